Context: an optimization exercise on an open-source flow, tuned for small area, a short achievable clock period and few clock cycles. The choices shown serve that exercise and are no tape-out recipe. Where RTL was checked, it was by simulation tests only, not by an equivalence proof against the original. Runs are listed by start time; runs that overlapped did not see each other's results, and the first one shown may already differ from the original design. The series may have gaps, and a smaller design here may also do less where the tests do not look. For runs 5, 7 to 9, 11, 14 and 15, only the layout was checked, not whether the RTL still works. Power is estimated from default activity; no workload was simulated.

## design/flow/run.sh

```bash
#!/bin/bash
# synth_recipe.tcl (not shown) runs the flow's synth.tcl, then flattens the netlist and writes it again
# the make line also repeats each setting of config.mk as NAME=value (left out here)
make -C /OpenROAD-flow-scripts/flow DESIGN_CONFIG=/design/flow/config.mk WORK_HOME=/design/flow/orfs CLKGATE_MAP_FILE= SYNTH_SCRIPT=/design/flow/synth_recipe.tcl finish
```

## design/flow/config.mk

```make
export PLATFORM = sky130hd
export DESIGN_NAME = key_debounce_repeat_unit
export DESIGN_NICKNAME = key_debounce_repeat_unit
export VERILOG_FILES = /design/flow/design.v
export SDC_FILE = /design/flow/constraint.sdc
export NUM_CORES = 4
export LEC_CHECK = 0
export CAP_MARGIN = 20
export CORE_MARGIN = 2
export CORE_UTILIZATION = 40
export SLEW_MARGIN = 20
```

## design/flow/constraint.sdc

```tcl
create_clock -name core_clock -period 5.0 [get_ports {clk}]
set_input_delay 1.0000 -clock core_clock [delete_from_list [all_inputs] [get_ports {clk}]]
set_output_delay 1.0000 -clock core_clock [all_outputs]
set_load 0.01 [all_outputs]
```

## design/flow/design.v

```verilog
`default_nettype none
package kdr_pkg;
  localparam int DATA_W = 32;
  localparam int PARAM_W = 16;
  localparam int ACT_W = 3;
  localparam int CFG_IDX_W = 3;
  localparam int KEY_COUNT_DEF = 32;
  localparam int TIMER_BITS_DEF = 16;
  localparam logic [ACT_W-1:0] ACT_TICK   = 3'd0;
  localparam logic [ACT_W-1:0] ACT_PRESS  = 3'd1;
  localparam logic [ACT_W-1:0] ACT_REPEAT = 3'd2;
  localparam logic [ACT_W-1:0] ACT_SHORT  = 3'd3;
  localparam logic [ACT_W-1:0] ACT_LONG   = 3'd4;
  localparam logic [ACT_W-1:0] ACT_CHORD  = 3'd5;
  localparam logic [CFG_IDX_W-1:0] REG_ENABLED     = 3'd0;
  localparam logic [CFG_IDX_W-1:0] REG_ACTIVE_HIGH = 3'd1;
  localparam logic [CFG_IDX_W-1:0] REG_REPEAT_KEYS = 3'd2;
  localparam logic [CFG_IDX_W-1:0] REG_FIRST_DELAY = 3'd3;
  localparam logic [CFG_IDX_W-1:0] REG_PERIOD      = 3'd4;
  localparam logic [PARAM_W-1:0] FIRST_DELAY_RST = 16'd50;
  localparam logic [PARAM_W-1:0] PERIOD_RST      = 16'd20;
  typedef struct packed {
    logic [DATA_W-1:0]  enabled_keys;
    logic [DATA_W-1:0]  active_high_keys;
    logic [DATA_W-1:0]  repeat_keys;
    logic [PARAM_W-1:0] repeat_first_delay;
    logic [PARAM_W-1:0] repeat_period;
  } kdr_cfg_t;
  typedef struct packed {
    logic [ACT_W-1:0]  action;
    logic [DATA_W-1:0] pin_levels;
    logic [DATA_W-1:0] query_mask;
  } kdr_item_t;
  typedef struct packed {
    logic [DATA_W-1:0] selected_keys;
    logic [DATA_W-1:0] pending_presses;
    logic [DATA_W-1:0] debounced_keys;
  } kdr_res_t;
endpackage
`default_nettype wire
`default_nettype none
import kdr_pkg::*;
module kdr_cfg_regs (
  input  wire logic  clk,
  input  wire logic  rst_n,
  input  wire logic                 cfg_valid,
  output      logic                 cfg_ready,
  input  wire logic [CFG_IDX_W-1:0] cfg_index,
  input  wire logic [DATA_W-1:0]    cfg_data,
  output kdr_pkg::kdr_cfg_t   cfg
);
  kdr_pkg::kdr_cfg_t cfg_r;
  kdr_pkg::kdr_cfg_t cfg_nxt;
  assign cfg_ready = 1'b1;
  assign cfg = cfg_r;
  always_comb begin
    cfg_nxt = cfg_r;
    if (cfg_valid) begin
      case (cfg_index)
        REG_ENABLED:     cfg_nxt.enabled_keys = cfg_data;
        REG_ACTIVE_HIGH: cfg_nxt.active_high_keys = cfg_data;
        REG_REPEAT_KEYS: cfg_nxt.repeat_keys = cfg_data;
        REG_FIRST_DELAY: cfg_nxt.repeat_first_delay = cfg_data[PARAM_W-1:0];
        REG_PERIOD:      cfg_nxt.repeat_period = cfg_data[PARAM_W-1:0];
        default:         cfg_nxt = cfg_r;
      endcase
    end
  end
  always_ff @(posedge clk) begin
    if (!rst_n) begin
      cfg_r.enabled_keys       <= '0;
      cfg_r.active_high_keys   <= '0;
      cfg_r.repeat_keys        <= '0;
      cfg_r.repeat_first_delay <= FIRST_DELAY_RST;
      cfg_r.repeat_period      <= PERIOD_RST;
    end else begin
      cfg_r <= cfg_nxt;
    end
  end
endmodule
`default_nettype wire
`default_nettype none
import kdr_pkg::*;
module kdr_state #(
  parameter int KEY_COUNT  = KEY_COUNT_DEF,
  parameter int TIMER_BITS = TIMER_BITS_DEF
) (
  input  wire logic      clk,
  input  wire logic      rst_n,
  input  wire logic      upd,
  input  wire kdr_pkg::kdr_item_t item,
  input  wire kdr_pkg::kdr_cfg_t  cfg,
  output kdr_pkg::kdr_res_t       res
);
  localparam int KW = (KEY_COUNT >= DATA_W) ? DATA_W : KEY_COUNT;
  logic [KW-1:0] press_r, press_nxt;
  logic [KW-1:0] stable_r, stable_nxt;
  logic [KW-1:0] rep_r, rep_nxt;
  logic [KW-1:0] cnt_lo_r, cnt_lo_nxt;
  logic [KW-1:0] cnt_hi_r, cnt_hi_nxt;
  logic [TIMER_BITS-1:0] tmr_r, tmr_nxt;
  logic [KW-1:0] q;
  logic [KW-1:0] pins;
  logic [KW-1:0] rkeys;
  logic [KW-1:0] chg;
  logic [KW-1:0] toggle;
  logic [KW-1:0] sel;
  logic [KW-1:0] rsel;
  logic [TIMER_BITS-1:0] tmr_base;
  logic [TIMER_BITS-1:0] tmr_dec;
  assign q     = item.query_mask[KW-1:0];
  assign pins  = item.pin_levels[KW-1:0];
  assign rkeys = cfg.repeat_keys[KW-1:0];
  always_comb begin
    press_nxt  = press_r;
    stable_nxt = stable_r;
    rep_nxt    = rep_r;
    cnt_lo_nxt = cnt_lo_r;
    cnt_hi_nxt = cnt_hi_r;
    tmr_nxt    = tmr_r;
    sel        = '0;
    rsel       = '0;
    chg        = (stable_r ^ ~(pins ^ cfg.active_high_keys[KW-1:0]))
                 & cfg.enabled_keys[KW-1:0];
    toggle     = '0;
    tmr_base   = tmr_r;
    tmr_dec    = '0;
    case (item.action)
      ACT_TICK: begin
        cnt_lo_nxt = ~(cnt_lo_r & chg);
        cnt_hi_nxt = cnt_lo_nxt ^ (cnt_hi_r & chg);
        toggle     = chg & cnt_lo_nxt & cnt_hi_nxt;
        stable_nxt = stable_r ^ toggle;
        press_nxt  = press_r | (stable_nxt & toggle);
        tmr_base   = ((stable_nxt & rkeys) == '0) ?
                     TIMER_BITS'(cfg.repeat_first_delay) : tmr_r;
        tmr_dec    = tmr_base - 1'b1;
        if (tmr_dec == '0) begin
          tmr_nxt = TIMER_BITS'(cfg.repeat_period);
          rep_nxt = rep_r | (stable_nxt & rkeys);
        end else begin
          tmr_nxt = tmr_dec;
        end
      end
      ACT_PRESS: begin
        sel       = q & press_r;
        press_nxt = press_r ^ sel;
      end
      ACT_REPEAT: begin
        sel     = q & rep_r;
        rep_nxt = rep_r ^ sel;
      end
      ACT_SHORT: begin
        sel       = ~stable_r & q & press_r;
        press_nxt = press_r ^ sel;
      end
      ACT_LONG: begin
        rsel      = q & rep_r;
        rep_nxt   = rep_r ^ rsel;
        sel       = rsel & press_r;
        press_nxt = press_r ^ sel;
      end
      ACT_CHORD: begin
        if ((press_r & q) == q) begin
          sel       = q;
          press_nxt = press_r ^ q;
        end
      end
      default: begin
        sel = '0;
      end
    endcase
  end
  assign res.selected_keys   = DATA_W'(sel);
  assign res.pending_presses = DATA_W'(press_nxt);
  assign res.debounced_keys  = DATA_W'(stable_nxt);
  always_ff @(posedge clk) begin
    if (!rst_n) begin
      press_r  <= '0;
      stable_r <= '0;
      rep_r    <= '0;
      cnt_lo_r <= '1;
      cnt_hi_r <= '1;
      tmr_r    <= '0;
    end else if (upd) begin
      press_r  <= press_nxt;
      stable_r <= stable_nxt;
      rep_r    <= rep_nxt;
      cnt_lo_r <= cnt_lo_nxt;
      cnt_hi_r <= cnt_hi_nxt;
      tmr_r    <= tmr_nxt;
    end
  end
endmodule
`default_nettype wire
`default_nettype none
import kdr_pkg::*;
module key_debounce_repeat_unit #(
  parameter int KEY_COUNT  = KEY_COUNT_DEF,
  parameter int TIMER_BITS = TIMER_BITS_DEF
) (
  input wire logic   clk,
  input wire logic   rst_n,
  input  wire logic                 in_valid,
  output      logic                 in_ready,
  input  wire logic [ACT_W-1:0]     in_action,
  input  wire logic [DATA_W-1:0]    in_pin_levels,
  input  wire logic [DATA_W-1:0]    in_query_mask,
  output      logic                 out_valid,
  input  wire logic                 out_ready,
  output      logic [DATA_W-1:0]    out_selected_keys,
  output      logic [DATA_W-1:0]    out_pending_presses,
  output      logic [DATA_W-1:0]    out_debounced_keys,
  input  wire logic                 cfg_valid,
  output      logic                 cfg_ready,
  input  wire logic [CFG_IDX_W-1:0] cfg_index,
  input  wire logic [DATA_W-1:0]    cfg_data
);
  kdr_pkg::kdr_cfg_t  cfg;
  kdr_pkg::kdr_item_t in_item_r;
  kdr_pkg::kdr_res_t  out_res_r;
  kdr_pkg::kdr_res_t  res;
  logic      in_v_r;
  logic      out_v_r;
  logic      adv;
  kdr_cfg_regs u_cfg (
    .clk    (clk),
    .rst_n  (rst_n),
    .cfg_valid (cfg_valid),
    .cfg_ready (cfg_ready),
    .cfg_index (cfg_index),
    .cfg_data  (cfg_data),
    .cfg    (cfg)
  );
  kdr_state #(
    .KEY_COUNT  (KEY_COUNT),
    .TIMER_BITS (TIMER_BITS)
  ) u_state (
    .clk   (clk),
    .rst_n (rst_n),
    .upd   (adv),
    .item  (in_item_r),
    .cfg   (cfg),
    .res   (res)
  );
  assign adv         = in_v_r && (!out_v_r || out_ready);
  assign in_ready = !in_v_r || adv;
  always_ff @(posedge clk) begin
    if (!rst_n) begin
      in_v_r  <= 1'b0;
      out_v_r <= 1'b0;
    end else begin
      if (in_ready) begin
        in_v_r <= in_valid;
      end
      if (!out_v_r || out_ready) begin
        out_v_r <= in_v_r;
      end
    end
  end
  always_ff @(posedge clk) begin
    if (in_valid && in_ready) begin
      in_item_r.action     <= in_action;
      in_item_r.pin_levels <= in_pin_levels;
      in_item_r.query_mask <= in_query_mask;
    end
    if (adv) begin
      out_res_r <= res;
    end
  end
  assign out_valid           = out_v_r;
  assign out_selected_keys   = out_res_r.selected_keys;
  assign out_pending_presses = out_res_r.pending_presses;
  assign out_debounced_keys  = out_res_r.debounced_keys;
endmodule
`default_nettype wire
```

==> results.toml, run 1 <==
[status]
outcome = "finished clean"

[power_and_ir_drop]
switching_share_pct = 24.2
total_power_mw = 8.78
p_int_mw = 6.66
p_comb_share_pct = 8.2
clkPwrFrac_pct = 44.8
p_sw_mw = 2.13
ir_drop_uv = 252
p_seq_share_pct = 47.0
power.density_nw_per_um2 = 303
cellLeakagePower_nw = 10.4

[global_routing]
gr-total-overflow = 0
track_usage_pct = 25.1
grt_max_degree = 147
grt_pass1_vias = 19400
grt_pass1_wl_um = 121000
antenna_found_initial = 0

[synth]
syn_inst = 2714
syn_avg_cell_area_um2 = 8.94
synth_cell_type_count = 72
syn-num-nets = 2919
synth_xor_area_share_pct = 3.21
synth.top_cells.by_area = "dfxtp_1, edfxtp_1, nand2_1"
syn-cell-area_um2 = 24300
synth_seq_cells = 469
yosysSeqAreaShare_pct = 45.4
synth_compound_area_share_pct = 21.0
yosys.area.top_type_share_pct = 25.2
synthArstFlopShare_pct = 0
netlist_top_cells_count = "nand2_1, dfxtp_1, nor2_1"
yosys.area.top_type = "dfxtp_1"
synth_ff_type = "dfxtp_1"
yosysMostFrequentCell = "nand2_1"
synth_edf_count = 163
synth_warnings = 3
synth_comb_area_leader = "compound AO/OA/AOI/OAI gates"
synth_fa_ha_area_share_pct = 5.05
synth_simple_gate_area_share_pct = 19.8
synthMuxAreaShare_pct = 0.294

[timing]
finalSetupViolCount = 0
hold_viol_final = 0
fin_skew_ns = 0.0267
slew_viol_final = 0
rsz0062_at_grt = "true"
worst_pin_slew_ns = 1.05
fmax_mhz = 209
fin_crit_sh_pct = 95.6
period_needed_ns = 4.78
maxSlewHeadroom_pct = 29.7

[setup_path]
required_ns = 5.52
worstPathArrival_ns = 5.30
critPathKind = "reg2reg"
crit_buf_inv = 4
worst-path-max-fanout = 8
endpoint_kind = "flop"
reg2reg_setup_slack_ns = 0.22
cpMaxStageDelayCell = "edfxtp_1"
crit_family = "simple AND/OR/NAND/NOR gates"
r2r_start = "in_item_r[35]$_DFFE_PP_"
reg2reg_to = "u_state.rep_r[8]$_SDFFE_PN0P_"
reg2reg_depth = 22
worstSetupStartpointType = "flop"
slowest_delay_ns = 0.41
cp_cell_sequence = "xnor2_2 -> xnor2_2 -> nand2_2 -> nor3_2 -> ha_1 -> or2b_4 -> nand4_1 -> nor4_4 -> and2_4 -> mux2i_4 -> ha_4 -> buf_6 -> buf_8 -> and3b_2 -> a31oi_2 -> a2111oi_4 -> a21bo_1 -> a221oi_4 -> buf_12 -> clkbuf_16 -> o2111ai_1 -> a21oi_1"
cpMostUsedCell = "xnor2_2"

[layout]
syn2layout_area_growth_pct = 19.4
nNetsFinal = 3049
fillers = 5658
antennaDiodeCount = 0
seq_area_um2 = 11000
final_cell_area_um2 = 29000
drive_above_1_share_pct = 8.60
multiInputGateArea_um2 = 12200
final_util_pct = 48.2

[cts]
cts_sinks = 469
cts-root-buf = "clkbuf_16"
worstSkewPairLatency_ns = 0.61
cts_htree_levels = 2
hold_buffers = 0
cts_buffers = 51
clkSlewWorstSetupHoldPaths_ns = 0.06
cts_tree = "built"
cts_buffer_depth = 3

[job]
cap_viol_max_count = 0

[die]
dieArea_um2 = 62700
io_pins = 206
die_y_um = 250
die_w_um = 250
core_area_um2 = 60100
start_util_pct = 40.4
row_count = 90

[place]
gp_congestion = 0.871
portBuffers = 204
dpl_cell_area_um2 = 26900
dp_hpwl_um = 55200

[hold_path]
worst_hold_path.endpoint = "u_cfg.cfg_r[1]$_SDFFE_PN0P_"
hold_depth = 2
hp-class = "reg2reg"
hold_path.startpoint = "u_cfg.cfg_r[1]$_SDFFE_PN0P_"

[drt]
drc = 0
vias = 21000
drt_iter0_markers = 1852
ant_nets = 0
routed_wl_um = 81000
vias_per_cell = 5.72
drtPass1Iterations = 6
wl_per_cell_um = 22.1
## tightest hold or removal path, cell delays in order (launching register included)
cell and delay (ns):
dfxtp_1 0.30, nand2_1 0.04, a21boi_0 0.06
## worst max path at each step
stage / start / end / slack (ns) / depth (start not counted)
2_1_floorplan: in_item_r[33]$_DFFE_PP_ / u_state.rep_r[10]$_SDFFE_PN0P_ / 0.13 / 22
3_3_place_gp: in_item_r[39]$_DFFE_PP_ / u_state.rep_r[19]$_SDFFE_PN0P_ / -0.07 / 20
3_5_place_dp: in_item_r[39]$_DFFE_PP_ / u_state.rep_r[10]$_SDFFE_PN0P_ / -0.17 / 20
4_1_cts: in_item_r[63]$_DFFE_PP_ / u_state.rep_r[4]$_SDFFE_PN0P_ / 0.007 / 21
5_1_grt: in_item_r[35]$_DFFE_PP_ / u_state.tmr_r[15]$_SDFFE_PN0P_ / -0.02 / 20
6_report: in_item_r[35]$_DFFE_PP_ / u_state.rep_r[8]$_SDFFE_PN0P_ / 0.22 / 22
## layout by cell type (no fill, tap or decap), drive strengths merged, types with 33 or more instances in the layout
cell type / Yosys / layout
o2111ai: 49 / 49
o32ai: 63 / 63
a21boi: 124 / 124
a21oi: 139 / 139
edfxtp: 163 / 163
o211a: 33 / 33
a22oi: 33 / 33
nand2: 593 / 593
o21ai: 93 / 93
nand3: 49 / 49
nor3: 39 / 39
ha: 98 / 98
inv: 100 / 102
and3: 35 / 35
clkbuf: 149 / 75
xnor2: 75 / 75
nor2: 216 / 216
dfxtp: 306 / 306
buf: 27 / 52
clkdlybuf4s50: 0 / 203
and2: 36 / 36
## power groups by stage
stage                     combinational (mW)  clock (mW)  sequential (mW)
after floorplan                        0.362           0             4.20
after global placement                 0.703           0             4.20
after detailed placement               0.711           0             4.21
after CTS                              0.717        4.00             4.13
after global routing                   0.777        4.15             4.13
final                                  0.724        3.93             4.13
## final cells by class
cell class	instances	share of cell area (%)
flip-flops and latches	469	38.0
repair buffers	257	9.08
well taps	782	3.38
multi-input cells	1965	42.2
clock inverters	21	0.898
inverters	100	1.30
clock buffers	73	5.11
## cell families (layout without fill, tap and decap cells)
| logic type | after synthesis | after routing |
|---|---|---|
| AO/OA/AOI/OAI | 694 | 694 |
| XOR/XNOR | 89 | 89 |
| adder cells (fa/ha/maj) | 98 | 98 |
| buffers and inverters | 280 | 451 |
| flip-flops | 469 | 469 |
| multiplexers | 7 | 7 |
| other | 1 | 1 |
| AND/OR/NAND/NOR | 1076 | 1076 |
## state kept, by name (all words and copies together) (netlist names)
name              count
in_item_r            67
in_v_r                1
out_res_r            96
out_v_r               1
u_cfg.cfg_r         128
u_state.cnt_hi_r     32
u_state.cnt_lo_r     32
u_state.press_r      32
u_state.rep_r        32
u_state.stable_r     32
u_state.tmr_r        16
## metal layers
metal | up-vias | track usage [%] | share of wire [%]
met2 | 824 | 39.2 | 45
li1 | 9899 | - | -
met1 | 10200 | 35.8 | 45
met5 | - | 0 | 0
met3 | 103 | 4.21 | 7.2
met4 | 0 | 6.95 | 2.5
## through the flow
step | hold slack [ns] | setup slack, ns | setup TNS, ns | std cells
floorplan | 0.434 | 0.133 | 0 | 2714
global placement | 0.448 | -0.0718 | -2.00 | 3564
detailed placement | 0.451 | -0.173 | -4.72 | 3565
CTS | 0.460 | 0.00668 | 0 | 3661
global route | 0.473 | -0.0245 | -0.0833 | 3667
finish | 0.461 | 0.219 | 0 | 3667
## repair_timing
item	CTS	global route
resized for setup	13	22
cloned	1	1
setup endpoints to repair	41	42
setup buffers	1	6
pin swaps	5	18
Testbench counts, summed over its fixed seeds: cycles 24,139.
==> run 2, diff against run 1 <==
==> design/flow/design.v (replaced) <==
`default_nettype none
package kdr_pkg;
  localparam int DATA_W = 32;
  localparam int PARAM_W = 16;
  localparam int ACT_W = 3;
  localparam int CFG_IDX_W = 3;
  localparam int KEY_COUNT_DEF = 32;
  localparam int TIMER_BITS_DEF = 16;
  localparam logic [ACT_W-1:0] ACT_TICK   = 3'd0;
  localparam logic [ACT_W-1:0] ACT_PRESS  = 3'd1;
  localparam logic [ACT_W-1:0] ACT_REPEAT = 3'd2;
  localparam logic [ACT_W-1:0] ACT_SHORT  = 3'd3;
  localparam logic [ACT_W-1:0] ACT_LONG   = 3'd4;
  localparam logic [ACT_W-1:0] ACT_CHORD  = 3'd5;
  localparam logic [CFG_IDX_W-1:0] REG_ENABLED     = 3'd0;
  localparam logic [CFG_IDX_W-1:0] REG_ACTIVE_HIGH = 3'd1;
  localparam logic [CFG_IDX_W-1:0] REG_REPEAT_KEYS = 3'd2;
  localparam logic [CFG_IDX_W-1:0] REG_FIRST_DELAY = 3'd3;
  localparam logic [CFG_IDX_W-1:0] REG_PERIOD      = 3'd4;
  localparam logic [PARAM_W-1:0] FIRST_DELAY_RST = 16'd50;
  localparam logic [PARAM_W-1:0] PERIOD_RST      = 16'd20;
  typedef struct packed {
    logic [DATA_W-1:0]  enabled_keys;
    logic [DATA_W-1:0]  active_high_keys;
    logic [DATA_W-1:0]  repeat_keys;
    logic [PARAM_W-1:0] repeat_first_delay;
    logic [PARAM_W-1:0] repeat_period;
  } kdr_cfg_t;
  typedef struct packed {
    logic [ACT_W-1:0]  action;
    logic [DATA_W-1:0] pin_levels;
    logic [DATA_W-1:0] query_mask;
  } kdr_item_t;
  typedef struct packed {
    logic [DATA_W-1:0] selected_keys;
    logic [DATA_W-1:0] pending_presses;
    logic [DATA_W-1:0] debounced_keys;
  } kdr_res_t;
endpackage
`default_nettype wire
`default_nettype none
import kdr_pkg::*;
module kdr_cfg_regs (
  input  wire logic  clk,
  input  wire logic  rst_n,
  input  wire logic                 cfg_valid,
  output      logic                 cfg_ready,
  input  wire logic [CFG_IDX_W-1:0] cfg_index,
  input  wire logic [DATA_W-1:0]    cfg_data,
  output kdr_pkg::kdr_cfg_t   cfg
);
  kdr_pkg::kdr_cfg_t cfg_r;
  kdr_pkg::kdr_cfg_t cfg_nxt;
  assign cfg_ready = 1'b1;
  assign cfg = cfg_r;
  always_comb begin
    cfg_nxt = cfg_r;
    if (cfg_valid) begin
      case (cfg_index)
        REG_ENABLED:     cfg_nxt.enabled_keys = cfg_data;
        REG_ACTIVE_HIGH: cfg_nxt.active_high_keys = cfg_data;
        REG_REPEAT_KEYS: cfg_nxt.repeat_keys = cfg_data;
        REG_FIRST_DELAY: cfg_nxt.repeat_first_delay = cfg_data[PARAM_W-1:0];
        REG_PERIOD:      cfg_nxt.repeat_period = cfg_data[PARAM_W-1:0];
        default:         cfg_nxt = cfg_r;
      endcase
    end
  end
  always_ff @(posedge clk) begin
    if (!rst_n) begin
      cfg_r.enabled_keys       <= '0;
      cfg_r.active_high_keys   <= '0;
      cfg_r.repeat_keys        <= '0;
      cfg_r.repeat_first_delay <= FIRST_DELAY_RST;
      cfg_r.repeat_period      <= PERIOD_RST;
    end else begin
      cfg_r <= cfg_nxt;
    end
  end
endmodule
`default_nettype wire
`default_nettype none
import kdr_pkg::*;
module kdr_state (
  input  wire logic                 clk,
  input  wire logic                 rst_n,
  input  wire logic                 acc,
  input  wire logic [ACT_W-1:0]     action,
  input  wire logic [DATA_W-1:0]    pins,
  input  wire logic [DATA_W-1:0]    q,
  input  wire kdr_pkg::kdr_cfg_t    cfg,
  output      logic [DATA_W-1:0]    sel_o,
  output      logic [DATA_W-1:0]    press_o,
  output      logic [DATA_W-1:0]    stable_o
);
  logic [DATA_W-1:0]  press_r, stable_r, rep_r, lo_r, hi_r, sel_r;
  logic [PARAM_W-1:0] tmr_r;
  logic               tpend_r;
  logic [DATA_W-1:0] en, ah, rk;
  assign en = cfg.enabled_keys;
  assign ah = cfg.active_high_keys;
  assign rk = cfg.repeat_keys;
  logic                any_rk;
  logic                fire;
  logic [PARAM_W-1:0]  tmr_dec, fd_dec;
  logic [DATA_W-1:0]   rep_eff;
  assign any_rk  = |(stable_r & rk);
  assign tmr_dec = tmr_r - 1'b1;
  assign fd_dec  = cfg.repeat_first_delay - 1'b1;
  assign fire    = tpend_r && (any_rk ? (tmr_r == PARAM_W'(1))
                                      : (cfg.repeat_first_delay == PARAM_W'(1)));
  assign rep_eff = rep_r | ({DATA_W{fire}} & stable_r & rk);
  logic a_tick, a_press, a_rep, a_short, a_long, a_chord;
  assign a_tick  = (action == ACT_TICK);
  assign a_press = (action == ACT_PRESS);
  assign a_rep   = (action == ACT_REPEAT);
  assign a_short = (action == ACT_SHORT);
  assign a_long  = (action == ACT_LONG);
  assign a_chord = (action == ACT_CHORD);
  logic [DATA_W-1:0] chg, lo_n, hi_n, toggle, stable_n;
  assign chg      = (stable_r ^ ~(pins ^ ah)) & en;
  assign lo_n     = ~(lo_r & chg);
  assign hi_n     = lo_n ^ (hi_r & chg);
  assign toggle   = chg & lo_n & hi_n;
  assign stable_n = stable_r ^ toggle;
  logic              chord_ok;
  logic [DATA_W-1:0] rsel, pclr, sel, press_n, rep_n;
  assign chord_ok = &(press_r | ~q);
  assign rsel     = q & rep_eff & {DATA_W{a_rep | a_long}};
  assign pclr     = q & press_r & ({DATA_W{a_press | (a_chord & chord_ok)}} |
                                   ({DATA_W{a_short}} & ~stable_r) |
                                   ({DATA_W{a_long}} & rep_eff));
  assign sel      = a_rep ? rsel : pclr;
  assign press_n  = a_tick ? (press_r | (stable_n & toggle)) : (press_r & ~pclr);
  assign rep_n    = rep_eff & ~rsel;
  always_ff @(posedge clk) begin
    if (!rst_n) begin
      press_r  <= '0;
      stable_r <= '0;
      rep_r    <= '0;
      lo_r     <= '1;
      hi_r     <= '1;
      tmr_r    <= '0;
      tpend_r  <= 1'b0;
    end else begin
      tpend_r <= acc && a_tick;
      if (fire) begin
        tmr_r <= cfg.repeat_period;
      end else if (tpend_r) begin
        tmr_r <= any_rk ? tmr_dec : fd_dec;
      end
      if (acc) begin
        press_r <= press_n;
        rep_r   <= rep_n;
      end else begin
        rep_r   <= rep_eff;
      end
      if (acc && a_tick) begin
        stable_r <= stable_n;
        lo_r     <= lo_n;
        hi_r     <= hi_n;
      end
    end
  end
  always_ff @(posedge clk) begin
    if (acc) begin
      sel_r <= sel;
    end
  end
  assign sel_o    = sel_r;
  assign press_o  = press_r;
  assign stable_o = stable_r;
endmodule
`default_nettype wire
`default_nettype none
import kdr_pkg::*;
module key_debounce_repeat_unit #(
  parameter int KEY_COUNT  = KEY_COUNT_DEF,
  parameter int TIMER_BITS = TIMER_BITS_DEF
) (
  input wire logic   clk,
  input wire logic   rst_n,
  input  wire logic                 in_valid,
  output      logic                 in_ready,
  input  wire logic [ACT_W-1:0]     in_action,
  input  wire logic [DATA_W-1:0]    in_pin_levels,
  input  wire logic [DATA_W-1:0]    in_query_mask,
  output      logic                 out_valid,
  input  wire logic                 out_ready,
  output      logic [DATA_W-1:0]    out_selected_keys,
  output      logic [DATA_W-1:0]    out_pending_presses,
  output      logic [DATA_W-1:0]    out_debounced_keys,
  input  wire logic                 cfg_valid,
  output      logic                 cfg_ready,
  input  wire logic [CFG_IDX_W-1:0] cfg_index,
  input  wire logic [DATA_W-1:0]    cfg_data
);
  kdr_pkg::kdr_cfg_t cfg;
  logic              out_v_r;
  logic              acc;
  kdr_cfg_regs u_cfg (
    .clk       (clk),
    .rst_n     (rst_n),
    .cfg_valid (cfg_valid),
    .cfg_ready (cfg_ready),
    .cfg_index (cfg_index),
    .cfg_data  (cfg_data),
    .cfg       (cfg)
  );
  assign in_ready = !out_v_r || out_ready;
  assign acc      = in_valid && in_ready;
  kdr_state u_state (
    .clk      (clk),
    .rst_n    (rst_n),
    .acc      (acc),
    .action   (in_action),
    .pins     (in_pin_levels),
    .q        (in_query_mask),
    .cfg      (cfg),
    .sel_o    (out_selected_keys),
    .press_o  (out_pending_presses),
    .stable_o (out_debounced_keys)
  );
  always_ff @(posedge clk) begin
    if (!rst_n) begin
      out_v_r <= 1'b0;
    end else if (in_ready) begin
      out_v_r <= in_valid;
    end
  end
  assign out_valid = out_v_r;
endmodule
`default_nettype wire
==> results.toml, run 2 <==
[synth]
netlist_top_cells_count = "nand2_1, dfxtp_1, a21oi_1"
synth_warnings = 3
synth_edf_count = 32
yosysSeqAreaShare_pct = 44.4
syn_inst = 1976
yosysMostFrequentCell = "nand2_1"
syn-num-nets = 2119
synthArstFlopShare_pct = 0
synth.top_cells.by_area = "dfxtp_1, nand2_1, edfxtp_1"
synth_seq_cells = 338
synth_ff_type = "dfxtp_1"
yosys.area.top_type_share_pct = 38.4
syn_avg_cell_area_um2 = 8.07
synth_cell_type_count = 54
syn-cell-area_um2 = 15900
yosys.area.top_type = "dfxtp_1"

[die]
row_count = 73
io_pins = 206
dieArea_um2 = 41500
start_util_pct = 40.3
die_y_um = 204
core_area_um2 = 39500
die_w_um = 204

[global_routing]
gr-total-overflow = 0
grt_pass1_wl_um = 82800
grt_pass1_vias = 14000
antenna_found_initial = 4
grt_max_degree = 101
track_usage_pct = 25.9

[timing]
fin_skew_ns = 0.0215
worst_pin_slew_ns = 1.11
fin_crit_sh_pct = 65.6
finalSetupTns_ns = 0
period_needed_ns = 3.28
slew_viol_final = 0
maxSlewHeadroom_pct = 25.8
finalSetupViolCount = 0
rsz0062_at_grt = "false"
fmax_mhz = 305
hold_viol_final = 0

[drt]
drc = 0
wl_per_cell_um = 20.2
vias_per_cell = 5.57
drt_iter0_markers = 1231
ant_nets = 0
routed_wl_um = 54300
vias = 14900
drtPass1Iterations = 5

[power_and_ir_drop]
ir_drop_uv = 216
p_comb_share_pct = 8.4
p_int_mw = 4.77
p_seq_share_pct = 45.0
p_sw_mw = 1.52
switching_share_pct = 24.2
cellLeakagePower_nw = 6.80
power.density_nw_per_um2 = 317
clkPwrFrac_pct = 46.6

[cts]
hold_buffers = 0
cts_resized = 0
postCtsSetupRepairBufs = 0
clkSlewWorstSetupHoldPaths_ns = 0.06
cts-root-buf = "clkbuf_16"
cts_buffer_depth = 3
cts_tree = "built"
worstSkewPairLatency_ns = 0.56
cts_buffers = 40
cts_htree_levels = 2
cts_sinks = 338

[place]
dp_hpwl_um = 36900
portBuffers = 204
gp_congestion = 0.863
dpl_cell_area_um2 = 18500

[layout]
largest_register_ffs = 128
final_cell_area_um2 = 19800
final_common_cell = "nand2_1"
drive_above_1_share_pct = 4.87
final_cell_mix = "nand2_1, dfxtp_1, clkdlybuf4s50_1, a21oi_1, inv_1"
regMostFlops = "u_cfg.cfg_r"
nNetsFinal = 2269
seq_area_um2 = 7090
fillers = 3720
multiInputGateArea_um2 = 8170
syn2layout_area_growth_pct = 24.2

[setup_path]
required_ns = 5.31
critPathKind = "reg2reg"
worstSetupStartpointType = "flop"
worstPathArrival_ns = 3.59
endpoint_kind = "flop"
worst-path-max-fanout = 20

[hold_path]
hp-class = "reg2reg"

[status]
outcome = "finished clean"

[job]
cap_viol_max_count = 0
[run 2: final cells by class]
type                            instances  share of cell area [%]
Antenna cell                            3                  0.0379
Clock buffer                           65                    6.51
Clock inverter                          7                   0.265
Inverter                               67                    1.29
Multi-Input combinational cell       1449                    41.2
Sequential cell                       338                    35.8
Tap cell                              525                    3.32
Timing Repair Buffer                  230                    11.6
[run 2: worst max-delay path, stage by stage, from the launching register on]
cell     delay [ns]
dfxtp_1        0.42
nand2_1        0.22
nand4_1        0.19
nor4_1         0.81
nand2_1        0.17
mux2_2         0.52
buf_4          0.38
o21ai_0        0.13
o21a_1         0.18
[run 2: per-layer routing]
| layer | track usage [%] | vias up | share of wire (%) |
|---|---|---|---|
| li1 | - | 7247 | - |
| met1 | 35.3 | 7117 | 45 |
| met2 | 41.2 | 483 | 46 |
| met3 | 4.30 | 98 | 6.5 |
| met4 | 9.20 | 2 | 3.0 |
| met5 | 0 | - | 0.024 |
[run 2: final timing paths]
check / cells after the start / to / start / slack, ns
max: 8 / u_state.sel_r[31]$_DFFE_PP_ / u_state.stable_r[29]$_SDFFE_PN0P_ / 1.72
min: 2 / u_cfg.cfg_r[0]$_SDFFE_PN0P_ / u_cfg.cfg_r[0]$_SDFFE_PN0P_ / 0.46
max reg2reg: 8 / u_state.sel_r[31]$_DFFE_PP_ / u_state.stable_r[29]$_SDFFE_PN0P_ / 1.72
min reg2reg: 2 / u_cfg.cfg_r[0]$_SDFFE_PN0P_ / u_cfg.cfg_r[0]$_SDFFE_PN0P_ / 0.46
[run 2: cells by family after synthesis]
kind of cell    synth area share, %
compound gates                 23.0
xor+xnor                       4.89
fa+ha+maj                      2.82
buf+inv                        4.57
flops                          44.4
mux                           0.392
other cells                  0.0235
simple gates                   19.9
[run 2: through the flow]
step | worst slack, ns | hold slack [ns] | std cells | utilization [%] | power, mW
after floorplan | 2.21 | 0.437 | 1976 | - | 3.14
after global placement | 1.30 | 0.443 | 2609 | 46.7 | 3.41
after detailed placement | 1.28 | 0.447 | 2609 | 46.7 | 3.41
after CTS | 1.78 | 0.455 | 2681 | 50.1 | 6.33
after global routing | 1.61 | 0.469 | 2684 | 50.1 | 6.50
final | 1.72 | 0.456 | 2684 | 50.1 | 6.29
[run 2: power by group through the flow]
stage | Sequential [mW] | Combinational, mW | Clock [mW]
CTS | 2.83 | 0.530 | 2.97
finish | 2.83 | 0.530 | 2.93
global route | 2.83 | 0.576 | 3.09
floorplan | 2.88 | 0.258 | 0
detailed placement | 2.89 | 0.527 | 0
global placement | 2.89 | 0.521 | 0
Testbench counts for the RTL of run 2, summed over its fixed seeds: cycles 24,131.
==> run 3, diff against run 2 <==
--- a/design/flow/config.mk
+++ b/design/flow/config.mk
@@ -8,4 +8,5 @@
 export CAP_MARGIN = 20
 export CORE_MARGIN = 2
-export CORE_UTILIZATION = 40
+export CORE_UTILIZATION = 60
+export SETUP_SLACK_MARGIN = 2.4
 export SLEW_MARGIN = 20
==> results.toml, run 3 <==
[status]
outcome = "finished clean"

[setup_path]
cpMaxStageDelayCell = "clkdlybuf4s50_1"
crit_buf_inv = 1
reg2reg_depth = 8
crit_family = "buffers and inverters"
reg2reg_to = "u_state.sel_r[30]$_DFFE_PP_"
critPathKind = "reg2out"
r2r_start = "u_cfg.cfg_r[23]$_SDFFE_PN0P_"
required_ns = 4.00
worstPathArrival_ns = 1.61
endpoint_kind = "primary output"
worst-path-max-fanout = 4
worstSetupStartpointType = "flop"
cp_cell_sequence = "clkdlybuf4s50_1"
reg2reg_setup_slack_ns = 2.42
slowest_delay_ns = 0.67

[layout]
nNetsFinal = 2297
final_cell_count_no_fill = 2518
largest_register_ffs = 128
syn2layout_area_growth_pct = 26.0
regMostFlops = "u_cfg.cfg_r"
drive_above_1_share_pct = 10.0
final_common_cell = "nand2_1"
final_cell_mix = "nand2_1, dfxtp_1, a21oi_1, clkdlybuf4s50_1, a211oi_1"

[synth]
yosys.area.top_type = "dfxtp_1"
synth_edf_count = 32
synth.top_cells.by_area = "dfxtp_1, nand2_1, edfxtp_1"
netlist_top_cells_count = "nand2_1, dfxtp_1, a21oi_1"
synthArstFlopShare_pct = 0
syn_avg_cell_area_um2 = 8.07
syn-num-nets = 2119
synth_warnings = 3
yosys.area.top_type_share_pct = 38.4
yosysSeqAreaShare_pct = 44.4
synth_ff_type = "dfxtp_1"
synth_cell_type_count = 54
yosysMostFrequentCell = "nand2_1"
synth_seq_cells = 338
syn-cell-area_um2 = 15900
syn_inst = 1976

[global_routing]
track_usage_pct = 37.2
grt.busiest_layer = "met2"
grt_pass1_wl_um = 82200
grt_max_degree = 120
grt_pass1_vias = 14700
use_met2_pct = 58.4
gr-total-overflow = 0
use_met1_pct = 50.0
grtUsageMet3_pct = 7.89
antenna_found_initial = 9

[drt]
vias = 16000
ant_nets = 0
drt_iter0_markers = 2132
routed_wl_um = 54500
vias_per_cell = 6.35
drc = 0
wl_per_cell_um = 21.6
drtPass1Iterations = 7

[die]
start_util_pct = 61.2
row_count = 59
die_y_um = 167
dieArea_um2 = 27900
io_pins = 206
core_area_um2 = 26100
die_w_um = 167

[timing]
fin_crit_sh_pct = 52.2
fin_skew_ns = 0.0136
finalSetupTns_ns = 0
worst_pin_slew_ns = 1.04
slew_viol_final = 0
rsz0062_at_grt = "true"
fmax_mhz = 383
finalSetupViolCount = 0
hold_viol_final = 0
period_needed_ns = 2.61
maxSlewHeadroom_pct = 30.7

[cts]
cts_buffers = 37
worstSkewPairLatency_ns = 0.52
cts_buffer_depth = 3
cts_htree_levels = 2
cts_sinks = 338
cts-root-buf = "clkbuf_16"
cts_tree = "built"
clkSlewWorstSetupHoldPaths_ns = 0.06

[power_and_ir_drop]
cellLeakagePower_nw = 7.21
ir_drop_uv = 277
power.density_nw_per_um2 = 299

[job]
cap_viol_max_count = 0

[hold_path]
worst_hold_path.endpoint = "u_cfg.cfg_r[3]$_SDFFE_PN0P_"
hold_depth = 2
hold_path.startpoint = "u_cfg.cfg_r[3]$_SDFFE_PN0P_"
hp-class = "reg2reg"

[place]
portBuffers = 204
dp_cells = 2419
gp_congestion = 0.976
dp_hpwl_um = 33600
## run 3: cell counts after synthesis
Identical to the previous run, type by type.
## run 3: final cells by class
class                   instances  area [µm²]
well taps                     335         419
fillers                      1898        5970
clock inverters                 8        42.5
flip-flops and latches        338        7130
clock buffers                  52        1100
repair buffers                259        2650
multi-input cells            1451        8460
diodes                          8        20.0
inverters                      67         260
## run 3: worst max path at each step
| stage | start | to | slack [ns] | depth (start not counted) |
|---|---|---|---|---|
| after CTS | u_state.press_r[20]$_SDFFE_PN0P_ | out_pending_presses[20] | 2.39 | 1 |
| final | u_state.press_r[28]$_SDFFE_PN0P_ | out_pending_presses[28] | 2.39 | 1 |
| after global routing | in_query_mask[4] | u_state.sel_r[30]$_DFFE_PP_ | 2.31 | 12 |
| after floorplan | out_ready | u_state.hi_r[22]$_SDFFE_PN1P_ | 2.39 | 8 |
| after global placement | cfg_valid | u_cfg.cfg_r[35]$_SDFFE_PN0P_ | 1.52 | 7 |
| after detailed placement | in_action[2] | u_state.hi_r[9]$_SDFFE_PN1P_ | 1.36 | 7 |
## run 3: metrics by stage
step / utilization, % / power [mW] / hold slack (ns) / setup WS, ns / cell area (µm²)
finish: 77.1 / 6.02 / 0.452 / 2.39 / 20100
global route: 77.1 / 6.17 / 0.473 / 2.31 / 20100
CTS: 76.2 / 5.99 / 0.454 / 2.39 / 19900
detailed placement: 69.9 / 3.40 / 0.447 / 1.36 / 18200
global placement: 69.9 / 3.39 / 0.442 / 1.52 / 18200
floorplan: - / 3.14 / 0.437 / 2.39 / 16000
## run 3: repair_timing
| action | in CTS | in global routing |
|---|---|---|
| hold buffers | 0 | 0 |
| pin swaps | 11 | 11 |
| setup endpoints to repair | 240 | 203 |
| resized for setup | 97 | 68 |
| setup buffers | 17 | 8 |
| cloned | 6 | 0 |
## run 3: power by group
part | internal [mW] | switching (mW)
registers | 2.78 | 0.0492
logic | 0.234 | 0.336
clock network | 1.53 | 1.09
total | 4.54 | 1.47
## run 3: kinds of logic after synthesis
kind of cell / after synthesis / synth area share (%)
muxes: 6 / 0.392
and+or+nand+nor: 746 / 19.9
AOI/OAI and AO/OA: 571 / 23.0
other: 1 / 0.0235
DFF: 338 / 44.4
buffers and inverters: 189 / 4.57
adders and majority gates: 36 / 2.82
xor gates and xnor gates: 89 / 4.89
## run 3: routing by layer
| layer | vias to the layer above | part of all wire (%) | wire [µm] |
|---|---|---|---|
| met5 | - | 0.013 | 7 |
| met4 | 2 | 4.2 | 2280 |
| met3 | 176 | 12 | 6440 |
| met2 | 1027 | 44 | 24200 |
| met1 | 7478 | 39 | 21500 |
| li1 | 7295 | - | - |
==> run 4, diff against run 3 <==
--- a/design/flow/config.mk
+++ b/design/flow/config.mk
@@ -9,4 +9,4 @@
 export CORE_MARGIN = 2
 export CORE_UTILIZATION = 60
-export SETUP_SLACK_MARGIN = 2.4
+export CTS_BUF_LIST = sky130_fd_sc_hd__clkbuf_4 sky130_fd_sc_hd__clkbuf_8
 export SLEW_MARGIN = 20
==> results.toml, run 4 <==
[status]
outcome = "finished clean"

[timing]
worst_pin_slew_ns = 1.09
finalSetupTns_ns = 0
maxSlewHeadroom_pct = 27.4
hold_viol_final = 0
finalSetupViolCount = 0
fin_crit_sh_pct = 68.9
period_needed_ns = 3.45
rsz0062_at_grt = "false"
slew_viol_final = 0
fin_skew_ns = 0.0245
fmax_mhz = 290

[synth]
syn-num-nets = 2119
synth_comb_area_leader = "compound AO/OA/AOI/OAI gates"
syn_avg_cell_area_um2 = 8.07
synth_seq_cells = 338
synthMuxAreaShare_pct = 0.392
syn-cell-area_um2 = 15900
yosysMostFrequentCell = "nand2_1"
synth_compound_area_share_pct = 23.0
yosys.area.top_type = "dfxtp_1"
syn_inst = 1976
synth_fa_ha_area_share_pct = 2.82
synthArstFlopShare_pct = 0
synth_warnings = 3
synth_edf_count = 32
synth_ff_type = "dfxtp_1"
synth_xor_area_share_pct = 4.89
yosys.area.top_type_share_pct = 38.4
synth_cell_type_count = 54
yosysSeqAreaShare_pct = 44.4
synth.top_cells.by_area = "dfxtp_1, nand2_1, edfxtp_1"
netlist_top_cells_count = "nand2_1, dfxtp_1, a21oi_1"
synth_simple_gate_area_share_pct = 19.9

[die]
dieArea_um2 = 27900
row_count = 59
die_y_um = 167
start_util_pct = 61.2
die_w_um = 167
core_area_um2 = 26100
io_pins = 206

[global_routing]
grt_pass1_wl_um = 78500
track_usage_pct = 35.2
use_met2_pct = 54.1
grt_pass1_vias = 14300
gr-total-overflow = 0
antenna_found_initial = 0
use_met1_pct = 49.1
grt_max_degree = 131
grtUsageMet3_pct = 7.39
grt.busiest_layer = "met2"

[layout]
multiInputGateArea_um2 = 8170
final_util_pct = 74.3
fillers = 2084
final_common_cell = "nand2_1"
final_cell_mix = "nand2_1, dfxtp_1, clkdlybuf4s50_1, a21oi_1, clkbuf_8"
seq_area_um2 = 7090
regMostFlops = "u_cfg.cfg_r"
nNetsFinal = 2284
syn2layout_area_growth_pct = 21.4
drive_above_1_share_pct = 6.64
antennaDiodeCount = 0
largest_register_ffs = 128

[cts]
cts_resized = 0
cts_buffer_depth = 3
clkSlewWorstSetupHoldPaths_ns = 0.06
cts-root-buf = "clkbuf_8"
hold_buffers = 0
worstSkewPairLatency_ns = 0.61
postCtsSetupRepairBufs = 0
cts_tree = "built"
cts_buffers = 55
cts_sinks = 338
cts_htree_levels = 2

[place]
portBuffers = 204
dp_hpwl_um = 33200
gp_congestion = 0.930

[setup_path]
endpoint_kind = "flop"
worst-path-max-fanout = 31
critPathKind = "reg2reg"
cp_cell_sequence = "nand2_1 -> nand4_1 -> nor4_1 -> nand2_1 -> buf_4 -> mux2_2 -> buf_4 -> o21ai_1 -> o21a_1"
cpMaxStageDelayCell = "nor4_1"
worstSetupStartpointType = "flop"
required_ns = 5.34
slowest_delay_ns = 0.82
crit_family = "simple AND/OR/NAND/NOR gates"
crit_buf_inv = 2
worstPathArrival_ns = 3.79

[power_and_ir_drop]
cellLeakagePower_nw = 6.76
power.density_nw_per_um2 = 303
ir_drop_uv = 268

[drt]
vias = 15400
wl_per_cell_um = 20.1
ant_nets = 0
drt_iter0_markers = 1757
drc = 0
routed_wl_um = 50500
vias_per_cell = 6.10
drtPass1Iterations = 5

[job]
cap_viol_max_count = 0

[hold_path]
hp-class = "reg2reg"
-- run 4: cell families (layout without fill, tap and decap cells) --
kind of cell             after synthesis  count (layout)
AO/OA/AOI/OAI                        571             571
XOR/XNOR                              89              89
flip-flops                           338             338
multiplexers                           6               6
buffers and inverters                189             398
other                                  1               1
adder cells (fa/ha/maj)               36              36
AND/OR/NAND/NOR                      746             746
-- run 4: worst reg2reg max path, stage by stage, from the launching register on --
cell and delay (ns):
dfxtp_1 0.42, nand2_1 0.23, nand4_1 0.11, nor4_1 0.82, nand2_1 0.10, buf_4 0.29
mux2_2 0.63, buf_4 0.31, o21ai_1 0.09, o21a_1 0.18
-- run 4: cell type report --
class / count / share of cell area, %
Sequential cell: 338 / 36.6
Multi-Input combinational cell: 1449 / 42.2
Inverter: 67 / 1.33
Clock inverter: 7 / 0.213
Clock buffer: 94 / 5.84
Timing Repair Buffer: 230 / 11.7
Tap cell: 335 / 2.17
-- run 4: layer usage --
layer	routed length (µm)	share of wire, %	up-vias
met5	0	0	-
met4	1880	3.7	0
met3	5510	11	128
met2	21900	43	843
met1	21200	42	7125
li1	-	-	7271
-- run 4: power breakdown --
part	internal, mW	total (mW)	switching, mW
clock network	1.42	2.51	1.10
registers	2.78	2.83	0.0485
logic	0.218	0.528	0.309
total	4.41	5.87	1.46
-- run 4: final timing paths --
path | start | to | slack [ns] | cells past startpoint
worst max-delay path | u_state.stable_r[24]$_SDFFE_PN0P_ | u_state.sel_r[17]$_DFFE_PP_ | 1.55 | 9
worst min-delay path | u_cfg.cfg_r[11]$_SDFFE_PN0P_ | u_cfg.cfg_r[11]$_SDFFE_PN0P_ | 0.46 | 2
worst max register to register | u_state.stable_r[24]$_SDFFE_PN0P_ | u_state.sel_r[17]$_DFFE_PP_ | 1.55 | 9
worst min register to register | u_cfg.cfg_r[11]$_SDFFE_PN0P_ | u_cfg.cfg_r[11]$_SDFFE_PN0P_ | 0.46 | 2
-- run 4: stage by stage --
| step | total power [mW] | worst slack [ns] | hold WS [ns] | area, µm² | std cells |
|---|---|---|---|---|---|
| global placement | 3.39 | 1.41 | 0.443 | 18200 | 2419 |
| finish | 5.87 | 1.55 | 0.456 | 19400 | 2520 |
| detailed placement | 3.40 | 1.33 | 0.448 | 18200 | 2419 |
| CTS | 5.87 | 1.67 | 0.457 | 19400 | 2520 |
| floorplan | 3.14 | 2.21 | 0.437 | 15900 | 1976 |
| global route | 6.04 | 1.44 | 0.477 | 19400 | 2520 |
==> run 5, diff against run 4 <==
--- a/design/flow/design.v
+++ b/design/flow/design.v
@@ -50,32 +50,30 @@
   output kdr_pkg::kdr_cfg_t   cfg
 );
-  kdr_pkg::kdr_cfg_t cfg_r;
-  kdr_pkg::kdr_cfg_t cfg_nxt;
+  logic [DATA_W-1:0]  en_r, ah_r, rk_r;
+  logic [PARAM_W-1:0] fd_r, per_r;
+  logic [DATA_W-1:0]  wd;
+  logic [PARAM_W-1:0] wd_fd, wd_per;
+  logic               we_en, we_ah, we_rk, we_fd, we_per;
   assign cfg_ready = 1'b1;
-  assign cfg = cfg_r;
-  always_comb begin
-    cfg_nxt = cfg_r;
-    if (cfg_valid) begin
-      case (cfg_index)
-        REG_ENABLED:     cfg_nxt.enabled_keys = cfg_data;
-        REG_ACTIVE_HIGH: cfg_nxt.active_high_keys = cfg_data;
-        REG_REPEAT_KEYS: cfg_nxt.repeat_keys = cfg_data;
-        REG_FIRST_DELAY: cfg_nxt.repeat_first_delay = cfg_data[PARAM_W-1:0];
-        REG_PERIOD:      cfg_nxt.repeat_period = cfg_data[PARAM_W-1:0];
-        default:         cfg_nxt = cfg_r;
-      endcase
-    end
-  end
-  always_ff @(posedge clk) begin
-    if (!rst_n) begin
-      cfg_r.enabled_keys       <= '0;
-      cfg_r.active_high_keys   <= '0;
-      cfg_r.repeat_keys        <= '0;
-      cfg_r.repeat_first_delay <= FIRST_DELAY_RST;
-      cfg_r.repeat_period      <= PERIOD_RST;
-    end else begin
-      cfg_r <= cfg_nxt;
-    end
-  end
+  assign wd     = cfg_data & {DATA_W{rst_n}};
+  assign wd_fd  = (cfg_data[PARAM_W-1:0] & {PARAM_W{rst_n}}) | (FIRST_DELAY_RST & {PARAM_W{~rst_n}});
+  assign wd_per = (cfg_data[PARAM_W-1:0] & {PARAM_W{rst_n}}) | (PERIOD_RST & {PARAM_W{~rst_n}});
+  assign we_en  = ~rst_n | (cfg_valid & (cfg_index == REG_ENABLED));
+  assign we_ah  = ~rst_n | (cfg_valid & (cfg_index == REG_ACTIVE_HIGH));
+  assign we_rk  = ~rst_n | (cfg_valid & (cfg_index == REG_REPEAT_KEYS));
+  assign we_fd  = ~rst_n | (cfg_valid & (cfg_index == REG_FIRST_DELAY));
+  assign we_per = ~rst_n | (cfg_valid & (cfg_index == REG_PERIOD));
+  always_ff @(posedge clk) begin
+    if (we_en)  en_r  <= wd;
+    if (we_ah)  ah_r  <= wd;
+    if (we_rk)  rk_r  <= wd;
+    if (we_fd)  fd_r  <= wd_fd;
+    if (we_per) per_r <= wd_per;
+  end
+  assign cfg.enabled_keys       = en_r;
+  assign cfg.active_high_keys   = ah_r;
+  assign cfg.repeat_keys        = rk_r;
+  assign cfg.repeat_first_delay = fd_r;
+  assign cfg.repeat_period      = per_r;
 endmodule
 `default_nettype wire
@@ -94,5 +92,5 @@
   output      logic [DATA_W-1:0]    stable_o
 );
-  logic [DATA_W-1:0]  press_r, stable_r, rep_r, lo_r, hi_r, sel_r;
+  logic [DATA_W-1:0]  press_r, stable_r, rep_r, cnt_a_r, cnt_b_r, sel_r;
   logic [PARAM_W-1:0] tmr_r;
   logic               tpend_r;
@@ -111,19 +109,19 @@
                                       : (cfg.repeat_first_delay == PARAM_W'(1)));
   assign rep_eff = rep_r | ({DATA_W{fire}} & stable_r & rk);
-  logic a_tick, a_press, a_rep, a_short, a_long, a_chord;
-  assign a_tick  = (action == ACT_TICK);
-  assign a_press = (action == ACT_PRESS);
-  assign a_rep   = (action == ACT_REPEAT);
-  assign a_short = (action == ACT_SHORT);
-  assign a_long  = (action == ACT_LONG);
-  assign a_chord = (action == ACT_CHORD);
-  logic [DATA_W-1:0] chg, lo_n, hi_n, toggle, stable_n;
-  assign chg      = (stable_r ^ ~(pins ^ ah)) & en;
-  assign lo_n     = ~(lo_r & chg);
-  assign hi_n     = lo_n ^ (hi_r & chg);
-  assign toggle   = chg & lo_n & hi_n;
-  assign stable_n = stable_r ^ toggle;
+  logic t_tick, a_press, a_rep, a_short, a_long, a_chord;
+  assign t_tick  = acc && (action == ACT_TICK);
+  assign a_press = acc && (action == ACT_PRESS);
+  assign a_rep   = acc && (action == ACT_REPEAT);
+  assign a_short = acc && (action == ACT_SHORT);
+  assign a_long  = acc && (action == ACT_LONG);
+  assign a_chord = acc && (action == ACT_CHORD);
+  logic [DATA_W-1:0] lvl, te, dis, upd_s, set_p;
+  assign lvl   = ~(pins ^ ah);                          
+  assign te    = {DATA_W{t_tick}} & en;                 
+  assign dis   = te & (stable_r ^ lvl);                 
+  assign upd_s = te & cnt_b_r & ~cnt_a_r;               
+  assign set_p = upd_s & lvl & ~stable_r;               
   logic              chord_ok;
-  logic [DATA_W-1:0] rsel, pclr, sel, press_n, rep_n;
+  logic [DATA_W-1:0] rsel, pclr, sel;
   assign chord_ok = &(press_r | ~q);
   assign rsel     = q & rep_eff & {DATA_W{a_rep | a_long}};
@@ -132,6 +130,4 @@
                                    ({DATA_W{a_long}} & rep_eff));
   assign sel      = a_rep ? rsel : pclr;
-  assign press_n  = a_tick ? (press_r | (stable_n & toggle)) : (press_r & ~pclr);
-  assign rep_n    = rep_eff & ~rsel;
   always_ff @(posedge clk) begin
     if (!rst_n) begin
@@ -139,10 +135,10 @@
       stable_r <= '0;
       rep_r    <= '0;
-      lo_r     <= '1;
-      hi_r     <= '1;
+      cnt_a_r  <= '0;
+      cnt_b_r  <= '0;
       tmr_r    <= '0;
       tpend_r  <= 1'b0;
     end else begin
-      tpend_r <= acc && a_tick;
+      tpend_r <= t_tick;
       if (fire) begin
         tmr_r <= cfg.repeat_period;
@@ -150,14 +146,10 @@
         tmr_r <= any_rk ? tmr_dec : fd_dec;
       end
-      if (acc) begin
-        press_r <= press_n;
-        rep_r   <= rep_n;
-      end else begin
-        rep_r   <= rep_eff;
-      end
-      if (acc && a_tick) begin
-        stable_r <= stable_n;
-        lo_r     <= lo_n;
-        hi_r     <= hi_n;
+      press_r  <= (press_r | set_p) & ~pclr;
+      rep_r    <= rep_eff & ~rsel;
+      stable_r <= (upd_s & lvl) | (~upd_s & stable_r);
+      if (t_tick) begin
+        cnt_a_r <= dis & ~cnt_b_r;
+        cnt_b_r <= dis & cnt_a_r;
       end
     end
==> design/flow/flow/run.sh (new file) <==
#!/bin/bash
# The standard layout, with two changes: ports are buffered with plain buf_1
# cells (timing repair may upsize them) instead of the delay cells buffer_ports
# picks by default, and clock tree synthesis inserts no dummy loads.
set -euo pipefail
export BUFFER_PORTS_ARGS="-buffer_cell sky130_fd_sc_hd__buf_1"
export CTS_ARGS="-sink_clustering_enable -repair_clock_nets -dont_use_dummy_load -buf_list {sky130_fd_sc_hd__clkbuf_4 sky130_fd_sc_hd__clkbuf_8}"
bash standard.sh > standard_flow.log 2>&1
==> design/flow/standard.sh (new file) <==
#!/bin/bash
# synth_recipe.tcl (not shown) runs the flow's synth.tcl, then flattens the netlist and writes it again
# the make line also repeats each setting of config.mk as NAME=value (left out here)
make -C /OpenROAD-flow-scripts/flow DESIGN_CONFIG=/design/flow/config.mk WORK_HOME=/design/flow/orfs CLKGATE_MAP_FILE= SYNTH_SCRIPT=/design/flow/synth_recipe.tcl "${@:-finish}"
--- a/design/flow/config.mk
+++ b/design/flow/config.mk
@@ -8,5 +8,5 @@
 export CAP_MARGIN = 20
 export CORE_MARGIN = 2
-export CORE_UTILIZATION = 60
-export CTS_BUF_LIST = sky130_fd_sc_hd__clkbuf_4 sky130_fd_sc_hd__clkbuf_8
+export CORE_UTILIZATION = 45
+export SETUP_SLACK_MARGIN = 2.7
 export SLEW_MARGIN = 20
removed: design/flow/run.sh
==> results.toml, run 5 <==
[die]
core_area_um2 = 33600
die_y_um = 189
die_w_um = 189
dieArea_um2 = 35700
start_util_pct = 45.8
io_pins = 206
row_count = 67

[setup_path]
worst-path-max-fanout = 6
crit_cells = 9
slowest_delay_ns = 0.54
r2r_start = "u_cfg.rk_r[16]$_DFFE_PP_"
worstPathArrival_ns = 3.24
crit_family = "compound AO/OA/AOI/OAI gates"
required_ns = 5.34
reg2reg_setup_slack_ns = 2.10
critPathKind = "reg2reg"
reg2reg_to = "u_state.sel_r[31]$_DFFE_PP_"
crit_buf_inv = 2
reg2reg_depth = 9
worstSetupStartpointType = "flop"
cpMaxStageDelayCell = "or4_4"
cp_cell_sequence = "a22o_4 -> a221oi_2 -> nand3_1 -> or4_4 -> buf_12 -> mux2_8 -> clkbuf_16 -> a31oi_4 -> o21ai_1"
endpoint_kind = "flop"

[synth]
synth_warnings = 3
synth_xor_area_share_pct = 5.01
netlist_top_cells_count = "dfxtp_1, edfxtp_1, nand2_1"
synth.top_cells.by_area = "edfxtp_1, dfxtp_1, nand4b_1"
yosys.area.top_type = "edfxtp_1"
synthMuxAreaShare_pct = 2.51
synth_seq_cells = 338
syn_avg_cell_area_um2 = 10.6
yosysSeqAreaShare_pct = 54.4
syn-cell-area_um2 = 15400
synth_edf_count = 160
synth_comb_area_leader = "simple AND/OR/NAND/NOR gates"
synth_cell_type_count = 54
synth_ff_type = "dfxtp_1"
yosys.area.top_type_share_pct = 31.2
synth_compound_area_share_pct = 15.1
syn-num-nets = 1565
synthArstFlopShare_pct = 0
yosysMostFrequentCell = "dfxtp_1"
syn_inst = 1454
synth_fa_ha_area_share_pct = 0.325
synth_simple_gate_area_share_pct = 19.0

[drt]
wl_per_cell_um = 24.1
vias_per_cell = 6.10
vias = 12900
drc = 0
routed_wl_um = 51000
drtPass1Iterations = 6
ant_nets = 0
drt_iter0_markers = 1259

[cts]
cts_tree = "built"
cts_htree_levels = 2
cts_sinks = 338
worstSkewPairLatency_ns = 0.62
cts_buffer_depth = 3
clkSlewWorstSetupHoldPaths_ns = 0.06
cts_buffers = 56
cts-root-buf = "clkbuf_8"

[place]
pre_cts_ws_ns = 1.26
dp_hpwl_um = 33100
portBuffers = 204
gp_congestion = 0.862

[global_routing]
grt.busiest_layer = "met2"
use_met1_pct = 35.9
gr-total-overflow = 0
grt_pass1_vias = 12300
antenna_found_initial = 4
track_usage_pct = 27.2
grtUsageMet3_pct = 5.10
grt_pass1_wl_um = 73800
grt_max_degree = 97
use_met2_pct = 45.3

[timing]
fin_skew_ns = 0.0546
worst_pin_slew_ns = 1.08
layout_setup_ws_ns = 2.10
fmax_mhz = 345
finalSetupViolCount = 0
fin_crit_sh_pct = 58.0
period_needed_ns = 2.90
slew_viol_final = 0
maxSlewHeadroom_pct = 28.1
finalSetupTns_ns = 0
hold_viol_final = 0
rsz0062_at_grt = "true"

[power_and_ir_drop]
power.density_nw_per_um2 = 296
cellLeakagePower_nw = 6.63
ir_drop_uv = 177

[layout]
drive_above_1_share_pct = 15.9
fillers = 2939
final_util_pct = 55.7
final_common_cell = "buf_1"
nNetsFinal = 1778
syn2layout_area_growth_pct = 21.7
final_cell_mix = "buf_1, edfxtp_1, dfxtp_1, nand2_1, nor2_1"

[hold_path]
hold_depth = 2
hp-class = "reg2reg"
worst_hold_path.endpoint = "u_state.cnt_a_r[10]$_SDFFE_PN0P_"
hold_path.startpoint = "u_state.cnt_a_r[10]$_SDFFE_PN0P_"

[job]
cap_viol_max_count = 0

[status]
outcome = "finished clean"
-- run 5: cell types whose count changed after synthesis, moves of 36 or more --
| cell | before | now |
|---|---|---|
| nand4b_1 | 0 | 66 |
| nand2_1 | 526 | 145 |
| a2111oi_0 | 1 | 37 |
| a21oi_1 | 190 | 69 |
| nand4_1 | 11 | 74 |
| nor2_1 | 51 | 87 |
| inv_1 | 66 | 20 |
| nor3b_1 | 0 | 43 |
| edfxtp_1 | 32 | 160 |
| dfxtp_1 | 306 | 178 |
-- run 5: cells by family (layout without fill, tap and decap cells) --
| logic type | Yosys count | count (layout) |
|---|---|---|
| AO/OA/AOI/OAI | 325 | 325 |
| AND/OR/NAND/NOR | 526 | 529 |
| other | 1 | 3 |
| adder cells (fa/ha/maj) | 4 | 4 |
| flip-flops | 338 | 338 |
| XOR/XNOR | 88 | 88 |
| buffers and inverters | 134 | 336 |
| multiplexers | 38 | 44 |
-- run 5: timing repair --
item,in CTS,in global routing
hold buffers,0,0
gates cloned,5,7
endpoints found under the setup margin,165,153
setup buffers,14,6
gates resized for setup,78,47
pin swaps,2,16
-- run 5: area by class of cell --
type	count	area (µm²)	area share, %
flip-flops and latches	338	8430	45.0
inverters	21	83.8	0.448
multi-input cells	991	7500	40.0
diodes	2	5.00	0.0267
clock buffers	56	771	4.12
well taps	448	561	2.99
repair buffers	259	1380	7.36
-- run 5: power by group --
group	leakage, nW	internal, mW	switching [mW]
Sequential	3.03	3.02	0.0976
Combinational	3.20	0.144	0.299
Clock	0.403	0.981	0.991
Total	6.63	4.15	1.39
-- run 5: worst max path at each step --
stage	startpoint	end	slack, ns
floorplan	in_query_mask[14]	u_state.press_r[30]$_SDFF_PN0_	2.24
global placement	in_query_mask[7]	u_state.press_r[19]$_SDFF_PN0_	1.24
detailed placement	in_query_mask[7]	u_state.sel_r[14]$_DFFE_PP_	1.26
CTS	flop	u_state.sel_r[4]$_DFFE_PP_	2.17
global route	u_cfg.rk_r[16]$_DFFE_PP_	u_state.sel_r[27]$_DFFE_PP_	2.06
finish	u_cfg.rk_r[16]$_DFFE_PP_	u_state.sel_r[31]$_DFFE_PP_	2.10
-- run 5: worst min-delay path, delay by kind of cell, from the launching register on --
| kind | cells | cell delay [ns] |
|---|---|---|
| simple gates | 1 | 0.05 |
| flops | 1 | 0.31 |
| compound gates | 1 | 0.05 |
-- run 5: routing by layer --
layer  up-vias  part of all wire (%)
li1       5908                     -
met1      6339                    41
met2       562                    48
met3        92                   8.2
met4         4                   2.7
met5         -                 0.047
-- run 5: through the flow --
step / instance area (µm²) / instances / power [mW] / hold WS, ns
2_1_floorplan: 16300 / 1454 / 3.41 / 0.440
3_3_place_gp: 17300 / 2025 / 3.59 / 0.446
3_5_place_dp: 17300 / 2025 / 3.60 / 0.452
4_1_cts: 18400 / 2100 / 5.58 / 0.462
5_1_grt: 18700 / 2114 / 5.74 / 0.478
6_report: 18700 / 2115 / 5.54 / 0.461
==> run 6, diff against run 5 <==
==> design/flow/design.v: back to that of run 2 <==
==> results.toml, run 6 <==
[synth]
yosysMostFrequentCell = "nand2_1"
yosysSeqAreaShare_pct = 44.4
synth_warnings = 3
synth_edf_count = 32
syn-cell-area_um2 = 15900
netlist_top_cells_count = "nand2_1, dfxtp_1, a21oi_1"
syn-num-nets = 2119
synth_seq_cells = 338
syn_inst = 1976
synth_cell_type_count = 54
yosys.area.top_type_share_pct = 38.4
syn_avg_cell_area_um2 = 8.07
synthArstFlopShare_pct = 0
yosys.area.top_type = "dfxtp_1"
synth_ff_type = "dfxtp_1"
synth.top_cells.by_area = "dfxtp_1, nand2_1, edfxtp_1"

[setup_path]
r2r_start = "u_cfg.cfg_r[24]$_SDFFE_PN0P_"
endpoint_kind = "flop"
worstSetupStartpointType = "flop"
reg2reg_depth = 8
reg2reg_setup_slack_ns = 2.64
worstPathArrival_ns = 2.87
critPathKind = "reg2reg"
setup.worst_path.start = "u_cfg.cfg_r[24]$_SDFFE_PN0P_"
required_ns = 5.51
worst-path-max-fanout = 9
reg2reg_to = "u_state.sel_r[7]$_DFFE_PP_"

[drt]
drc = 0
vias_per_cell = 5.84
ant_nets = 0
wl_per_cell_um = 21.4
vias = 15400
topRoutingLayerUsed = "met4"
drtPass1Iterations = 7
dr_wl_met2_um = 25500
routed_wl_um = 56400
drt_iter0_markers = 1195
met3_length_um = 5040
met1_length_um = 24100

[job]
cap_viol_max_count = 0

[global_routing]
grt_pass1_vias = 14000
track_usage_pct = 29.6
grt_pass1_wl_um = 83200
antenna_found_initial = 5
gr-total-overflow = 0
grt_max_degree = 116

[timing]
fin_skew_ns = 0.0368
maxSlewHeadroom_pct = 30.0
slew_viol_final = 0
period_needed_ns = 2.36
rsz0062_at_grt = "true"
worst_pin_slew_ns = 1.05
finalSetupViolCount = 0
fin_crit_sh_pct = 47.1
fmax_mhz = 425
hold_viol_final = 0
finalSetupTns_ns = 0

[die]
die_w_um = 192
row_count = 68
io_pins = 206
die_y_um = 192
core_area_um2 = 34700
dieArea_um2 = 37000
start_util_pct = 45.9

[status]
outcome = "finished clean"

[layout]
final_util_pct = 54.2
final_common_cell = "nand2_1"
syn2layout_area_growth_pct = 17.9
fillers = 3359
final_cell_mix = "nand2_1, dfxtp_1, a21oi_1, buf_1"
drive_above_1_share_pct = 12.1
largest_register_ffs = 128
nNetsFinal = 2324
regMostFlops = "u_cfg.cfg_r"

[power_and_ir_drop]
cellLeakagePower_nw = 6.54
ir_drop_uv = 205
power.density_nw_per_um2 = 286
total_power_mw = 5.38

[cts]
cts_tree = "built"
clkSlewWorstSetupHoldPaths_ns = 0.06
worstSkewPairLatency_ns = 0.65
cts-root-buf = "clkbuf_8"
cts_buffer_depth = 3
cts_buffers = 58
cts_htree_levels = 2
cts_sinks = 338

[hold_path]
hp-class = "reg2reg"
hold_path.startpoint = "u_cfg.cfg_r[0]$_SDFFE_PN0P_"
hold_depth = 2
worst_hold_path.endpoint = "u_cfg.cfg_r[0]$_SDFFE_PN0P_"

[place]
dp_hpwl_um = 35300
portBuffers = 204
gp_congestion = 0.862
-- run 6: changes by cell type after synthesis, moves of 36 or more --
cell | before | now
nand4b_1 | 66 | 0
nand4_1 | 74 | 11
nor3b_1 | 43 | 0
dfxtp_1 | 178 | 306
inv_1 | 20 | 66
nor2_1 | 87 | 51
edfxtp_1 | 160 | 32
nand2_1 | 145 | 526
a2111oi_0 | 37 | 1
a21oi_1 | 69 | 190
-- run 6: power by group --
part           internal, mW  total (mW)  switching, mW
Clock                  1.01        2.06           1.05
Sequential             2.78        2.83         0.0511
Combinational         0.158       0.486          0.327
-- run 6: final cells by class --
type	count	area (µm²)	area share, %
antenna	5	12.5	0.0665
clock buffer	58	798	4.24
inverter	67	264	1.40
multi-input combinational	1454	8610	45.8
sequential	338	7160	38.1
tap	455	569	3.03
timing repair buffer	262	1400	7.43
-- run 6: metrics by stage --
stage                     worst slack (ns)  hold WS [ns]  instances  area, µm²
after floorplan                       2.56         0.437       1976      16100
after global placement                1.45         0.444       2536      17100
after detailed placement              1.43         0.449       2536      17100
after CTS                             2.66         0.456       2620      18400
after global routing                  2.61         0.478       2638      18800
final                                 2.64         0.454       2639      18800
-- run 6: metal layers --
layer | GRT usage, % | vias up
li1 | - | 7318
met5 | 0 | -
met3 | 5.75 | 112
met4 | 10.0 | 0
met2 | 46.4 | 635
met1 | 40.8 | 7353
-- run 6: repair_timing --
action | in CTS | in global routing
setup endpoints to repair | 221 | 116
setup buffers | 20 | 12
resized for setup | 80 | 73
hold buffers | 0 | 0
pin swaps | 9 | 32
gates cloned | 6 | 2
-- run 6: logic make-up after synthesis --
family	Yosys count	synth area share (%)
other	1	0.0235
multiplexers	6	0.392
XOR/XNOR	89	4.89
buffers and inverters	189	4.57
AO/OA/AOI/OAI	571	23.0
adder cells (fa/ha/maj)	36	2.82
flip-flops	338	44.4
AND/OR/NAND/NOR	746	19.9
-- run 6: critical path, stage by stage, from the launching register on --
cell and delay [ns]:
dfxtp_4 0.36, or4_4 0.56, nor3_4 0.17, and4b_2 0.31, nand2_4 0.09, mux2_4 0.33, buf_12 0.16, o21ai_1 0.13
o21a_1 0.12
-- run 6: worst max-delay path by stage --
stage,endpoint,slack [ns],cells after the start
after CTS,u_state.sel_r[29]$_DFFE_PP_,2.66,8
final,u_state.sel_r[7]$_DFFE_PP_,2.64,8
after detailed placement,u_state.sel_r[26]$_DFFE_PP_,1.43,9
after global placement,u_state.sel_r[23]$_DFFE_PP_,1.45,9
after global routing,u_state.sel_r[1]$_DFFE_PP_,2.61,10
after floorplan,u_state.hi_r[22]$_SDFFE_PN1P_,2.56,8
Testbench counts for the RTL of run 6, summed over its fixed seeds: cycles 24,131.
==> run 7, diff against run 6 <==
--- a/design/flow/design.v
+++ b/design/flow/design.v
@@ -50,32 +50,30 @@
   output kdr_pkg::kdr_cfg_t   cfg
 );
-  kdr_pkg::kdr_cfg_t cfg_r;
-  kdr_pkg::kdr_cfg_t cfg_nxt;
+  logic [DATA_W-1:0]  en_r, ah_r, rk_r;
+  logic [PARAM_W-1:0] fd_r, per_r;
+  logic [DATA_W-1:0]  wd;
+  logic [PARAM_W-1:0] wd_fd, wd_per;
+  logic               we_en, we_ah, we_rk, we_fd, we_per;
   assign cfg_ready = 1'b1;
-  assign cfg = cfg_r;
-  always_comb begin
-    cfg_nxt = cfg_r;
-    if (cfg_valid) begin
-      case (cfg_index)
-        REG_ENABLED:     cfg_nxt.enabled_keys = cfg_data;
-        REG_ACTIVE_HIGH: cfg_nxt.active_high_keys = cfg_data;
-        REG_REPEAT_KEYS: cfg_nxt.repeat_keys = cfg_data;
-        REG_FIRST_DELAY: cfg_nxt.repeat_first_delay = cfg_data[PARAM_W-1:0];
-        REG_PERIOD:      cfg_nxt.repeat_period = cfg_data[PARAM_W-1:0];
-        default:         cfg_nxt = cfg_r;
-      endcase
-    end
-  end
-  always_ff @(posedge clk) begin
-    if (!rst_n) begin
-      cfg_r.enabled_keys       <= '0;
-      cfg_r.active_high_keys   <= '0;
-      cfg_r.repeat_keys        <= '0;
-      cfg_r.repeat_first_delay <= FIRST_DELAY_RST;
-      cfg_r.repeat_period      <= PERIOD_RST;
-    end else begin
-      cfg_r <= cfg_nxt;
-    end
-  end
+  assign wd     = cfg_data & {DATA_W{rst_n}};
+  assign wd_fd  = (cfg_data[PARAM_W-1:0] & {PARAM_W{rst_n}}) | (FIRST_DELAY_RST & {PARAM_W{~rst_n}});
+  assign wd_per = (cfg_data[PARAM_W-1:0] & {PARAM_W{rst_n}}) | (PERIOD_RST & {PARAM_W{~rst_n}});
+  assign we_en  = ~rst_n | (cfg_valid & (cfg_index == REG_ENABLED));
+  assign we_ah  = ~rst_n | (cfg_valid & (cfg_index == REG_ACTIVE_HIGH));
+  assign we_rk  = ~rst_n | (cfg_valid & (cfg_index == REG_REPEAT_KEYS));
+  assign we_fd  = ~rst_n | (cfg_valid & (cfg_index == REG_FIRST_DELAY));
+  assign we_per = ~rst_n | (cfg_valid & (cfg_index == REG_PERIOD));
+  always_ff @(posedge clk) begin
+    if (we_en)  en_r  <= wd;
+    if (we_ah)  ah_r  <= wd;
+    if (we_rk)  rk_r  <= wd;
+    if (we_fd)  fd_r  <= wd_fd;
+    if (we_per) per_r <= wd_per;
+  end
+  assign cfg.enabled_keys       = en_r;
+  assign cfg.active_high_keys   = ah_r;
+  assign cfg.repeat_keys        = rk_r;
+  assign cfg.repeat_first_delay = fd_r;
+  assign cfg.repeat_period      = per_r;
 endmodule
 `default_nettype wire
@@ -94,5 +92,5 @@
   output      logic [DATA_W-1:0]    stable_o
 );
-  logic [DATA_W-1:0]  press_r, stable_r, rep_r, lo_r, hi_r, sel_r;
+  logic [DATA_W-1:0]  press_r, stable_r, rep_r, cnt_a_r, cnt_b_r, sel_r;
   logic [PARAM_W-1:0] tmr_r;
   logic               tpend_r;
@@ -102,62 +100,57 @@
   assign rk = cfg.repeat_keys;
   logic                any_rk;
-  logic                fire;
-  logic [PARAM_W-1:0]  tmr_dec, fd_dec;
-  logic [DATA_W-1:0]   rep_eff;
-  assign any_rk  = |(stable_r & rk);
-  assign tmr_dec = tmr_r - 1'b1;
-  assign fd_dec  = cfg.repeat_first_delay - 1'b1;
-  assign fire    = tpend_r && (any_rk ? (tmr_r == PARAM_W'(1))
-                                      : (cfg.repeat_first_delay == PARAM_W'(1)));
-  assign rep_eff = rep_r | ({DATA_W{fire}} & stable_r & rk);
-  logic a_tick, a_press, a_rep, a_short, a_long, a_chord;
-  assign a_tick  = (action == ACT_TICK);
-  assign a_press = (action == ACT_PRESS);
-  assign a_rep   = (action == ACT_REPEAT);
-  assign a_short = (action == ACT_SHORT);
-  assign a_long  = (action == ACT_LONG);
-  assign a_chord = (action == ACT_CHORD);
-  logic [DATA_W-1:0] chg, lo_n, hi_n, toggle, stable_n;
-  assign chg      = (stable_r ^ ~(pins ^ ah)) & en;
-  assign lo_n     = ~(lo_r & chg);
-  assign hi_n     = lo_n ^ (hi_r & chg);
-  assign toggle   = chg & lo_n & hi_n;
-  assign stable_n = stable_r ^ toggle;
-  logic              chord_ok;
-  logic [DATA_W-1:0] rsel, pclr, sel, press_n, rep_n;
+  logic                rep_fire;
+  logic [PARAM_W-1:0]  tmr_any, tmr_none;
+  assign any_rk   = |(stable_r & rk);
+  assign tmr_any  = (tmr_r == PARAM_W'(1)) ? cfg.repeat_period : tmr_r - 1'b1;
+  assign tmr_none = (cfg.repeat_first_delay == PARAM_W'(1)) ? cfg.repeat_period
+                                                            : cfg.repeat_first_delay - 1'b1;
+  assign rep_fire = tpend_r && (tmr_r == PARAM_W'(1));
+  logic d_tick, d_press, d_rep, d_short, d_long, d_chord, chord_ok;
+  assign d_tick  = (action == ACT_TICK);
+  assign d_press = (action == ACT_PRESS);
+  assign d_rep   = (action == ACT_REPEAT);
+  assign d_short = (action == ACT_SHORT);
+  assign d_long  = (action == ACT_LONG);
+  assign d_chord = (action == ACT_CHORD);
   assign chord_ok = &(press_r | ~q);
-  assign rsel     = q & rep_eff & {DATA_W{a_rep | a_long}};
-  assign pclr     = q & press_r & ({DATA_W{a_press | (a_chord & chord_ok)}} |
-                                   ({DATA_W{a_short}} & ~stable_r) |
-                                   ({DATA_W{a_long}} & rep_eff));
-  assign sel      = a_rep ? rsel : pclr;
-  assign press_n  = a_tick ? (press_r | (stable_n & toggle)) : (press_r & ~pclr);
-  assign rep_n    = rep_eff & ~rsel;
+  logic t_run;       
+  logic t_hold;      
+  logic c_all;       
+  logic c_short;     
+  logic c_long;      
+  logic c_rep;       
+  assign t_run   = acc & d_tick & rst_n;
+  assign t_hold  = ~(acc & d_tick) & rst_n;
+  assign c_all   = acc & (d_press | (d_chord & chord_ok));
+  assign c_short = acc & d_short;
+  assign c_long  = acc & d_long;
+  assign c_rep   = acc & (d_rep | d_long);
+  logic [DATA_W-1:0] lvl, dis, tg, reff, pclr, sel;
+  assign lvl  = ~(pins ^ ah);                             
+  assign dis  = {DATA_W{t_run}} & en & (stable_r ^ lvl);   
+  assign tg   = dis & cnt_b_r & ~cnt_a_r;                 
+  assign reff = rep_r | ({DATA_W{rep_fire}} & stable_r & rk);
+  assign pclr = q & (({DATA_W{c_all}}) | ({DATA_W{c_short}} & ~stable_r) |
+                     ({DATA_W{c_long}} & reff));
+  assign sel  = q & (({DATA_W{d_rep}} & reff) |
+                     (press_r & (({DATA_W{d_press | (d_chord & chord_ok)}}) |
+                                 ({DATA_W{d_short}} & ~stable_r) |
+                                 ({DATA_W{d_long}} & reff))));
+  always_ff @(posedge clk) begin
+    cnt_a_r  <= (dis & ~cnt_b_r) | ({DATA_W{t_hold}} & cnt_a_r);
+    cnt_b_r  <= (dis & cnt_a_r)  | ({DATA_W{t_hold}} & cnt_b_r);
+    stable_r <= (stable_r & {DATA_W{rst_n}}) ^ tg;
+    press_r  <= (press_r & ~pclr & {DATA_W{rst_n}}) | (tg & lvl);
+    rep_r    <= reff & ~(q & {DATA_W{c_rep}}) & {DATA_W{rst_n}};
+  end
   always_ff @(posedge clk) begin
     if (!rst_n) begin
-      press_r  <= '0;
-      stable_r <= '0;
-      rep_r    <= '0;
-      lo_r     <= '1;
-      hi_r     <= '1;
-      tmr_r    <= '0;
-      tpend_r  <= 1'b0;
+      tmr_r   <= '0;
+      tpend_r <= 1'b0;
     end else begin
-      tpend_r <= acc && a_tick;
-      if (fire) begin
-        tmr_r <= cfg.repeat_period;
-      end else if (tpend_r) begin
-        tmr_r <= any_rk ? tmr_dec : fd_dec;
-      end
-      if (acc) begin
-        press_r <= press_n;
-        rep_r   <= rep_n;
-      end else begin
-        rep_r   <= rep_eff;
-      end
-      if (acc && a_tick) begin
-        stable_r <= stable_n;
-        lo_r     <= lo_n;
-        hi_r     <= hi_n;
+      tpend_r <= acc && d_tick;
+      if (tpend_r) begin
+        tmr_r <= any_rk ? tmr_any : tmr_none;
       end
     end
==> design/flow/flow/run.sh (replaced) <==
#!/bin/bash
# The standard layout, with two changes: ports are buffered with plain buf_1
# cells (timing repair may upsize them) instead of the delay cells buffer_ports
# picks by default, and clock tree synthesis uses larger sink clusters and
# inserts no dummy loads.
set -euo pipefail
export BUFFER_PORTS_ARGS="-buffer_cell sky130_fd_sc_hd__buf_1"
export CTS_ARGS="-sink_clustering_enable -repair_clock_nets -dont_use_dummy_load -sink_clustering_size 14 -sink_clustering_max_diameter 60 -buf_list {sky130_fd_sc_hd__clkbuf_4 sky130_fd_sc_hd__clkbuf_8 sky130_fd_sc_hd__clkbuf_16}"
bash standard.sh > standard_flow.log 2>&1
==> results.toml, run 7 <==
[timing]
fin_skew_ns = 0.0362
maxSlewHeadroom_pct = 30.7
period_needed_ns = 2.81
fmax_mhz = 355
hold_viol_final = 0
fin_crit_sh_pct = 56.3
finalSetupTns_ns = 0
rsz0062_at_grt = "true"
worst_pin_slew_ns = 1.04
finalSetupViolCount = 0
slew_viol_final = 0

[synth]
yosys.area.top_type_share_pct = 32.3
synth_seq_cells = 338
synth_cell_type_count = 60
synth_ff_type = "dfxtp_1"
syn_inst = 1453
synthArstFlopShare_pct = 0
yosysSeqAreaShare_pct = 56.3
syn_avg_cell_area_um2 = 10.2
syn-num-nets = 1564
yosys.area.top_type = "edfxtp_1"
synth_edf_count = 160
yosysMostFrequentCell = "nand2_1"
synth.top_cells.by_area = "edfxtp_1, dfxtp_1, nand2_1"
netlist_top_cells_count = "nand2_1, dfxtp_1, edfxtp_1"
synth_warnings = 3
syn-cell-area_um2 = 14900

[die]
die_w_um = 186
row_count = 66
start_util_pct = 45.7
core_area_um2 = 32500
dieArea_um2 = 34500
io_pins = 206
die_y_um = 186

[power_and_ir_drop]
cellLeakagePower_nw = 6.27
p_seq_share_pct = 53.5
power.density_nw_per_um2 = 305
clkPwrFrac_pct = 37.4
p_int_mw = 4.42
switching_share_pct = 24.1
p_sw_mw = 1.41
ir_drop_uv = 240
p_comb_share_pct = 9.1

[global_routing]
grt_max_degree = 80
track_usage_pct = 27.0
gr-total-overflow = 0
grtUsageMet3_pct = 6.40
use_met2_pct = 42.4
grt.busiest_layer = "met2"
grt_pass1_wl_um = 70000
use_met1_pct = 37.0
antenna_found_initial = 2
grt_pass1_vias = 11700

[setup_path]
slowest_delay_ns = 0.34
endpoint_kind = "flop"
reg2reg_depth = 11
cpMaxStageDelayCell = "a2111oi_4"
reg2reg_to = "u_state.press_r[8]$_DFF_P_"
r2r_start = "u_state.tmr_r[1]$_SDFFE_PN0P_"
cpMostUsedCell = "buf_12"
reg2reg_setup_slack_ns = 2.26
required_ns = 5.40
worstSetupStartpointType = "input port"
cp_cell_sequence = "buf_8 -> nor2b_4 -> a2111oi_4 -> buf_4 -> nand4_1 -> o41ai_4 -> and3b_4 -> buf_12 -> buf_12 -> a311oi_2 -> o221a_2"
endpoint = "u_state.press_r[22]$_DFF_P_"
worst-path-max-fanout = 6
critPathKind = "in2reg"
setup.worst_path.start = "in_query_mask[29]"
worstPathArrival_ns = 3.22

[status]
outcome = "finished clean"

[place]
dp_hpwl_um = 31300
dp_cells = 2048
portBuffers = 204
gp_congestion = 0.857

[drt]
routed_wl_um = 48500
vias = 12600
drt_iter0_markers = 1157
drc = 0
wl_per_cell_um = 22.5
drtPass1Iterations = 5
ant_nets = 0
vias_per_cell = 5.85

[layout]
drive_above_1_share_pct = 20.1
final_cell_count_no_fill = 2152
final_cell_mix = "nand2_1, buf_1, dfxtp_1, edfxtp_1, o21ai_0"
final_common_cell = "nand2_1"
nNetsFinal = 1822
syn2layout_area_growth_pct = 28.6

[job]
cap_viol_max_count = 0

[cts]
clkSlewWorstSetupHoldPaths_ns = 0.07
cts_buffer_depth = 3
cts_htree_levels = 2
worstSkewPairLatency_ns = 0.52
cts_tree = "built"
cts_buffers = 34
cts-root-buf = "clkbuf_16"
cts_sinks = 338

[hold_path]
hold_depth = 2
hp-class = "reg2reg"
==> run 7: cell count changes after synthesis, moves of 29 or more <==
cell,change
nand2_1,-301
a21oi_1,-157
dfxtp_1,-128
edfxtp_1,+128
clkbuf_1,-52
o21ai_0,+50
o22ai_1,+33
ha_1,-32
o32ai_1,-32
o22a_1,-31
a211oi_1,-30
o21ai_1,-30
o21a_1,-29
==> run 7: worst min-delay path by stage <==
stage / slack [ns] / startpoint / endpoint
6_report: 0.46 / u_state.cnt_a_r[3]$_DFF_P_ / u_state.cnt_a_r[3]$_DFF_P_
5_1_grt: 0.48 / u_state.cnt_a_r[16]$_DFF_P_ / u_state.cnt_a_r[16]$_DFF_P_
4_1_cts: 0.46 / u_state.cnt_a_r[3]$_DFF_P_ / u_state.cnt_a_r[3]$_DFF_P_
3_5_place_dp: 0.45 / u_state.cnt_a_r[3]$_DFF_P_ / u_state.cnt_a_r[3]$_DFF_P_
3_3_place_gp: 0.44 / u_state.cnt_a_r[24]$_DFF_P_ / u_state.cnt_a_r[24]$_DFF_P_
2_1_floorplan: 0.43 / u_state.cnt_a_r[0]$_DFF_P_ / u_state.cnt_a_r[0]$_DFF_P_
==> run 7: timing repair <==
item	4_1_cts	5_1_grt
resized for setup	101	133
cloned	7	4
pin swaps	49	88
hold buffers	0	0
endpoints found under the setup margin	330	220
setup buffers	36	22
==> run 7: cells by family (layout without fill, tap and decap cells) <==
family / Yosys count / in the layout / share of synthesized area (%)
and+or+nand+nor: 479 / 483 / 15.6
AOI/OAI and AO/OA: 387 / 388 / 17.6
DFF: 338 / 338 / 56.3
buffers and inverters: 128 / 379 / 3.35
xor gates and xnor gates: 113 / 113 / 6.65
adders and majority gates: 4 / 4 / 0.336
muxes: 3 / 3 / 0.210
other: 1 / 2 / 0.0252
==> run 7: power by group through the flow <==
| stage | clock network [mW] | logic [mW] | registers [mW] |
|---|---|---|---|
| after global placement | 0 | 0.431 | 3.16 |
| after floorplan | 0 | 0.272 | 3.14 |
| after global routing | 2.31 | 0.571 | 3.13 |
| after CTS | 2.21 | 0.483 | 3.10 |
| after detailed placement | 0 | 0.435 | 3.17 |
| final | 2.18 | 0.530 | 3.12 |
==> run 7: final cells by class <==
| cell class | instances | area, µm² |
|---|---|---|
| antenna | 1 | 2.50 |
| clock buffer | 34 | 851 |
| fill | 2786 | 13400 |
| inverter | 58 | 220 |
| multi-input combinational | 992 | 7370 |
| sequential | 338 | 8390 |
| tap | 442 | 553 |
| timing repair buffer | 287 | 1740 |
==> run 7: critical path: cells and delay by family <==
family / cells / cell delay (ns)
AOI/OAI and AO/OA: 4 / 1.00
and+or+nand+nor: 3 / 0.64
buffers and inverters: 4 / 0.57
==> run 7: metrics by stage <==
stage,instance area (µm²),utilization (%),power [mW],setup WS (ns),hold slack (ns)
final,19100,58.8,5.83,2.19,0.455
after global routing,19100,58.8,6.01,2.11,0.476
after CTS,18100,55.7,5.80,2.32,0.457
after detailed placement,16400,50.6,3.60,1.04,0.447
after global placement,16400,50.6,3.59,1.04,0.435
after floorplan,15400,-,3.41,2.21,0.425
==> run 7: per-layer routing <==
layer	wire [µm]	vias up
li1	-	5827
met1	21000	6107
met2	22000	566
met3	4210	97
met4	1370	0
met5	0	-
==> run 8, diff against run 7 <==
--- a/design/flow/config.mk
+++ b/design/flow/config.mk
@@ -9,4 +9,4 @@
 export CORE_MARGIN = 2
 export CORE_UTILIZATION = 45
-export SETUP_SLACK_MARGIN = 2.7
+export SETUP_SLACK_MARGIN = 3.0
 export SLEW_MARGIN = 20
==> results.toml, run 8 <==
[status]
outcome = "finished clean"

[cts]
cts_buffer_depth = 3
cts_tree = "built"
worstSkewPairLatency_ns = 0.51
cts_htree_levels = 2
clkSlewWorstSetupHoldPaths_ns = 0.06
cts-root-buf = "clkbuf_16"
cts_buffers = 34
hold_buffers = 0
cts_sinks = 338

[synth]
netlist_top_cells_count = "nand2_1, dfxtp_1, edfxtp_1"
synth.top_cells.by_area = "edfxtp_1, dfxtp_1, nand2_1"
synth_ff_type = "dfxtp_1"
synth_seq_cells = 338
synthArstFlopShare_pct = 0
synth_warnings = 3
syn_avg_cell_area_um2 = 10.2
synth_edf_count = 160
yosysMostFrequentCell = "nand2_1"
yosys.area.top_type = "edfxtp_1"
yosys.area.top_type_share_pct = 32.3
synth_cell_type_count = 60
syn-cell-area_um2 = 14900
syn-num-nets = 1564
syn_inst = 1453
yosysSeqAreaShare_pct = 56.3

[drt]
vias_per_cell = 5.82
routed_wl_um = 50100
wl_per_cell_um = 22.6
drtPass1Iterations = 5
drc = 0
ant_nets = 0
drt_iter0_markers = 994
vias = 12900

[die]
core_area_um2 = 32500
io_pins = 206
row_count = 66
die_w_um = 186
die_y_um = 186
start_util_pct = 45.7
dieArea_um2 = 34500

[timing]
fin_skew_ns = 0.0486
hold_viol_final = 0
finalSetupViolCount = 0
period_needed_ns = 2.68
maxSlewHeadroom_pct = 54.0
slew_viol_final = 0
worst_pin_slew_ns = 0.684
fmax_mhz = 373
finalSetupTns_ns = 0
fin_crit_sh_pct = 53.6
rsz0062_at_grt = "true"

[layout]
syn2layout_area_growth_pct = 40.2
final_common_cell = "nand2_1"
fillers = 2558
final_cell_mix = "nand2_1, edfxtp_1, dfxtp_1, buf_4, buf_1"
seq_area_um2 = 8610
nNetsFinal = 1884
drive_above_1_share_pct = 34.2
multiInputGateArea_um2 = 7810

[setup_path]
cpMostUsedCell = "buf_12"
worst-path-max-fanout = 6
required_ns = 5.40
cp_cell_sequence = "buf_8 -> inv_6 -> o22ai_4 -> or4_4 -> o41ai_2 -> and3b_4 -> buf_12 -> buf_12 -> buf_4 -> a311oi_1 -> o221a_2"
endpoint_kind = "flop"
slowest_delay_ns = 0.54
critPathKind = "in2reg"
crit_family = "simple AND/OR/NAND/NOR gates"
worstSetupStartpointType = "input port"
worstPathArrival_ns = 3.08
cpMaxStageDelayCell = "or4_4"
crit_buf_inv = 5

[power_and_ir_drop]
total_power_mw = 5.84
cellLeakagePower_nw = 7.12
p_int_mw = 4.40
ir_drop_uv = 281
clkPwrFrac_pct = 37.4
p_seq_share_pct = 53.0
switching_share_pct = 24.6
p_comb_share_pct = 9.6
power.density_nw_per_um2 = 280
p_sw_mw = 1.43

[global_routing]
antenna_found_initial = 1
track_usage_pct = 28.3
grt_pass1_vias = 12200
gr-total-overflow = 0
grt_max_degree = 77
grt_pass1_wl_um = 73000

[job]
cap_viol_max_count = 0

[place]
gp_congestion = 0.846
portBuffers = 204
dp_hpwl_um = 31700

[hold_path]
hp-class = "reg2reg"
==> run 8: timing repair <==
item                       CTS  global route
gates resized for setup    386           162
hold endpoints to repair     0             0
setup buffers               91            29
pin swaps                   60            43
cloned                       7             1
setup endpoints to repair  491           306
==> run 8: through the flow <==
stage / instance area (µm²) / hold slack, ns / instances / util (%) / setup WS (ns)
final: 20800 / 0.446 / 2214 / 64.1 / 2.32
after global routing: 20800 / 0.468 / 2213 / 64.1 / 2.27
after CTS: 20000 / 0.450 / 2183 / 61.3 / 2.40
after detailed placement: 17100 / 0.441 / 2051 / 52.6 / 0.998
after global placement: 17100 / 0.433 / 2051 / 52.6 / 1.05
after floorplan: 16100 / 0.425 / 1453 / - / 2.21
==> run 8: power groups by stage <==
stage / registers [mW] / clock network (mW) / logic [mW]
global route: 3.10 / 2.31 / 0.604
CTS: 3.09 / 2.21 / 0.523
finish: 3.09 / 2.18 / 0.561
detailed placement: 3.18 / 0 / 0.458
global placement: 3.18 / 0 / 0.451
floorplan: 3.16 / 0 / 0.301
==> run 8: worst paths after layout <==
check	slack, ns	cells past startpoint	endpoint	startpoint
worst max-delay path	2.32	11	u_state.press_r[7]$_DFF_P_	in_query_mask[1]
worst min-delay path	0.45	2	u_state.cnt_a_r[4]$_DFF_P_	u_state.cnt_a_r[4]$_DFF_P_
worst max register to register	2.35	10	u_state.press_r[27]$_DFF_P_	u_state.tmr_r[0]$_SDFFE_PN0P_
worst min register to register	0.45	2	u_state.cnt_a_r[4]$_DFF_P_	u_state.cnt_a_r[4]$_DFF_P_
==> run 8: layer usage <==
layer  wire length (µm)  GRT usage [%]  vias up
li1                   -              -     5981
met1              20900           38.9     6275
met2              23100           44.5      547
met3               4530           5.85       90
met4               1580           9.73        0
met5                  0              0        -
==> run 8: kinds of logic (layout without fill, tap and decap cells) <==
| logic type | count (synthesis) | after routing | share of synthesized area, % |
|---|---|---|---|
| compound gates | 387 | 388 | 17.6 |
| flops | 338 | 338 | 56.3 |
| xor+xnor | 113 | 113 | 6.65 |
| fa+ha+maj | 4 | 4 | 0.336 |
| simple gates | 479 | 481 | 15.6 |
| other cells | 1 | 2 | 0.0252 |
| buf+inv | 128 | 443 | 3.35 |
| mux | 3 | 3 | 0.210 |
==> run 8: worst register-to-register path, cell delays in order, from the launching register on <==
cell and delay [ns]:
dfxtp_2 0.35, ha_4 0.13, or4b_4 0.45, or3_4 0.36, nor4b_4 0.32, buf_12 0.20, buf_4 0.13, a31oi_4 0.11
o22ai_2 0.19, nor2_4 0.05, a311o_1 0.26
==> run 8: final cells by class <==
class	instances	area share (%)
Antenna cell	1	0.0120
Clock buffer	34	4.08
Inverter	58	1.09
Multi-Input combinational cell	990	37.5
Sequential cell	338	41.3
Tap cell	442	2.65
Timing Repair Buffer	351	13.4
==> run 9, diff against run 8 <==
--- a/design/flow/design.v
+++ b/design/flow/design.v
@@ -48,8 +48,10 @@
   input  wire logic [CFG_IDX_W-1:0] cfg_index,
   input  wire logic [DATA_W-1:0]    cfg_data,
-  output kdr_pkg::kdr_cfg_t   cfg
+  output kdr_pkg::kdr_cfg_t   cfg,
+  output      logic                 fd_one     
 );
   logic [DATA_W-1:0]  en_r, ah_r, rk_r;
   logic [PARAM_W-1:0] fd_r, per_r;
+  logic               fd_one_r;
   logic [DATA_W-1:0]  wd;
   logic [PARAM_W-1:0] wd_fd, wd_per;
@@ -69,6 +71,8 @@
     if (we_rk)  rk_r  <= wd;
     if (we_fd)  fd_r  <= wd_fd;
+    if (we_fd)  fd_one_r <= (wd_fd == PARAM_W'(1));
     if (we_per) per_r <= wd_per;
   end
+  assign fd_one                 = fd_one_r;
   assign cfg.enabled_keys       = en_r;
   assign cfg.active_high_keys   = ah_r;
@@ -88,4 +92,5 @@
   input  wire logic [DATA_W-1:0]    q,
   input  wire kdr_pkg::kdr_cfg_t    cfg,
+  input  wire logic                 fd_one,    
   output      logic [DATA_W-1:0]    sel_o,
   output      logic [DATA_W-1:0]    press_o,
@@ -104,5 +109,5 @@
   assign any_rk   = |(stable_r & rk);
   assign tmr_any  = (tmr_r == PARAM_W'(1)) ? cfg.repeat_period : tmr_r - 1'b1;
-  assign tmr_none = (cfg.repeat_first_delay == PARAM_W'(1)) ? cfg.repeat_period
+  assign tmr_none = fd_one ? cfg.repeat_period
                                                             : cfg.repeat_first_delay - 1'b1;
   assign rep_fire = tpend_r && (tmr_r == PARAM_W'(1));
@@ -190,4 +195,5 @@
 );
   kdr_pkg::kdr_cfg_t cfg;
+  logic              fd_one;
   logic              out_v_r;
   logic              acc;
@@ -199,5 +205,6 @@
     .cfg_index (cfg_index),
     .cfg_data  (cfg_data),
-    .cfg       (cfg)
+    .cfg       (cfg),
+    .fd_one    (fd_one)
   );
   assign in_ready = !out_v_r || out_ready;
@@ -211,4 +218,5 @@
     .q        (in_query_mask),
     .cfg      (cfg),
+    .fd_one   (fd_one),
     .sel_o    (out_selected_keys),
     .press_o  (out_pending_presses),
--- a/design/flow/config.mk
+++ b/design/flow/config.mk
@@ -9,4 +9,4 @@
 export CORE_MARGIN = 2
 export CORE_UTILIZATION = 45
-export SETUP_SLACK_MARGIN = 3.0
+export SETUP_SLACK_MARGIN = 2.65
 export SLEW_MARGIN = 20
==> results.toml, run 9 <==
[die]
dieArea_um2 = 36400
die_w_um = 191
io_pins = 206
die_y_um = 191
start_util_pct = 45.6
row_count = 68
core_area_um2 = 34500

[timing]
finalSetupViolCount = 0
rsz0062_at_grt = "true"
maxSlewHeadroom_pct = 30.4
finalSetupTns_ns = 0
layout_setup_ws_ns = 2.67
fmax_mhz = 430
slew_viol_final = 0
worst_pin_slew_ns = 1.04
fin_crit_sh_pct = 46.5
fin_skew_ns = 0.0441
holdWs_ns = 0.469
hold_viol_final = 0
period_needed_ns = 2.33

[power_and_ir_drop]
cellLeakagePower_nw = 6.34
total_power_mw = 5.65
power.density_nw_per_um2 = 305
ir_drop_uv = 249

[setup_path]
required_ns = 5.37
cpMaxStageDelayCell = "nor4_2"
cp_cell_sequence = "buf_1 -> inv_6 -> o22ai_1 -> nor4_2 -> a41oi_2 -> or2_4 -> buf_4 -> a311oi_1"
worstSetupStartpointType = "input port"
worstPathArrival_ns = 2.70
reg2reg_setup_slack_ns = 2.77
endpoint_kind = "flop"
critPathKind = "in2reg"
crit_buf_inv = 3
crit_family = "simple AND/OR/NAND/NOR gates"
worst-path-max-fanout = 9
slowest_delay_ns = 0.37

[place]
gp_congestion = 0.826
dpl_cell_area_um2 = 17100
dp_cells = 2144
portBuffers = 204
pre_cts_ws_ns = 1.39
dp_hpwl_um = 31900

[synth]
synth_cell_type_count = 66
syn_avg_cell_area_um2 = 10.2
syn-num-nets = 1648
synth_warnings = 3
yosys.area.top_type = "edfxtp_1"
synth_ff_type = "dfxtp_1"
yosysMostFrequentCell = "dfxtp_1"
syn_inst = 1538
synth_edf_count = 161
syn-cell-area_um2 = 15700
yosys.area.top_type_share_pct = 30.8
synthArstFlopShare_pct = 0
synth.top_cells.by_area = "edfxtp_1, dfxtp_1, nand2_1"
synth_seq_cells = 339
netlist_top_cells_count = "dfxtp_1, nand2_1, edfxtp_1"
yosysSeqAreaShare_pct = 53.4

[drt]
drc = 0
drtPass1Iterations = 5
vias_per_cell = 5.76
routed_wl_um = 47900
drt_iter0_markers = 847
ant_nets = 0
vias = 12800
wl_per_cell_um = 21.6

[layout]
final_cell_area_um2 = 18500
drive_above_1_share_pct = 12.2
syn2layout_area_growth_pct = 17.7
final_cell_mix = "buf_1, dfxtp_1, nand2_1, edfxtp_1, nor2_1"
final_util_pct = 53.7
final_cell_count_no_fill = 2215
fillers = 3114
nNetsFinal = 1869
final_common_cell = "buf_1"

[status]
outcome = "finished clean"

[cts]
cts_tree = "built"
worstSkewPairLatency_ns = 0.57
hold_buffers = 0
clkSlewWorstSetupHoldPaths_ns = 0.06
cts-root-buf = "clkbuf_16"
cts_htree_levels = 1
cts_sinks = 339
cts_buffer_depth = 3
cts_buffers = 31

[global_routing]
grt_pass1_vias = 12000
gr-total-overflow = 0
grt_max_degree = 83
antenna_found_initial = 4
grt_pass1_wl_um = 70900
track_usage_pct = 25.5

[hold_path]
hp-class = "reg2reg"

[job]
cap_viol_max_count = 0
run 9: cell count changes after synthesis, moves of 20 or more:
cell,change
a32o_1,+20
nor3b_1,+20
nor2_1,+27
a31oi_1,-40
nand2_1,-58
a211oi_1,-20
nor4bb_1,+20
o21ai_1,+24
inv_1,+26
o21ai_0,-31
a21boi_0,+21
run 9: cell families (layout without fill, tap and decap cells):
kind of cell	count (synthesis)	after routing	synth area share, %
compound gates	403	403	18.2
xor+xnor	117	117	6.57
fa+ha+maj	3	3	0.239
buf+inv	159	374	3.89
flops	339	339	53.4
mux	10	10	0.677
other cells	1	4	0.0239
simple gates	506	510	16.9
run 9: final timing paths:
kind | end | start | cells past startpoint
worst max register to register | u_state.tmr_r[15]$_SDFFE_PN0P_ | u_cfg.fd_r[0]$_DFFE_PP_ | 6
worst min register to register | u_state.cnt_a_r[28]$_DFF_P_ | u_state.cnt_b_r[28]$_DFF_P_ | 1
worst max-delay path | u_state.sel_r[19]$_DFFE_PP_ | in_query_mask[12] | 8
worst min-delay path | u_state.cnt_a_r[28]$_DFF_P_ | u_state.cnt_b_r[28]$_DFF_P_ | 1
run 9: final cells by class:
class | count | area (µm²) | share of cell area (%)
Antenna cell | 3 | 7.51 | 0.0406
Clock buffer | 31 | 776 | 4.19
Inverter | 84 | 347 | 1.87
Multi-Input combinational cell | 1044 | 7090 | 38.3
Sequential cell | 339 | 8400 | 45.4
Tap cell | 455 | 569 | 3.08
Timing Repair Buffer | 258 | 1310 | 7.07
Timing Repair inverter | 1 | 11.3 | 0.0609
run 9: repair_timing:
item,in CTS,in global routing
setup buffers,14,17
gates cloned,4,2
resized for setup,23,45
endpoints found under the hold margin,0,0
setup endpoints to repair,198,102
pin swaps,9,8
run 9: power by group:
part	internal, mW	switching, mW
Clock	1.08	0.974
Sequential	3.03	0.0604
Combinational	0.182	0.316
run 9: metal layers:
layer / global-route usage (%) / part of all wire, % / vias up / wire, µm
li1: - / - / 6034 / -
met1: 35.6 / 44 / 6192 / 21200
met2: 41.1 / 46 / 465 / 22100
met3: 3.78 / 7.0 / 75 / 3350
met4: 7.57 / 2.7 / 2 / 1300
met5: 0 / 0.023 / - / 11
==> run 10, diff against run 9 <==
--- a/design/flow/design.v
+++ b/design/flow/design.v
@@ -122,30 +122,23 @@
   logic t_run;       
   logic t_hold;      
-  logic c_all;       
-  logic c_short;     
-  logic c_long;      
+  logic s_all;       
   logic c_rep;       
   assign t_run   = acc & d_tick & rst_n;
   assign t_hold  = ~(acc & d_tick) & rst_n;
-  assign c_all   = acc & (d_press | (d_chord & chord_ok));
-  assign c_short = acc & d_short;
-  assign c_long  = acc & d_long;
+  assign s_all   = d_press | (d_chord & chord_ok);
   assign c_rep   = acc & (d_rep | d_long);
-  logic [DATA_W-1:0] lvl, dis, tg, reff, pclr, sel;
+  logic [DATA_W-1:0] lvl, dis, tg, reff, psel, sel;
   assign lvl  = ~(pins ^ ah);                             
   assign dis  = {DATA_W{t_run}} & en & (stable_r ^ lvl);   
   assign tg   = dis & cnt_b_r & ~cnt_a_r;                 
   assign reff = rep_r | ({DATA_W{rep_fire}} & stable_r & rk);
-  assign pclr = q & (({DATA_W{c_all}}) | ({DATA_W{c_short}} & ~stable_r) |
-                     ({DATA_W{c_long}} & reff));
-  assign sel  = q & (({DATA_W{d_rep}} & reff) |
-                     (press_r & (({DATA_W{d_press | (d_chord & chord_ok)}}) |
-                                 ({DATA_W{d_short}} & ~stable_r) |
-                                 ({DATA_W{d_long}} & reff))));
+  assign psel = q & press_r & ({DATA_W{s_all}} | ({DATA_W{d_short}} & ~stable_r) |
+                               ({DATA_W{d_long}} & reff));
+  assign sel  = (q & reff & {DATA_W{d_rep}}) | psel;
   always_ff @(posedge clk) begin
     cnt_a_r  <= (dis & ~cnt_b_r) | ({DATA_W{t_hold}} & cnt_a_r);
     cnt_b_r  <= (dis & cnt_a_r)  | ({DATA_W{t_hold}} & cnt_b_r);
     stable_r <= (stable_r & {DATA_W{rst_n}}) ^ tg;
-    press_r  <= (press_r & ~pclr & {DATA_W{rst_n}}) | (tg & lvl);
+    press_r  <= (press_r & ~(psel & {DATA_W{acc}}) & {DATA_W{rst_n}}) | (tg & lvl);
     rep_r    <= reff & ~(q & {DATA_W{c_rep}}) & {DATA_W{rst_n}};
   end
==> design/flow/flow/run.sh (replaced) <==
#!/bin/bash
# The standard layout, with two changes: ports are buffered with plain buf_1
# cells (timing repair may upsize them) instead of the delay cells buffer_ports
# picks by default, and clock tree synthesis uses larger sink clusters and
# inserts no dummy loads.
set -euo pipefail
export BUFFER_PORTS_ARGS="-buffer_cell sky130_fd_sc_hd__buf_1"
export CTS_ARGS="-sink_clustering_enable -repair_clock_nets -dont_use_dummy_load -sink_clustering_size 12 -sink_clustering_max_diameter 50 -buf_list {sky130_fd_sc_hd__clkbuf_8}"
bash standard.sh > standard_flow.log 2>&1
==> results.toml, run 10 <==
[power_and_ir_drop]
ir_drop_uv = 180
total_power_mw = 5.26
cellLeakagePower_nw = 5.93
power.density_nw_per_um2 = 296

[drt]
wl_per_cell_um = 22.1
vias = 12500
drtPass1Iterations = 5
drt_iter0_markers = 1285
routed_wl_um = 47400
drc = 0
ant_nets = 0
vias_per_cell = 5.84

[layout]
drive_above_1_share_pct = 13.7
fillers = 2921
final_common_cell = "nand2_1"
syn2layout_area_growth_pct = 18.5
final_util_pct = 54.4
final_cell_mix = "nand2_1, buf_1, dfxtp_1, edfxtp_1, o21ai_0"
final_cell_count_no_fill = 2148
nNetsFinal = 1815

[synth]
synth_warnings = 3
syn_avg_cell_area_um2 = 10.1
synth_cell_type_count = 57
yosysMostFrequentCell = "nand2_1"
synth_ff_type = "dfxtp_1"
synth.top_cells.by_area = "edfxtp_1, dfxtp_1, nand2_1"
synthArstFlopShare_pct = 0
synth_seq_cells = 339
netlist_top_cells_count = "nand2_1, dfxtp_1, edfxtp_1"
syn-cell-area_um2 = 15000
yosys.area.top_type = "edfxtp_1"
yosysSeqAreaShare_pct = 55.9
yosys.area.top_type_share_pct = 32.2
syn-num-nets = 1594
syn_inst = 1484
synth_edf_count = 161

[timing]
fin_crit_sh_pct = 47.1
layout_setup_ws_ns = 2.64
hold_viol_final = 0
fmax_mhz = 424
fin_skew_ns = 0.0452
period_needed_ns = 2.36
slew_viol_final = 0
worst_pin_slew_ns = 0.986
finalSetupViolCount = 0
finalSetupTns_ns = 0
maxSlewHeadroom_pct = 34.2
rsz0062_at_grt = "true"

[cts]
cts_sinks = 339
worstSkewPairLatency_ns = 0.57
cts_buffers = 40
cts-root-buf = "clkbuf_8"
clkSlewWorstSetupHoldPaths_ns = 0.08
cts_buffer_depth = 3
cts_tree = "built"
cts_htree_levels = 2

[setup_path]
critPathKind = "in2reg"
worstSetupStartpointType = "input port"
endpoint_kind = "flop"
cpMaxStageDelayCell = "nor4_4"
cp_cell_sequence = "buf_1 -> inv_1 -> o22ai_2 -> nor4_4 -> nand4_1 -> a21oi_4 -> buf_12 -> buf_12 -> a311oi_2 -> o22ai_1"
crit_buf_inv = 4
cpMostUsedCell = "buf_12"
setup.worst_path.start = "in_query_mask[4]"
required_ns = 5.40
r2r_start = "u_state.press_r[30]$_DFF_P_"
crit_family = "compound AO/OA/AOI/OAI gates"
worstPathArrival_ns = 2.75
worst-path-max-fanout = 7
slowest_delay_ns = 0.26

[global_routing]
grtUsageMet3_pct = 4.29
gr-total-overflow = 0
use_met1_pct = 35.6
use_met2_pct = 41.0
grt_pass1_vias = 11700
grt_max_degree = 52
grt.busiest_layer = "met2"
grt_pass1_wl_um = 69800
track_usage_pct = 25.9
antenna_found_initial = 3

[die]
start_util_pct = 45.9
io_pins = 206
core_area_um2 = 32700
row_count = 66
dieArea_um2 = 34800
die_w_um = 187
die_y_um = 187

[status]
outcome = "finished clean"

[hold_path]
hp-class = "reg2reg"
hold_path.startpoint = "u_state.cnt_a_r[17]$_DFF_P_"

[place]
pre_cts_ws_ns = 1.44
portBuffers = 204
gp_congestion = 0.842
dp_cells = 2078
dp_hpwl_um = 31300

[job]
cap_viol_max_count = 0
==> run 10: kinds of logic (layout without fill, tap and decap cells) <==
family / Yosys count / in the layout / synth area share [%]
other: 1 / 4 / 0.0250
muxes: 3 / 3 / 0.200
DFF: 339 / 339 / 55.9
AOI/OAI and AO/OA: 368 / 369 / 16.9
buffers and inverters: 144 / 361 / 3.78
and+or+nand+nor: 520 / 521 / 16.8
xor gates and xnor gates: 106 / 106 / 6.18
adders and majority gates: 3 / 3 / 0.250
==> run 10: power breakdown <==
part / internal, mW / switching, mW
Sequential: 3.03 / 0.0851
Clock: 0.712 / 0.921
Combinational: 0.181 / 0.325
Total: 3.93 / 1.33
==> run 10: through the flow <==
stage | instance area, µm² | hold slack, ns
final | 17800 | 0.459
after global routing | 17800 | 0.483
after CTS | 17200 | 0.447
after detailed placement | 16300 | 0.444
after global placement | 16300 | 0.434
after floorplan | 15100 | 0.425
==> run 10: worst reg2reg max path, cell delays in order, from the launching register on <==
cell      delay [ns]
dfxtp_1         0.50
o22ai_1         0.17
nor4_1          0.31
nand4_1         0.24
a21oi_4         0.24
buf_12          0.17
buf_12          0.16
a311oi_2        0.07
o22ai_1         0.23
==> run 10: per-layer routing <==
layer / up-vias / share of wire [%]
met1: 6040 / 43
met5: - / 0.027
met4: 2 / 3.2
met3: 96 / 8.2
met2: 590 / 46
li1: 5819 / -
==> run 10: cell type report <==
type                            instances  area, µm²  area share, %
Multi-Input combinational cell       1003       6630           37.2
Clock buffer                           40        551           3.09
Sequential cell                       339       8410           47.3
Tap cell                              442        553           3.11
Inverter                               69        259           1.46
Antenna cell                            3       7.51         0.0422
Timing Repair Buffer                  252       1380           7.76
==> run 10: worst paths after layout <==
check,to,slack (ns),depth (start not counted)
max,u_state.sel_r[25]$_DFFE_PP_,2.64,10
min,u_state.cnt_a_r[17]$_DFF_P_,0.46,2
max reg2reg,u_state.sel_r[25]$_DFFE_PP_,2.77,8
min reg2reg,u_state.cnt_a_r[17]$_DFF_P_,0.46,2
==> run 10: timing repair <==
action,in CTS,in global routing
endpoints found under the setup margin,196,145
resized for setup,33,92
setup buffers,11,9
hold buffers,0,0
pin swaps,8,22
cloned,1,6
Testbench counts for the RTL of run 10, summed over its fixed seeds: cycles 24,131.
==> run 11, diff against run 10 <==
--- a/design/flow/design.v
+++ b/design/flow/design.v
@@ -122,23 +122,30 @@
   logic t_run;       
   logic t_hold;      
-  logic s_all;       
+  logic c_all;       
+  logic c_short;     
+  logic c_long;      
   logic c_rep;       
   assign t_run   = acc & d_tick & rst_n;
   assign t_hold  = ~(acc & d_tick) & rst_n;
-  assign s_all   = d_press | (d_chord & chord_ok);
+  assign c_all   = acc & (d_press | (d_chord & chord_ok));
+  assign c_short = acc & d_short;
+  assign c_long  = acc & d_long;
   assign c_rep   = acc & (d_rep | d_long);
-  logic [DATA_W-1:0] lvl, dis, tg, reff, psel, sel;
+  logic [DATA_W-1:0] lvl, dis, tg, reff, pclr, sel;
   assign lvl  = ~(pins ^ ah);                             
   assign dis  = {DATA_W{t_run}} & en & (stable_r ^ lvl);   
   assign tg   = dis & cnt_b_r & ~cnt_a_r;                 
   assign reff = rep_r | ({DATA_W{rep_fire}} & stable_r & rk);
-  assign psel = q & press_r & ({DATA_W{s_all}} | ({DATA_W{d_short}} & ~stable_r) |
-                               ({DATA_W{d_long}} & reff));
-  assign sel  = (q & reff & {DATA_W{d_rep}}) | psel;
+  assign pclr = q & (({DATA_W{c_all}}) | ({DATA_W{c_short}} & ~stable_r) |
+                     ({DATA_W{c_long}} & reff));
+  assign sel  = q & (({DATA_W{d_rep}} & reff) |
+                     (press_r & (({DATA_W{d_press | (d_chord & chord_ok)}}) |
+                                 ({DATA_W{d_short}} & ~stable_r) |
+                                 ({DATA_W{d_long}} & reff))));
   always_ff @(posedge clk) begin
     cnt_a_r  <= (dis & ~cnt_b_r) | ({DATA_W{t_hold}} & cnt_a_r);
     cnt_b_r  <= (dis & cnt_a_r)  | ({DATA_W{t_hold}} & cnt_b_r);
     stable_r <= (stable_r & {DATA_W{rst_n}}) ^ tg;
-    press_r  <= (press_r & ~(psel & {DATA_W{acc}}) & {DATA_W{rst_n}}) | (tg & lvl);
+    press_r  <= (press_r & ~pclr & {DATA_W{rst_n}}) | (tg & lvl);
     rep_r    <= reff & ~(q & {DATA_W{c_rep}}) & {DATA_W{rst_n}};
   end
==> results.toml, run 11 <==
[status]
outcome = "finished clean"

[cts]
cts_buffer_depth = 3
cts_htree_levels = 2
cts_buffers = 41
clkSlewWorstSetupHoldPaths_ns = 0.07
cts-root-buf = "clkbuf_8"
cts_sinks = 339
cts_tree = "built"
worstSkewPairLatency_ns = 0.57
hold_buffers = 0

[drt]
drc = 0
routed_wl_um = 47500
wl_per_cell_um = 21.5
ant_nets = 0
vias_per_cell = 5.72
drt_iter0_markers = 1024
drtPass1Iterations = 5
vias = 12700

[setup_path]
slowest_delay_ns = 0.35
worstPathArrival_ns = 2.73
worstSetupStartpointType = "input port"
worst-path-max-fanout = 9
critPathKind = "in2reg"
cp_cell_sequence = "buf_1 -> inv_1 -> o22ai_1 -> nor4_2 -> a41oi_2 -> or2_4 -> buf_12 -> a311oi_1"
crit_family = "simple AND/OR/NAND/NOR gates"
cpMaxStageDelayCell = "nor4_2"
required_ns = 5.34
reg2reg_setup_slack_ns = 2.71
crit_buf_inv = 3
endpoint_kind = "flop"

[place]
dpl_cell_area_um2 = 17100
gp_congestion = 0.826
portBuffers = 204
dp_hpwl_um = 31900
pre_cts_ws_ns = 1.39

[synth]
synth_warnings = 3
yosys.area.top_type = "edfxtp_1"
synth_ff_type = "dfxtp_1"
synth_edf_count = 161
syn-num-nets = 1648
yosys.area.top_type_share_pct = 30.8
netlist_top_cells_count = "dfxtp_1, nand2_1, edfxtp_1"
yosysSeqAreaShare_pct = 53.4
synthArstFlopShare_pct = 0
syn-cell-area_um2 = 15700
synth_cell_type_count = 66
syn_inst = 1538
synth_seq_cells = 339
syn_avg_cell_area_um2 = 10.2
synth.top_cells.by_area = "edfxtp_1, dfxtp_1, nand2_1"
yosysMostFrequentCell = "dfxtp_1"

[layout]
final_common_cell = "buf_1"
final_cell_area_um2 = 18100
final_util_pct = 52.6
drive_above_1_share_pct = 10.9
syn2layout_area_growth_pct = 15.3
final_cell_mix = "buf_1, dfxtp_1, nand2_1, edfxtp_1, nor2_1"
nNetsFinal = 1867

[die]
core_area_um2 = 34500
row_count = 68
io_pins = 206
start_util_pct = 45.6
dieArea_um2 = 36400
die_y_um = 191
die_w_um = 191

[global_routing]
track_usage_pct = 25.6
grt_max_degree = 83
gr-total-overflow = 0
antenna_found_initial = 7
grt_pass1_wl_um = 70500
grt_pass1_vias = 12000

[timing]
fin_skew_ns = 0.0417
worst_pin_slew_ns = 1.06
period_needed_ns = 2.39
hold_viol_final = 0
fin_crit_sh_pct = 47.8
holdWs_ns = 0.468
finalSetupTns_ns = 0
layout_setup_ws_ns = 2.61
rsz0062_at_grt = "true"
finalSetupViolCount = 0
slew_viol_final = 0
fmax_mhz = 419
maxSlewHeadroom_pct = 29.4

[power_and_ir_drop]
power.density_nw_per_um2 = 289
ir_drop_uv = 136
cellLeakagePower_nw = 6.15

[job]
cap_viol_max_count = 0

[hold_path]
hp-class = "reg2reg"
==> run 11: through the flow <==
| step | instances | power [mW] |
|---|---|---|
| floorplan | 1538 | 3.42 |
| global placement | 2144 | 3.60 |
| detailed placement | 2144 | 3.61 |
| CTS | 2201 | 5.28 |
| global route | 2213 | 5.45 |
| finish | 2214 | 5.25 |
==> run 11: layout make-up <==
cell class	count	area, µm²
sequential	339	8400
tap	455	569
clock buffer	41	564
multi-input combinational	1043	7000
antenna	4	10.0
timing repair buffer	247	1210
timing repair inverter	1	11.3
inverter	84	357
fill	3162	16300
==> run 11: cell families (layout without fill, tap and decap cells) <==
logic type	count (synthesis)	after routing	synth area share (%)
AOI/OAI and AO/OA	403	403	18.2
xor gates and xnor gates	117	117	6.57
muxes	10	10	0.677
DFF	339	339	53.4
and+or+nand+nor	506	509	16.9
buffers and inverters	159	373	3.89
other	1	5	0.0239
adders and majority gates	3	3	0.239
==> run 11: repair_timing <==
item | CTS | global route
pin swaps | 9 | 7
setup endpoints to repair | 194 | 105
setup buffers | 13 | 8
resized for setup | 24 | 18
cloned | 3 | 1
==> run 11: worst paths after layout <==
path | depth (start not counted) | endpoint | from
max | 8 | u_state.sel_r[19]$_DFFE_PP_ | in_query_mask[5]
min | 1 | u_state.cnt_a_r[10]$_DFF_P_ | u_state.cnt_b_r[10]$_DFF_P_
max reg2reg | 9 | u_state.sel_r[11]$_DFFE_PP_ | u_state.tmr_r[1]$_SDFFE_PN0P_
min reg2reg | 1 | u_state.cnt_a_r[10]$_DFF_P_ | u_state.cnt_b_r[10]$_DFF_P_
==> run 11: per-layer routing <==
metal  global-route usage, %  share of wire, %
met1                    35.0                44
met4                    8.86               3.0
met5                       0             0.053
met2                    40.8                46
met3                    4.74               7.1
==> run 11: power by group <==
part / total, mW / leakage, nW / switching (mW) / internal (mW)
sequential: 3.09 / 3.02 / 0.0613 / 3.03
clock: 1.67 / 0.295 / 0.940 / 0.729
combinational: 0.483 / 2.84 / 0.309 / 0.174
total: 5.25 / 6.15 / 1.31 / 3.93
==> run 12, diff against run 11 <==
--- a/design/flow/design.v
+++ b/design/flow/design.v
@@ -122,30 +122,23 @@
   logic t_run;       
   logic t_hold;      
-  logic c_all;       
-  logic c_short;     
-  logic c_long;      
+  logic s_all;       
   logic c_rep;       
   assign t_run   = acc & d_tick & rst_n;
   assign t_hold  = ~(acc & d_tick) & rst_n;
-  assign c_all   = acc & (d_press | (d_chord & chord_ok));
-  assign c_short = acc & d_short;
-  assign c_long  = acc & d_long;
+  assign s_all   = d_press | (d_chord & chord_ok);
   assign c_rep   = acc & (d_rep | d_long);
-  logic [DATA_W-1:0] lvl, dis, tg, reff, pclr, sel;
+  logic [DATA_W-1:0] lvl, dis, tg, reff, psel, sel;
   assign lvl  = ~(pins ^ ah);                             
   assign dis  = {DATA_W{t_run}} & en & (stable_r ^ lvl);   
   assign tg   = dis & cnt_b_r & ~cnt_a_r;                 
   assign reff = rep_r | ({DATA_W{rep_fire}} & stable_r & rk);
-  assign pclr = q & (({DATA_W{c_all}}) | ({DATA_W{c_short}} & ~stable_r) |
-                     ({DATA_W{c_long}} & reff));
-  assign sel  = q & (({DATA_W{d_rep}} & reff) |
-                     (press_r & (({DATA_W{d_press | (d_chord & chord_ok)}}) |
-                                 ({DATA_W{d_short}} & ~stable_r) |
-                                 ({DATA_W{d_long}} & reff))));
+  assign psel = q & press_r & ({DATA_W{s_all}} | ({DATA_W{d_short}} & ~stable_r) |
+                               ({DATA_W{d_long}} & reff));
+  assign sel  = (q & reff & {DATA_W{d_rep}}) | psel;
   always_ff @(posedge clk) begin
     cnt_a_r  <= (dis & ~cnt_b_r) | ({DATA_W{t_hold}} & cnt_a_r);
     cnt_b_r  <= (dis & cnt_a_r)  | ({DATA_W{t_hold}} & cnt_b_r);
     stable_r <= (stable_r & {DATA_W{rst_n}}) ^ tg;
-    press_r  <= (press_r & ~pclr & {DATA_W{rst_n}}) | (tg & lvl);
+    press_r  <= (press_r & ~(psel & {DATA_W{acc}}) & {DATA_W{rst_n}}) | (tg & lvl);
     rep_r    <= reff & ~(q & {DATA_W{c_rep}}) & {DATA_W{rst_n}};
   end
--- a/design/flow/flow/run.sh
+++ b/design/flow/flow/run.sh
@@ -6,4 +6,4 @@
 set -euo pipefail
 export BUFFER_PORTS_ARGS="-buffer_cell sky130_fd_sc_hd__buf_1"
-export CTS_ARGS="-sink_clustering_enable -repair_clock_nets -dont_use_dummy_load -sink_clustering_size 12 -sink_clustering_max_diameter 50 -buf_list {sky130_fd_sc_hd__clkbuf_8}"
+export CTS_ARGS="-sink_clustering_enable -repair_clock_nets -dont_use_dummy_load -sink_clustering_size 16 -sink_clustering_max_diameter 60 -buf_list {sky130_fd_sc_hd__clkbuf_8}"
 bash standard.sh > standard_flow.log 2>&1
==> results.toml, run 12 <==
[timing]
finalSetupTns_ns = 0
maxSlewHeadroom_pct = 27.6
fin_skew_ns = 0.0534
hold_viol_final = 0
holdWs_ns = 0.459
period_needed_ns = 2.38
fin_crit_sh_pct = 47.6
fmax_mhz = 420
slew_viol_final = 0
worst_pin_slew_ns = 1.09
rsz0062_at_grt = "true"
finalSetupViolCount = 0

[die]
start_util_pct = 45.9
io_pins = 206
core_area_um2 = 32700
row_count = 66
dieArea_um2 = 34800
die_w_um = 187
die_y_um = 187

[cts]
cts_tree = "built"
cts_sinks = 339
cts-root-buf = "clkbuf_8"
cts_buffers = 31
clkSlewWorstSetupHoldPaths_ns = 0.10
cts_htree_levels = 1
worstSkewPairLatency_ns = 0.63
hold_buffers = 0
cts_buffer_depth = 3

[synth]
syn-num-nets = 1594
synth_edf_count = 161
syn-cell-area_um2 = 15000
netlist_top_cells_count = "nand2_1, dfxtp_1, edfxtp_1"
yosys.area.top_type_share_pct = 32.2
syn_avg_cell_area_um2 = 10.1
syn_inst = 1484
yosysSeqAreaShare_pct = 55.9
synth_warnings = 3
synth_ff_type = "dfxtp_1"
yosysMostFrequentCell = "nand2_1"
yosys.area.top_type = "edfxtp_1"
synth.top_cells.by_area = "edfxtp_1, dfxtp_1, nand2_1"
synth_seq_cells = 339
synthArstFlopShare_pct = 0
synth_cell_type_count = 57

[global_routing]
grtUsageMet3_pct = 3.91
grt.busiest_layer = "met2"
track_usage_pct = 26.1
grt_pass1_vias = 11600
antenna_found_initial = 3
grt_pass1_wl_um = 70400
grt_max_degree = 52
use_met1_pct = 35.9
use_met2_pct = 42.1
gr-total-overflow = 0

[layout]
fillers = 2953
final_cell_mix = "nand2_1, buf_1, edfxtp_1, dfxtp_1, o21ai_0"
syn2layout_area_growth_pct = 17.5
final_util_pct = 54.0
nNetsFinal = 1813
final_common_cell = "nand2_1"
drive_above_1_share_pct = 14.0

[setup_path]
cpMaxStageDelayCell = "nor4_2"
worst-path-max-fanout = 5
crit_buf_inv = 4
required_ns = 5.41
critPathKind = "in2reg"
worstSetupStartpointType = "input port"
crit_family = "simple AND/OR/NAND/NOR gates"
cp_cell_sequence = "buf_1 -> inv_2 -> o22ai_1 -> nor4_2 -> nand4_1 -> a21oi_4 -> buf_12 -> buf_12 -> a311oi_1 -> o22ai_1"
worstPathArrival_ns = 2.79
endpoint_kind = "flop"
slowest_delay_ns = 0.39

[power_and_ir_drop]
power.density_nw_per_um2 = 287
cellLeakagePower_nw = 5.87
total_power_mw = 5.07
ir_drop_uv = 225

[drt]
drtPass1Iterations = 6
drc = 0
wl_per_cell_um = 22.4
vias_per_cell = 5.83
routed_wl_um = 48000
drt_iter0_markers = 1304
ant_nets = 0
vias = 12500

[place]
gp_congestion = 0.842
dp_hpwl_um = 31300
portBuffers = 204

[hold_path]
hp-class = "reg2reg"

[status]
outcome = "finished clean"

[job]
cap_viol_max_count = 0
[run 12: kinds of logic (layout without fill, tap and decap cells)]
logic type | after synthesis | in the layout | share of synthesized area [%]
and+or+nand+nor | 520 | 521 | 16.8
AOI/OAI and AO/OA | 368 | 369 | 16.9
DFF | 339 | 339 | 55.9
buffers and inverters | 144 | 359 | 3.78
xor gates and xnor gates | 106 | 106 | 6.18
adders and majority gates | 3 | 3 | 0.250
muxes | 3 | 3 | 0.200
other | 1 | 3 | 0.0250
[run 12: metrics by stage]
step	setup slack [ns]	instance area [µm²]	cells
2_1_floorplan	2.51	15100	1484
3_3_place_gp	1.44	16300	2078
3_5_place_dp	1.44	16300	2078
4_1_cts	2.58	17100	2123
5_1_grt	2.60	17600	2145
6_report	2.62	17600	2145
[run 12: repair_timing]
action	4_1_cts	5_1_grt
pin swaps	6	13
resized for setup	56	67
cloned	2	6
hold endpoints to repair	0	0
setup buffers	12	14
setup endpoints to repair	199	136
[run 12: power breakdown]
| part | switching, mW | internal, mW | total [mW] |
|---|---|---|---|
| combinational | 0.326 | 0.178 | 0.504 |
| sequential | 0.0824 | 3.03 | 3.11 |
| clock | 0.899 | 0.548 | 1.45 |
[run 12: final timing paths]
path / cells past startpoint / slack, ns / startpoint / to
min: 1 / 0.46 / u_state.cnt_b_r[1]$_DFF_P_ / u_state.cnt_a_r[1]$_DFF_P_
max reg2reg: 9 / 2.69 / u_state.press_r[29]$_DFF_P_ / u_state.sel_r[15]$_DFFE_PP_
min reg2reg: 1 / 0.46 / u_state.cnt_b_r[1]$_DFF_P_ / u_state.cnt_a_r[1]$_DFF_P_
max: 10 / 2.62 / in_query_mask[3] / u_state.sel_r[15]$_DFFE_PP_
[run 12: cell type report]
cell class              instances  area, µm²  share of cell area, %
clock buffers                  31        427                   2.42
repair buffers                259       1470                   8.35
inverters                      69        259                   1.47
well taps                     442        553                   3.13
multi-input cells            1003       6490                   36.8
flip-flops and latches        339       8440                   47.8
diodes                          2       5.00                 0.0284
[run 12: layer usage]
| metal | share of wire, % | vias up |
|---|---|---|
| li1 | - | 5807 |
| met1 | 43 | 6050 |
| met2 | 46 | 544 |
| met3 | 7.7 | 102 |
| met4 | 3.2 | 2 |
| met5 | 0.027 | - |
Testbench counts for the RTL of run 12, summed over its fixed seeds: cycles 24,131.
==> run 13, diff against run 12 <==
--- a/design/flow/flow/run.sh
+++ b/design/flow/flow/run.sh
@@ -6,4 +6,4 @@
 set -euo pipefail
 export BUFFER_PORTS_ARGS="-buffer_cell sky130_fd_sc_hd__buf_1"
-export CTS_ARGS="-sink_clustering_enable -repair_clock_nets -dont_use_dummy_load -sink_clustering_size 16 -sink_clustering_max_diameter 60 -buf_list {sky130_fd_sc_hd__clkbuf_8}"
+export CTS_ARGS="-sink_clustering_enable -repair_clock_nets -dont_use_dummy_load -sink_clustering_size 12 -sink_clustering_max_diameter 50 -buf_list {sky130_fd_sc_hd__clkbuf_8}"
 bash standard.sh > standard_flow.log 2>&1
--- a/design/flow/config.mk
+++ b/design/flow/config.mk
@@ -9,4 +9,4 @@
 export CORE_MARGIN = 2
 export CORE_UTILIZATION = 45
-export SETUP_SLACK_MARGIN = 2.65
+export SETUP_SLACK_MARGIN = 2.55
 export SLEW_MARGIN = 20
==> results.toml, run 13 <==
[status]
outcome = "finished clean"

[synth]
syn_inst = 1484
yosysMostFrequentCell = "nand2_1"
syn-num-nets = 1594
synth_cell_type_count = 57
synth_warnings = 3
synthArstFlopShare_pct = 0
syn-cell-area_um2 = 15000
synth_ff_type = "dfxtp_1"
synth.top_cells.by_area = "edfxtp_1, dfxtp_1, nand2_1"
syn_avg_cell_area_um2 = 10.1
synth_seq_cells = 339
yosys.area.top_type_share_pct = 32.2
yosysSeqAreaShare_pct = 55.9
yosys.area.top_type = "edfxtp_1"
netlist_top_cells_count = "nand2_1, dfxtp_1, edfxtp_1"
synth_edf_count = 161

[power_and_ir_drop]
p_seq_share_pct = 59.6
ir_drop_uv = 154
switching_share_pct = 25.4
p_int_mw = 3.90
cellLeakagePower_nw = 5.77
clkPwrFrac_pct = 31.1
p_sw_mw = 1.33
p_comb_share_pct = 9.3
power.density_nw_per_um2 = 300
total_power_mw = 5.22

[timing]
period_needed_ns = 2.50
finalSetupTns_ns = 0
fin_crit_sh_pct = 49.9
fmax_mhz = 401
worst_pin_slew_ns = 1.01
holdWs_ns = 0.453
hold_viol_final = 0
maxSlewHeadroom_pct = 32.7
rsz0062_at_grt = "false"
finalSetupViolCount = 0
slew_viol_final = 0
fin_skew_ns = 0.0499

[die]
die_y_um = 187
io_pins = 206
core_area_um2 = 32700
row_count = 66
start_util_pct = 45.9
dieArea_um2 = 34800
die_w_um = 187

[drt]
drt_iter0_markers = 1033
ant_nets = 0
routed_wl_um = 46900
wl_per_cell_um = 22.0
drc = 0
drtPass1Iterations = 5
vias_per_cell = 5.86
vias = 12500

[layout]
final_cell_area_um2 = 17400
final_cell_mix = "nand2_1, buf_1, dfxtp_1, edfxtp_1, o21ai_0"
nNetsFinal = 1799
final_common_cell = "nand2_1"
drive_above_1_share_pct = 11.3
syn2layout_area_growth_pct = 16.0

[cts]
cts_buffers = 39
cts_tree = "built"
worstSkewPairLatency_ns = 0.56
cts_htree_levels = 2
cts-root-buf = "clkbuf_8"
cts_sinks = 339
cts_buffer_depth = 3
clkSlewWorstSetupHoldPaths_ns = 0.07

[global_routing]
gr-total-overflow = 0
grt_pass1_vias = 11600
grt_max_degree = 61
antenna_found_initial = 1
track_usage_pct = 25.7
grt_pass1_wl_um = 69100

[setup_path]
critPathKind = "in2reg"
reg2reg_setup_slack_ns = 2.69
endpoint_kind = "flop"
worstSetupStartpointType = "input port"
worst-path-max-fanout = 8
worstPathArrival_ns = 2.77
required_ns = 5.27

[place]
gp_congestion = 0.837
dp_hpwl_um = 30700
portBuffers = 204
dpl_cell_area_um2 = 16300

[job]
cap_viol_max_count = 0

[hold_path]
hp-class = "reg2reg"
run 13: cell counts after synthesis:
Identical to the previous run, type by type.
run 13: power groups by stage:
stage	combinational (mW)	clock (mW)	sequential (mW)
finish	0.486	1.62	3.11
global route	0.525	1.77	3.13
CTS	0.456	1.66	3.11
detailed placement	0.444	0	3.17
global placement	0.441	0	3.17
floorplan	0.269	0	3.15
run 13: cell type report:
type / count / area [µm²]
Clock buffer: 39 / 537
Inverter: 69 / 262
Sequential cell: 339 / 8400
Multi-Input combinational cell: 1002 / 6480
Fill cell: 2971 / 15300
Tap cell: 442 / 553
Timing Repair Buffer: 238 / 1170
Antenna cell: 1 / 2.50
run 13: final timing paths:
kind | cells past startpoint | end | from
worst max-delay path | 10 | u_state.sel_r[31]$_DFFE_PP_ | in_query_mask[5]
worst min-delay path | 2 | u_state.cnt_a_r[1]$_DFF_P_ | u_state.cnt_a_r[1]$_DFF_P_
worst max register to register | 8 | u_state.tmr_r[12]$_SDFFE_PN0P_ | u_cfg.rk_r[25]$_DFFE_PP_
worst min register to register | 2 | u_state.cnt_a_r[1]$_DFF_P_ | u_state.cnt_a_r[1]$_DFF_P_
run 13: kinds of logic after synthesis:
logic type	synth area share (%)
AOI/OAI and AO/OA	16.9
xor gates and xnor gates	6.18
adders and majority gates	0.250
buffers and inverters	3.78
DFF	55.9
muxes	0.200
other	0.0250
and+or+nand+nor	16.8
run 13: worst max-delay path, stage by stage:
cell	delay, ns
buf_1	0.22
inv_1	0.15
o22ai_2	0.26
nor3_1	0.08
nand4_1	0.21
a21oi_4	0.09
buf_12	0.16
clkbuf_16	0.17
a311oi_1	0.29
o22ai_1	0.14
run 13: metal layers:
metal  routed length [µm]  track usage [%]  vias up
li1                     -                -     5795
met1                20200             35.2     5991
met2                21300             40.8      603
met3                 3720             3.93      103
met4                 1620             10.4        0
met5                    0                0        -
run 13: per-stage QoR:
| stage | util [%] | std cells | worst slack, ns |
|---|---|---|---|
| floorplan | - | 1484 | 2.50 |
| global placement | 49.7 | 2074 | 1.62 |
| detailed placement | 49.7 | 2074 | 1.61 |
| CTS | 51.8 | 2120 | 2.56 |
| global route | 53.2 | 2129 | 2.52 |
| finish | 53.2 | 2130 | 2.50 |
run 13: timing repair:
item | 4_1_cts | 5_1_grt
setup buffers | 6 | 5
pin swaps | 3 | 10
gates resized for setup | 23 | 70
cloned | 1 | 4
endpoints found under the setup margin | 197 | 102
hold buffers | 0 | 0
==> run 14, diff against run 13 <==
--- a/design/flow/design.v
+++ b/design/flow/design.v
@@ -104,11 +104,11 @@
   assign ah = cfg.active_high_keys;
   assign rk = cfg.repeat_keys;
-  logic                any_rk;
+  logic                any_r;
+  logic                fire;
   logic                rep_fire;
-  logic [PARAM_W-1:0]  tmr_any, tmr_none;
-  assign any_rk   = |(stable_r & rk);
-  assign tmr_any  = (tmr_r == PARAM_W'(1)) ? cfg.repeat_period : tmr_r - 1'b1;
-  assign tmr_none = fd_one ? cfg.repeat_period
-                                                            : cfg.repeat_first_delay - 1'b1;
+  logic [PARAM_W-1:0]  tmr_base, tmr_dec;
+  assign tmr_base = any_r ? tmr_r : cfg.repeat_first_delay;
+  assign tmr_dec  = tmr_base - 1'b1;
+  assign fire     = tpend_r && (any_r ? (tmr_r == PARAM_W'(1)) : fd_one);
   assign rep_fire = tpend_r && (tmr_r == PARAM_W'(1));
   logic d_tick, d_press, d_rep, d_short, d_long, d_chord, chord_ok;
@@ -136,8 +136,11 @@
                                ({DATA_W{d_long}} & reff));
   assign sel  = (q & reff & {DATA_W{d_rep}}) | psel;
-  always_ff @(posedge clk) begin
+  logic [DATA_W-1:0] stable_d;
+  assign stable_d = (stable_r & {DATA_W{rst_n}}) ^ tg;
+  always_ff @(posedge clk) begin
+    any_r    <= |(stable_d & rk);
     cnt_a_r  <= (dis & ~cnt_b_r) | ({DATA_W{t_hold}} & cnt_a_r);
     cnt_b_r  <= (dis & cnt_a_r)  | ({DATA_W{t_hold}} & cnt_b_r);
-    stable_r <= (stable_r & {DATA_W{rst_n}}) ^ tg;
+    stable_r <= stable_d;
     press_r  <= (press_r & ~(psel & {DATA_W{acc}}) & {DATA_W{rst_n}}) | (tg & lvl);
     rep_r    <= reff & ~(q & {DATA_W{c_rep}}) & {DATA_W{rst_n}};
@@ -149,6 +152,8 @@
     end else begin
       tpend_r <= acc && d_tick;
-      if (tpend_r) begin
-        tmr_r <= any_rk ? tmr_any : tmr_none;
+      if (fire) begin
+        tmr_r <= cfg.repeat_period;
+      end else if (tpend_r) begin
+        tmr_r <= tmr_dec;
       end
     end
--- a/design/flow/config.mk
+++ b/design/flow/config.mk
@@ -9,4 +9,6 @@
 export CORE_MARGIN = 2
 export CORE_UTILIZATION = 45
-export SETUP_SLACK_MARGIN = 2.55
+export SETUP_SLACK_MARGIN = 2.65
 export SLEW_MARGIN = 20
+export SYNTH_HIERARCHICAL = 1
+export SYNTH_MINIMUM_KEEP_SIZE = 0
==> results.toml, run 14 <==
[timing]
finalSetupTns_ns = 0
fmax_mhz = 326
rsz0062_at_grt = "true"
maxSlewHeadroom_pct = 26.2
fin_skew_ns = 0.0652
slew_viol_final = 0
finalSetupViolCount = 0
hold_viol_final = 0
layout_setup_ws_ns = 1.93
worst_pin_slew_ns = 1.08
period_needed_ns = 3.07
fin_crit_sh_pct = 61.3

[setup_path]
worstPathArrival_ns = 3.52
endpoint_kind = "flop"
r2r_start = "out_v_r$_SDFFE_PN0P_"
reg2reg_setup_slack_ns = 2.20
critPathKind = "in2reg"
cp_cell_sequence = "buf_1 -> or4b_4 -> or4b_4 -> o2111ai_4 -> o2111ai_4 -> a2111oi_4 -> nand4_1 -> a2111o_1"
worstSetupStartpointType = "input port"
slowest_delay_ns = 0.63
reg2reg_to = "u_state.any_r$_DFF_P_"
worst-path-max-fanout = 8
required_ns = 5.45
cpMaxStageDelayCell = "or4b_4"
reg2reg_depth = 9

[die]
io_pins = 206
dieArea_um2 = 34700
row_count = 66
die_w_um = 186
start_util_pct = 45.8
die_y_um = 186
core_area_um2 = 32600

[cts]
cts_sinks = 340
cts_tree = "built"
cts-root-buf = "clkbuf_8"
cts_buffers = 39
cts_htree_levels = 2
hold_buffers = 0
worstSkewPairLatency_ns = 0.56
cts_buffer_depth = 3
clkSlewWorstSetupHoldPaths_ns = 0.08

[global_routing]
gr-total-overflow = 0
track_usage_pct = 28.2
grt_pass1_vias = 12000
grt_pass1_wl_um = 72800
grt_max_degree = 47
antenna_found_initial = 2

[synth]
synth_ff_type = "dfxtp_1"
syn_avg_cell_area_um2 = 10.4
syn_inst = 1437
yosysSeqAreaShare_pct = 56.3
synth_cell_type_count = 71
netlist_top_cells_count = "dfxtp_1, edfxtp_1, nand2_1"
synth_seq_cells = 340
synth.top_cells.by_area = "edfxtp_1, dfxtp_1, nand2_1"
syn-num-nets = 1545
syn-cell-area_um2 = 15000
synth_edf_count = 161
yosys.area.top_type_share_pct = 32.3
synth_warnings = 9
synthArstFlopShare_pct = 0
yosys.area.top_type = "edfxtp_1"
yosysMostFrequentCell = "dfxtp_1"

[power_and_ir_drop]
cellLeakagePower_nw = 6.14
ir_drop_uv = 235
power.density_nw_per_um2 = 286

[drt]
drt_iter0_markers = 1080
vias_per_cell = 5.99
vias = 12800
ant_nets = 0
drtPass1Iterations = 5
wl_per_cell_um = 23.6
routed_wl_um = 50300
drc = 0

[layout]
final_cell_mix = "buf_1, dfxtp_1, edfxtp_1, nand2_1, o21ai_1"
nNetsFinal = 1799
drive_above_1_share_pct = 20.8
fillers = 2823
final_cell_area_um2 = 18700
final_common_cell = "buf_1"
final_cell_count_no_fill = 2132
syn2layout_area_growth_pct = 25.2

[place]
pre_cts_ws_ns = 0.819
gp_congestion = 0.894
dpl_cell_area_um2 = 16700
dp_hpwl_um = 32400
dp_cells = 2034
portBuffers = 204

[hold_path]
hold_depth = 2
hp-class = "reg2reg"
hold_path.startpoint = "u_state.cnt_a_r[28]$_DFF_P_"
worst_hold_path.endpoint = "u_state.cnt_a_r[28]$_DFF_P_"

[status]
outcome = "finished clean"

[job]
cap_viol_max_count = 0
run 14: cell count changes after synthesis, sizes merged, moves of 24 or more:
cell and delta:
o22ai -29, a31o +37, a31oi +32, o221a -31, nand2b -24, nand2 -104
a311oi -26
run 14: power breakdown:
| part | internal [mW] | switching (mW) |
|---|---|---|
| Combinational | 0.221 | 0.389 |
| Sequential | 3.04 | 0.0842 |
| Clock | 0.694 | 0.922 |
run 14: through the flow:
stage	util (%)	hold WS [ns]	power, mW
after floorplan	-	0.425	3.47
after global placement	51.2	0.432	3.67
after detailed placement	51.2	0.438	3.68
after CTS	56.2	0.448	5.35
after global routing	57.4	0.466	5.54
final	57.4	0.446	5.35
run 14: final cells by class:
cell class	instances	area, µm²	share of cell area, %
Clock buffer	39	537	2.87
Tap cell	442	553	2.95
Inverter	61	267	1.42
Timing Repair inverter	1	11.3	0.0602
Multi-Input combinational cell	962	7190	38.4
Antenna cell	1	2.50	0.0134
Timing Repair Buffer	286	1730	9.26
Sequential cell	340	8430	45.0
run 14: cell families after synthesis:
family / synth area share [%]
adders and majority gates: 0.0837
DFF: 56.3
buffers and inverters: 3.58
muxes: 1.41
AOI/OAI and AO/OA: 18.0
and+or+nand+nor: 15.6
other: 0.0251
xor gates and xnor gates: 5.05
run 14: layer usage:
metal  vias to the layer above  track usage, %  wire length (µm)
met5                         -               0                13
li1                       5864               -                 -
met4                         2            11.7              2020
met3                       125            5.51              3720
met2                       511            46.9             24000
met1                      6278            36.0             20500
run 14: what timing repair did:
item,4_1_cts,5_1_grt
cloned,6,1
setup endpoints to repair,172,115
gates resized for setup,162,58
pin swaps,43,43
setup buffers,34,17
run 14: Yosys stat by module (local to each module, per instance):
| module | flip-flops and latches | cells inside | times used | cell area [µm²] |
|---|---|---|---|---|
| kdr_state | 210 | 1246 | 1 | 10700 |
| kdr_cfg_regs | 129 | 186 | 1 | 4220 |
| key_debounce_repeat_unit | 1 | 5 | 1 | 57.6 |
run 14: worst max-delay path by stage:
stage / from / endpoint / slack [ns] / depth (start not counted)
after global placement: out_ready / u_state.any_r$_DFF_P_ / 0.93 / 10
after floorplan: out_ready / u_state.any_r$_DFF_P_ / 1.23 / 11
final: in_action[2] / u_state.any_r$_DFF_P_ / 1.93 / 8
after global routing: out_ready / u_state.any_r$_DFF_P_ / 1.84 / 10
after detailed placement: out_ready / u_state.any_r$_DFF_P_ / 0.82 / 10
after CTS: out_ready / u_state.any_r$_DFF_P_ / 1.80 / 10
run 14: critical path, delay by kind of cell:
family,cells,cell delay [ns]
buffers and inverters,1,0.27
AOI/OAI and AO/OA,4,0.90
and+or+nand+nor,3,1.34
==> run 15, diff against run 14 <==
--- a/design/flow/config.mk
+++ b/design/flow/config.mk
@@ -11,4 +11,2 @@
 export SETUP_SLACK_MARGIN = 2.65
 export SLEW_MARGIN = 20
-export SYNTH_HIERARCHICAL = 1
-export SYNTH_MINIMUM_KEEP_SIZE = 0
==> results.toml, run 15 <==
[layout]
final_cell_mix = "buf_1, nand2_1, dfxtp_1, edfxtp_1, nand3_1"
nNetsFinal = 1799
final_common_cell = "buf_1"
syn2layout_area_growth_pct = 21.5
drive_above_1_share_pct = 16.6

[synth]
yosys.area.top_type_share_pct = 31.3
synthArstFlopShare_pct = 0
synth_ff_type = "dfxtp_1"
syn_avg_cell_area_um2 = 10.6
synth_seq_cells = 340
syn-cell-area_um2 = 15400
yosysMostFrequentCell = "dfxtp_1"
syn-num-nets = 1563
synth_edf_count = 161
yosysSeqAreaShare_pct = 54.5
synth_warnings = 3
syn_inst = 1455
netlist_top_cells_count = "dfxtp_1, nand2_1, edfxtp_1"
yosys.area.top_type = "edfxtp_1"
synth_cell_type_count = 62
synth.top_cells.by_area = "edfxtp_1, dfxtp_1, nand2_1"

[cts]
cts_htree_levels = 2
cts_sinks = 340
cts_buffers = 40
cts_buffer_depth = 3
cts-root-buf = "clkbuf_8"
cts_tree = "built"
clkSlewWorstSetupHoldPaths_ns = 0.07
worstSkewPairLatency_ns = 0.58

[setup_path]
required_ns = 5.46
reg2reg_setup_slack_ns = 2.45
setup.worst_path.start = "in_query_mask[19]"
worstSetupStartpointType = "input port"
worst-path-max-fanout = 6
reg2reg_depth = 9
endpoint = "u_state.press_r[14]$_DFF_P_"
worstPathArrival_ns = 3.09
r2r_start = "u_state.press_r[4]$_DFF_P_"
critPathKind = "in2reg"
reg2reg_to = "u_state.press_r[14]$_DFF_P_"
endpoint_kind = "flop"

[power_and_ir_drop]
p_int_mw = 3.97
p_seq_share_pct = 57.7
p_comb_share_pct = 11.5
cellLeakagePower_nw = 6.49
p_sw_mw = 1.42
power.density_nw_per_um2 = 287
total_power_mw = 5.39
ir_drop_uv = 186
clkPwrFrac_pct = 30.8
switching_share_pct = 26.4

[drt]
routed_wl_um = 53600
vias_per_cell = 6.14
drt_iter0_markers = 1518
vias = 13100
wl_per_cell_um = 25.1
drtPass1Iterations = 6
drc = 0
ant_nets = 0

[die]
dieArea_um2 = 35800
start_util_pct = 45.8
die_y_um = 189
io_pins = 206
row_count = 67
die_w_um = 189
core_area_um2 = 33700

[timing]
finalSetupTns_ns = 0
finalSetupViolCount = 0
fmax_mhz = 379
layout_setup_ws_ns = 2.36
slew_viol_final = 0
period_needed_ns = 2.64
worst_pin_slew_ns = 1.15
hold_viol_final = 0
fin_crit_sh_pct = 52.7
fin_skew_ns = 0.0781
maxSlewHeadroom_pct = 23.1
rsz0062_at_grt = "true"

[global_routing]
grt_pass1_wl_um = 78900
track_usage_pct = 29.2
grt_max_degree = 67
grt_pass1_vias = 12600
gr-total-overflow = 0
antenna_found_initial = 3

[job]
cap_viol_max_count = 0

[place]
portBuffers = 204
gp_congestion = 0.862
dp_hpwl_um = 33800
pre_cts_ws_ns = 1.24

[hold_path]
hp-class = "reg2reg"

[status]
outcome = "finished clean"
-- run 15: how the worst min path moves through the flow --
stage,startpoint,endpoint,cells after the start
final,u_state.cnt_a_r[30]$_DFF_P_,u_state.cnt_a_r[30]$_DFF_P_,2
after global placement,u_state.cnt_a_r[30]$_DFF_P_,u_state.cnt_a_r[30]$_DFF_P_,2
after global routing,u_state.cnt_b_r[23]$_DFF_P_,u_state.cnt_b_r[23]$_DFF_P_,1
after floorplan,u_state.cnt_a_r[30]$_DFF_P_,u_state.cnt_a_r[30]$_DFF_P_,2
after CTS,u_state.cnt_a_r[30]$_DFF_P_,u_state.cnt_a_r[30]$_DFF_P_,2
after detailed placement,u_state.cnt_a_r[30]$_DFF_P_,u_state.cnt_a_r[30]$_DFF_P_,2
-- run 15: per-stage QoR --
step                      utilization [%]  instance area [µm²]  instances  hold slack, ns
after floorplan                         -                15600       1455           0.425
after global placement               49.7                16800       2053           0.437
after detailed placement             49.7                16800       2053           0.455
after CTS                            54.3                18300       2126           0.471
after global routing                 55.7                18800       2138           0.492
final                                55.7                18800       2139           0.466
-- run 15: area by class of cell --
class                           count  area [µm²]
Fill cell                        2995       14900
Sequential cell                   340        8420
Multi-Input combinational cell    977        7250
Timing Repair Buffer              272        1720
Tap cell                          448         561
Clock buffer                       40         551
Inverter                           59         241
Timing Repair inverter              1        6.26
Antenna cell                        2        5.00
-- run 15: power by group through the flow --
stage                     registers (mW)  clock network (mW)  logic [mW]
after global placement              3.17                   0       0.483
after detailed placement            3.17                   0       0.490
after floorplan                     3.15                   0       0.293
final                               3.11                1.66       0.618
after CTS                           3.11                1.68       0.580
after global routing                3.12                1.78       0.655
-- run 15: repair_timing --
item | 4_1_cts | 5_1_grt
gates cloned | 8 | 1
endpoints found under the hold margin | 0 | 0
pin swaps | 36 | 42
resized for setup | 140 | 65
setup buffers | 25 | 10
setup endpoints to repair | 176 | 94
hold buffers | 0 | 0
-- run 15: cells by family after synthesis --
logic type               share of synthesized area (%)
AO/OA/AOI/OAI                                     15.0
XOR/XNOR                                          4.80
adder cells (fa/ha/maj)                         0.0810
buffers and inverters                             3.81
flip-flops                                        54.5
multiplexers                                      4.19
other                                           0.0243
AND/OR/NAND/NOR                                   17.6
-- run 15: critical path: stages --
cell,delay [ns]
buf_2,0.14
inv_2,0.07
o22ai_2,0.11
or4_4,0.56
o41ai_4,0.36
buf_6,0.24
buf_12,0.12
buf_16,0.14
a21oi_4,0.07
o221a_2,0.28
-- run 15: metal layers --
metal | part of all wire (%) | wire length, µm | global-route usage [%] | vias up
li1 | - | - | - | 5919
met1 | 43 | 22800 | 41.1 | 6414
met2 | 45 | 24300 | 46.0 | 686
met3 | 8.8 | 4700 | 4.71 | 121
met4 | 3.3 | 1760 | 10.2 | 0
met5 | 0 | 0 | 0 | -
==> run 16, diff against run 15 <==
--- a/design/flow/design.v
+++ b/design/flow/design.v
@@ -104,11 +104,11 @@
   assign ah = cfg.active_high_keys;
   assign rk = cfg.repeat_keys;
-  logic                any_r;
-  logic                fire;
+  logic                any_rk;
   logic                rep_fire;
-  logic [PARAM_W-1:0]  tmr_base, tmr_dec;
-  assign tmr_base = any_r ? tmr_r : cfg.repeat_first_delay;
-  assign tmr_dec  = tmr_base - 1'b1;
-  assign fire     = tpend_r && (any_r ? (tmr_r == PARAM_W'(1)) : fd_one);
+  logic [PARAM_W-1:0]  tmr_any, tmr_none;
+  assign any_rk   = |(stable_r & rk);
+  assign tmr_any  = (tmr_r == PARAM_W'(1)) ? cfg.repeat_period : tmr_r - 1'b1;
+  assign tmr_none = fd_one ? cfg.repeat_period
+                                                            : cfg.repeat_first_delay - 1'b1;
   assign rep_fire = tpend_r && (tmr_r == PARAM_W'(1));
   logic d_tick, d_press, d_rep, d_short, d_long, d_chord, chord_ok;
@@ -136,11 +136,8 @@
                                ({DATA_W{d_long}} & reff));
   assign sel  = (q & reff & {DATA_W{d_rep}}) | psel;
-  logic [DATA_W-1:0] stable_d;
-  assign stable_d = (stable_r & {DATA_W{rst_n}}) ^ tg;
-  always_ff @(posedge clk) begin
-    any_r    <= |(stable_d & rk);
+  always_ff @(posedge clk) begin
     cnt_a_r  <= (dis & ~cnt_b_r) | ({DATA_W{t_hold}} & cnt_a_r);
     cnt_b_r  <= (dis & cnt_a_r)  | ({DATA_W{t_hold}} & cnt_b_r);
-    stable_r <= stable_d;
+    stable_r <= (stable_r & {DATA_W{rst_n}}) ^ tg;
     press_r  <= (press_r & ~(psel & {DATA_W{acc}}) & {DATA_W{rst_n}}) | (tg & lvl);
     rep_r    <= reff & ~(q & {DATA_W{c_rep}}) & {DATA_W{rst_n}};
@@ -152,8 +149,6 @@
     end else begin
       tpend_r <= acc && d_tick;
-      if (fire) begin
-        tmr_r <= cfg.repeat_period;
-      end else if (tpend_r) begin
-        tmr_r <= tmr_dec;
+      if (tpend_r) begin
+        tmr_r <= any_rk ? tmr_any : tmr_none;
       end
     end
--- a/design/flow/config.mk
+++ b/design/flow/config.mk
@@ -8,5 +8,5 @@
 export CAP_MARGIN = 20
 export CORE_MARGIN = 2
-export CORE_UTILIZATION = 45
+export CORE_UTILIZATION = 55
 export SETUP_SLACK_MARGIN = 2.65
 export SLEW_MARGIN = 20
==> results.toml, run 16 <==
[cts]
cts_buffer_depth = 3
worstSkewPairLatency_ns = 0.55
cts_tree = "built"
clkSlewWorstSetupHoldPaths_ns = 0.08
cts_sinks = 339
cts_htree_levels = 2
cts_buffers = 37
cts-root-buf = "clkbuf_8"

[power_and_ir_drop]
cellLeakagePower_nw = 5.90
p_int_mw = 3.88
switching_share_pct = 25.4
clkPwrFrac_pct = 30.2
p_sw_mw = 1.32
ir_drop_uv = 219
p_seq_share_pct = 60.0
total_power_mw = 5.19
power.density_nw_per_um2 = 296
p_comb_share_pct = 9.8

[timing]
period_needed_ns = 2.37
holdWs_ns = 0.450
finalSetupViolCount = 0
hold_viol_final = 0
finalSetupTns_ns = 0
fin_crit_sh_pct = 47.4
fin_skew_ns = 0.0355
rsz0062_at_grt = "true"
fmax_mhz = 422
slew_viol_final = 0
maxSlewHeadroom_pct = 26.3
worst_pin_slew_ns = 1.11
layout_setup_ws_ns = 2.63

[drt]
topRoutingLayerUsed = "met5"
drc = 0
met3_length_um = 4330
wl_per_cell_um = 22.6
vias_per_cell = 6.20
drtPass1Iterations = 6
dr_wl_met2_um = 21300
drt_iter0_markers = 1378
ant_nets = 0
vias = 12700
routed_wl_um = 46100
met1_length_um = 19100

[global_routing]
grt_pass1_vias = 11600
antenna_found_initial = 1
track_usage_pct = 30.5
grt_pass1_wl_um = 67100
gr-total-overflow = 0
grt_max_degree = 66

[setup_path]
crit_buf_inv = 2
crit_family = "simple AND/OR/NAND/NOR gates"
cpMaxStageDelayCell = "or4bb_1"
worstPathArrival_ns = 2.73
endpoint_kind = "flop"
worstSetupStartpointType = "input port"
critPathKind = "in2reg"
required_ns = 5.36
cp_cell_sequence = "clkbuf_4 -> buf_4 -> and2_1 -> or4bb_1 -> nor3_1"
crit_cells = 5
worst-path-max-fanout = 65
slowest_delay_ns = 0.55
reg2reg_depth = 8

[hold_path]
hold_depth = 1
hp-class = "reg2reg"

[synth]
synth_cell_type_count = 57
yosysMostFrequentCell = "nand2_1"
syn-num-nets = 1594
synth_ff_type = "dfxtp_1"
synthArstFlopShare_pct = 0
synth.top_cells.by_area = "edfxtp_1, dfxtp_1, nand2_1"
netlist_top_cells_count = "nand2_1, dfxtp_1, edfxtp_1"
synth_edf_count = 161
yosysSeqAreaShare_pct = 55.9
synth_warnings = 3
yosys.area.top_type_share_pct = 32.2
yosys.area.top_type = "edfxtp_1"
syn_inst = 1484
syn_avg_cell_area_um2 = 10.1
syn-cell-area_um2 = 15000
synth_seq_cells = 339

[layout]
final_cell_mix = "nand2_1, buf_1, dfxtp_1, edfxtp_1, o21ai_0"
final_cell_area_um2 = 17600
syn2layout_area_growth_pct = 17.0
final_common_cell = "nand2_1"
antennaDiodeCount = 0
nNetsFinal = 1815
drive_above_1_share_pct = 13.6

[job]
cap_viol_max_count = 0

[die]
io_pins = 206
die_w_um = 169
die_y_um = 169
core_area_um2 = 26900
row_count = 60
dieArea_um2 = 28600
start_util_pct = 55.9

[place]
dpl_cell_area_um2 = 16200
dp_hpwl_um = 29600
gp_congestion = 0.842
portBuffers = 204
pre_cts_ws_ns = 1.79

[status]
outcome = "finished clean"
## run 16: power groups by stage
stage          registers, mW  logic, mW  clock network (mW)
2_1_floorplan           3.15      0.272                   0
3_3_place_gp            3.17      0.439                   0
3_5_place_dp            3.17      0.446                   0
4_1_cts                 3.11      0.465                1.59
5_1_grt                 3.12      0.547                1.69
6_report                3.11      0.509                1.57
## run 16: kinds of logic (layout without fill, tap and decap cells)
kind of cell	Yosys count	after routing	share of synthesized area, %
adders and majority gates	3	3	0.250
buffers and inverters	144	361	3.78
DFF	339	339	55.9
xor gates and xnor gates	106	106	6.18
muxes	3	3	0.200
other	1	1	0.0250
AOI/OAI and AO/OA	368	369	16.9
and+or+nand+nor	520	521	16.8
## run 16: layout make-up
class	instances	area, µm²
Inverter	69	262
Fill cell	2231	9310
Sequential cell	339	8410
Timing Repair Buffer	255	1400
Clock buffer	37	509
Multi-Input combinational cell	1003	6560
Tap cell	341	427
## run 16: stage by stage
stage	instances	util (%)
final	2044	65.4
after global routing	2044	65.4
after CTS	2020	62.8
after detailed placement	1975	60.3
after global placement	1974	60.2
after floorplan	1484	-
## run 16: timing repair
action | in CTS | in global routing
setup endpoints to repair | 172 | 110
pin swaps | 6 | 23
setup buffers | 6 | 17
gates cloned | 2 | 7
gates resized for setup | 25 | 98
hold buffers | 0 | 0
## run 16: metal layers
metal	GRT usage, %	up-vias
li1	-	5818
met3	4.59	103
met5	0	-
met4	9.10	2
met2	49.3	666
met1	42.9	6080
## run 16: worst reg2reg max path, cell delays in order, from the launching register on
cell	delay, ns
edfxtp_1	0.42
a22oi_1	0.23
nand2_1	0.17
nor4_4	0.41
nand2_2	0.14
buf_12	0.18
mux2i_4	0.30
nor2_1	0.08
o31ai_1	0.24
## run 16: final timing paths
path / from / endpoint / slack [ns]
min reg2reg: u_state.cnt_b_r[5]$_DFF_P_ / u_state.cnt_a_r[5]$_DFF_P_ / 0.45
max reg2reg: u_cfg.rk_r[4]$_DFFE_PP_ / u_state.tmr_r[0]$_SDFFE_PN0P_ / 2.73
min: u_state.cnt_b_r[5]$_DFF_P_ / u_state.cnt_a_r[5]$_DFF_P_ / 0.45
max: rst_n / u_cfg.fd_one_r$_DFFE_PP_ / 2.63
Testbench counts for the RTL of run 16, summed over its fixed seeds: cycles 24,131.
==> run 17, diff against run 16 <==
--- a/design/flow/config.mk
+++ b/design/flow/config.mk
@@ -8,5 +8,6 @@
 export CAP_MARGIN = 20
 export CORE_MARGIN = 2
-export CORE_UTILIZATION = 55
+export CORE_UTILIZATION = 45
 export SETUP_SLACK_MARGIN = 2.65
 export SLEW_MARGIN = 20
+export TNS_END_PERCENT = 20
==> results.toml, run 17 <==
[layout]
final_util_pct = 54.5
seq_area_um2 = 8400
multiInputGateArea_um2 = 6620
nNetsFinal = 1814
drive_above_1_share_pct = 14.5
final_common_cell = "nand2_1"
syn2layout_area_growth_pct = 18.8
final_cell_mix = "nand2_1, dfxtp_1, buf_1, edfxtp_1, o21ai_0"
final_cell_count_no_fill = 2145
fillers = 2953

[drt]
drt_iter0_markers = 915
vias = 12500
ant_nets = 0
routed_wl_um = 47200
drc = 0
wl_per_cell_um = 22.0
drtPass1Iterations = 6
vias_per_cell = 5.80

[hold_path]
hp-class = "reg2reg"

[power_and_ir_drop]
clkPwrFrac_pct = 31.2
switching_share_pct = 25.5
p_seq_share_pct = 59.1
p_comb_share_pct = 9.7
p_int_mw = 3.93
p_sw_mw = 1.34
total_power_mw = 5.27
power.density_nw_per_um2 = 296
cellLeakagePower_nw = 5.94
ir_drop_uv = 157

[global_routing]
track_usage_pct = 26.1
antenna_found_initial = 1
grt_max_degree = 57
grt_pass1_wl_um = 70400
gr-total-overflow = 0
grt_pass1_vias = 12100

[synth]
yosys.area.top_type = "edfxtp_1"
yosys.area.top_type_share_pct = 32.2
syn-cell-area_um2 = 15000
synth_edf_count = 161
synth_fa_ha_area_share_pct = 0.250
synth_ff_type = "dfxtp_1"
syn-num-nets = 1594
synth_compound_area_share_pct = 16.9
synthArstFlopShare_pct = 0
synth_xor_area_share_pct = 6.18
synth_seq_cells = 339
synth_warnings = 3
synth_cell_type_count = 57
netlist_top_cells_count = "nand2_1, dfxtp_1, edfxtp_1"
syn_inst = 1484
synthMuxAreaShare_pct = 0.200
synth.top_cells.by_area = "edfxtp_1, dfxtp_1, nand2_1"
synth_simple_gate_area_share_pct = 16.8
yosysSeqAreaShare_pct = 55.9
synth_comb_area_leader = "compound AO/OA/AOI/OAI gates"
yosysMostFrequentCell = "nand2_1"
syn_avg_cell_area_um2 = 10.1

[setup_path]
worst-path-max-fanout = 5
cpMaxStageDelayCell = "a21oi_4"
slowest_delay_ns = 0.36
worstPathArrival_ns = 2.86
endpoint_kind = "flop"
crit_family = "compound AO/OA/AOI/OAI gates"
worstSetupStartpointType = "input port"
crit_buf_inv = 3
critPathKind = "in2reg"
cp_cell_sequence = "clkbuf_2 -> nand2b_1 -> o2111ai_2 -> nor3_1 -> nand4_1 -> a21oi_4 -> buf_6 -> clkbuf_16 -> a311oi_2 -> o221a_2"
required_ns = 5.46

[job]
cap_viol_max_count = 0

[die]
dieArea_um2 = 34800
core_area_um2 = 32700
io_pins = 206
row_count = 66
start_util_pct = 45.9
die_y_um = 187
die_w_um = 187

[cts]
clkSlewWorstSetupHoldPaths_ns = 0.08
worstSkewPairLatency_ns = 0.56
cts_tree = "built"
cts-root-buf = "clkbuf_8"
cts_htree_levels = 2
cts_buffers = 40
cts_sinks = 339
cts_buffer_depth = 3

[place]
gp_congestion = 0.822
portBuffers = 204
dp_cells = 2077
dp_hpwl_um = 31100

[timing]
hold_viol_final = 0
maxSlewHeadroom_pct = 33.9
finalSetupViolCount = 0
fin_skew_ns = 0.0339
fmax_mhz = 416
worst_pin_slew_ns = 0.991
period_needed_ns = 2.41
slew_viol_final = 0
fin_crit_sh_pct = 48.1
rsz0062_at_grt = "true"
finalSetupTns_ns = 0

[status]
outcome = "finished clean"
[run 17: metrics by stage]
step	cell area (µm²)	hold WS (ns)	setup slack [ns]
after floorplan	15100	0.425	2.51
final	17800	0.453	2.59
after CTS	17200	0.454	2.56
after global routing	17800	0.486	2.52
after global placement	16300	0.434	1.55
after detailed placement	16300	0.443	1.47
[run 17: cell type report]
type / count / share of cell area (%)
timing repair buffer: 253 / 7.99
inverter: 69 / 1.55
multi-input combinational: 1001 / 37.1
clock buffer: 40 / 3.09
sequential: 339 / 47.1
antenna: 1 / 0.0140
tap: 442 / 3.10
[run 17: power groups by stage]
stage / Clock [mW] / Sequential, mW / Combinational [mW]
global placement: 0 / 3.17 / 0.443
detailed placement: 0 / 3.17 / 0.447
finish: 1.65 / 3.12 / 0.510
floorplan: 0 / 3.15 / 0.270
global route: 1.79 / 3.13 / 0.552
CTS: 1.68 / 3.11 / 0.473
[run 17: cell families (layout without fill, tap and decap cells)]
logic type               after synthesis  after routing
buffers and inverters                144            362
AO/OA/AOI/OAI                        368            368
other                                  1              2
flip-flops                           339            339
adder cells (fa/ha/maj)                3              3
multiplexers                           3              3
XOR/XNOR                             106            106
AND/OR/NAND/NOR                      520            520
[run 17: path summary, 6_finish.rpt]
| kind | startpoint | depth (start not counted) | slack, ns | to |
|---|---|---|---|---|
| worst max register to register | u_cfg.fd_r[1]$_DFFE_PP_ | 9 | 2.62 | u_state.tmr_r[12]$_SDFFE_PN0P_ |
| worst min register to register | u_state.cnt_b_r[8]$_DFF_P_ | 1 | 0.45 | u_state.cnt_a_r[8]$_DFF_P_ |
| worst min-delay path | u_state.cnt_b_r[8]$_DFF_P_ | 1 | 0.45 | u_state.cnt_a_r[8]$_DFF_P_ |
| worst max-delay path | in_query_mask[7] | 10 | 2.59 | u_state.press_r[11]$_DFF_P_ |
[run 17: worst reg2reg max path: cells and delay by family, from the launching register on]
kind | cells | cell delay [ns]
flip-flops | 1 | 0.41
buffers and inverters | 1 | 0.08
XOR/XNOR | 1 | 0.11
AND/OR/NAND/NOR | 4 | 1.33
AO/OA/AOI/OAI | 2 | 0.15
adder cells (fa/ha/maj) | 1 | 0.18
[run 17: per-layer routing]
layer | vias to the layer above | track usage [%] | part of all wire (%)
met3 | 98 | 4.76 | 8.0
met4 | 0 | 10.5 | 3.5
met5 | - | 0 | 0
met1 | 5991 | 34.8 | 42
met2 | 544 | 42.1 | 47
li1 | 5817 | - | -
[run 17: repair_timing]
action / in CTS / in global routing
setup endpoints to repair: 214 / 170
hold buffers: 0 / 0
resized for setup: 52 / 120
endpoints found under the hold margin: 0 / 0
cloned: 2 / 4
pin swaps: 7 / 28
setup buffers: 8 / 13
==> run 18, diff against run 17 <==
--- a/design/flow/config.mk
+++ b/design/flow/config.mk
@@ -9,5 +9,4 @@
 export CORE_MARGIN = 2
 export CORE_UTILIZATION = 45
-export SETUP_SLACK_MARGIN = 2.65
+export SETUP_SLACK_MARGIN = 2.72
 export SLEW_MARGIN = 20
-export TNS_END_PERCENT = 20
==> results.toml, run 18 <==
[place]
dp_hpwl_um = 30500
portBuffers = 204
gp_congestion = 0.822

[timing]
rsz0062_at_grt = "true"
slew_viol_final = 0
maxSlewHeadroom_pct = 28.2
fin_skew_ns = 0.0436
fmax_mhz = 419
holdWs_ns = 0.459
fin_crit_sh_pct = 47.8
worst_pin_slew_ns = 1.08
finalSetupViolCount = 0
period_needed_ns = 2.39
finalSetupTns_ns = 0
hold_viol_final = 0

[hold_path]
hp-class = "reg2reg"

[cts]
cts_buffers = 40
worstSkewPairLatency_ns = 0.56
hold_buffers = 0
clkSlewWorstSetupHoldPaths_ns = 0.06
cts_buffer_depth = 3
cts_tree = "built"
cts-root-buf = "clkbuf_8"
cts_htree_levels = 2
cts_sinks = 339

[power_and_ir_drop]
ir_drop_uv = 173
p_seq_share_pct = 58.8
p_sw_mw = 1.36
p_comb_share_pct = 10.3
clkPwrFrac_pct = 30.9
switching_share_pct = 25.6
total_power_mw = 5.31
p_int_mw = 3.95
cellLeakagePower_nw = 6.16
power.density_nw_per_um2 = 288

[global_routing]
antenna_found_initial = 2
gr-total-overflow = 0
grt_pass1_vias = 12000
grt_pass1_wl_um = 71200
track_usage_pct = 26.5
grt_max_degree = 51

[layout]
fillers = 2926
syn2layout_area_growth_pct = 22.7
nNetsFinal = 1850
final_cell_mix = "nand2_1, buf_1, edfxtp_1, dfxtp_1, o21ai_0"
final_common_cell = "nand2_1"
drive_above_1_share_pct = 21.1

[die]
start_util_pct = 45.9
dieArea_um2 = 34800
row_count = 66
io_pins = 206
core_area_um2 = 32700
die_w_um = 187
die_y_um = 187

[job]
cap_viol_max_count = 0

[synth]
netlist_top_cells_count = "nand2_1, dfxtp_1, edfxtp_1"
syn-cell-area_um2 = 15000
synth.top_cells.by_area = "edfxtp_1, dfxtp_1, nand2_1"
yosysMostFrequentCell = "nand2_1"
syn_inst = 1484
synth_cell_type_count = 57
yosys.area.top_type_share_pct = 32.2
synthArstFlopShare_pct = 0
yosys.area.top_type = "edfxtp_1"
syn-num-nets = 1594
yosysSeqAreaShare_pct = 55.9
syn_avg_cell_area_um2 = 10.1
synth_seq_cells = 339
synth_ff_type = "dfxtp_1"
synth_warnings = 3
synth_edf_count = 161

[drt]
wl_per_cell_um = 22.7
vias_per_cell = 5.89
drtPass1Iterations = 6
drc = 0
vias = 12800
drt_iter0_markers = 1101
ant_nets = 0
routed_wl_um = 49600

[status]
outcome = "finished clean"

[setup_path]
worstSetupStartpointType = "input port"
critPathKind = "in2reg"
cpMaxStageDelayCell = "nor3_4"
endpoint_kind = "flop"
crit_family = "simple AND/OR/NAND/NOR gates"
crit_buf_inv = 3
cp_cell_sequence = "buf_12 -> nor3_4 -> nand3_4 -> buf_12 -> nor2_4 -> buf_12 -> and3_4 -> nand3b_1 -> nor2_1 -> o221a_2"
slowest_delay_ns = 0.35
worst-path-max-fanout = 5
cpMostUsedCell = "buf_12"
worstPathArrival_ns = 2.87
required_ns = 5.48
## run 18: path summary, 6_finish.rpt
| kind | to | cells past startpoint | slack, ns | from |
|---|---|---|---|---|
| max | u_state.press_r[23]$_DFF_P_ | 10 | 2.61 | in_action[0] |
| min | u_state.cnt_a_r[26]$_DFF_P_ | 2 | 0.46 | u_state.cnt_a_r[26]$_DFF_P_ |
| max reg2reg | u_state.tmr_r[12]$_SDFFE_PN0P_ | 8 | 2.74 | u_cfg.rk_r[17]$_DFFE_PP_ |
| min reg2reg | u_state.cnt_a_r[26]$_DFF_P_ | 2 | 0.46 | u_state.cnt_a_r[26]$_DFF_P_ |
## run 18: timing repair
item                                    4_1_cts  5_1_grt
setup buffers                                24       30
cloned                                        4        7
pin swaps                                    14       54
endpoints found under the setup margin      248      164
gates resized for setup                      69      186
## run 18: power groups by stage
stage | clock network, mW | registers (mW) | logic, mW
floorplan | 0 | 3.15 | 0.278
global placement | 0 | 3.17 | 0.442
detailed placement | 0 | 3.17 | 0.449
CTS | 1.67 | 3.11 | 0.485
global route | 1.79 | 3.13 | 0.588
finish | 1.64 | 3.12 | 0.549
## run 18: kinds of logic after synthesis
| group | synth area share [%] |
|---|---|
| other cells | 0.0250 |
| simple gates | 16.8 |
| xor+xnor | 6.18 |
| flops | 55.9 |
| buf+inv | 3.78 |
| fa+ha+maj | 0.250 |
| compound gates | 16.9 |
| mux | 0.200 |
## run 18: cell type report
class / instances / area (µm²) / share of cell area, %
Timing Repair Buffer: 285 / 1750 / 9.48
Clock buffer: 40 / 551 / 2.99
Multi-Input combinational cell: 1005 / 6870 / 37.3
Sequential cell: 339 / 8440 / 45.8
Tap cell: 442 / 553 / 3.00
Inverter: 69 / 259 / 1.41
Antenna cell: 1 / 2.50 / 0.0136
## run 18: metal layers
layer	vias to the layer above	track usage [%]	wire, µm
li1	5895	-	-
met1	6263	35.2	20800
met2	580	44.0	23600
met3	109	4.29	3530
met4	0	9.04	1680
met5	-	0	0
## run 18: per-stage QoR
stage                     setup WS (ns)  instances  util [%]  cell area [µm²]
final                              2.61       2181      56.3            18400
after detailed placement           1.54       2075      50.0            16300
after global routing               2.60       2180      56.3            18400
after CTS                          2.62       2143      53.1            17400
after floorplan                    2.51       1484         -            15200
after global placement             1.63       2075      50.0            16300
## run 18: worst reg2reg max path, cell delays in order (launching register included)
cell	delay, ns
edfxtp_1	0.44
a22oi_2	0.33
nand2_2	0.12
nor4_4	0.35
nand2_2	0.13
buf_12	0.17
or3_1	0.38
o2111ai_1	0.12
a21oi_1	0.09
==> run 19, diff against run 18 <==
--- a/design/flow/flow/run.sh
+++ b/design/flow/flow/run.sh
@@ -6,4 +6,4 @@
 set -euo pipefail
 export BUFFER_PORTS_ARGS="-buffer_cell sky130_fd_sc_hd__buf_1"
-export CTS_ARGS="-sink_clustering_enable -repair_clock_nets -dont_use_dummy_load -sink_clustering_size 12 -sink_clustering_max_diameter 50 -buf_list {sky130_fd_sc_hd__clkbuf_8}"
+export CTS_ARGS="-sink_clustering_enable -repair_clock_nets -dont_use_dummy_load -sink_clustering_size 8 -sink_clustering_max_diameter 40 -buf_list {sky130_fd_sc_hd__clkbuf_4}"
 bash standard.sh > standard_flow.log 2>&1
--- a/design/flow/config.mk
+++ b/design/flow/config.mk
@@ -9,4 +9,4 @@
 export CORE_MARGIN = 2
 export CORE_UTILIZATION = 45
-export SETUP_SLACK_MARGIN = 2.72
+export SETUP_SLACK_MARGIN = 2.65
 export SLEW_MARGIN = 20
==> results.toml, run 19 <==
[die]
die_w_um = 187
die_y_um = 187
row_count = 66
core_area_um2 = 32700
io_pins = 206
start_util_pct = 45.9
dieArea_um2 = 34800

[synth]
synth_xor_area_share_pct = 6.18
synth_seq_cells = 339
synth_compound_area_share_pct = 16.9
netlist_top_cells_count = "nand2_1, dfxtp_1, edfxtp_1"
syn_avg_cell_area_um2 = 10.1
synth_edf_count = 161
synth_fa_ha_area_share_pct = 0.250
synth_warnings = 3
synth.top_cells.by_area = "edfxtp_1, dfxtp_1, nand2_1"
yosysMostFrequentCell = "nand2_1"
syn-cell-area_um2 = 15000
syn-num-nets = 1594
synth_ff_type = "dfxtp_1"
synth_comb_area_leader = "compound AO/OA/AOI/OAI gates"
yosysSeqAreaShare_pct = 55.9
yosys.area.top_type_share_pct = 32.2
synthMuxAreaShare_pct = 0.200
synth_cell_type_count = 57
yosys.area.top_type = "edfxtp_1"
syn_inst = 1484
synth_simple_gate_area_share_pct = 16.8
synthArstFlopShare_pct = 0

[drt]
routed_wl_um = 47200
drtPass1Iterations = 5
ant_nets = 0
wl_per_cell_um = 21.7
vias_per_cell = 5.85
drc = 0
vias = 12700
drt_iter0_markers = 1288

[layout]
final_cell_area_um2 = 17700
syn2layout_area_growth_pct = 17.6
nNetsFinal = 1846
drive_above_1_share_pct = 18.9
fillers = 2970
final_cell_mix = "nand2_1, edfxtp_1, buf_1, dfxtp_1, o21ai_0"
final_common_cell = "nand2_1"

[hold_path]
hp-class = "reg2reg"
hold_path.startpoint = "u_state.cnt_a_r[9]$_DFF_P_"

[global_routing]
grt_pass1_vias = 12000
grt_pass1_wl_um = 70300
grt_max_degree = 52
track_usage_pct = 26.0
antenna_found_initial = 4
gr-total-overflow = 0

[timing]
hold_viol_final = 0
rsz0062_at_grt = "true"
finalSetupTns_ns = 0
fin_skew_ns = 0.0762
maxSlewHeadroom_pct = 24.8
holdWs_ns = 0.433
slew_viol_final = 0
period_needed_ns = 2.36
fin_crit_sh_pct = 47.2
finalSetupViolCount = 0
fmax_mhz = 424
worst_pin_slew_ns = 1.13

[place]
gp_congestion = 0.842
portBuffers = 204
dpl_cell_area_um2 = 16300
dp_hpwl_um = 31300

[power_and_ir_drop]
ir_drop_uv = 158
cellLeakagePower_nw = 6.14
power.density_nw_per_um2 = 283

[cts]
clkSlewWorstSetupHoldPaths_ns = 0.09
cts_sinks = 339
cts_htree_levels = 2
cts_buffers = 56
cts_buffer_depth = 3
worstSkewPairLatency_ns = 0.76
cts-root-buf = "clkbuf_4"
cts_tree = "built"

[job]
cap_viol_max_count = 0

[setup_path]
worstSetupStartpointType = "flop"
worst-path-max-fanout = 1
setup.worst_path.start = "u_state.sel_r[31]$_DFFE_PP_"
crit_family = "flip-flops"
crit_buf_inv = 1
cpMaxStageDelayCell = "edfxtp_1"
endpoint_kind = "primary output"
critPathKind = "reg2out"
cp_cell_sequence = "clkbuf_2"
required_ns = 4.00
worstPathArrival_ns = 1.36
r2r_start = "u_state.tmr_r[0]$_SDFFE_PN0P_"
slowest_delay_ns = 0.44

[status]
outcome = "finished clean"
==> run 19: cell types whose count changed in the layout (fill, tap and decap cells not counted), sizes merged <==
| cell | change |
|---|---|
| a21oi | -1 |
| and2 | -1 |
| buf | -7 |
| clkbuf | +5 |
| diode | +2 |
| nand2 | +1 |
| nand3b | -1 |
==> run 19: timing repair <==
item                                    4_1_cts  5_1_grt
cloned                                        0        2
resized for setup                           172       52
hold buffers                                  0        0
endpoints found under the setup margin      182      151
setup buffers                                20       20
pin swaps                                     8       13
==> run 19: cells by family (layout without fill, tap and decap cells) <==
family,Yosys count,count (layout)
DFF,339,339
AOI/OAI and AO/OA,368,369
buffers and inverters,144,392
muxes,3,3
adders and majority gates,3,3
other,1,4
and+or+nand+nor,520,521
xor gates and xnor gates,106,106
==> run 19: stage by stage <==
step / util (%) / power, mW / setup slack (ns) / cells
floorplan: - / 3.42 / 2.51 / 1484
global placement: 50.0 / 3.61 / 1.44 / 2078
detailed placement: 50.0 / 3.62 / 1.44 / 2078
CTS: 52.9 / 5.03 / 2.60 / 2154
global route: 54.0 / 5.21 / 2.57 / 2179
finish: 54.0 / 5.00 / 2.64 / 2179
==> run 19: path summary, 6_finish.rpt <==
| kind | endpoint | slack (ns) | cells after the start |
|---|---|---|---|
| max | out_selected_keys[31] | 2.64 | 1 |
| min | u_state.cnt_b_r[9]$_DFF_P_ | 0.43 | 1 |
| max reg2reg | u_state.rep_r[13]$_DFF_P_ | 2.72 | 9 |
| min reg2reg | u_state.cnt_b_r[9]$_DFF_P_ | 0.43 | 1 |
==> run 19: area by class of cell <==
type | instances | area, µm² | share of cell area (%)
flip-flops and latches | 339 | 8580 | 48.6
clock buffers | 56 | 420 | 2.38
repair buffers | 267 | 1470 | 8.31
well taps | 442 | 553 | 3.13
diodes | 3 | 7.51 | 0.0425
multi-input cells | 1003 | 6370 | 36.1
inverters | 69 | 259 | 1.47
==> run 19: routing by layer <==
layer	part of all wire, %	GRT usage (%)
met2	46	41.7
met5	0.023	0
met3	8.5	4.50
met4	3.4	10.3
met1	42	35.1
==> run 19: report_power, final <==
group / internal, mW / leakage, nW / switching (mW) / total [mW]
logic: 0.162 / 2.82 / 0.314 / 0.476
clock network: 0.510 / 0.258 / 0.921 / 1.43
registers: 3.01 / 3.06 / 0.0820 / 3.09
==> run 20, diff against run 19 <==
--- a/design/flow/flow/run.sh
+++ b/design/flow/flow/run.sh
@@ -6,4 +6,4 @@
 set -euo pipefail
 export BUFFER_PORTS_ARGS="-buffer_cell sky130_fd_sc_hd__buf_1"
-export CTS_ARGS="-sink_clustering_enable -repair_clock_nets -dont_use_dummy_load -sink_clustering_size 8 -sink_clustering_max_diameter 40 -buf_list {sky130_fd_sc_hd__clkbuf_4}"
+export CTS_ARGS="-sink_clustering_enable -repair_clock_nets -dont_use_dummy_load -sink_clustering_size 18 -sink_clustering_max_diameter 55 -buf_list {sky130_fd_sc_hd__clkbuf_8}"
 bash standard.sh > standard_flow.log 2>&1
==> results.toml, run 20 <==
[synth]
syn-num-nets = 1594
syn_avg_cell_area_um2 = 10.1
yosysMostFrequentCell = "nand2_1"
yosys.area.top_type_share_pct = 32.2
netlist_top_cells_count = "nand2_1, dfxtp_1, edfxtp_1"
synth_comb_area_leader = "compound AO/OA/AOI/OAI gates"
synth_seq_cells = 339
synth_ff_type = "dfxtp_1"
synth.top_cells.by_area = "edfxtp_1, dfxtp_1, nand2_1"
syn_inst = 1484
synthArstFlopShare_pct = 0
synth_fa_ha_area_share_pct = 0.250
synth_warnings = 3
syn-cell-area_um2 = 15000
synth_simple_gate_area_share_pct = 16.8
yosysSeqAreaShare_pct = 55.9
synth_edf_count = 161
synth_cell_type_count = 57
synth_xor_area_share_pct = 6.18
synthMuxAreaShare_pct = 0.200
yosys.area.top_type = "edfxtp_1"
synth_compound_area_share_pct = 16.9

[setup_path]
critPathKind = "in2reg"
worstPathArrival_ns = 2.72
required_ns = 5.37
slowest_delay_ns = 0.30
crit_buf_inv = 4
cp_cell_sequence = "buf_2 -> inv_2 -> o22ai_1 -> nor4_2 -> nand4_1 -> a21oi_4 -> buf_12 -> buf_12 -> a311oi_2 -> o22ai_1"
endpoint_kind = "flop"
worstSetupStartpointType = "input port"
r2r_start = "u_cfg.fd_r[1]$_DFFE_PP_"
worst-path-max-fanout = 7
setup.worst_path.start = "in_query_mask[1]"
cpMaxStageDelayCell = "nor4_2"
crit_family = "compound AO/OA/AOI/OAI gates"

[place]
dp_hpwl_um = 31300
pre_cts_ws_ns = 1.44
portBuffers = 204
gp_congestion = 0.842

[layout]
multiInputGateArea_um2 = 6690
drive_above_1_share_pct = 15.7
nNetsFinal = 1815
seq_area_um2 = 8410
final_cell_mix = "nand2_1, buf_1, dfxtp_1, edfxtp_1, o21ai_0"
syn2layout_area_growth_pct = 19.6
fillers = 2913
final_common_cell = "nand2_1"

[timing]
hold_viol_final = 0
worst_pin_slew_ns = 1.03
fmax_mhz = 426
fin_crit_sh_pct = 47.0
period_needed_ns = 2.35
layout_setup_ws_ns = 2.65
slew_viol_final = 0
fin_skew_ns = 0.0685
finalSetupViolCount = 0
maxSlewHeadroom_pct = 31.7
finalSetupTns_ns = 0
rsz0062_at_grt = "true"

[cts]
cts_tree = "built"
hold_buffers = 0
cts-root-buf = "clkbuf_8"
clkSlewWorstSetupHoldPaths_ns = 0.12
worstSkewPairLatency_ns = 0.59
cts_sinks = 339
cts_buffers = 34
cts_buffer_depth = 3
cts_htree_levels = 2

[global_routing]
grt_pass1_wl_um = 70700
use_met2_pct = 41.7
use_met1_pct = 36.2
grtUsageMet3_pct = 4.08
grt.busiest_layer = "met2"
track_usage_pct = 26.2
antenna_found_initial = 3
grt_pass1_vias = 11700
grt_max_degree = 52
gr-total-overflow = 0

[drt]
drt_iter0_markers = 1256
routed_wl_um = 48000
ant_nets = 0
vias_per_cell = 5.85
drtPass1Iterations = 8
drc = 0
vias = 12600
wl_per_cell_um = 22.3

[die]
start_util_pct = 45.9
dieArea_um2 = 34800
io_pins = 206
die_y_um = 187
row_count = 66
die_w_um = 187
core_area_um2 = 32700

[power_and_ir_drop]
cellLeakagePower_nw = 5.99
power.density_nw_per_um2 = 287
ir_drop_uv = 176

[job]
cap_viol_max_count = 0

[hold_path]
hp-class = "reg2reg"
hold_path.startpoint = "u_state.cnt_b_r[29]$_DFF_P_"

[status]
outcome = "finished clean"
[run 20: kinds of logic (layout without fill, tap and decap cells)]
kind of cell	count (synthesis)	count (layout)
flops	339	339
xor+xnor	106	106
other cells	1	3
fa+ha+maj	3	3
compound gates	368	369
simple gates	520	521
mux	3	3
buf+inv	144	361
[run 20: metal layers]
| layer | vias to the layer above | routed length (µm) |
|---|---|---|
| met3 | 104 | 3840 |
| li1 | 5823 | - |
| met4 | 2 | 1700 |
| met2 | 577 | 22000 |
| met5 | - | 10 |
| met1 | 6044 | 20400 |
[run 20: final timing paths]
kind                               endpoint  slack [ns]  depth (start not counted)
max             u_state.sel_r[25]$_DFFE_PP_        2.65                         10
min             u_state.cnt_a_r[29]$_DFF_P_        0.42                          1
max reg2reg  u_state.tmr_r[12]$_SDFFE_PN0P_        2.74                          9
min reg2reg     u_state.cnt_a_r[29]$_DFF_P_        0.42                          1
[run 20: area by class of cell]
cell class / count / area share [%]
Multi-Input combinational cell: 1003 / 37.2
Sequential cell: 339 / 46.9
Clock buffer: 34 / 2.61
Antenna cell: 2 / 0.0279
Tap cell: 442 / 3.08
Timing Repair Buffer: 258 / 8.71
Inverter: 69 / 1.48
[run 20: through the flow]
stage	area, µm²	cells	power (mW)	util (%)	hold WS (ns)
2_1_floorplan	15100	1484	3.42	-	0.425
3_3_place_gp	16300	2078	3.61	50.0	0.434
3_5_place_dp	16300	2078	3.62	50.0	0.444
4_1_cts	17200	2129	5.14	52.7	0.427
5_1_grt	18000	2147	5.35	54.9	0.441
6_report	18000	2147	5.16	54.9	0.424
[run 20: timing repair]
item | CTS | global route
endpoints found under the hold margin | 0 | 0
setup endpoints to repair | 193 | 136
pin swaps | 8 | 34
cloned | 4 | 5
gates resized for setup | 37 | 143
setup buffers | 13 | 11
[run 20: where the power goes]
part / internal, mW / total, mW / switching [mW]
sequential: 3.03 / 3.12 / 0.0848
clock: 0.609 / 1.52 / 0.913
combinational: 0.191 / 0.522 / 0.331
total: 3.83 / 5.16 / 1.33
==> run 21, diff against run 20 <==
--- a/design/flow/flow/run.sh
+++ b/design/flow/flow/run.sh
@@ -6,4 +6,5 @@
 set -euo pipefail
 export BUFFER_PORTS_ARGS="-buffer_cell sky130_fd_sc_hd__buf_1"
-export CTS_ARGS="-sink_clustering_enable -repair_clock_nets -dont_use_dummy_load -sink_clustering_size 18 -sink_clustering_max_diameter 55 -buf_list {sky130_fd_sc_hd__clkbuf_8}"
+export CTS_ARGS="-sink_clustering_enable -repair_clock_nets -dont_use_dummy_load -sink_clustering_size 12 -sink_clustering_max_diameter 50 -buf_list {sky130_fd_sc_hd__clkbuf_8}"
+export RECOVER_POWER=100
 bash standard.sh > standard_flow.log 2>&1
==> results.toml, run 21 <==
[power_and_ir_drop]
total_power_mw = 5.23
power.density_nw_per_um2 = 301
cellLeakagePower_nw = 5.77
ir_drop_uv = 180

[timing]
fin_skew_ns = 0.0466
hold_viol_final = 0
worst_pin_slew_ns = 2.13
finalSetupTns_ns = 0
rsz0062_at_grt = "true"
maxSlewHeadroom_pct = -42.1
layout_setup_ws_ns = 1.45
period_needed_ns = 3.55
fin_crit_sh_pct = 71.0
fmax_mhz = 282
slew_viol_final = 88
finalSetupViolCount = 0

[layout]
drive_above_1_share_pct = 10.4
nNetsFinal = 1815
syn2layout_area_growth_pct = 15.8
final_common_cell = "nand2_1"
final_cell_area_um2 = 17400
fillers = 2978
final_util_pct = 53.1
final_cell_mix = "nand2_1, buf_1, dfxtp_1, edfxtp_1, o21ai_0"

[job]
cap_viol_max_count = 3

[synth]
synthArstFlopShare_pct = 0
yosys.area.top_type = "edfxtp_1"
syn_avg_cell_area_um2 = 10.1
synth_warnings = 3
yosysMostFrequentCell = "nand2_1"
synth_edf_count = 161
yosys.area.top_type_share_pct = 32.2
synth.top_cells.by_area = "edfxtp_1, dfxtp_1, nand2_1"
netlist_top_cells_count = "nand2_1, dfxtp_1, edfxtp_1"
syn-cell-area_um2 = 15000
synth_seq_cells = 339
synth_ff_type = "dfxtp_1"
yosysSeqAreaShare_pct = 55.9
synth_cell_type_count = 57
syn_inst = 1484
syn-num-nets = 1594

[global_routing]
antenna_found_initial = 4
grt_pass1_wl_um = 69800
grt_max_degree = 52
grt_pass1_vias = 11700
gr-total-overflow = 0
track_usage_pct = 25.9

[place]
gp_congestion = 0.842
dpl_cell_area_um2 = 16300
dp_hpwl_um = 31300
pre_cts_ws_ns = 1.44
portBuffers = 204

[cts]
cts_sinks = 339
cts_htree_levels = 2
cts_tree = "built"
cts-root-buf = "clkbuf_8"
cts_buffer_depth = 3
clkSlewWorstSetupHoldPaths_ns = 0.07
hold_buffers = 0
cts_buffers = 40
worstSkewPairLatency_ns = 0.57

[hold_path]
hold_path.startpoint = "u_state.cnt_b_r[1]$_DFF_P_"
hp-class = "reg2reg"

[drt]
ant_nets = 0
vias = 12500
routed_wl_um = 47500
drc = 0
drt_iter0_markers = 1314
vias_per_cell = 5.82
drtPass1Iterations = 5
wl_per_cell_um = 22.1

[setup_path]
worst-path-max-fanout = 35
cpMostUsedCell = "clkbuf_1"
cp_cell_sequence = "buf_1 -> nand2b_1 -> clkbuf_1 -> and2_2 -> clkbuf_1 -> buf_6 -> nand2_1 -> o221a_2"
r2r_start = "out_v_r$_SDFFE_PN0N_"
endpoint_kind = "flop"
worstPathArrival_ns = 3.97
slowest_delay_ns = 1.51
worstSetupStartpointType = "input port"
required_ns = 5.42
cpMaxStageDelayCell = "clkbuf_1"
setup.worst_path.start = "out_ready"
critPathKind = "in2reg"

[die]
row_count = 66
die_y_um = 187
dieArea_um2 = 34800
die_w_um = 187
start_util_pct = 45.9
io_pins = 206
core_area_um2 = 32700

[status]
check.faults = "capacitance limit, slew limit"
outcome = "finished with violations"
run 21: cell counts after synthesis:
Identical to the previous run, type by type.
run 21: final timing paths:
kind                                endpoint  slack, ns  cells past startpoint
setup / recovery  u_state.press_r[5]$_DFF_P_       1.45                      8
hold / removal    u_state.cnt_a_r[1]$_DFF_P_       0.45                      1
setup reg to reg  u_state.press_r[5]$_DFF_P_       1.67                      7
hold reg to reg   u_state.cnt_a_r[1]$_DFF_P_       0.45                      1
run 21: logic make-up (layout without fill, tap and decap cells):
group / count (synthesis) / in the layout / synth area share, %
mux: 3 / 3 / 0.200
fa+ha+maj: 3 / 3 / 0.250
simple gates: 520 / 521 / 16.8
buf+inv: 144 / 361 / 3.78
flops: 339 / 339 / 55.9
other cells: 1 / 3 / 0.0250
compound gates: 368 / 369 / 16.9
xor+xnor: 106 / 106 / 6.18
run 21: metal layers:
layer  up-vias  global-route usage [%]  wire length [µm]
li1       5815                       -                 -
met1      6021                    35.6             20100
met3       101                    4.29              4140
met4         2                    9.86              1650
met5         -                       0                13
met2       566                    41.0             21600
run 21: through the flow:
step	instances	hold slack, ns
floorplan	1484	0.425
global placement	2078	0.434
detailed placement	2078	0.444
CTS	2130	0.447
global route	2147	0.483
finish	2147	0.454
run 21: repair_timing:
item | 4_1_cts | 5_1_grt
setup buffers | 11 | 9
pin swaps | 8 | 22
endpoints found under the setup margin | 196 | 145
resized for setup | 33 | 92
cloned | 1 | 6
run 21: worst max-delay path, delay by kind of cell:
family / cells / cell delay (ns)
compound gates: 1 / 0.25
buf+inv: 4 / 2.28
simple gates: 3 / 0.41
run 21: layout make-up:
cell class | count | area (µm²) | share of cell area, %
multi-input combinational | 1003 | 6400 | 36.8
antenna | 2 | 5.00 | 0.0288
clock buffer | 40 | 551 | 3.17
sequential | 339 | 8400 | 48.3
inverter | 69 | 259 | 1.49
timing repair buffer | 252 | 1210 | 6.97
tap | 442 | 553 | 3.18
run 21: power breakdown:
group	total (mW)	switching (mW)	leakage [nW]	internal, mW
clock network	1.63	0.923	0.288	0.712
logic	0.479	0.318	2.46	0.161
registers	3.12	0.0821	3.02	3.03
total	5.23	1.32	5.77	3.91
==> run 22, diff against run 21 <==
--- a/design/flow/flow/run.sh
+++ b/design/flow/flow/run.sh
@@ -7,4 +7,3 @@
 export BUFFER_PORTS_ARGS="-buffer_cell sky130_fd_sc_hd__buf_1"
 export CTS_ARGS="-sink_clustering_enable -repair_clock_nets -dont_use_dummy_load -sink_clustering_size 12 -sink_clustering_max_diameter 50 -buf_list {sky130_fd_sc_hd__clkbuf_8}"
-export RECOVER_POWER=100
 bash standard.sh > standard_flow.log 2>&1
--- a/design/flow/config.mk
+++ b/design/flow/config.mk
@@ -9,4 +9,5 @@
 export CORE_MARGIN = 2
 export CORE_UTILIZATION = 45
+export PLACE_DENSITY = 0.75
 export SETUP_SLACK_MARGIN = 2.65
 export SLEW_MARGIN = 20
==> results.toml, run 22 <==
[synth]
syn-cell-area_um2 = 15000
yosysMostFrequentCell = "nand2_1"
syn_avg_cell_area_um2 = 10.1
synth_seq_cells = 339
syn-num-nets = 1594
yosys.area.top_type_share_pct = 32.2
synth.top_cells.by_area = "edfxtp_1, dfxtp_1, nand2_1"
yosys.area.top_type = "edfxtp_1"
synthArstFlopShare_pct = 0
yosysSeqAreaShare_pct = 55.9
netlist_top_cells_count = "nand2_1, dfxtp_1, edfxtp_1"
synth_warnings = 3
synth_ff_type = "dfxtp_1"
syn_inst = 1484
synth_edf_count = 161
synth_cell_type_count = 57

[timing]
layout_setup_ws_ns = 2.62
fin_crit_sh_pct = 47.6
slew_viol_final = 0
fmax_mhz = 420
period_needed_ns = 2.38
hold_viol_final = 0
maxSlewHeadroom_pct = 30.6
holdWs_ns = 0.422
finalSetupTns_ns = 0
fin_skew_ns = 0.0795
worst_pin_slew_ns = 1.04
finalSetupViolCount = 0
rsz0062_at_grt = "true"

[setup_path]
worst-path-max-fanout = 5
r2r_start = "u_cfg.rk_r[5]$_DFFE_PP_"
reg2reg_setup_slack_ns = 2.66
worstPathArrival_ns = 2.73
reg2reg_to = "u_state.tmr_r[1]$_SDFFE_PN0P_"
critPathKind = "in2reg"
crit_buf_inv = 4
endpoint_kind = "flop"
cpMaxStageDelayCell = "nor4_4"
crit_family = "compound AO/OA/AOI/OAI gates"
endpoint = "u_state.sel_r[26]$_DFFE_PP_"
cp_cell_sequence = "buf_2 -> inv_2 -> o22ai_2 -> nor4_4 -> nand4_1 -> a21oi_4 -> buf_12 -> buf_8 -> a311oi_2 -> o22ai_1"
slowest_delay_ns = 0.33
reg2reg_depth = 8
setup.worst_path.start = "in_query_mask[4]"
crit_cells = 10
required_ns = 5.35
worstSetupStartpointType = "input port"

[place]
portBuffers = 204
gp_congestion = 0.906
pre_cts_ws_ns = 1.50
dp_hpwl_um = 30600

[cts]
cts_sinks = 339
clkSlewWorstSetupHoldPaths_ns = 0.08
cts_buffers = 37
cts_htree_levels = 2
hold_buffers = 0
worstSkewPairLatency_ns = 0.56
cts_tree = "built"
cts-root-buf = "clkbuf_8"
cts_buffer_depth = 3

[die]
start_util_pct = 45.9
row_count = 66
dieArea_um2 = 34800
core_area_um2 = 32700
io_pins = 206
die_y_um = 187
die_w_um = 187

[drt]
vias_per_cell = 5.98
vias = 12900
ant_nets = 0
drtPass1Iterations = 6
routed_wl_um = 46400
wl_per_cell_um = 21.5
drt_iter0_markers = 1500
drc = 0

[layout]
fillers = 2847
seq_area_um2 = 8410
final_cell_mix = "nand2_1, buf_1, dfxtp_1, edfxtp_1, o21ai_0"
final_common_cell = "nand2_1"
final_util_pct = 54.4
multiInputGateArea_um2 = 6570
nNetsFinal = 1824
syn2layout_area_growth_pct = 18.5
drive_above_1_share_pct = 14.1

[global_routing]
grt_pass1_vias = 12300
gr-total-overflow = 0
grt_pass1_wl_um = 68900
grt_max_degree = 70
antenna_found_initial = 4
track_usage_pct = 25.2

[hold_path]
hp-class = "reg2reg"

[job]
cap_viol_max_count = 0

[power_and_ir_drop]
ir_drop_uv = 140
power.density_nw_per_um2 = 292
cellLeakagePower_nw = 5.95

[status]
outcome = "finished clean"
-- run 22: final cells by class --
cell class                      instances  share of cell area, %
Multi-Input combinational cell       1001                   36.9
Inverter                               69                   1.46
Antenna cell                            4                 0.0563
Clock buffer                           37                   2.86
Timing Repair Buffer                  266                   8.30
Tap cell                              442                   3.11
Sequential cell                       339                   47.3
-- run 22: cell families (layout without fill, tap and decap cells) --
| logic type | after synthesis | in the layout | share of synthesized area [%] |
|---|---|---|---|
| xor+xnor | 106 | 106 | 6.18 |
| flops | 339 | 339 | 55.9 |
| buf+inv | 144 | 372 | 3.78 |
| other cells | 1 | 5 | 0.0250 |
| compound gates | 368 | 368 | 16.9 |
| fa+ha+maj | 3 | 3 | 0.250 |
| simple gates | 520 | 520 | 16.8 |
| mux | 3 | 3 | 0.200 |
-- run 22: power by group --
| part | switching, mW | internal [mW] | leakage, nW | total [mW] |
|---|---|---|---|---|
| clock network | 0.903 | 0.661 | 0.266 | 1.56 |
| registers | 0.0774 | 3.03 | 3.02 | 3.11 |
| logic | 0.330 | 0.189 | 2.67 | 0.519 |
| total | 1.31 | 3.88 | 5.95 | 5.19 |
-- run 22: worst min path at each step --
stage	from	end	slack [ns]	depth (start not counted)
CTS	u_state.cnt_b_r[6]$_DFF_P_	u_state.cnt_a_r[6]$_DFF_P_	0.43	1
global route	u_state.cnt_b_r[6]$_DFF_P_	u_state.cnt_a_r[6]$_DFF_P_	0.44	1
floorplan	u_state.cnt_a_r[10]$_DFF_P_	u_state.cnt_a_r[10]$_DFF_P_	0.43	2
global placement	u_state.cnt_a_r[3]$_DFF_P_	u_state.cnt_a_r[3]$_DFF_P_	0.43	2
finish	u_state.cnt_b_r[6]$_DFF_P_	u_state.cnt_a_r[6]$_DFF_P_	0.42	1
detailed placement	u_state.cnt_a_r[14]$_DFF_P_	u_state.cnt_a_r[14]$_DFF_P_	0.44	2
-- run 22: layer usage --
layer	track usage [%]	up-vias	share of wire [%]
met3	5.70	134	9.8
li1	-	5848	-
met5	0	-	0
met2	40.1	761	46
met1	32.6	6166	40
met4	11.9	0	4.4
-- run 22: timing repair --
item                       CTS  global route
setup endpoints to repair  135           128
pin swaps                   11            23
hold endpoints to repair     0             0
setup buffers               15            21
cloned                       0             4
gates resized for setup     40            89
-- run 22: metrics by stage --
stage               power, mW  cells  cell area (µm²)
finish                   5.19   2158            17800
global route             5.37   2157            17800
global placement         3.60   2077            16300
floorplan                3.42   1484            15100
detailed placement       3.62   2077            16300
CTS                      5.15   2129            17100

==> port drivers added, routing unchanged <==
How much do the figures lean on ideal ports? The routed layouts below were timed once more, with nothing changed but the port constraints. Step 1 assumes that a clkbuf_16 drives the clock port and a buf_2 every other input. Step 2 moves the port delays by t, midway between the first and last clock arrival at a register: inputs arrive t later, outputs are due t later. That takes back most of the time a late clock gives input paths. Slacks: ideal ports / drivers / drivers and shift; pairs: ideal ports / drivers.
| run | t (ns) | slack for setup (ns) | worst setup path after step 2 | worst slew at a driven data input, ns | pins driven straight from the clock port |
|---|---|---|---|---|---|
| run 1 | 0.661 | 0.219 / 0.219 / 0.219 | register to register | 0.05 | 1 |
| run 2 | 0.600 | 1.719 / 1.719 / 1.252 | input to register | 0.08 | 1 |
| run 3 | 0.558 | 2.390 / 2.340 / 1.861 | input to register | 0.09 | 1 |
| run 4 | 0.645 | 1.553 / 1.553 / 1.249 | input to register | 0.07 | 1 |
| run 5 | 0.637 | 2.102 / 2.102 / 1.587 | input to register | 0.08 | 1 |
| run 6 | 0.682 | 2.645 / 2.645 / 1.991 | input to register | 0.08 | 1 |
| run 7 | 0.559 | 2.185 / 2.193 / 1.634 | input to register | 0.08 | 1 |
| run 8 | 0.542 | 2.320 / 2.311 / 1.769 | input to register | 0.11 | 1 |
| run 9 | 0.604 | 2.674 / 2.659 / 2.057 | input to register | 0.09 | 1 |
| run 10 | 0.592 | 2.644 / 2.619 / 2.067 | input to register | 0.08 | 1 |
| run 11 | 0.591 | 2.612 / 2.623 / 2.032 | input to register | 0.09 | 1 |
| run 12 | 0.657 | 2.621 / 2.638 / 1.984 | input to register | 0.08 | 1 |
| run 13 | 0.585 | 2.504 / 2.529 / 1.944 | input to register | 0.09 | 1 |
| run 14 | 0.581 | 1.933 / 1.958 / 1.378 | input to register | 0.10 | 1 |
| run 15 | 0.590 | 2.364 / 2.375 / 1.786 | input to register | 0.13 | 1 |
| run 16 | 0.577 | 2.632 / 2.628 / 2.078 | input to register | 0.07 | 1 |
| run 17 | 0.593 | 2.593 / 2.572 / 2.018 | input to register | 0.09 | 1 |
| run 18 | 0.583 | 2.612 / 2.608 / 2.025 | input to register | 0.10 | 1 |
| run 19 | 0.770 | 2.640 / 2.592 / 1.891 | input to register | 0.09 | 1 |
| run 20 | 0.603 | 2.650 / 2.620 / 2.036 | input to register | 0.08 | 1 |
| run 21 | 0.593 | 1.449 / 1.476 / 0.883 | input to register | 0.08 | 1 |
| run 22 | 0.569 | 2.622 / 2.630 / 2.061 | input to register | 0.10 | 1 |
The setup slack of run 19, which loses most, moves by -0.048 ns with the drivers and by -0.749 ns with both steps.
